This design comes from an exercise in tuning for small area on the open sky130 flow, not from production work. Only simulation tests tie the RTL to the original design; equivalence was not proved. Order is by start time. A run may have started before the one above it ended, and the first run may already hold edits. The series may have gaps, and a smaller design here may also do less where the tests do not look. Power figures rest on the tool's default switching activity, not on a simulated workload.

--- flow/run.sh ---
#!/bin/bash
# synth_recipe.tcl (not shown) runs the flow's synth.tcl, then flattens the netlist and writes it again
# the make line also repeats each setting of config.mk as NAME=value (left out here)
make -C /OpenROAD-flow-scripts/flow DESIGN_CONFIG=/design/flow/config.mk WORK_HOME=/design/flow/orfs CLKGATE_MAP_FILE= SYNTH_SCRIPT=/design/flow/synth_recipe.tcl finish
--- flow/config.mk ---
export PLATFORM = sky130hd
export DESIGN_NAME = lcd_rect_fill_streamer_top
export DESIGN_NICKNAME = lcd_rect_fill_streamer_top
export VERILOG_FILES = /design/flow/design.v
export SDC_FILE = /design/flow/constraint.sdc
export NUM_CORES = 4
export LEC_CHECK = 0
export CAP_MARGIN = 20
export CORE_MARGIN = 2
export CORE_UTILIZATION = 40
export SLEW_MARGIN = 20
--- flow/constraint.sdc ---
create_clock -name core_clock -period 10.0 [get_ports {i_clk}]
set_input_delay 2.0000 -clock core_clock [delete_from_list [all_inputs] [get_ports {i_clk}]]
set_output_delay 2.0000 -clock core_clock [all_outputs]
set_load 0.01 [all_outputs]
--- flow/design.v ---
`timescale 1ns / 1ps
`default_nettype none
package lrf_pkg;
    localparam int MAX_SIDE_DEF = 1024;
    localparam logic [7:0] CMD_COL_SET   = 8'h2A;
    localparam logic [7:0] CMD_ROW_SET   = 8'h2B;
    localparam logic [7:0] CMD_MEM_WRITE = 8'h2C;
    localparam int          PANEL_REG_W      = 11;
    localparam logic [10:0] PANEL_W_RESET    = 11'd240;
    localparam logic [10:0] PANEL_H_RESET    = 11'd320;
    localparam int          CFG_ADDR_W       = 3;
    localparam logic [0:0]  REG_PANEL_WIDTH  = 1'b0;
    localparam logic [0:0]  REG_PANEL_HEIGHT = 1'b1;
    localparam logic KIND_FILL = 1'b0;
    localparam logic KIND_TICK = 1'b1;
    typedef enum logic [1:0] {
        ST_BYTE     = 2'd0,
        ST_ACCEPTED = 2'd1,
        ST_REJECTED = 2'd2,
        ST_BUSY     = 2'd3
    } t_status;
    typedef enum logic [3:0] {
        PH_IDLE    = 4'd0,
        PH_COL_CMD = 4'd1,
        PH_COL_D0  = 4'd2,
        PH_COL_D1  = 4'd3,
        PH_COL_D2  = 4'd4,
        PH_COL_D3  = 4'd5,
        PH_ROW_CMD = 4'd6,
        PH_ROW_D0  = 4'd7,
        PH_ROW_D1  = 4'd8,
        PH_ROW_D2  = 4'd9,
        PH_ROW_D3  = 4'd10,
        PH_MEM_CMD = 4'd11,
        PH_PIXELS  = 4'd12
    } t_phase;
    typedef struct packed {
        logic [PANEL_REG_W-1:0] width;
        logic [PANEL_REG_W-1:0] height;
    } t_panel_cfg;
    typedef struct packed {
        logic               kind;
        logic signed [15:0] origin_col;
        logic signed [15:0] origin_row;
        logic signed [15:0] rect_width;
        logic signed [15:0] rect_height;
        logic [15:0]        fill_color;
    } t_req;
    typedef struct packed {
        t_status     status;
        logic [7:0]  spi_byte;
        logic        is_data;
        logic        release_select;
        logic        fill_done;
    } t_res;
endpackage
`default_nettype wire
`timescale 1ns / 1ps
`default_nettype none
module lrf_cfg_regs (
    input  wire logic                  i_clk,
    input  wire logic                  i_rst_n,
    input  wire logic                  psel,
    input  wire logic                  penable,
    input  wire logic                  pwrite,
    input  wire logic [lrf_pkg::CFG_ADDR_W-1:0] paddr,
    input  wire logic [31:0]           pwdata,
    output logic [31:0]                prdata,
    output logic                       pready,
    output lrf_pkg::t_panel_cfg        o_panel
);
    logic [lrf_pkg::PANEL_REG_W-1:0] r_panel_width;
    logic [lrf_pkg::PANEL_REG_W-1:0] r_panel_height;
    logic [0:0]             w_index;
    logic                   w_write;
    assign w_index = paddr[lrf_pkg::CFG_ADDR_W-1:2];
    assign w_write = psel && penable && pwrite && pready;
    assign pready  = 1'b1;
    always_ff @(posedge i_clk) begin
        if (!i_rst_n) begin
            r_panel_width  <= lrf_pkg::PANEL_W_RESET;
            r_panel_height <= lrf_pkg::PANEL_H_RESET;
        end else if (w_write) begin
            case (w_index)
                lrf_pkg::REG_PANEL_WIDTH:  r_panel_width  <= pwdata[lrf_pkg::PANEL_REG_W-1:0];
                lrf_pkg::REG_PANEL_HEIGHT: r_panel_height <= pwdata[lrf_pkg::PANEL_REG_W-1:0];
                default: ;
            endcase
        end
    end
    always_comb begin
        case (w_index)
            lrf_pkg::REG_PANEL_WIDTH:  prdata = 32'(r_panel_width);
            lrf_pkg::REG_PANEL_HEIGHT: prdata = 32'(r_panel_height);
            default:          prdata = '0;
        endcase
    end
    assign o_panel.width  = r_panel_width;
    assign o_panel.height = r_panel_height;
endmodule
`default_nettype wire
`timescale 1ns / 1ps
`default_nettype none
module lrf_clip #(
    parameter int MAX_SIDE = lrf_pkg::MAX_SIDE_DEF
) (
    input  wire logic signed [15:0] i_origin_col,
    input  wire logic signed [15:0] i_origin_row,
    input  wire logic signed [15:0] i_rect_width,
    input  wire logic signed [15:0] i_rect_height,
    input  lrf_pkg::t_panel_cfg        i_panel,
    output logic                     o_reject,
    output logic [$clog2(MAX_SIDE+1)-1:0] o_col_start,
    output logic [$clog2(MAX_SIDE+1)-1:0] o_col_end,
    output logic [$clog2(MAX_SIDE+1)-1:0] o_row_start,
    output logic [$clog2(MAX_SIDE+1)-1:0] o_row_end,
    output logic [$clog2(MAX_SIDE+1)-1:0] o_clip_w,
    output logic [$clog2(MAX_SIDE+1)-1:0] o_clip_h
);
    localparam int SW = $clog2(MAX_SIDE + 1);
    logic [SW-1:0] w_pw;
    logic [SW-1:0] w_ph;
    logic          w_col_bad;
    logic          w_row_bad;
    logic          w_col_over;
    logic          w_row_over;
    logic [SW-1:0] w_x;
    logic [SW-1:0] w_y;
    logic          w_single;
    assign w_pw = ({21'd0, i_panel.width}  > 32'(MAX_SIDE)) ? SW'(MAX_SIDE) : SW'(i_panel.width);
    assign w_ph = ({21'd0, i_panel.height} > 32'(MAX_SIDE)) ? SW'(MAX_SIDE) : SW'(i_panel.height);
    assign w_col_bad = i_origin_col[15] || (i_origin_col >= $signed({1'b0, 15'(w_pw)}))
                       || i_rect_width[15] || (i_rect_width == 16'sd0);
    assign w_row_bad = i_origin_row[15] || (i_origin_row >= $signed({1'b0, 15'(w_ph)}))
                       || i_rect_height[15] || (i_rect_height == 16'sd0);
    assign o_reject  = w_col_bad || w_row_bad;
    assign w_x = i_origin_col[SW-1:0];
    assign w_y = i_origin_row[SW-1:0];
    assign w_col_over = ({1'b0, i_origin_col} + {1'b0, i_rect_width}) > 17'(w_pw);
    assign w_row_over = ({1'b0, i_origin_row} + {1'b0, i_rect_height}) > 17'(w_ph);
    assign o_clip_w   = w_col_over ? (w_pw - w_x) : i_rect_width[SW-1:0];
    assign o_clip_h   = w_row_over ? (w_ph - w_y) : i_rect_height[SW-1:0];
    assign w_single    = (o_clip_w == SW'(1)) && (o_clip_h == SW'(1));
    assign o_col_start = w_x;
    assign o_row_start = w_y;
    assign o_col_end   = w_single ? (w_x + SW'(1)) : (w_x + o_clip_w - SW'(1));
    assign o_row_end   = w_single ? (w_y + SW'(1)) : (w_y + o_clip_h - SW'(1));
endmodule
`default_nettype wire
`timescale 1ns / 1ps
`default_nettype none
module lrf_engine #(
    parameter int MAX_SIDE = lrf_pkg::MAX_SIDE_DEF
) (
    input  wire logic               i_clk,
    input  wire logic               i_rst_n,
    input  lrf_pkg::t_panel_cfg     i_panel,
    input  wire logic               i_req_valid,
    output logic                    i_req_ready,
    input  wire logic               i_req_kind,
    input  wire logic signed [15:0] i_req_origin_col,
    input  wire logic signed [15:0] i_req_origin_row,
    input  wire logic signed [15:0] i_req_rect_width,
    input  wire logic signed [15:0] i_req_rect_height,
    input  wire logic [15:0]        i_req_fill_color,
    output logic                    o_res_valid,
    input  wire logic               o_res_ready,
    output logic [1:0]              o_res_status,
    output logic [7:0]              o_res_spi_byte,
    output logic                    o_res_is_data,
    output logic                    o_res_release_select,
    output logic                    o_res_fill_done
);
    localparam int SW = $clog2(MAX_SIDE + 1);
    localparam int PW = 2 * SW;
    logic          r_in_valid;
    lrf_pkg::t_req          r_in;
    logic          w_advance;
    lrf_pkg::t_phase        r_phase;
    lrf_pkg::t_phase        n_phase;
    logic          r_low_next;
    logic          n_low_next;
    logic          r_load;
    logic [PW-1:0] r_pixels;
    logic [PW-1:0] n_pixels;
    logic [PW-1:0] w_pix_dec;
    logic [SW-1:0] r_col_start;
    logic [SW-1:0] r_col_end;
    logic [SW-1:0] r_row_start;
    logic [SW-1:0] r_row_end;
    logic [SW-1:0] r_clip_w;
    logic [SW-1:0] r_clip_h;
    logic [15:0]   r_color;
    logic          r_out_valid;
    logic          n_out_valid;
    lrf_pkg::t_res          r_res;
    lrf_pkg::t_res          n_res;
    logic          w_take;
    logic          w_reject;
    logic [SW-1:0] w_col_start;
    logic [SW-1:0] w_col_end;
    logic [SW-1:0] w_row_start;
    logic [SW-1:0] w_row_end;
    logic [SW-1:0] w_clip_w;
    logic [SW-1:0] w_clip_h;
    function automatic logic [7:0] win_byte(input logic [15:0] s, input logic [15:0] e,
                                            input logic [1:0] idx);
        logic [7:0] b;
        case (idx)
            2'd0:    b = s[15:8];
            2'd1:    b = s[7:0];
            2'd2:    b = e[15:8];
            default: b = e[7:0];
        endcase
        win_byte = b;
    endfunction
    assign w_advance   = r_in_valid && (!r_out_valid || o_res_ready);
    assign i_req_ready = !r_in_valid || w_advance;
    always_ff @(posedge i_clk) begin
        if (!i_rst_n) begin
            r_in_valid <= 1'b0;
        end else if (i_req_ready) begin
            r_in_valid <= i_req_valid;
        end
    end
    always_ff @(posedge i_clk) begin
        if (i_req_valid && i_req_ready) begin
            r_in.kind        <= i_req_kind;
            r_in.origin_col  <= i_req_origin_col;
            r_in.origin_row  <= i_req_origin_row;
            r_in.rect_width  <= i_req_rect_width;
            r_in.rect_height <= i_req_rect_height;
            r_in.fill_color  <= i_req_fill_color;
        end
    end
    lrf_clip #(
        .MAX_SIDE (MAX_SIDE)
    ) u_clip (
        .i_origin_col  (r_in.origin_col),
        .i_origin_row  (r_in.origin_row),
        .i_rect_width  (r_in.rect_width),
        .i_rect_height (r_in.rect_height),
        .i_panel       (i_panel),
        .o_reject      (w_reject),
        .o_col_start   (w_col_start),
        .o_col_end     (w_col_end),
        .o_row_start   (w_row_start),
        .o_row_end     (w_row_end),
        .o_clip_w      (w_clip_w),
        .o_clip_h      (w_clip_h)
    );
    assign w_pix_dec = (r_pixels != '0) ? (r_pixels - PW'(1)) : r_pixels;
    always_comb begin
        n_phase    = r_phase;
        n_low_next = r_low_next;
        n_pixels   = r_pixels;
        n_out_valid = 1'b0;
        w_take     = 1'b0;
        n_res      = '0;
        n_res.status = lrf_pkg::ST_BYTE;
        if (r_in.kind == lrf_pkg::KIND_FILL) begin
            n_out_valid = 1'b1;
            if (r_phase != lrf_pkg::PH_IDLE) begin
                n_res.status = lrf_pkg::ST_BUSY;
            end else if (w_reject) begin
                n_res.status = lrf_pkg::ST_REJECTED;
            end else begin
                n_res.status = lrf_pkg::ST_ACCEPTED;
                n_phase      = lrf_pkg::PH_COL_CMD;
                n_low_next   = 1'b0;
                w_take       = 1'b1;
            end
        end else begin
            case (r_phase)
                lrf_pkg::PH_IDLE: begin
                end
                lrf_pkg::PH_COL_CMD: begin
                    n_out_valid          = 1'b1;
                    n_res.spi_byte       = lrf_pkg::CMD_COL_SET;
                    n_res.release_select = 1'b1;
                    n_phase              = lrf_pkg::PH_COL_D0;
                end
                lrf_pkg::PH_COL_D0, lrf_pkg::PH_COL_D1, lrf_pkg::PH_COL_D2, lrf_pkg::PH_COL_D3: begin
                    n_out_valid    = 1'b1;
                    n_res.is_data  = 1'b1;
                    n_res.spi_byte = win_byte(16'(r_col_start), 16'(r_col_end),
                                              2'(r_phase - lrf_pkg::PH_COL_D0));
                    n_phase = (r_phase == lrf_pkg::PH_COL_D3) ? lrf_pkg::PH_ROW_CMD
                                                     : lrf_pkg::t_phase'(r_phase + 4'd1);
                end
                lrf_pkg::PH_ROW_CMD: begin
                    n_out_valid          = 1'b1;
                    n_res.spi_byte       = lrf_pkg::CMD_ROW_SET;
                    n_res.release_select = 1'b1;
                    n_phase              = lrf_pkg::PH_ROW_D0;
                end
                lrf_pkg::PH_ROW_D0, lrf_pkg::PH_ROW_D1, lrf_pkg::PH_ROW_D2, lrf_pkg::PH_ROW_D3: begin
                    n_out_valid    = 1'b1;
                    n_res.is_data  = 1'b1;
                    n_res.spi_byte = win_byte(16'(r_row_start), 16'(r_row_end),
                                              2'(r_phase - lrf_pkg::PH_ROW_D0));
                    n_phase = (r_phase == lrf_pkg::PH_ROW_D3) ? lrf_pkg::PH_MEM_CMD
                                                     : lrf_pkg::t_phase'(r_phase + 4'd1);
                end
                lrf_pkg::PH_MEM_CMD: begin
                    n_out_valid          = 1'b1;
                    n_res.spi_byte       = lrf_pkg::CMD_MEM_WRITE;
                    n_res.release_select = 1'b1;
                    n_low_next           = 1'b0;
                    n_phase              = lrf_pkg::PH_PIXELS;
                end
                lrf_pkg::PH_PIXELS: begin
                    n_out_valid   = 1'b1;
                    n_res.is_data = 1'b1;
                    if (!r_low_next) begin
                        n_res.spi_byte = r_color[15:8];
                        n_low_next     = 1'b1;
                    end else begin
                        n_res.spi_byte = r_color[7:0];
                        n_low_next     = 1'b0;
                        n_pixels       = w_pix_dec;
                        if (w_pix_dec == '0) begin
                            n_phase              = lrf_pkg::PH_IDLE;
                            n_res.release_select = 1'b1;
                            n_res.fill_done      = 1'b1;
                        end
                    end
                end
                default: begin
                    n_phase = lrf_pkg::PH_IDLE;
                end
            endcase
        end
    end
    always_ff @(posedge i_clk) begin
        if (!i_rst_n) begin
            r_phase     <= lrf_pkg::PH_IDLE;
            r_low_next  <= 1'b0;
            r_load      <= 1'b0;
            r_out_valid <= 1'b0;
        end else begin
            r_load <= w_advance && w_take;
            if (w_advance) begin
                r_phase     <= n_phase;
                r_low_next  <= n_low_next;
                r_out_valid <= n_out_valid;
            end else if (o_res_ready) begin
                r_out_valid <= 1'b0;
            end
        end
    end
    always_ff @(posedge i_clk) begin
        if (w_advance) begin
            r_res <= n_res;
        end
        if (w_advance && w_take) begin
            r_col_start <= w_col_start;
            r_col_end   <= w_col_end;
            r_row_start <= w_row_start;
            r_row_end   <= w_row_end;
            r_clip_w    <= w_clip_w;
            r_clip_h    <= w_clip_h;
            r_color     <= r_in.fill_color;
        end
    end
    always_ff @(posedge i_clk) begin
        if (r_load) begin
            r_pixels <= PW'(r_clip_w) * PW'(r_clip_h);
        end else if (w_advance) begin
            r_pixels <= n_pixels;
        end
    end
    assign o_res_valid          = r_out_valid;
    assign o_res_status         = r_res.status;
    assign o_res_spi_byte       = r_res.spi_byte;
    assign o_res_is_data        = r_res.is_data;
    assign o_res_release_select = r_res.release_select;
    assign o_res_fill_done      = r_res.fill_done;
endmodule
`default_nettype wire
`timescale 1ns / 1ps
`default_nettype none
module lcd_rect_fill_streamer_top #(
    parameter int MAX_SIDE = lrf_pkg::MAX_SIDE_DEF
) (
    input  wire logic                  i_clk,
    input  wire logic                  i_rst_n,
    input  wire logic                  i_req_valid,
    output logic                       i_req_ready,
    input  wire logic                  i_req_kind,
    input  wire logic signed [15:0]    i_req_origin_col,
    input  wire logic signed [15:0]    i_req_origin_row,
    input  wire logic signed [15:0]    i_req_rect_width,
    input  wire logic signed [15:0]    i_req_rect_height,
    input  wire logic [15:0]           i_req_fill_color,
    output logic                       o_res_valid,
    input  wire logic                  o_res_ready,
    output logic [1:0]                 o_res_status,
    output logic [7:0]                 o_res_spi_byte,
    output logic                       o_res_is_data,
    output logic                       o_res_release_select,
    output logic                       o_res_fill_done,
    input  wire logic                  psel,
    input  wire logic                  penable,
    input  wire logic                  pwrite,
    input  wire logic [lrf_pkg::CFG_ADDR_W-1:0] paddr,
    input  wire logic [31:0]           pwdata,
    output logic [31:0]                prdata,
    output logic                       pready
);
    lrf_pkg::t_panel_cfg w_panel;
    lrf_cfg_regs u_cfg (
        .i_clk   (i_clk),
        .i_rst_n (i_rst_n),
        .psel    (psel),
        .penable (penable),
        .pwrite  (pwrite),
        .paddr   (paddr),
        .pwdata  (pwdata),
        .prdata  (prdata),
        .pready  (pready),
        .o_panel (w_panel)
    );
    lrf_engine #(
        .MAX_SIDE (MAX_SIDE)
    ) u_engine (
        .i_clk   (i_clk),
        .i_rst_n (i_rst_n),
        .i_panel              (w_panel),
        .i_req_valid          (i_req_valid),
        .i_req_ready          (i_req_ready),
        .i_req_kind           (i_req_kind),
        .i_req_origin_col     (i_req_origin_col),
        .i_req_origin_row     (i_req_origin_row),
        .i_req_rect_width     (i_req_rect_width),
        .i_req_rect_height    (i_req_rect_height),
        .i_req_fill_color     (i_req_fill_color),
        .o_res_valid          (o_res_valid),
        .o_res_ready          (o_res_ready),
        .o_res_status         (o_res_status),
        .o_res_spi_byte       (o_res_spi_byte),
        .o_res_is_data        (o_res_is_data),
        .o_res_release_select (o_res_release_select),
        .o_res_fill_done      (o_res_fill_done)
    );
endmodule
`default_nettype wire
==> out/metrics.json, run 1 <==
{
  "status": {"value": "timing/DRC/antenna clean"},
  "hold-path-endpoint": {"value": "u_engine.r_color[3]"},
  "slew_violations": {"value": 0},
  "max_cap_viol_count": {"value": 0},
  "routed_wire_length_per_instance": {"value": 17.58, "unit": "um"},
  "dp_hpwl": {"value": 36300, "unit": "um"},
  "seq_power_share": {"value": 41.8, "unit": "%"},
  "tightest_slew": {"value": 0.9401, "unit": "ns"},
  "design.die.area": {"value": 0.04820, "unit": "mm^2"},
  "cellInternalPower": {"value": 0.001924, "unit": "W"},
  "total_via_count_after_detailed_routing": {"value": 13977},
  "setup_viol_count_final": {"value": 0},
  "layout-drive-gt1-share": {"value": 4.393, "unit": "%"},
  "critical_path_class": {"value": "flip-flop to flip-flop"},
  "most_common_cell_after_layout_fill_and_taps_aside": {"value": "nand2_1"},
  "core.rowCount": {"value": 78},
  "cp_data_required_time": {"value": 10.31, "unit": "ns"},
  "arrival": {"value": 7.98, "unit": "ns"},
  "h_tree_levels": {"value": 1},
  "finalSetupTns": {"value": 0, "unit": "ns"},
  "critical_path.max_stage_delay": {"value": 0.57, "unit": "ns"},
  "worst_case_clock_buffer_depth": {"value": 3},
  "gr-total-overflow": {"value": 0},
  "routabilityCongestion": {"value": 0.8589},
  "io-pin-count": {"value": 171},
  "cts_tree": {"value": "done"},
  "timing.reg2reg.setup_slack": {"value": 2.33, "unit": "ns"},
  "grt_pass1_vias": {"value": 14344},
  "n_antenna_cell": {"value": 0},
  "max-slew-margin-rel": {"value": 37.33, "unit": "%"},
  "period_share": {"value": 76.67, "unit": "%"},
  "final_routed_wirelength_across_all_metal_layers": {"value": 46170, "unit": "um"},
  "synthToLayoutAreaGrowth": {"value": 13.96, "unit": "%"},
  "start_util": {"value": 40.78, "unit": "%"},
  "yosys.cell_types.count": {"value": 82},
  "async_reset_ff_share": {"value": 0, "unit": "%"},
  "drc": {"value": 0},
  "groute.usage.overall": {"value": 19.45, "unit": "%"},
  "clkSlewWorstSetupHoldPaths": {"value": 0.06, "unit": "ns"},
  "total_switching_power": {"value": 0.0007318, "unit": "W"},
  "worst_setup_path_start_kind": {"value": "flip-flop"},
  "hold-path-cell-count": {"value": 0},
  "most_used_cell_cp": {"value": "ha_1"},
  "design_power_total": {"value": 0.002655, "unit": "W"},
  "num-fill-cells": {"value": 4238},
  "syn-mean-instance-area": {"value": 9.725, "unit": "um^2"},
  "fin_skew": {"value": 0.03496, "unit": "ns"},
  "insertion_delay": {"value": 0.58, "unit": "ns"},
  "slowest_stage_cell_cp": {"value": "edfxtp_1"},
  "vias_per_cell": {"value": 5.323},
  "reg_to_reg_end": {"value": "u_engine.r_col_end[10]"},
  "period_needed": {"value": 7.667, "unit": "ns"},
  "grt_first_pass_wirelength": {"value": 74780, "unit": "um"},
  "place.port_buffers": {"value": 125},
  "critPathMaxFanout": {"value": 13},
  "floorplan.die.width": {"value": 219.5, "unit": "um"},
  "antenna_found_initial": {"value": 0},
  "tritoncts_num_sinks": {"value": 228},
  "maximum_number_of_pins_on_one_net_before_global_route_repair": {"value": 75},
  "cts_hold_buf": {"value": 0},
  "p_leak": {"value": 8.885, "unit": "nW"},
  "p_clk_share": {"value": 36.9, "unit": "%"},
  "synth_seq_cells": {"value": 228},
  "drt.antenna.violating_nets": {"value": 0},
  "regToRegStartpoint": {"value": "u_engine.r_in[64]"},
  "hold_class": {"value": "flip-flop to flip-flop"},
  "rr_worst_depth": {"value": 32},
  "synth-edff-count": {"value": 198},
  "seq_area_frac_synth": {"value": 35.23, "unit": "%"},
  "synthesis.yosys.warnings": {"value": 2},
  "chipHeight": {"value": 219.5, "unit": "um"},
  "dr_iter_0_viols": {"value": 806},
  "post-cts-setup-buffers": {"value": 0},
  "clock-root-buffer": {"value": "clkbuf_16"},
  "fp.coreArea": {"value": 0.04558, "unit": "mm^2"},
  "post_synth_instance_area": {"value": 0.01858, "unit": "mm^2"},
  "flip_flop_cell_with_the_highest_count_after_synthesis": {"value": "edfxtp_1"},
  "tritoncts.num_buffers": {"value": 27},
  "grt_setup_unrepaired": {"value": "no"},
  "layout.cells.most_common_list": {"value": "nand2_1, inv_1, ha_1"},
  "hp-start": {"value": "u_engine.r_in[3]"},
  "power.density": {"value": 125.4, "unit": "mW/mm^2"},
  "finalNetCount": {"value": 2415},
  "drt_pre_antenna_iters": {"value": 9},
  "report.final.hold_viol_count": {"value": 0},
  "worst_ir_drop_vdd": {"value": 117.5, "unit": "uV"},
  "timing.critical_path.to_type": {"value": "flip-flop"},
  "switching_portion_of_total_power": {"value": 27.56, "unit": "%"},
  "postCtsResizedCells": {"value": 0},
  "pwr-share-comb": {"value": 21.3, "unit": "%"},
  "max_clock_freq": {"value": 0.1304, "unit": "GHz"},
  "synthCells": {"value": 1911}
}
cell type report:
type                    count  area [um^2]  share of cell area [%]
multi-input cells        1394        10870                   51.35
flip-flops and latches    228         6546                   30.91
repair buffers            131         1296                   6.121
inverters                 223        837.1                   3.953
well taps                 600        750.7                   3.545
clock buffers              36        709.4                   3.350
clock inverters            14        163.9                  0.7740
metal layers:
| metal | part of all wire (%) | GRT usage [%] | up-vias |
|---|---|---|---|
| li1 | - | - | 6816 |
| met2 | 49 | 34.11 | 316 |
| met5 | 0 | 0 | - |
| met1 | 44 | 24.75 | 6763 |
| met3 | 3.7 | 2.236 | 82 |
| met4 | 3.5 | 6.779 | 0 |
sequential cells by signal (all words and copies together), names as in the netlist:
name / flops
u_engine.r_clip_w: 11
u_engine.r_phase: 4
u_engine.r_res: 13
u_cfg.r_panel_width: 11
u_engine.r_load: 1
u_engine.r_in: 81
u_engine.r_row_start: 11
u_engine.r_pixels: 22
u_engine.r_in_valid: 1
u_engine.r_low_next: 1
u_engine.r_out_valid: 1
u_engine.r_color: 16
u_engine.r_clip_h: 11
u_engine.r_col_start: 11
u_engine.r_col_end: 11
u_cfg.r_panel_height: 11
u_engine.r_row_end: 11
cells in the mapped netlist, drive strengths merged, types with 4 or more instances:
| library cell | count | share of area [%] |
|---|---|---|
| a311oi | 10 | 0.47 |
| a2111oi | 4 | 0.19 |
| nor2b | 16 | 0.54 |
| or3 | 12 | 0.41 |
| clkbuf | 52 | 1.1 |
| a21boi | 8 | 0.32 |
| o21a | 20 | 0.81 |
| nand2b | 9 | 0.30 |
| nand3 | 44 | 1.2 |
| a211oi | 15 | 0.61 |
| o21bai | 8 | 0.32 |
| a21oi | 99 | 2.7 |
| or4 | 13 | 0.55 |
| dfxtp | 30 | 3.2 |
| a221oi | 4 | 0.19 |
| o211ai | 8 | 0.32 |
| ha | 201 | 14 |
| o31ai | 7 | 0.28 |
| nor2 | 115 | 2.3 |
| xnor2 | 76 | 3.6 |
| a21o | 24 | 0.97 |
| a31oi | 10 | 0.34 |
| nor4 | 21 | 0.82 |
| inv | 223 | 4.5 |
| o22ai | 8 | 0.27 |
| mux2i | 36 | 1.9 |
| edfxtp | 198 | 32 |
| o21ai | 79 | 2.1 |
| xor2 | 21 | 0.99 |
| a222oi | 6 | 0.32 |
| nand4 | 6 | 0.20 |
| and3 | 8 | 0.27 |
| nand2 | 225 | 4.6 |
| buf | 34 | 1.3 |
| mux2 | 22 | 1.3 |
| nand3b | 7 | 0.28 |
| a22oi | 6 | 0.24 |
| nor3 | 33 | 0.94 |
| and2 | 54 | 1.8 |
| a211o | 6 | 0.28 |
| fa | 86 | 9.3 |
logic make-up (layout without fill, tap and decap cells):
group | count (synthesis) | after routing | share of synthesized area, %
AO/OA/AOI/OAI | 350 | 350 | 12.16
XOR/XNOR | 97 | 97 | 4.571
adder cells (fa/ha/maj) | 287 | 287 | 22.80
buffers and inverters | 309 | 404 | 6.807
flip-flops | 228 | 228 | 35.23
multiplexers | 58 | 58 | 3.272
other | 2 | 22 | 0.04041
AND/OR/NAND/NOR | 580 | 580 | 15.13
critical path: cells and delay by family, from the launching register on:
kind	cells	cell delay [ns]
mux	2	0.41
fa+ha+maj	5	1.61
simple gates	9	1.87
buf+inv	2	0.37
flops	1	0.57
compound gates	10	2.05
xor+xnor	4	0.54
power by group through the flow:
stage          Combinational (W)  Sequential, W  Clock (W)
2_1_floorplan           0.000416        0.00111          0
3_3_place_gp            0.000551        0.00113          0
3_5_place_dp            0.000563        0.00113          0
4_1_cts                 0.000568        0.00111    0.00100
5_1_grt                 0.000642        0.00111    0.00104
6_report                0.000566        0.00111   0.000980
stage by stage:
step	setup WS (ns)	std cells	util (%)	cell area [um^2]	hold slack (ns)
4_1_cts	2.348	2626	46.47	21180	0.4166
3_5_place_dp	2.355	2576	44.55	20300	0.4045
2_1_floorplan	1.536	1931	-	18660	0.4003
3_3_place_gp	2.417	2576	44.53	20300	0.4037
5_1_grt	1.768	2626	46.47	21180	0.4274
6_report	2.333	2626	46.47	21180	0.4164
how the worst max path moves through the flow:
stage | startpoint | slack (ns) | depth (start not counted) | endpoint
detailed placement | u_engine.r_in[64] | 2.35 | 32 | u_engine.r_col_end[10]
global placement | u_engine.r_in[64] | 2.42 | 32 | u_engine.r_col_end[10]
floorplan | o_res_ready | 1.54 | 3 | u_engine.r_clip_h[0]
CTS | u_engine.r_in[64] | 2.35 | 32 | u_engine.r_col_end[10]
global route | u_engine.r_in[64] | 1.77 | 32 | u_engine.r_col_end[10]
finish | u_engine.r_in[64] | 2.33 | 32 | u_engine.r_col_end[10]
==> inputs of run 2 (changes only) <==
==> flow/design.v (replaced) <==
`timescale 1ns / 1ps
`default_nettype none
package lrf_pkg;
    localparam int MAX_SIDE_DEF = 1024;
    localparam logic [7:0] CMD_COL_SET   = 8'h2A;
    localparam logic [7:0] CMD_ROW_SET   = 8'h2B;
    localparam logic [7:0] CMD_MEM_WRITE = 8'h2C;
    localparam int          PANEL_REG_W      = 11;
    localparam logic [10:0] PANEL_W_RESET    = 11'd240;
    localparam logic [10:0] PANEL_H_RESET    = 11'd320;
    localparam int          CFG_ADDR_W       = 3;
    localparam logic [0:0]  REG_PANEL_WIDTH  = 1'b0;
    localparam logic [0:0]  REG_PANEL_HEIGHT = 1'b1;
    localparam logic KIND_FILL = 1'b0;
    localparam logic KIND_TICK = 1'b1;
    typedef enum logic [1:0] {
        ST_BYTE     = 2'd0,
        ST_ACCEPTED = 2'd1,
        ST_REJECTED = 2'd2,
        ST_BUSY     = 2'd3
    } t_status;
    typedef enum logic [3:0] {
        PH_IDLE    = 4'd0,
        PH_COL_CMD = 4'd1,
        PH_COL_D0  = 4'd2,
        PH_COL_D1  = 4'd3,
        PH_COL_D2  = 4'd4,
        PH_COL_D3  = 4'd5,
        PH_ROW_CMD = 4'd6,
        PH_ROW_D0  = 4'd7,
        PH_ROW_D1  = 4'd8,
        PH_ROW_D2  = 4'd9,
        PH_ROW_D3  = 4'd10,
        PH_MEM_CMD = 4'd11,
        PH_PIXELS  = 4'd12
    } t_phase;
    typedef struct packed {
        logic [PANEL_REG_W-1:0] width;
        logic [PANEL_REG_W-1:0] height;
    } t_panel_cfg;
    typedef struct packed {
        logic               kind;
        logic signed [15:0] origin_col;
        logic signed [15:0] origin_row;
        logic signed [15:0] rect_width;
        logic signed [15:0] rect_height;
        logic [15:0]        fill_color;
    } t_req;
    typedef struct packed {
        t_status     status;
        logic [7:0]  spi_byte;
        logic        is_data;
        logic        release_select;
        logic        fill_done;
    } t_res;
endpackage
`default_nettype wire
`timescale 1ns / 1ps
`default_nettype none
module lrf_cfg_regs (
    input  wire logic                  i_clk,
    input  wire logic                  i_rst_n,
    input  wire logic                  psel,
    input  wire logic                  penable,
    input  wire logic                  pwrite,
    input  wire logic [lrf_pkg::CFG_ADDR_W-1:0] paddr,
    input  wire logic [31:0]           pwdata,
    output logic [31:0]                prdata,
    output logic                       pready,
    output lrf_pkg::t_panel_cfg        o_panel
);
    logic [lrf_pkg::PANEL_REG_W-1:0] r_panel_width;
    logic [lrf_pkg::PANEL_REG_W-1:0] r_panel_height;
    logic                   w_write;
    assign w_write = psel && penable && pwrite;
    assign pready  = 1'b1;
    always_ff @(posedge i_clk) begin
        if (!i_rst_n) begin
            r_panel_width  <= lrf_pkg::PANEL_W_RESET;
            r_panel_height <= lrf_pkg::PANEL_H_RESET;
        end else if (w_write) begin
            if (paddr[2]) r_panel_height <= pwdata[lrf_pkg::PANEL_REG_W-1:0];
            else          r_panel_width  <= pwdata[lrf_pkg::PANEL_REG_W-1:0];
        end
    end
    assign prdata = {21'd0, paddr[2] ? r_panel_height : r_panel_width};
    assign o_panel.width  = r_panel_width;
    assign o_panel.height = r_panel_height;
endmodule
`default_nettype wire
`timescale 1ns / 1ps
`default_nettype none
module lrf_clip (
    input  wire logic signed [15:0] i_origin,
    input  wire logic signed [15:0] i_size,
    output logic                    o_bad,      
    output logic [9:0]              o_start,    
    output logic [9:0]              o_size_m1   
);
    assign o_bad     = i_origin[15] || (i_origin[14:10] != 5'd0)
                       || i_size[15] || (i_size == 16'sd0);
    assign o_start   = i_origin[9:0];
    assign o_size_m1 = (i_size[14:10] != 5'd0) ? 10'h3FF : (i_size[9:0] - 10'd1);
endmodule
`default_nettype wire
`timescale 1ns / 1ps
`default_nettype none
module lrf_engine (
    input  wire logic               i_clk,
    input  wire logic               i_rst_n,
    input  lrf_pkg::t_panel_cfg     i_panel,
    input  wire logic               i_req_valid,
    output logic                    i_req_ready,
    input  wire logic               i_req_kind,
    input  wire logic signed [15:0] i_req_origin_col,
    input  wire logic signed [15:0] i_req_origin_row,
    input  wire logic signed [15:0] i_req_rect_width,
    input  wire logic signed [15:0] i_req_rect_height,
    input  wire logic [15:0]        i_req_fill_color,
    output logic                    o_res_valid,
    input  wire logic               o_res_ready,
    output logic [1:0]              o_res_status,
    output logic [7:0]              o_res_spi_byte,
    output logic                    o_res_is_data,
    output logic                    o_res_release_select,
    output logic                    o_res_fill_done
);
    localparam logic [3:0] PH_IDLE    = 4'd0;
    localparam logic [3:0] PH_COL_CMD = 4'd1;
    localparam logic [3:0] PH_COL_D0  = 4'd2;
    localparam logic [3:0] PH_COL_D1  = 4'd3;
    localparam logic [3:0] PH_COL_D2  = 4'd4;
    localparam logic [3:0] PH_COL_D3  = 4'd5;
    localparam logic [3:0] PH_ROW_CMD = 4'd6;
    localparam logic [3:0] PH_ROW_D0  = 4'd7;
    localparam logic [3:0] PH_ROW_D1  = 4'd8;
    localparam logic [3:0] PH_ROW_D2  = 4'd9;
    localparam logic [3:0] PH_ROW_D3  = 4'd10;
    localparam logic [3:0] PH_MEM_CMD = 4'd11;
    localparam logic [3:0] PH_PIX_HI  = 4'd12;
    localparam logic [3:0] PH_PIX_LO  = 4'd13;
    logic        r_in_valid;
    logic        r_kind;
    logic        w_advance;
    logic        r_bad;        
    logic [9:0]  r_x;          
    logic [9:0]  r_y;          
    logic [9:0]  r_cw;         
    logic [9:0]  r_ch;         
    logic [15:0] r_color;
    logic [3:0]  r_phase;
    logic [3:0]  n_phase;
    logic        r_out_valid;
    logic        n_out_valid;
    logic [1:0]  r_status;
    logic [1:0]  n_status;
    logic [7:0]  r_byte;
    logic [7:0]  n_byte;
    logic        r_is_data, n_is_data;
    logic        r_rel, n_rel;
    logic        r_done, n_done;
    logic        w_bad_c, w_bad_r;
    logic [9:0]  w_x_in, w_y_in, w_cw_in, w_ch_in;
    lrf_clip u_clip_col (
        .i_origin (i_req_origin_col), .i_size (i_req_rect_width),
        .o_bad (w_bad_c), .o_start (w_x_in), .o_size_m1 (w_cw_in)
    );
    lrf_clip u_clip_row (
        .i_origin (i_req_origin_row), .i_size (i_req_rect_height),
        .o_bad (w_bad_r), .o_start (w_y_in), .o_size_m1 (w_ch_in)
    );
    logic [10:0] w_pw, w_ph;
    assign w_pw = {i_panel.width[10],  i_panel.width[9:0]  & {10{~i_panel.width[10]}}};
    assign w_ph = {i_panel.height[10], i_panel.height[9:0] & {10{~i_panel.height[10]}}};
    logic        w_idle, w_pix_lo, w_single;
    logic [10:0] w_bx, w_by, w_sx, w_sy;
    logic        w_cx, w_cy;
    assign w_idle   = (r_phase == PH_IDLE);
    assign w_pix_lo = (r_phase == PH_PIX_LO);
    assign w_single = (r_cw == 10'd0) && (r_ch == 10'd0);
    always_comb begin
        if (w_idle) begin
            w_bx = ~w_pw; w_by = ~w_ph; w_cx = 1'b1; w_cy = 1'b1;
        end else if (w_pix_lo) begin
            w_bx = 11'h7FF; w_by = 11'h7FF; w_cx = 1'b0; w_cy = 1'b0;
        end else begin
            w_bx = {1'b0, r_cw}; w_by = {1'b0, r_ch}; w_cx = w_single; w_cy = w_single;
        end
    end
    assign w_sx = {1'b0, r_x} + w_bx + 11'(w_cx);
    assign w_sy = {1'b0, r_y} + w_by + 11'(w_cy);
    logic        w_reject;
    logic [9:0]  w_room_x, w_room_y;
    assign w_reject = r_bad || !w_sx[10] || !w_sy[10];
    assign w_room_x = ~w_sx[9:0];
    assign w_room_y = ~w_sy[9:0];
    assign w_advance   = r_in_valid && (!r_out_valid || o_res_ready);
    assign i_req_ready = !r_in_valid || w_advance;
    logic w_accept;
    logic w_ld_cnt;      
    logic w_col_wrap;    
    logic w_x_dec;
    always_comb begin
        n_phase     = r_phase;
        n_out_valid = 1'b0;
        n_status    = 2'd0;
        n_byte      = 8'h00;
        n_is_data   = 1'b0;
        n_rel       = 1'b0;
        n_done      = 1'b0;
        w_accept    = 1'b0;
        w_ld_cnt    = 1'b0;
        w_col_wrap  = 1'b0;
        w_x_dec     = 1'b0;
        if (!r_kind) begin
            n_out_valid = 1'b1;
            if (!w_idle) begin
                n_status = 2'd3;
            end else if (w_reject) begin
                n_status = 2'd2;
            end else begin
                n_status = 2'd1;
                n_phase  = PH_COL_CMD;
                w_accept = 1'b1;
            end
        end else if (!w_idle) begin
            n_out_valid = 1'b1;
            n_phase     = r_phase + 4'd1;
            n_is_data   = 1'b1;
            case (r_phase)
                PH_COL_CMD: begin n_byte = 8'h2A; n_is_data = 1'b0; n_rel = 1'b1; end
                PH_COL_D0:  n_byte = {6'd0, r_x[9:8]};
                PH_COL_D1:  n_byte = r_x[7:0];
                PH_COL_D2:  n_byte = {5'd0, w_sx[10:8]};
                PH_COL_D3:  n_byte = w_sx[7:0];
                PH_ROW_CMD: begin n_byte = 8'h2B; n_is_data = 1'b0; n_rel = 1'b1; end
                PH_ROW_D0:  n_byte = {6'd0, r_y[9:8]};
                PH_ROW_D1:  n_byte = r_y[7:0];
                PH_ROW_D2:  n_byte = {5'd0, w_sy[10:8]};
                PH_ROW_D3:  n_byte = w_sy[7:0];
                PH_MEM_CMD: begin
                    n_byte = 8'h2C; n_is_data = 1'b0; n_rel = 1'b1; w_ld_cnt = 1'b1;
                end
                PH_PIX_HI:  n_byte = r_color[15:8];
                default: begin
                    n_byte = r_color[7:0];
                    if (!w_sx[10]) begin
                        w_x_dec = 1'b1;
                        n_phase = PH_PIX_HI;
                    end else if (!w_sy[10]) begin
                        w_col_wrap = 1'b1;
                        n_phase    = PH_PIX_HI;
                    end else begin
                        n_phase = PH_IDLE;
                        n_rel   = 1'b1;
                        n_done  = 1'b1;
                    end
                end
            endcase
        end
    end
    logic w_run_next;
    assign w_run_next = w_advance ? (n_phase != PH_IDLE) : !w_idle;
    always_ff @(posedge i_clk) begin
        if (!i_rst_n) begin
            r_in_valid  <= 1'b0;
            r_phase     <= PH_IDLE;
            r_out_valid <= 1'b0;
        end else begin
            if (i_req_ready) r_in_valid <= i_req_valid;
            if (w_advance) begin
                r_phase     <= n_phase;
                r_out_valid <= n_out_valid;
            end else if (o_res_ready) begin
                r_out_valid <= 1'b0;
            end
        end
    end
    always_ff @(posedge i_clk) begin
        if (i_req_ready) r_kind <= i_req_kind;
        if (w_advance) begin
            r_status  <= n_status;
            r_byte    <= n_byte;
            r_is_data <= n_is_data;
            r_rel     <= n_rel;
            r_done    <= n_done;
        end
        if (i_req_ready && !w_run_next) begin
            r_bad   <= w_bad_c || w_bad_r;
            r_x     <= w_x_in;
            r_y     <= w_y_in;
            r_cw    <= w_cw_in;
            r_ch    <= w_ch_in;
            r_color <= i_req_fill_color;
        end else if (w_advance) begin
            if (w_accept) begin
                if (r_cw > w_room_x) r_cw <= w_room_x;
                if (r_ch > w_room_y) r_ch <= w_room_y;
            end
            if (w_ld_cnt) begin
                r_x <= r_cw;
                r_y <= r_ch;
            end
            if (w_x_dec) r_x <= w_sx[9:0];
            if (w_col_wrap) begin
                r_x <= r_cw;
                r_y <= w_sy[9:0];
            end
        end
    end
    assign o_res_valid          = r_out_valid;
    assign o_res_status         = r_status;
    assign o_res_spi_byte       = r_byte;
    assign o_res_is_data        = r_is_data;
    assign o_res_release_select = r_rel;
    assign o_res_fill_done      = r_done;
endmodule
`default_nettype wire
`timescale 1ns / 1ps
`default_nettype none
module lcd_rect_fill_streamer_top (
    input  wire logic                  i_clk,
    input  wire logic                  i_rst_n,
    input  wire logic                  i_req_valid,
    output logic                       i_req_ready,
    input  wire logic                  i_req_kind,
    input  wire logic signed [15:0]    i_req_origin_col,
    input  wire logic signed [15:0]    i_req_origin_row,
    input  wire logic signed [15:0]    i_req_rect_width,
    input  wire logic signed [15:0]    i_req_rect_height,
    input  wire logic [15:0]           i_req_fill_color,
    output logic                       o_res_valid,
    input  wire logic                  o_res_ready,
    output logic [1:0]                 o_res_status,
    output logic [7:0]                 o_res_spi_byte,
    output logic                       o_res_is_data,
    output logic                       o_res_release_select,
    output logic                       o_res_fill_done,
    input  wire logic                  psel,
    input  wire logic                  penable,
    input  wire logic                  pwrite,
    input  wire logic [lrf_pkg::CFG_ADDR_W-1:0] paddr,
    input  wire logic [31:0]           pwdata,
    output logic [31:0]                prdata,
    output logic                       pready
);
    lrf_pkg::t_panel_cfg w_panel;
    lrf_cfg_regs u_cfg (
        .i_clk   (i_clk),
        .i_rst_n (i_rst_n),
        .psel    (psel),
        .penable (penable),
        .pwrite  (pwrite),
        .paddr   (paddr),
        .pwdata  (pwdata),
        .prdata  (prdata),
        .pready  (pready),
        .o_panel (w_panel)
    );
    lrf_engine u_engine (
        .i_clk                (i_clk),
        .i_rst_n              (i_rst_n),
        .i_panel              (w_panel),
        .i_req_valid          (i_req_valid),
        .i_req_ready          (i_req_ready),
        .i_req_kind           (i_req_kind),
        .i_req_origin_col     (i_req_origin_col),
        .i_req_origin_row     (i_req_origin_row),
        .i_req_rect_width     (i_req_rect_width),
        .i_req_rect_height    (i_req_rect_height),
        .i_req_fill_color     (i_req_fill_color),
        .o_res_valid          (o_res_valid),
        .o_res_ready          (o_res_ready),
        .o_res_status         (o_res_status),
        .o_res_spi_byte       (o_res_spi_byte),
        .o_res_is_data        (o_res_is_data),
        .o_res_release_select (o_res_release_select),
        .o_res_fill_done      (o_res_fill_done)
    );
endmodule
`default_nettype wire
==> run 2 against run 1 <==
  * Via count down 56%
  * First-iteration DRC count decreased by 39%
  * Largest cell class unchanged
  * Cell count decreased by 58%
  * Global-route usage rose by 3.1 points
  * Register-to-register slack better by 0.97 ns
  * Sequential share of layout area down 0.40 points
  * Total power decreased by 36%
  * Still clean
  * Die area fell by 60%
  * Clock-buffer cell count is 24 lower
==> out/metrics.json, run 2 <==
{
  "status": {"value": "timing/DRC/antenna clean"},
  "yosys.cell_types.count": {"value": 66, "change": "-20%"},
  "report.final.hold_viol_count": {"value": 0, "change": "unchanged"},
  "critical_path_class": {"value": "flip-flop to flip-flop"},
  "grt_setup_unrepaired": {"value": "no"},
  "routabilityCongestion": {"value": 0.9200, "change": "+7.1%"},
  "maximum_number_of_pins_on_one_net_before_global_route_repair": {"value": 34, "change": "-55%"},
  "arrival": {"value": 6.70, "unit": "ns", "change": "-1.28 ns"},
  "core.rowCount": {"value": 49, "change": "-37%"},
  "place.port_buffers": {"value": 125, "change": "unchanged"},
  "async_reset_ff_share": {"value": 0, "unit": "%", "change": "unchanged"},
  "synthToLayoutAreaGrowth": {"value": 22.23, "unit": "%"},
  "synthesis.yosys.warnings": {"value": 2, "change": "unchanged"},
  "finalNetCount": {"value": 1029, "change": "-57%"},
  "cts_tree": {"value": "done"},
  "cp_data_required_time": {"value": 10.01, "unit": "ns", "change": "-0.30 ns"},
  "placement.setup.worst_slack": {"value": 3.311, "unit": "ns", "change": "+0.9557 ns"},
  "setup_viol_count_final": {"value": 0, "change": "unchanged"},
  "chipHeight": {"value": 138.4, "unit": "um", "change": "-37%"},
  "critPathMaxFanout": {"value": 31, "change": "+18"},
  "synth_top_area_cell": {"value": "edfxtp_1"},
  "reg_top3": {"value": "u_engine.r_color (16), u_cfg.r_panel_height (11), u_cfg.r_panel_width (11)"},
  "drt_pre_antenna_iters": {"value": 5, "change": "-4"},
  "period_share": {"value": 66.93, "unit": "%", "change": "-9.7 points"},
  "vias_per_cell": {"value": 5.599, "change": "+5.2%"},
  "worst_setup_path_start_kind": {"value": "flip-flop"},
  "max_clock_freq": {"value": 0.1494, "unit": "GHz", "change": "+15%"},
  "yosysMostFrequentCell": {"value": "nand2_1"},
  "tritoncts_num_sinks": {"value": 99, "change": "-57%"},
  "clock-root-buffer": {"value": "clkbuf_16"},
  "fin_skew": {"value": 0.009391, "unit": "ns", "change": "-0.02557 ns"},
  "slew_violations": {"value": 0, "change": "unchanged"},
  "max_cap_viol_count": {"value": 0, "change": "unchanged"},
  "largest_register_ffs": {"value": 16, "change": "-80%"},
  "p_leak": {"value": 3.317, "unit": "nW", "change": "-63%"},
  "syn-mean-instance-area": {"value": 9.564, "unit": "um^2", "change": "-1.7%"},
  "synth-edff-count": {"value": 71, "change": "-64%"},
  "power.density": {"value": 193.1, "unit": "mW/mm^2", "change": "+54%"},
  "drt.antenna.violating_nets": {"value": 0, "change": "unchanged"},
  "final.setup.worst_slack": {"value": 3.307, "unit": "ns", "change": "+0.9740 ns"},
  "synth_seq_cells": {"value": 99, "change": "-57%"},
  "synth_top_cell_area_share": {"value": 29.53, "unit": "%", "change": "-2.5 points"},
  "period_needed": {"value": 6.693, "unit": "ns", "change": "-0.9740 ns"},
  "finalSetupTns": {"value": 0, "unit": "ns", "change": "unchanged"},
  "synthCells": {"value": 755, "change": "-60%"},
  "post-cts-setup-buffers": {"value": 0, "change": "unchanged"},
  "groute.usage.overall": {"value": 22.51, "unit": "%", "change": "+3.1 points"},
  "final_routed_wirelength_across_all_metal_layers": {"value": 21760, "unit": "um", "change": "-53%"},
  "most_common_cell_after_layout_fill_and_taps_aside": {"value": "clkdlybuf4s50_1"},
  "max-slew-margin-rel": {"value": 29.16, "unit": "%", "change": "-8.2 points"},
  "routed_wire_length_per_instance": {"value": 19.93, "unit": "um", "change": "+13%"},
  "flip_flop_cell_with_the_highest_count_after_synthesis": {"value": "edfxtp_1"},
  "dp_hpwl": {"value": 17230, "unit": "um", "change": "-53%"},
  "design.die.area": {"value": 0.01914, "unit": "mm^2", "change": "-60%"},
  "timing.critical_path.to_type": {"value": "flip-flop"},
  "layout-drive-gt1-share": {"value": 9.502, "unit": "%", "change": "+5.1 points"},
  "tritoncts.num_buffers": {"value": 9, "change": "-67%"},
  "total_via_count_after_detailed_routing": {"value": 6114, "change": "-56%"},
  "fp.coreArea": {"value": 0.01784, "unit": "mm^2", "change": "-61%"},
  "start_util": {"value": 40.47, "unit": "%", "change": "-0.30 points"},
  "postCtsResizedCells": {"value": 0, "change": "unchanged"},
  "layout.cells.most_common_list": {"value": "clkdlybuf4s50_1, nand2_1, nor2_1"},
  "drc": {"value": 0, "change": "unchanged"},
  "io-pin-count": {"value": 171, "change": "unchanged"},
  "tightest_slew": {"value": 1.060, "unit": "ns", "change": "+0.1203 ns"},
  "final_util": {"value": 49.47, "unit": "%", "change": "+3.0 points"},
  "h_tree_levels": {"value": 3, "change": "+2"},
  "worst_case_clock_buffer_depth": {"value": 2, "change": "-1"},
  "clkSlewWorstSetupHoldPaths": {"value": 0.06, "unit": "ns", "change": "about the same"},
  "post_synth_instance_area": {"value": 0.007221, "unit": "mm^2", "change": "-61%"},
  "cts_hold_buf": {"value": 0, "change": "unchanged"},
  "timing.reg2reg.setup_slack": {"value": 3.31, "unit": "ns", "change": "+0.97 ns"},
  "dr_iter_0_viols": {"value": 490, "change": "-39%"},
  "antenna_found_initial": {"value": 0, "change": "unchanged"},
  "worst_ir_drop_vdd": {"value": 72.21, "unit": "uV", "change": "-39%"},
  "seq_area_frac_synth": {"value": 37.29, "unit": "%", "change": "+2.1 points"},
  "synth_common_cells": {"value": "nand2_1, nor2_1, edfxtp_1, a21oi_1, ha_1"},
  "grt_pass1_vias": {"value": 5941, "change": "-59%"},
  "post_synth_main_area_contributors": {"value": "edfxtp_1, dfxtp_1, ha_1, mux2_2, nand2_1"},
  "gr-total-overflow": {"value": 0, "change": "unchanged"},
  "hold_class": {"value": "flip-flop to flip-flop"},
  "grt_first_pass_wirelength": {"value": 33680, "unit": "um", "change": "-55%"},
  "insertion_delay": {"value": 0.36, "unit": "ns", "change": "-0.22 ns"},
  "n_antenna_cell": {"value": 0, "change": "unchanged"},
  "floorplan.die.width": {"value": 138.4, "unit": "um", "change": "-37%"},
  "regMostFlops": {"value": "u_engine.r_color"}
}
==> run 2: cell types whose count changed after synthesis, moves of 25 or more <==
cell and change:
inv_1 -201, ha_1 -157, nand2_1 -147, edfxtp_1 -127, fa_1 -82, xnor2_1 -57, and2_1 -47, a21oi_1 -46
nor2_1 -41, o21ai_0 -34, nand3_1 -29, clkbuf_1 -25
==> run 2: through the flow <==
stage,power (W),area [um^2],hold slack [ns],instances
6_report,0.001704,8826,0.5249,1092
3_5_place_dp,0.001363,8542,0.5085,1076
5_1_grt,0.001809,8826,0.5486,1092
3_3_place_gp,0.001340,8542,0.4969,1076
2_1_floorplan,0.001098,7296,0.4535,775
4_1_cts,0.001704,8826,0.5233,1092
==> run 2: routing by layer <==
metal  vias up  wire length [um]  track usage (%)
met5         -                 0                0
met1      2921              9853            30.84
li1       2937                 -                -
met4         0               593            7.626
met3        30              1208            3.395
met2       226             10100            36.56
==> run 2: area by class of cell <==
cell class                      count  area, um^2
Timing Repair Buffer              130        1289
Inverter                           22       82.58
Clock inverter                      4       16.27
Fill cell                        1667        9015
Sequential cell                    99        2693
Tap cell                          229       286.5
Clock buffer                       12       267.8
Multi-Input combinational cell    596        4192
==> run 2: worst paths after layout <==
path	from	end	depth (start not counted)
setup / recovery	u_engine.r_phase[0]	u_engine.r_cw[2]	17
setup reg to reg	u_engine.r_phase[0]	u_engine.r_cw[2]	17
hold / removal	u_cfg.r_panel_height[8]	u_cfg.r_panel_height[8]	2
hold reg to reg	u_cfg.r_panel_height[8]	u_cfg.r_panel_height[8]	2
==> run 2: worst max-delay path: stages (launching register included) <==
cell and delay (ns):
dfxtp_1 0.42, inv_1 0.13, ha_1 0.44, nand2_1 0.36, nand2_1 0.45, o21ai_0 0.38, fa_1 0.26, inv_1 0.07
fa_1 0.44, a211oi_1 0.32, nor3b_1 0.14, o21ba_2 0.24, a311oi_2 0.46, nand2_1 0.20, or4_4 0.52, a41o_2 0.61
buf_4 0.44, o21bai_1 0.45
==> run 2: logic make-up (layout without fill, tap and decap cells) <==
family,count (synthesis),count (layout),share of synthesized area [%]
adders and majority gates,48,48,8.733
buffers and inverters,80,168,5.718
DFF,99,99,37.29
other,2,22,0.1040
xor gates and xnor gates,30,30,3.639
and+or+nand+nor,246,246,16.24
muxes,75,75,12.11
AOI/OAI and AO/OA,175,175,16.17
==> run 2: power by group <==
part           switching, W  leakage (nW)  total [W]  internal [W]
Sequential        0.0000580         0.900   0.000580      0.000522
Clock              0.000152         0.151   0.000340      0.000188
Combinational      0.000451          2.27   0.000784      0.000333
Total              0.000661          3.32    0.00170       0.00104
==> inputs of run 3 (changes only) <==
--- a/flow/design.v
+++ b/flow/design.v
@@ -137,8 +137,9 @@
     localparam logic [3:0] PH_ROW_D2  = 4'd9;
     localparam logic [3:0] PH_ROW_D3  = 4'd10;
     localparam logic [3:0] PH_MEM_CMD = 4'd11;
-    localparam logic [3:0] PH_PIX_HI  = 4'd12;
+    localparam logic [3:0] PH_PIX_HI  = 4'd12;   
     localparam logic [3:0] PH_PIX_LO  = 4'd13;
+    localparam logic [3:0] PH_PIX_HI1 = 4'd14;   
     logic        r_in_valid;
     logic        r_kind;
     logic        w_advance;
@@ -156,9 +157,6 @@
     logic [1:0]  n_status;
     logic [7:0]  r_byte;
     logic [7:0]  n_byte;
-    logic        r_is_data, n_is_data;
-    logic        r_rel, n_rel;
-    logic        r_done, n_done;
     logic        w_bad_c, w_bad_r;
     logic [9:0]  w_x_in, w_y_in, w_cw_in, w_ch_in;
     lrf_clip u_clip_col (
@@ -172,23 +170,30 @@
     logic [10:0] w_pw, w_ph;
     assign w_pw = {i_panel.width[10],  i_panel.width[9:0]  & {10{~i_panel.width[10]}}};
     assign w_ph = {i_panel.height[10], i_panel.height[9:0] & {10{~i_panel.height[10]}}};
-    logic        w_idle, w_pix_lo, w_single;
+    logic        w_idle, w_pix_lo, w_end, w_single;
     logic [10:0] w_bx, w_by, w_sx, w_sy;
     logic        w_cx, w_cy;
     assign w_idle   = (r_phase == PH_IDLE);
     assign w_pix_lo = (r_phase == PH_PIX_LO);
+    assign w_end    = (r_phase == PH_COL_D2) || (r_phase == PH_COL_D3)
+                      || (r_phase == PH_ROW_D2) || (r_phase == PH_ROW_D3);
     assign w_single = (r_cw == 10'd0) && (r_ch == 10'd0);
     always_comb begin
         if (w_idle) begin
             w_bx = ~w_pw; w_by = ~w_ph; w_cx = 1'b1; w_cy = 1'b1;
         end else if (w_pix_lo) begin
             w_bx = 11'h7FF; w_by = 11'h7FF; w_cx = 1'b0; w_cy = 1'b0;
-        end else begin
+        end else if (w_end) begin
             w_bx = {1'b0, r_cw}; w_by = {1'b0, r_ch}; w_cx = w_single; w_cy = w_single;
+        end else begin
+            w_bx = 11'd0; w_by = 11'd0; w_cx = 1'b0; w_cy = 1'b0;
         end
     end
-    assign w_sx = {1'b0, r_x} + w_bx + 11'(w_cx);
-    assign w_sy = {1'b0, r_y} + w_by + 11'(w_cy);
+    logic [11:0] w_tx, w_ty;
+    assign w_tx = {1'b0, r_x, w_cx} + {w_bx, w_cx};
+    assign w_ty = {1'b0, r_y, w_cy} + {w_by, w_cy};
+    assign w_sx = w_tx[11:1];
+    assign w_sy = w_ty[11:1];
     logic        w_reject;
     logic [9:0]  w_room_x, w_room_y;
     assign w_reject = r_bad || !w_sx[10] || !w_sy[10];
@@ -205,9 +210,6 @@
         n_out_valid = 1'b0;
         n_status    = 2'd0;
         n_byte      = 8'h00;
-        n_is_data   = 1'b0;
-        n_rel       = 1'b0;
-        n_done      = 1'b0;
         w_accept    = 1'b0;
         w_ld_cnt    = 1'b0;
         w_col_wrap  = 1'b0;
@@ -226,22 +228,22 @@
         end else if (!w_idle) begin
             n_out_valid = 1'b1;
             n_phase     = r_phase + 4'd1;
-            n_is_data   = 1'b1;
             case (r_phase)
-                PH_COL_CMD: begin n_byte = 8'h2A; n_is_data = 1'b0; n_rel = 1'b1; end
-                PH_COL_D0:  n_byte = {6'd0, r_x[9:8]};
-                PH_COL_D1:  n_byte = r_x[7:0];
-                PH_COL_D2:  n_byte = {5'd0, w_sx[10:8]};
-                PH_COL_D3:  n_byte = w_sx[7:0];
-                PH_ROW_CMD: begin n_byte = 8'h2B; n_is_data = 1'b0; n_rel = 1'b1; end
-                PH_ROW_D0:  n_byte = {6'd0, r_y[9:8]};
-                PH_ROW_D1:  n_byte = r_y[7:0];
-                PH_ROW_D2:  n_byte = {5'd0, w_sy[10:8]};
-                PH_ROW_D3:  n_byte = w_sy[7:0];
+                PH_COL_CMD: n_byte = 8'h2A;
+                PH_COL_D0, PH_COL_D2: n_byte = {5'd0, w_sx[10:8]};
+                PH_COL_D1, PH_COL_D3: n_byte = w_sx[7:0];
+                PH_ROW_CMD: n_byte = 8'h2B;
+                PH_ROW_D0, PH_ROW_D2: n_byte = {5'd0, w_sy[10:8]};
+                PH_ROW_D1, PH_ROW_D3: n_byte = w_sy[7:0];
                 PH_MEM_CMD: begin
-                    n_byte = 8'h2C; n_is_data = 1'b0; n_rel = 1'b1; w_ld_cnt = 1'b1;
+                    n_byte   = 8'h2C;
+                    n_phase  = PH_PIX_HI1;
+                    w_ld_cnt = 1'b1;
+                end
+                PH_PIX_HI, PH_PIX_HI1: begin
+                    n_byte  = r_color[15:8];
+                    n_phase = PH_PIX_LO;
                 end
-                PH_PIX_HI:  n_byte = r_color[15:8];
                 default: begin
                     n_byte = r_color[7:0];
                     if (!w_sx[10]) begin
@@ -252,8 +254,6 @@
                         n_phase    = PH_PIX_HI;
                     end else begin
                         n_phase = PH_IDLE;
-                        n_rel   = 1'b1;
-                        n_done  = 1'b1;
                     end
                 end
             endcase
@@ -279,11 +279,8 @@
     always_ff @(posedge i_clk) begin
         if (i_req_ready) r_kind <= i_req_kind;
         if (w_advance) begin
-            r_status  <= n_status;
-            r_byte    <= n_byte;
-            r_is_data <= n_is_data;
-            r_rel     <= n_rel;
-            r_done    <= n_done;
+            r_status <= n_status;
+            r_byte   <= n_byte;
         end
         if (i_req_ready && !w_run_next) begin
             r_bad   <= w_bad_c || w_bad_r;
@@ -308,12 +305,16 @@
             end
         end
     end
+    logic w_byte, w_cmd, w_last;
+    assign w_byte = (r_status == 2'd0);
+    assign w_cmd  = (r_phase == PH_COL_D0) || (r_phase == PH_ROW_D0) || (r_phase == PH_PIX_HI1);
+    assign w_last = w_idle;
     assign o_res_valid          = r_out_valid;
     assign o_res_status         = r_status;
     assign o_res_spi_byte       = r_byte;
-    assign o_res_is_data        = r_is_data;
-    assign o_res_release_select = r_rel;
-    assign o_res_fill_done      = r_done;
+    assign o_res_is_data        = w_byte && !w_cmd;
+    assign o_res_release_select = w_byte && (w_cmd || w_last);
+    assign o_res_fill_done      = w_byte && w_last;
 endmodule
 `default_nettype wire
 `timescale 1ns / 1ps
==> flow/flow/run.sh (new file) <==
#!/bin/bash
# Standard ORFS layout, with the port buffers made from the smallest buffer cell.
set -euo pipefail
export BUFFER_PORTS_ARGS="-buffer_cell sky130_fd_sc_hd__buf_1"
bash standard.sh finish > standard_flow.log 2>&1
==> flow/standard.sh (new file) <==
#!/bin/bash
# synth_recipe.tcl (not shown) runs the flow's synth.tcl, then flattens the netlist and writes it again
# the make line also repeats each setting of config.mk as NAME=value (left out here)
make -C /OpenROAD-flow-scripts/flow DESIGN_CONFIG=/design/flow/config.mk WORK_HOME=/design/flow/orfs CLKGATE_MAP_FILE= SYNTH_SCRIPT=/design/flow/synth_recipe.tcl "${@:-finish}"
removed: flow/run.sh
==> run 3 against run 2 <==
  * Total power shrank 6.1%
  * Largest cell class unchanged
  * Final area fell by 8.9%
  * Still clean on timing, DRC and antenna
  * First-iteration DRC count grew 8.0%
  * Highest routed layer unchanged
  * Sequential share of layout area is 1.8 points higher
==> out/metrics.json, run 3 <==
{
  "arrival": {"value": 6.70, "unit": "ns", "change": "about the same"},
  "slowest_stage_cell_cp": {"value": "or3b_1"},
  "tritoncts_num_sinks": {"value": 96, "change": "-3.0%"},
  "grt_pass1_vias": {"value": 5890, "change": "-0.86%"},
  "rr_worst_depth": {"value": 17, "change": "unchanged"},
  "period_share": {"value": 67.03, "unit": "%", "change": "+0.097 points"},
  "core.rowCount": {"value": 48, "change": "-2.0%"},
  "worst_setup_path_startpoint": {"value": "u_engine.r_phase[0]"},
  "fin_skew": {"value": 0.007351, "unit": "ns", "change": "-0.002039 ns"},
  "final_util": {"value": 46.19, "unit": "%", "change": "-3.3 points"},
  "hold_class": {"value": "flip-flop to flip-flop"},
  "clock-root-buffer": {"value": "clkbuf_16"},
  "critPathMaxFanout": {"value": 40, "change": "+29%"},
  "max_cap_viol_count": {"value": 0, "change": "unchanged"},
  "critPathTopFamily": {"value": "simple AND/OR/NAND/NOR gates"},
  "most_common_cell_after_layout_fill_and_taps_aside": {"value": "buf_1"},
  "seq_power_share": {"value": 34.1, "unit": "%", "change": "about the same"},
  "chipHeight": {"value": 137.9, "unit": "um", "change": "-0.33%"},
  "floorplan.die.width": {"value": 137.9, "unit": "um", "change": "-0.33%"},
  "p_clk_share": {"value": 23.9, "unit": "%", "change": "+3.9 points"},
  "num-fill-cells": {"value": 1730, "change": "+3.8%"},
  "p_leak": {"value": 2.968, "unit": "nW", "change": "-11%"},
  "postCtsResizedCells": {"value": 0, "change": "unchanged"},
  "syn-mean-instance-area": {"value": 9.148, "unit": "um^2", "change": "-4.3%"},
  "worst_case_clock_buffer_depth": {"value": 2, "change": "unchanged"},
  "tightest_slew": {"value": 0.8301, "unit": "ns", "change": "-0.2303 ns"},
  "final-seq-area": {"value": 0.002603, "unit": "mm^2", "change": "-3.3%"},
  "seq_area_frac_synth": {"value": 36.29, "unit": "%", "change": "-1.0 points"},
  "synth_common_cells": {"value": "nand2_1, a21oi_1, edfxtp_1, nor2_1, ha_1"},
  "tritoncts.num_buffers": {"value": 9, "change": "unchanged"},
  "synthCells": {"value": 784, "change": "+3.8%"},
  "finalNetCount": {"value": 1060, "change": "+3.0%"},
  "routabilityCongestion": {"value": 0.8811, "change": "-4.2%"},
  "io-pin-count": {"value": 171, "change": "unchanged"},
  "dr_iter_0_viols": {"value": 529, "change": "+8.0%"},
  "grtUsageMet3": {"value": 2.961, "unit": "%", "change": "-0.43 points"},
  "period_needed": {"value": 6.703, "unit": "ns", "change": "+0.009720 ns"},
  "drc": {"value": 0, "change": "unchanged"},
  "design.die.area": {"value": 0.01902, "unit": "mm^2", "change": "-0.66%"},
  "multi_input_gate_area_in_the_final_layout": {"value": 0.004215, "unit": "mm^2", "change": "+0.57%"},
  "timing.critical_path.to_type": {"value": "flip-flop"},
  "place.port_buffers": {"value": 125, "change": "unchanged"},
  "async_reset_ff_share": {"value": 0, "unit": "%", "change": "unchanged"},
  "fp.coreArea": {"value": 0.01742, "unit": "mm^2", "change": "-2.4%"},
  "dp_hpwl": {"value": 15400, "unit": "um", "change": "-11%"},
  "critical_path.max_stage_delay": {"value": 0.61, "unit": "ns", "change": "about the same"},
  "worst_setup_path_start_kind": {"value": "flip-flop"},
  "cts_tree": {"value": "done"},
  "cellInternalPower": {"value": 0.0009807, "unit": "W", "change": "-6.0%"},
  "synthesis.yosys.warnings": {"value": 2, "change": "unchanged"},
  "finalSetupTns": {"value": 0, "unit": "ns", "change": "unchanged"},
  "drt.antenna.violating_nets": {"value": 0, "change": "unchanged"},
  "slew_violations": {"value": 0, "change": "unchanged"},
  "status": {"value": "timing/DRC/antenna clean"},
  "post_synth_main_area_contributors": {"value": "edfxtp_1, ha_1, dfxtp_1, nand2_1, a21oi_1"},
  "h_tree_levels": {"value": 3, "change": "unchanged"},
  "grt_first_pass_wirelength": {"value": 31470, "unit": "um", "change": "-6.6%"},
  "critical_path_class": {"value": "flip-flop to flip-flop"},
  "final_routed_wirelength_across_all_metal_layers": {"value": 20040, "unit": "um", "change": "-7.9%"},
  "max_clock_freq": {"value": 0.1492, "unit": "GHz", "change": "-0.15%"},
  "busiest_layer": {"value": "met2"},
  "layout-drive-gt1-share": {"value": 6.488, "unit": "%", "change": "-3.0 points"},
  "post-cts-setup-buffers": {"value": 0, "change": "unchanged"},
  "timing.reg2reg.setup_slack": {"value": 3.30, "unit": "ns", "change": "about the same"},
  "start_util": {"value": 41.18, "unit": "%", "change": "+0.71 points"},
  "report.final.hold_viol_count": {"value": 0, "change": "unchanged"},
  "maximum_number_of_pins_on_one_net_before_global_route_repair": {"value": 41, "change": "+21%"},
  "switching_portion_of_total_power": {"value": 38.69, "unit": "%", "change": "-0.12 points"},
  "largest_register_ffs": {"value": 16, "change": "unchanged"},
  "synth_top_cell_area_share": {"value": 28.47, "unit": "%", "change": "-1.1 points"},
  "path_depth": {"value": 17, "change": "unchanged"},
  "regMostFlops": {"value": "u_engine.r_color"},
  "flip_flop_cell_with_the_highest_count_after_synthesis": {"value": "edfxtp_1"},
  "post_synth_instance_area": {"value": 0.007172, "unit": "mm^2", "change": "-0.68%"},
  "critPathCapture": {"value": "u_engine.r_y[6]"},
  "groute.usage.overall": {"value": 21.83, "unit": "%", "change": "-0.68 points"},
  "synthToLayoutAreaGrowth": {"value": 12.16, "unit": "%"},
  "reg_top3": {"value": "u_engine.r_color (16), u_cfg.r_panel_height (11), u_cfg.r_panel_width (11)"},
  "cts_hold_buf": {"value": 0, "change": "unchanged"},
  "cp_data_required_time": {"value": 10.00, "unit": "ns", "change": "about the same"},
  "clkSlewWorstSetupHoldPaths": {"value": 0.07, "unit": "ns", "change": "about the same"},
  "global_routing_met1_resource_utilization": {"value": 31.04, "unit": "%", "change": "+0.20 points"},
  "grt_setup_unrepaired": {"value": "no"},
  "setup_viol_count_final": {"value": 0, "change": "unchanged"},
  "yosys.cell_types.count": {"value": 71, "change": "+7.6%"},
  "path_cells": {"value": "inv_1 > ha_1 > or3b_1 > nand2_1 > a21oi_1 > a21oi_1 > ha_1 > nand2_1 > or3_1 > nand4b_2 > a21o_1 > a221oi_4 > nor3_2 > or4_1 > o32ai_4 > buf_4 > o22a_1"},
  "insertion_delay": {"value": 0.36, "unit": "ns", "change": "about the same"},
  "antenna_found_initial": {"value": 0, "change": "unchanged"},
  "reg_to_reg_end": {"value": "u_engine.r_y[6]"},
  "max-slew-margin-rel": {"value": 44.46, "unit": "%", "change": "+15 points"},
  "yosysMostFrequentCell": {"value": "nand2_1"},
  "total_via_count_after_detailed_routing": {"value": 6210, "change": "+1.6%"},
  "total_switching_power": {"value": 0.0006188, "unit": "W", "change": "-6.4%"},
  "n_antenna_cell": {"value": 0, "change": "unchanged"},
  "synth_seq_cells": {"value": 96, "change": "-3.0%"},
  "drt_pre_antenna_iters": {"value": 7, "change": "+2"},
  "pwr-share-comb": {"value": 42.0, "unit": "%", "change": "-4.0 points"},
  "vias_per_cell": {"value": 5.550, "change": "-0.88%"},
  "layout.cells.most_common_list": {"value": "buf_1, nand2_1, a21oi_1"},
  "worst_ir_drop_vdd": {"value": 114.2, "unit": "uV", "change": "+58%"},
  "regToRegStartpoint": {"value": "u_engine.r_phase[0]"},
  "routed_wire_length_per_instance": {"value": 17.91, "unit": "um", "change": "-10%"},
  "power.density": {"value": 198.8, "unit": "mW/mm^2", "change": "+3.0%"},
  "gr-total-overflow": {"value": 0, "change": "unchanged"},
  "grt_use_met2": {"value": 34.63, "unit": "%", "change": "-1.9 points"},
  "cp_num_buf_inv": {"value": 2, "change": "-1"},
  "synth-edff-count": {"value": 68, "change": "-4.2%"},
  "synth_top_area_cell": {"value": "edfxtp_1"}
}
run 3: changes by cell type after synthesis, moves of 7 or more:
cell / change
mux2_1: +22
a21oi_1: +16
nand2_1: +16
mux2_4: -15
nor2_1: -12
mux2_2: -10
a22oi_1: -7
run 3: cell type report:
type / count / area share, %
Timing Repair Buffer: 130 / 6.393
Clock buffer: 10 / 2.846
Multi-Input combinational cell: 623 / 52.40
Inverter: 29 / 1.353
Clock inverter: 6 / 1.151
Tap cell: 225 / 3.500
Sequential cell: 96 / 32.35
run 3: stage by stage:
step                      hold WS, ns  worst slack, ns  cell area [um^2]  instances  power [W]
after floorplan                0.4535            4.683              7247        804   0.001011
after global placement         0.4743            3.529              7707       1102   0.001201
after detailed placement       0.4797            3.436              7722       1103   0.001208
after CTS                      0.4897            3.402              8044       1119   0.001595
after global routing           0.5213            2.861              8044       1119   0.001701
final                          0.4904            3.297              8044       1119   0.001600
run 3: power by group through the flow:
stage	Sequential (W)	Clock, W	Combinational [W]
floorplan	0.000526	0	0.000485
global placement	0.000551	0	0.000649
detailed placement	0.000552	0	0.000656
CTS	0.000543	0.000385	0.000667
global route	0.000550	0.000402	0.000749
finish	0.000546	0.000382	0.000671
run 3: routing by layer:
layer  part of all wire, %  vias to the layer above
li1                      -                     3045
met1                    47                     2924
met2                    45                      215
met3                   6.2                       26
met4                   1.8                        0
met5                     0                        -
run 3: how the worst min path moves through the flow:
stage / start / endpoint / depth (start not counted)
after detailed placement: u_cfg.r_panel_width[9] / u_cfg.r_panel_width[9] / 2
after floorplan: u_cfg.r_panel_height[0] / u_cfg.r_panel_height[0] / 2
after global placement: u_cfg.r_panel_width[9] / u_cfg.r_panel_width[9] / 2
final: u_cfg.r_panel_width[2] / u_cfg.r_panel_width[2] / 2
after CTS: u_cfg.r_panel_width[9] / u_cfg.r_panel_width[9] / 2
after global routing: u_cfg.r_panel_width[9] / u_cfg.r_panel_width[9] / 2
run 3: worst register-to-register path: cells and delay by family, from the launching register on:
| family | cells | cell delay [ns] |
|---|---|---|
| simple gates | 7 | 2.61 |
| buf+inv | 2 | 0.66 |
| flops | 1 | 0.44 |
| compound gates | 6 | 1.90 |
| fa+ha+maj | 2 | 0.71 |
run 3: cell families after synthesis:
group	synth area share, %
fa+ha+maj	8.583
flops	36.29
simple gates	18.30
xor+xnor	3.297
compound gates	16.52
mux	10.66
other cells	0.1047
buf+inv	6.246
==> inputs of run 4 (changes only) <==
==> flow/flow/run.sh (replaced) <==
#!/bin/bash
# Layout flow: the standard synthesis, then the same synthesis with an area-oriented
# ABC script; its netlist is used if its registers match the standard one exactly (names
# and cell types). Then the standard ORFS layout, with port buffers of the smallest cell.
set -uo pipefail
HERE=$PWD
RES=$HERE/orfs/results/$FLOW_PLATFORM/lcd_rect_fill_streamer_top/base

bash standard.sh synth > std_synth.log 2>&1 || exit 1
cp $RES/1_2_yosys.v std_1_2_yosys.v

export MY_ABC_SCRIPT=$HERE/flow/area.abc
make -C $FLOW_HOME DESIGN_CONFIG=$HERE/config.mk WORK_HOME=$HERE/area_orfs CLKGATE_MAP_FILE= \
  SYNTH_SCRIPT=$HERE/flow/my_synth.tcl synth > area_synth.log 2>&1
AREA_NET=$HERE/area_orfs/results/$FLOW_PLATFORM/lcd_rect_fill_streamer_top/base/1_2_yosys.v

if [[ -s $AREA_NET ]]; then
  python3 flow/regs.py std_1_2_yosys.v > regs_std.txt
  python3 flow/regs.py $AREA_NET > regs_area.txt
  if [[ -s regs_std.txt ]] && cmp -s regs_std.txt regs_area.txt; then
    echo "using area netlist" > choice.log
    cp $AREA_NET $RES/1_2_yosys.v
    rm -f $RES/1_synth.odb $RES/1_synth.sdc
  else
    echo "registers differ; using standard netlist" > choice.log
  fi
else
  echo "area synthesis failed; using standard netlist" > choice.log
fi

export BUFFER_PORTS_ARGS="-buffer_cell sky130_fd_sc_hd__buf_1"
bash standard.sh finish > standard_flow.log 2>&1
==> flow/flow/area.abc (new file) <==
strash
&get -n
&deepsyn -T 30
&put
&get -n
&dch -f
&nf -a -R 1000
&put
==> flow/flow/my_synth.tcl (new file) <==
# The standard synthesis (synth_recipe.tcl), with the ABC mapping step run on an
# area-oriented script instead of ORFS's speed script. Everything before and after the
# combinational mapping, and so every register, is the same as the standard synthesis.
proc synth {args} { yosys synth -nofsm -noshare {*}$args }
proc abc {args} {
  set i [lsearch $args -script]
  if {$i >= 0} {
    lset args [expr {$i+1}] $::env(MY_ABC_SCRIPT)
  }
  puts "area abc: $args"
  yosys abc {*}$args
}
source $::env(SCRIPTS_DIR)/synth.tcl
# left out here: clear keep_hierarchy, flatten, clean up, hide names made inside functions, write 1_2_yosys.v
==> flow/flow/regs.py (new file) <==
# Print "celltype-without-drive instance" for every flip-flop in a Yosys netlist.
import re, sys
txt = open(sys.argv[1]).read()
out = []
for m in re.finditer(r'^\s*(sky130_fd_sc_hd__(\w+?)_\d+)\s+(\S+)\s*\(', txt, re.M):
    base = m.group(2)
    if re.match(r'(e?dfx|dfr|dfs|dfb|sdf|edfx|dlx|dlr)', base):
        out.append(base + ' ' + m.group(3))
for line in sorted(out):
    print(line)
==> run 4 against run 3 <==
  * Still clean on timing, DRC and antenna
  * Sequential share of layout area increased by 4.2 points
  * Via count decreased by 11%
  * Cell count decreased by 15%
  * Total power increased by 19%
  * Utilization increased by 0.95 points
  * Sequential cell count unchanged
  * Non-clock buffer count increased by 5
  * Register-to-register slack got worse by 0.81 ns
  * Worst hold slack improved by 0.022 ns
  * Sequential power increased by 14%
  * Critical endpoint is now u_engine.r_x[0]
  * Largest cell class unchanged
==> out/metrics.json, run 4 <==
{
  "finalNetCount": {"value": 933, "change": "-12%"},
  "reg_top3": {"value": "u_engine.r_color (16), u_cfg.r_panel_height (11), u_cfg.r_panel_width (11)"},
  "tritoncts.num_buffers": {"value": 9, "change": "unchanged"},
  "start_util": {"value": 40.71, "unit": "%", "change": "-0.47 points"},
  "critical_path.max_stage_delay": {"value": 0.80, "unit": "ns", "change": "+0.19 ns"},
  "maximum_number_of_pins_on_one_net_before_global_route_repair": {"value": 34, "change": "-17%"},
  "grt_first_pass_wirelength": {"value": 28700, "unit": "um", "change": "-8.8%"},
  "cp_data_required_time": {"value": 10.06, "unit": "ns", "change": "+0.06 ns"},
  "max_cap_viol_count": {"value": 0, "change": "unchanged"},
  "max-slew-margin-rel": {"value": 39.34, "unit": "%", "change": "-5.1 points"},
  "most_common_cell_after_layout_fill_and_taps_aside": {"value": "buf_1"},
  "timing.reg2reg.setup_slack": {"value": 2.48, "unit": "ns", "change": "-0.81 ns"},
  "seq_power_share": {"value": 32.7, "unit": "%", "change": "-1.4 points"},
  "finalSetupTns": {"value": 0, "unit": "ns", "change": "unchanged"},
  "cts_hold_buf": {"value": 0, "change": "unchanged"},
  "critPathCapture": {"value": "u_engine.r_x[0]"},
  "final_util": {"value": 47.13, "unit": "%", "change": "+0.95 points"},
  "layout.cells.non_filler": {"value": 954, "change": "-15%"},
  "syn-mean-instance-area": {"value": 9.941, "unit": "um^2", "change": "+8.7%"},
  "design_power_total": {"value": 0.001907, "unit": "W", "change": "+19%"},
  "groute.usage.overall": {"value": 23.16, "unit": "%", "change": "+1.3 points"},
  "synthesis.yosys.warnings": {"value": 2, "change": "unchanged"},
  "drt_pre_antenna_iters": {"value": 7, "change": "unchanged"},
  "clock-root-buffer": {"value": "clkbuf_16"},
  "drc": {"value": 0, "change": "unchanged"},
  "period_needed": {"value": 7.516, "unit": "ns", "change": "+0.8132 ns"},
  "synthCells": {"value": 618, "change": "-21%"},
  "final_routed_wirelength_across_all_metal_layers": {"value": 18780, "unit": "um", "change": "-6.3%"},
  "most_used_cell_cp": {"value": "a21oi_1"},
  "rr_worst_depth": {"value": 27, "change": "+10"},
  "drt.antenna.violating_nets": {"value": 0, "change": "unchanged"},
  "layout-drive-gt1-share": {"value": 2.872, "unit": "%", "change": "-3.6 points"},
  "design.die.area": {"value": 0.01637, "unit": "mm^2", "change": "-14%"},
  "setup_viol_count_final": {"value": 0, "change": "unchanged"},
  "place.port_buffers": {"value": 125, "change": "unchanged"},
  "clkSlewWorstSetupHoldPaths": {"value": 0.07, "unit": "ns", "change": "about the same"},
  "fin_skew": {"value": 0.008561, "unit": "ns", "change": "+0.001209 ns"},
  "routed_wire_length_per_instance": {"value": 19.68, "unit": "um", "change": "+9.9%"},
  "dr_iter_0_viols": {"value": 505, "change": "-4.5%"},
  "tightest_slew": {"value": 0.9099, "unit": "ns", "change": "+0.07984 ns"},
  "total_switching_power": {"value": 0.0008094, "unit": "W", "change": "+31%"},
  "report.final.hold_viol_count": {"value": 0, "change": "unchanged"},
  "chipHeight": {"value": 127.9, "unit": "um", "change": "-7.2%"},
  "hp-start": {"value": "u_cfg.r_panel_height[2]"},
  "worst_ir_drop_vdd": {"value": 96.36, "unit": "uV", "change": "-16%"},
  "h_tree_levels": {"value": 3, "change": "unchanged"},
  "cellInternalPower": {"value": 0.001097, "unit": "W", "change": "+12%"},
  "worst_setup_path_startpoint": {"value": "u_engine.r_phase[2]"},
  "switching_portion_of_total_power": {"value": 42.45, "unit": "%", "change": "+3.8 points"},
  "largest_register_ffs": {"value": 16, "change": "unchanged"},
  "fp.coreArea": {"value": 0.01509, "unit": "mm^2", "change": "-13%"},
  "io-pin-count": {"value": 171, "change": "unchanged"},
  "core.rowCount": {"value": 45, "change": "-6.3%"},
  "routabilityCongestion": {"value": 0.9799, "change": "+11%"},
  "period_share": {"value": 75.16, "unit": "%", "change": "+8.1 points"},
  "regMostFlops": {"value": "u_engine.r_color"},
  "gr-total-overflow": {"value": 0, "change": "unchanged"},
  "pwr-share-comb": {"value": 49.6, "unit": "%", "change": "+7.6 points"},
  "insertion_delay": {"value": 0.36, "unit": "ns", "change": "about the same"},
  "n_antenna_cell": {"value": 0, "change": "unchanged"},
  "status": {"value": "timing/DRC/antenna clean"},
  "slew_violations": {"value": 0, "change": "unchanged"},
  "antenna_found_initial": {"value": 0, "change": "unchanged"},
  "p_clk_share": {"value": 17.7, "unit": "%", "change": "-6.2 points"},
  "reg_to_reg_end": {"value": "u_engine.r_x[0]"},
  "max_clock_freq": {"value": 0.1330, "unit": "GHz", "change": "-11%"},
  "layout.cells.most_common_list": {"value": "buf_1, nand2_1, edfxtp_1"},
  "critical_path_class": {"value": "flip-flop to flip-flop"},
  "arrival": {"value": 7.58, "unit": "ns", "change": "+0.88 ns"},
  "slowest_stage_cell_cp": {"value": "nand2b_1"},
  "vias_per_cell": {"value": 5.787, "change": "+4.3%"},
  "hold_class": {"value": "flip-flop to flip-flop"},
  "tritoncts_num_sinks": {"value": 96, "change": "unchanged"},
  "total_via_count_after_detailed_routing": {"value": 5521, "change": "-11%"},
  "grt_pass1_vias": {"value": 5237, "change": "-11%"},
  "cts_tree": {"value": "done"},
  "regToRegStartpoint": {"value": "u_engine.r_phase[2]"},
  "worst_setup_path_start_kind": {"value": "flip-flop"},
  "placedCellCount": {"value": 939, "change": "-15%"},
  "critPathMaxFanout": {"value": 33, "change": "-18%"},
  "floorplan.die.width": {"value": 127.9, "unit": "um", "change": "-7.2%"},
  "grt_setup_unrepaired": {"value": "no"},
  "postCtsResizedCells": {"value": 0, "change": "unchanged"},
  "power.density": {"value": 268.1, "unit": "mW/mm^2", "change": "+35%"},
  "synthToLayoutAreaGrowth": {"value": 15.76, "unit": "%"},
  "timing.critical_path.to_type": {"value": "flip-flop"},
  "p_leak": {"value": 2.696, "unit": "nW", "change": "-9.2%"},
  "worst_case_clock_buffer_depth": {"value": 2, "change": "unchanged"},
  "dp_hpwl": {"value": 14250, "unit": "um", "change": "-7.5%"},
  "post-cts-setup-buffers": {"value": 0, "change": "unchanged"},
  "post_synth_instance_area": {"value": 0.006143, "unit": "mm^2", "change": "-14%"}
}
[run 4: layer usage]
metal	vias up	GRT usage (%)	part of all wire (%)
li1	2625	-	-
met1	2631	31.15	42
met2	228	37.15	48
met3	37	3.631	7.0
met4	0	10.02	2.9
met5	-	0	0
[run 4: worst max-delay path, delay by kind of cell, from the launching register on]
kind / cells / cell delay (ns)
buffers and inverters: 4 / 1.01
XOR/XNOR: 1 / 0.17
flip-flops: 1 / 0.43
AO/OA/AOI/OAI: 11 / 1.98
adder cells (fa/ha/maj): 1 / 0.24
AND/OR/NAND/NOR: 10 / 3.37
[run 4: how the worst min path moves through the flow]
stage / to / slack (ns) / cells past startpoint
finish: u_cfg.r_panel_height[2] / 0.51 / 1
CTS: u_cfg.r_panel_height[0] / 0.51 / 1
global placement: u_cfg.r_panel_width[8] / 0.49 / 1
floorplan: u_cfg.r_panel_width[4] / 0.45 / 1
global route: u_cfg.r_panel_width[7] / 0.53 / 1
detailed placement: u_cfg.r_panel_width[8] / 0.49 / 1
[run 4: power by group through the flow]
stage / clock network (W) / registers (W) / logic, W
2_1_floorplan: 0 / 0.000594 / 0.000663
3_3_place_gp: 0 / 0.000629 / 0.000911
3_5_place_dp: 0 / 0.000630 / 0.000935
4_1_cts: 0.000343 / 0.000622 / 0.000945
5_1_grt: 0.000360 / 0.000631 / 0.00106
6_report: 0.000337 / 0.000623 / 0.000946
[run 4: cell type report]
cell class / instances / area [um^2]
well taps: 188 / 235.2
multi-input cells: 494 / 3353
clock buffers: 11 / 232.7
clock inverters: 4 / 46.29
inverters: 26 / 97.59
fillers: 1453 / 7978
flip-flops and latches: 96 / 2603
repair buffers: 135 / 544.3
[run 4: stage by stage]
stage	hold slack (ns)	area (um^2)	setup slack (ns)
2_1_floorplan	0.4526	6218	2.584
3_3_place_gp	0.4857	6833	2.723
3_5_place_dp	0.4866	6833	2.671
4_1_cts	0.5079	7112	2.620
5_1_grt	0.5306	7112	1.927
6_report	0.5121	7112	2.484
==> inputs of run 5 (changes only) <==
--- a/flow/flow/run.sh
+++ b/flow/flow/run.sh
@@ -29,4 +29,6 @@
 fi
 
 export BUFFER_PORTS_ARGS="-buffer_cell sky130_fd_sc_hd__buf_1"
+# One tie cell per constant instead of one per constant output port.
+export SKIP_REPAIR_TIE_FANOUT=1
 bash standard.sh finish > standard_flow.log 2>&1
==> flow/flow/my_synth.tcl (replaced) <==
# The standard synthesis (synth_recipe.tcl), with the ABC mapping step run on an
# area-oriented script instead of ORFS's speed script, and adders mapped by ABC too. Everything before and after the
# combinational mapping, and so every register, is the same as the standard synthesis.
proc synth {args} { yosys synth -nofsm -noshare {*}$args }
proc abc {args} {
  set i [lsearch $args -script]
  if {$i >= 0} {
    lset args [expr {$i+1}] $::env(MY_ABC_SCRIPT)
  }
  puts "area abc: $args"
  yosys abc {*}$args
}
# Adders are left to ABC as plain logic: no half/full adder cells, no Kogge-Stone carry map.
set ::env(ADDER_MAP_FILE) ""
set ::env(SYNTH_OPERATIONS_ARGS) " "
source $::env(SCRIPTS_DIR)/synth.tcl
# left out here: clear keep_hierarchy, flatten, clean up, hide names made inside functions, write 1_2_yosys.v
==> run 5 against run 4 <==
  * Critical path depth up 4
  * Setup slack worse by 0.94 ns
  * Still clean
  * Largest cell class unchanged
  * Largest power group is now sequential cells
  * Sequential power down 15%
  * Clock skew about the same
  * Non-clock buffer count down 1
  * Wire length down 14%
  * Sequential share of layout area up 2.6 points
  * Total power down 32%
  * Global-route usage down 1.6 points
  * Cell count down 9.1%
  * Combinational power down 57%
  * Clock-buffer cell count up 1
  * Critical endpoint is now u_engine.r_x[8]
==> out/metrics.json, run 5 <==
{
  "finalSetupTns": {"value": 0, "unit": "ns", "change": "unchanged"},
  "hold_class": {"value": "flip-flop to flip-flop"},
  "fin_hold_ws": {"value": 0.5077, "unit": "ns", "change": "-0.004389 ns"},
  "routed_wire_length_per_instance": {"value": 18.62, "unit": "um", "change": "-5.4%"},
  "slowest_stage_cell_cp": {"value": "dfxtp_1"},
  "placement.setup.worst_slack": {"value": 1.614, "unit": "ns", "change": "-1.057 ns"},
  "status": {"value": "timing/DRC/antenna clean"},
  "core.rowCount": {"value": 43, "change": "-4.4%"},
  "worst_setup_path_start_kind": {"value": "flip-flop"},
  "largest_register_ffs": {"value": 16, "change": "unchanged"},
  "grt_setup_unrepaired": {"value": "no"},
  "postCtsResizedCells": {"value": 0, "change": "unchanged"},
  "layout.cells.most_common_list": {"value": "buf_1, edfxtp_1, nand2_1"},
  "post_synth_instance_area": {"value": 0.005732, "unit": "mm^2", "change": "-6.7%"},
  "most_used_cell_cp": {"value": "maj3_1"},
  "seq_power_share": {"value": 40.9, "unit": "%", "change": "+8.2 points"},
  "max-slew-margin-rel": {"value": 41.24, "unit": "%", "change": "+1.9 points"},
  "setup_viol_count_final": {"value": 0, "change": "unchanged"},
  "worst_case_clock_buffer_depth": {"value": 2, "change": "unchanged"},
  "h_tree_levels": {"value": 3, "change": "unchanged"},
  "cts_hold_buf": {"value": 0, "change": "unchanged"},
  "final_routed_wirelength_across_all_metal_layers": {"value": 16150, "unit": "um", "change": "-14%"},
  "timing.critical_path.to_type": {"value": "flip-flop"},
  "final-seq-area": {"value": 0.002603, "unit": "mm^2", "change": "unchanged"},
  "vias_per_cell": {"value": 5.699, "change": "-1.5%"},
  "synthCells": {"value": 559, "change": "-9.5%"},
  "hp-start": {"value": "u_cfg.r_panel_height[3]"},
  "synthToLayoutAreaGrowth": {"value": 15.74, "unit": "%", "change": "about the same"},
  "finalNetCount": {"value": 805, "change": "-14%"},
  "regMostFlops": {"value": "u_engine.r_color"},
  "max_clock_freq": {"value": 0.1183, "unit": "GHz", "change": "-11%"},
  "insertion_delay": {"value": 0.35, "unit": "ns", "change": "about the same"},
  "power.density": {"value": 194.9, "unit": "mW/mm^2", "change": "-27%"},
  "maximum_number_of_pins_on_one_net_before_global_route_repair": {"value": 27, "change": "-21%"},
  "period_share": {"value": 84.51, "unit": "%", "change": "+9.4 points"},
  "cellInternalPower": {"value": 0.0008717, "unit": "W", "change": "-21%"},
  "dp_hpwl": {"value": 12450, "unit": "um", "change": "-13%"},
  "p_leak": {"value": 2.246, "unit": "nW", "change": "-17%"},
  "tritoncts.num_buffers": {"value": 9, "change": "unchanged"},
  "regToRegStartpoint": {"value": "u_engine.r_phase[1]"},
  "start_util": {"value": 41.13, "unit": "%", "change": "+0.42 points"},
  "routabilityCongestion": {"value": 0.9013, "change": "-8.0%"},
  "total_switching_power": {"value": 0.0004213, "unit": "W", "change": "-48%"},
  "worst_setup_path_startpoint": {"value": "u_engine.r_phase[1]"},
  "drt_pre_antenna_iters": {"value": 5, "change": "-2"},
  "grt_first_pass_wirelength": {"value": 24840, "unit": "um", "change": "-13%"},
  "critical_path.max_stage_delay": {"value": 0.63, "unit": "ns", "change": "-0.17 ns"},
  "critical_path_class": {"value": "flip-flop to flip-flop"},
  "report.final.hold_viol_count": {"value": 0, "change": "unchanged"},
  "clock-root-buffer": {"value": "clkbuf_16"},
  "cts_tree": {"value": "done"},
  "arrival": {"value": 8.43, "unit": "ns", "change": "+0.85 ns"},
  "synthesis.yosys.warnings": {"value": 2, "change": "unchanged"},
  "clkSlewWorstSetupHoldPaths": {"value": 0.07, "unit": "ns", "change": "about the same"},
  "total_via_count_after_detailed_routing": {"value": 4941, "change": "-11%"},
  "grt_pass1_vias": {"value": 4774, "change": "-8.8%"},
  "period_needed": {"value": 8.451, "unit": "ns", "change": "+0.9351 ns"},
  "drt.antenna.violating_nets": {"value": 0, "change": "unchanged"},
  "gr-total-overflow": {"value": 0, "change": "unchanged"},
  "timing.reg2reg.setup_slack": {"value": 1.55, "unit": "ns", "change": "-0.94 ns"},
  "groute.usage.overall": {"value": 21.61, "unit": "%", "change": "-1.6 points"},
  "layout-drive-gt1-share": {"value": 3.057, "unit": "%", "change": "+0.18 points"},
  "chipHeight": {"value": 123.7, "unit": "um", "change": "-3.3%"},
  "tritoncts_num_sinks": {"value": 96, "change": "unchanged"},
  "num-fill-cells": {"value": 1322, "change": "-9.0%"},
  "p_clk_share": {"value": 27.8, "unit": "%", "change": "+10 points"},
  "cp_num_buf_inv": {"value": 4, "change": "unchanged"},
  "floorplan.die.width": {"value": 123.7, "unit": "um", "change": "-3.3%"},
  "drc": {"value": 0, "change": "unchanged"},
  "critPathTopFamily": {"value": "adder cells"},
  "tightest_slew": {"value": 0.8782, "unit": "ns", "change": "-0.03172 ns"},
  "most_common_cell_after_layout_fill_and_taps_aside": {"value": "buf_1"},
  "critPathMaxFanout": {"value": 26, "change": "-21%"},
  "multi_input_gate_area_in_the_final_layout": {"value": 0.002878, "unit": "mm^2", "change": "-14%"},
  "final.setup.worst_slack": {"value": 1.549, "unit": "ns", "change": "-0.9351 ns"},
  "syn-mean-instance-area": {"value": 10.25, "unit": "um^2", "change": "+3.1%"},
  "place.port_buffers": {"value": 125, "change": "unchanged"},
  "fin_skew": {"value": 0.008193, "unit": "ns", "change": "-0.0003676 ns"},
  "design.die.area": {"value": 0.01530, "unit": "mm^2", "change": "-6.5%"},
  "pwr-share-comb": {"value": 31.3, "unit": "%", "change": "-18 points"},
  "fp.coreArea": {"value": 0.01393, "unit": "mm^2", "change": "-7.7%"},
  "io-pin-count": {"value": 171, "change": "unchanged"},
  "antenna_found_initial": {"value": 0, "change": "unchanged"},
  "slew_violations": {"value": 0, "change": "unchanged"},
  "layout.cells.non_filler": {"value": 867, "change": "-9.1%"},
  "placedCellCount": {"value": 851, "change": "-9.4%"},
  "reg_top3": {"value": "u_engine.r_color (16), u_cfg.r_panel_height (11), u_cfg.r_panel_width (11)"},
  "cp_data_required_time": {"value": 9.98, "unit": "ns", "change": "-0.08 ns"},
  "switching_portion_of_total_power": {"value": 32.59, "unit": "%", "change": "-9.9 points"},
  "dr_iter_0_viols": {"value": 329, "change": "-35%"},
  "max_cap_viol_count": {"value": 0, "change": "unchanged"},
  "post-cts-setup-buffers": {"value": 0, "change": "unchanged"},
  "n_antenna_cell": {"value": 0, "change": "unchanged"},
  "worst_ir_drop_vdd": {"value": 83.97, "unit": "uV", "change": "-13%"}
}
## run 5: final timing paths
kind / end / cells after the start
hold reg to reg: u_cfg.r_panel_height[3] / 1
setup reg to reg: u_engine.r_x[8] / 31
hold / removal: u_cfg.r_panel_height[3] / 1
setup / recovery: u_engine.r_x[8] / 31
## run 5: final cells by class
type,instances,area share [%]
multi-input combinational,418,43.38
sequential,96,39.23
timing repair buffer,134,8.091
clock buffer,12,3.565
tap,180,3.395
inverter,23,1.301
clock inverter,4,1.037
## run 5: power groups by stage
| stage | Clock, W | Combinational (W) | Sequential, W |
|---|---|---|---|
| final | 0.000360 | 0.000404 | 0.000529 |
| after floorplan | 0 | 0.000287 | 0.000522 |
| after detailed placement | 0 | 0.000401 | 0.000536 |
| after global routing | 0.000380 | 0.000443 | 0.000534 |
| after CTS | 0.000367 | 0.000404 | 0.000527 |
| after global placement | 0 | 0.000396 | 0.000535 |
## run 5: layer usage
layer  up-vias  GRT usage [%]  share of wire [%]
met5         -              0                  0
met4         0          7.457                2.6
met3        33          4.899                6.8
met2       196          35.23                 46
met1      2338          28.34                 44
li1       2374              -                  -
## run 5: stage by stage
| step | total power [W] | util [%] | instance area, um^2 |
|---|---|---|---|
| floorplan | 0.0008094 | - | 5732 |
| global placement | 0.0009314 | 45.42 | 6329 |
| CTS | 0.001298 | 47.61 | 6634 |
| global route | 0.001356 | 47.61 | 6634 |
| detailed placement | 0.0009364 | 45.42 | 6329 |
| finish | 0.001293 | 47.61 | 6634 |
==> inputs of run 6 (changes only) <==
--- a/flow/design.v
+++ b/flow/design.v
@@ -170,28 +170,34 @@
     logic [10:0] w_pw, w_ph;
     assign w_pw = {i_panel.width[10],  i_panel.width[9:0]  & {10{~i_panel.width[10]}}};
     assign w_ph = {i_panel.height[10], i_panel.height[9:0] & {10{~i_panel.height[10]}}};
-    logic        w_idle, w_pix_lo, w_end, w_single;
+    logic        w_idle, w_pix_lo, w_mem, w_end, w_single, w_xz;
     logic [10:0] w_bx, w_by, w_sx, w_sy;
+    logic [9:0]  w_ax, w_ay;
     logic        w_cx, w_cy;
     assign w_idle   = (r_phase == PH_IDLE);
     assign w_pix_lo = (r_phase == PH_PIX_LO);
+    assign w_mem    = (r_phase == PH_MEM_CMD);
     assign w_end    = (r_phase == PH_COL_D2) || (r_phase == PH_COL_D3)
                       || (r_phase == PH_ROW_D2) || (r_phase == PH_ROW_D3);
     assign w_single = (r_cw == 10'd0) && (r_ch == 10'd0);
+    assign w_xz     = (r_x == 10'd0);
     always_comb begin
+        w_ax = w_mem ? 10'd0 : r_x;
+        w_ay = w_mem ? 10'd0 : r_y;
         if (w_idle) begin
             w_bx = ~w_pw; w_by = ~w_ph; w_cx = 1'b1; w_cy = 1'b1;
         end else if (w_pix_lo) begin
-            w_bx = 11'h7FF; w_by = 11'h7FF; w_cx = 1'b0; w_cy = 1'b0;
-        end else if (w_end) begin
-            w_bx = {1'b0, r_cw}; w_by = {1'b0, r_ch}; w_cx = w_single; w_cy = w_single;
+            w_bx = w_xz ? {1'b0, r_cw} : 11'h7FF; w_by = 11'h7FF; w_cx = 1'b0; w_cy = 1'b0;
+        end else if (w_end || w_mem) begin
+            w_bx = {1'b0, r_cw}; w_by = {1'b0, r_ch};
+            w_cx = w_single && !w_mem; w_cy = w_single && !w_mem;
         end else begin
             w_bx = 11'd0; w_by = 11'd0; w_cx = 1'b0; w_cy = 1'b0;
         end
     end
     logic [11:0] w_tx, w_ty;
-    assign w_tx = {1'b0, r_x, w_cx} + {w_bx, w_cx};
-    assign w_ty = {1'b0, r_y, w_cy} + {w_by, w_cy};
+    assign w_tx = {1'b0, w_ax, w_cx} + {w_bx, w_cx};
+    assign w_ty = {1'b0, w_ay, w_cy} + {w_by, w_cy};
     assign w_sx = w_tx[11:1];
     assign w_sy = w_ty[11:1];
     logic        w_reject;
@@ -203,8 +209,6 @@
     assign i_req_ready = !r_in_valid || w_advance;
     logic w_accept;
     logic w_ld_cnt;      
-    logic w_col_wrap;    
-    logic w_x_dec;
     always_comb begin
         n_phase     = r_phase;
         n_out_valid = 1'b0;
@@ -212,8 +216,6 @@
         n_byte      = 8'h00;
         w_accept    = 1'b0;
         w_ld_cnt    = 1'b0;
-        w_col_wrap  = 1'b0;
-        w_x_dec     = 1'b0;
         if (!r_kind) begin
             n_out_valid = 1'b1;
             if (!w_idle) begin
@@ -245,13 +247,10 @@
                     n_phase = PH_PIX_LO;
                 end
                 default: begin
-                    n_byte = r_color[7:0];
-                    if (!w_sx[10]) begin
-                        w_x_dec = 1'b1;
+                    n_byte   = r_color[7:0];
+                    w_ld_cnt = 1'b1;
+                    if (!w_xz || !w_sy[10]) begin
                         n_phase = PH_PIX_HI;
-                    end else if (!w_sy[10]) begin
-                        w_col_wrap = 1'b1;
-                        n_phase    = PH_PIX_HI;
                     end else begin
                         n_phase = PH_IDLE;
                     end
@@ -295,13 +294,8 @@
                 if (r_ch > w_room_y) r_ch <= w_room_y;
             end
             if (w_ld_cnt) begin
-                r_x <= r_cw;
-                r_y <= r_ch;
-            end
-            if (w_x_dec) r_x <= w_sx[9:0];
-            if (w_col_wrap) begin
-                r_x <= r_cw;
-                r_y <= w_sy[9:0];
+                r_x <= w_sx[9:0];
+                if (w_mem || w_xz) r_y <= w_sy[9:0];
             end
         end
     end
--- a/flow/flow/run.sh
+++ b/flow/flow/run.sh
@@ -31,4 +31,6 @@
 export BUFFER_PORTS_ARGS="-buffer_cell sky130_fd_sc_hd__buf_1"
 # One tie cell per constant instead of one per constant output port.
 export SKIP_REPAIR_TIE_FANOUT=1
+# Clock tree from a few mid-size buffers over large sink clusters, without dummy loads.
+export CTS_ARGS="-sink_clustering_enable -repair_clock_nets -buf_list sky130_fd_sc_hd__clkbuf_8 -root_buf sky130_fd_sc_hd__clkbuf_8 -sink_clustering_size 25 -sink_clustering_max_diameter 100 -dont_use_dummy_load"
 bash standard.sh finish > standard_flow.log 2>&1
==> run 6 against run 5 <==
  * Final area shrank 4.6%
  * Worst hold slack got worse by 0.0077 ns
  * Synthesized cell count shrank 0.89%
  * Via count decreased by 1.4%
  * Utilization is 1.7 points lower
  * Sequential power grew 15%
  * Maximum frequency increased by 3.5%
  * Combinational power grew 67%
==> out/metrics.json, run 6 <==
{
  "status": {"value": "timing/DRC/antenna clean"},
  "layout.cells.non_filler": {"value": 857, "change": "-1.2%"},
  "place.port_buffers": {"value": 125, "change": "unchanged"},
  "fp.coreArea": {"value": 0.01377, "unit": "mm^2", "change": "-1.2%"},
  "post_synth_instance_area": {"value": 0.005578, "unit": "mm^2", "change": "-2.7%"},
  "max_clock_freq": {"value": 0.1224, "unit": "GHz", "change": "+3.5%"},
  "routed_wire_length_per_instance": {"value": 18.38, "unit": "um", "change": "-1.3%"},
  "syn-mean-instance-area": {"value": 10.07, "unit": "um^2", "change": "-1.8%"},
  "placedCellCount": {"value": 848, "change": "-0.35%"},
  "final_routed_wirelength_across_all_metal_layers": {"value": 15750, "unit": "um", "change": "-2.4%"},
  "period_needed": {"value": 8.167, "unit": "ns", "change": "-0.2838 ns"},
  "tightest_slew": {"value": 0.7707, "unit": "ns", "change": "-0.1075 ns"},
  "total_via_count_after_detailed_routing": {"value": 4871, "change": "-1.4%"},
  "period_share": {"value": 81.67, "unit": "%", "change": "-2.8 points"},
  "synthToLayoutAreaGrowth": {"value": 13.46, "unit": "%"},
  "insertion_delay": {"value": 0.39, "unit": "ns", "change": "+0.04 ns"},
  "critPathTopFamily": {"value": "compound AO/OA/AOI/OAI gates"},
  "gr-total-overflow": {"value": 0, "change": "unchanged"},
  "chipHeight": {"value": 122.1, "unit": "um", "change": "-1.3%"},
  "cp_data_required_time": {"value": 10.09, "unit": "ns", "change": "+0.11 ns"},
  "slew_violations": {"value": 0, "change": "unchanged"},
  "core.rowCount": {"value": 43, "change": "unchanged"},
  "worst_setup_path_start_kind": {"value": "flip-flop"},
  "vias_per_cell": {"value": 5.684, "change": "-0.27%"},
  "antenna_found_initial": {"value": 0, "change": "unchanged"},
  "worst_ir_drop_vdd": {"value": 91.71, "unit": "uV", "change": "+9.2%"},
  "maximum_number_of_pins_on_one_net_before_global_route_repair": {"value": 22, "change": "-19%"},
  "synthCells": {"value": 554, "change": "-0.89%"},
  "max_cap_viol_count": {"value": 0, "change": "unchanged"},
  "synthesis.yosys.warnings": {"value": 2, "change": "unchanged"},
  "dr_iter_0_viols": {"value": 421, "change": "+28%"},
  "critical_path_class": {"value": "flip-flop to flip-flop"},
  "critPathMaxFanout": {"value": 21, "change": "-19%"},
  "worst_case_clock_buffer_depth": {"value": 2, "change": "unchanged"},
  "power.density": {"value": 234.7, "unit": "mW/mm^2", "change": "+20%"},
  "postCtsResizedCells": {"value": 0, "change": "unchanged"},
  "critical_path.max_stage_delay": {"value": 0.69, "unit": "ns", "change": "+0.06 ns"},
  "io-pin-count": {"value": 171, "change": "unchanged"},
  "final.setup.worst_slack": {"value": 1.833, "unit": "ns", "change": "+0.2838 ns"},
  "h_tree_levels": {"value": 3, "change": "unchanged"},
  "drt_pre_antenna_iters": {"value": 5, "change": "unchanged"},
  "drc": {"value": 0, "change": "unchanged"},
  "reg_top3": {"value": "u_engine.r_color (16), u_cfg.r_panel_height (11), u_cfg.r_panel_width (11)"},
  "tritoncts.num_buffers": {"value": 9, "change": "unchanged"},
  "tritoncts_num_sinks": {"value": 96, "change": "unchanged"},
  "grt_first_pass_wirelength": {"value": 24630, "unit": "um", "change": "-0.83%"},
  "floorplan.die.width": {"value": 122.1, "unit": "um", "change": "-1.3%"},
  "p_leak": {"value": 2.054, "unit": "nW", "change": "-8.5%"},
  "clkSlewWorstSetupHoldPaths": {"value": 0.08, "unit": "ns", "change": "about the same"},
  "fin_skew": {"value": 0.02575, "unit": "ns", "change": "+0.01756 ns"},
  "setup_viol_count_final": {"value": 0, "change": "unchanged"},
  "most_common_cell_after_layout_fill_and_taps_aside": {"value": "buf_1"},
  "grt_pass1_vias": {"value": 4797, "change": "+0.48%"},
  "layout.cells.most_common_list": {"value": "buf_1, edfxtp_1, nand2_1"},
  "report.final.hold_viol_count": {"value": 0, "change": "unchanged"},
  "largest_register_ffs": {"value": 16, "change": "unchanged"},
  "dp_hpwl": {"value": 12220, "unit": "um", "change": "-1.9%"},
  "finalSetupTns": {"value": 0, "unit": "ns", "change": "unchanged"},
  "timing.critical_path.to_type": {"value": "flip-flop"},
  "clock-root-buffer": {"value": "clkbuf_8"},
  "grt_setup_unrepaired": {"value": "no"},
  "final_util": {"value": 45.95, "unit": "%", "change": "-1.7 points"},
  "routabilityCongestion": {"value": 0.8949, "change": "-0.71%"},
  "hold_class": {"value": "flip-flop to flip-flop"},
  "layout-drive-gt1-share": {"value": 3.102, "unit": "%", "change": "+0.045 points"},
  "regMostFlops": {"value": "u_engine.r_color"},
  "groute.usage.overall": {"value": 21.95, "unit": "%", "change": "+0.34 points"},
  "cp_num_buf_inv": {"value": 4, "change": "unchanged"},
  "arrival": {"value": 8.26, "unit": "ns", "change": "-0.17 ns"},
  "finalNetCount": {"value": 802, "change": "-0.37%"},
  "placement.setup.worst_slack": {"value": 1.943, "unit": "ns", "change": "+0.3298 ns"},
  "drt.antenna.violating_nets": {"value": 0, "change": "unchanged"},
  "slowest_stage_cell_cp": {"value": "o311ai_0"},
  "start_util": {"value": 40.50, "unit": "%", "change": "-0.64 points"},
  "design.die.area": {"value": 0.01490, "unit": "mm^2", "change": "-2.6%"},
  "most_used_cell_cp": {"value": "maj3_1"},
  "cts_tree": {"value": "done"},
  "cts_hold_buf": {"value": 0, "change": "unchanged"},
  "post-cts-setup-buffers": {"value": 0, "change": "unchanged"},
  "max-slew-margin-rel": {"value": 48.25, "unit": "%", "change": "+7.0 points"},
  "n_antenna_cell": {"value": 0, "change": "unchanged"}
}
run 6: cell type report:
class,count,area [um^2]
flip-flops and latches,96,2603
inverters,14,52.55
well taps,180,225.2
clock buffers,9,123.9
repair buffers,136,551.8
fillers,1379,7445
multi-input cells,422,2773
run 6: where the power goes:
| group | total (W) | switching (W) | internal (W) |
|---|---|---|---|
| clock network | 0.000204 | 0.000123 | 0.0000808 |
| registers | 0.000607 | 0.0000613 | 0.000546 |
| logic | 0.000675 | 0.000413 | 0.000262 |
run 6: routing by layer:
| layer | track usage [%] | share of wire [%] | up-vias |
|---|---|---|---|
| met1 | 27.98 | 44 | 2263 |
| met3 | 5.805 | 7.7 | 42 |
| met2 | 34.22 | 44 | 228 |
| met5 | 0 | 0 | - |
| met4 | 11.42 | 4.4 | 0 |
| li1 | - | - | 2338 |
run 6: worst paths after layout:
path	from	to	slack [ns]	depth (start not counted)
max	u_engine.r_x[0]	u_engine.r_y[1]	1.83	32
min	u_cfg.r_panel_height[6]	u_cfg.r_panel_height[6]	0.50	1
max reg2reg	u_engine.r_x[0]	u_engine.r_y[1]	1.83	32
min reg2reg	u_cfg.r_panel_height[6]	u_cfg.r_panel_height[6]	0.50	1
run 6: per-stage QoR:
stage | instance area (um^2) | hold WS [ns] | power [W]
2_1_floorplan | 5584 | 0.4468 | 0.001073
3_3_place_gp | 6205 | 0.4762 | 0.001268
3_5_place_dp | 6205 | 0.4797 | 0.001280
4_1_cts | 6329 | 0.5009 | 0.001484
5_1_grt | 6329 | 0.5340 | 0.001576
6_report | 6329 | 0.5000 | 0.001486
==> inputs of run 7 (changes only) <==
--- a/flow/config.mk
+++ b/flow/config.mk
@@ -8,4 +8,5 @@
 export CAP_MARGIN = 20
 export CORE_MARGIN = 2
 export CORE_UTILIZATION = 40
+export GPL_TIMING_DRIVEN = 0
 export SLEW_MARGIN = 20
==> run 7 against run 6 <==
  * Clock power barely moved
  * Via count is 0.16% higher
  * Clock-buffer cell count unchanged
  * Sequential power barely moved
  * Sequential cell count stayed put
  * Synthesized cell count is the same
  * Clock skew is 0.0021 ns lower
  * Cell count rose by 1.9%
  * First-iteration DRC count down 2.4%
==> out/metrics.json, run 7 <==
{
  "report.final.hold_viol_count": {"value": 0, "change": "unchanged"},
  "drt.antenna.violating_nets": {"value": 0, "change": "unchanged"},
  "clkSlewWorstSetupHoldPaths": {"value": 0.08, "unit": "ns", "change": "about the same"},
  "routed_wire_length_per_instance": {"value": 18.25, "unit": "um", "change": "-0.74%"},
  "period_needed": {"value": 8.918, "unit": "ns", "change": "+0.7507 ns"},
  "final_routed_wirelength_across_all_metal_layers": {"value": 15930, "unit": "um", "change": "+1.1%"},
  "power.density": {"value": 229.3, "unit": "mW/mm^2", "change": "-2.3%"},
  "most_used_cell_cp": {"value": "maj3_1"},
  "start_util": {"value": 40.50, "unit": "%", "change": "unchanged"},
  "cp_data_required_time": {"value": 10.23, "unit": "ns", "change": "+0.14 ns"},
  "synthCells": {"value": 554, "change": "unchanged"},
  "insertion_delay": {"value": 0.39, "unit": "ns", "change": "about the same"},
  "max_clock_freq": {"value": 0.1121, "unit": "GHz", "change": "-8.4%"},
  "synthToLayoutAreaGrowth": {"value": 16.82, "unit": "%"},
  "postCtsResizedCells": {"value": 0, "change": "unchanged"},
  "synthesis.yosys.warnings": {"value": 2, "change": "unchanged"},
  "rr_worst_depth": {"value": 32, "change": "unchanged"},
  "tritoncts_num_sinks": {"value": 96, "change": "unchanged"},
  "gr-total-overflow": {"value": 0, "change": "unchanged"},
  "post_synth_instance_area": {"value": 0.005578, "unit": "mm^2", "change": "unchanged"},
  "routabilityCongestion": {"value": 0.8973, "change": "+0.27%"},
  "cts_hold_buf": {"value": 0, "change": "unchanged"},
  "layout.cells.most_common_list": {"value": "buf_1, edfxtp_1, nand2_1"},
  "critical_path_class": {"value": "flip-flop to flip-flop"},
  "chipHeight": {"value": 122.1, "unit": "um", "change": "unchanged"},
  "drc": {"value": 0, "change": "unchanged"},
  "setup_viol_count_final": {"value": 0, "change": "unchanged"},
  "tightest_slew": {"value": 1.002, "unit": "ns", "change": "+0.2310 ns"},
  "timing.critical_path.to_type": {"value": "flip-flop"},
  "dr_iter_0_viols": {"value": 411, "change": "-2.4%"},
  "critical_path.max_stage_delay": {"value": 0.73, "unit": "ns", "change": "+0.04 ns"},
  "arrival": {"value": 9.14, "unit": "ns", "change": "+0.88 ns"},
  "cts_tree": {"value": "done"},
  "clock-root-buffer": {"value": "clkbuf_8"},
  "finalNetCount": {"value": 818, "change": "+2.0%"},
  "hold_class": {"value": "flip-flop to flip-flop"},
  "reg_top3": {"value": "u_engine.r_color (16), u_cfg.r_panel_height (11), u_cfg.r_panel_width (11)"},
  "grt_setup_unrepaired": {"value": "no"},
  "fp.coreArea": {"value": 0.01377, "unit": "mm^2", "change": "unchanged"},
  "regMostFlops": {"value": "u_engine.r_color"},
  "h_tree_levels": {"value": 3, "change": "unchanged"},
  "critPathMaxFanout": {"value": 23, "change": "+9.5%"},
  "dp_hpwl": {"value": 12330, "unit": "um", "change": "+0.96%"},
  "worst_ir_drop_vdd": {"value": 83.19, "unit": "uV", "change": "-9.3%"},
  "period_share": {"value": 89.18, "unit": "%", "change": "+7.5 points"},
  "slew_violations": {"value": 0, "change": "unchanged"},
  "layout.cells.non_filler": {"value": 873, "change": "+1.9%"},
  "core.rowCount": {"value": 43, "change": "unchanged"},
  "design.die.area": {"value": 0.01490, "unit": "mm^2", "change": "unchanged"},
  "max_cap_viol_count": {"value": 0, "change": "unchanged"},
  "most_common_cell_after_layout_fill_and_taps_aside": {"value": "buf_1"},
  "total_via_count_after_detailed_routing": {"value": 4879, "change": "+0.16%"},
  "p_leak": {"value": 2.167, "unit": "nW", "change": "+5.5%"},
  "grt_first_pass_wirelength": {"value": 24940, "unit": "um", "change": "+1.2%"},
  "max-slew-margin-rel": {"value": 33.08, "unit": "%", "change": "-15 points"},
  "post-cts-setup-buffers": {"value": 0, "change": "unchanged"},
  "grt_pass1_vias": {"value": 4682, "change": "-2.4%"},
  "placedCellCount": {"value": 864, "change": "+1.9%"},
  "worst_case_clock_buffer_depth": {"value": 2, "change": "unchanged"},
  "status": {"value": "timing/DRC/antenna clean"},
  "drt_pre_antenna_iters": {"value": 5, "change": "unchanged"},
  "largest_register_ffs": {"value": 16, "change": "unchanged"},
  "tritoncts.num_buffers": {"value": 9, "change": "unchanged"},
  "vias_per_cell": {"value": 5.589, "change": "-1.7%"},
  "fin_skew": {"value": 0.02367, "unit": "ns", "change": "-0.002083 ns"},
  "layout-drive-gt1-share": {"value": 5.772, "unit": "%", "change": "+2.7 points"},
  "place.port_buffers": {"value": 125, "change": "unchanged"},
  "slowest_stage_cell_cp": {"value": "o311ai_0"},
  "antenna_found_initial": {"value": 0, "change": "unchanged"},
  "floorplan.die.width": {"value": 122.1, "unit": "um", "change": "unchanged"},
  "final_util": {"value": 47.31, "unit": "%", "change": "+1.4 points"},
  "n_antenna_cell": {"value": 0, "change": "unchanged"},
  "hold-path-cell-count": {"value": 2, "change": "+1"},
  "worst_setup_path_start_kind": {"value": "flip-flop"},
  "groute.usage.overall": {"value": 22.14, "unit": "%", "change": "+0.18 points"},
  "io-pin-count": {"value": 171, "change": "unchanged"},
  "maximum_number_of_pins_on_one_net_before_global_route_repair": {"value": 24, "change": "+9.1%"},
  "syn-mean-instance-area": {"value": 10.07, "unit": "um^2", "change": "unchanged"}
}
-- run 7: power breakdown --
group / internal, W / switching, W
clock network: 0.0000809 / 0.000125
registers: 0.000546 / 0.0000597
logic: 0.000269 / 0.000413
total: 0.000896 / 0.000598
-- run 7: through the flow --
step           instance area, um^2  hold WS, ns  setup TNS (ns)  total power, W  worst slack, ns
6_report                      6516       0.5049               0        0.001494            1.082
3_5_place_dp                  6392       0.4896               0        0.001288            1.097
5_1_grt                       6516       0.5358               0        0.001589           0.1847
2_1_floorplan                 5584       0.4468               0        0.001073           0.8992
3_3_place_gp                  6279       0.4748          -82.00        0.001263           -1.590
4_1_cts                       6516       0.5017               0        0.001493            1.061
-- run 7: final cells by class --
class	instances	area (um^2)
fill	1343	7257
sequential	96	2603
multi-input combinational	422	2789
timing repair buffer	130	558.0
buffer	22	165.2
clock buffer	9	123.9
inverter	14	52.55
tap	180	225.2
-- run 7: path summary, 6_finish.rpt --
check	startpoint	to	slack, ns
max	u_engine.r_x[0]	u_engine.r_ch[3]	1.08
min reg2reg	u_cfg.r_panel_width[0]	u_cfg.r_panel_width[0]	0.50
min	u_cfg.r_panel_width[0]	u_cfg.r_panel_width[0]	0.50
max reg2reg	u_engine.r_x[0]	u_engine.r_ch[3]	1.08
-- run 7: routing by layer --
metal / part of all wire [%] / up-vias / global-route usage (%)
met5: 0 / - / 0
met4: 1.6 / 0 / 7.040
met3: 7.2 / 19 / 4.588
met2: 47 / 211 / 35.96
met1: 44 / 2283 / 29.64
li1: - / 2366 / -
-- run 7: critical path: cells and delay by family (launching register included) --
kind / cells / cell delay, ns
AO/OA/AOI/OAI: 10 / 2.55
XOR/XNOR: 2 / 0.35
adder cells (fa/ha/maj): 5 / 1.79
buffers and inverters: 4 / 1.08
flip-flops: 1 / 0.46
AND/OR/NAND/NOR: 11 / 2.51
==> inputs of run 8 (changes only) <==
--- a/flow/config.mk
+++ b/flow/config.mk
@@ -5,8 +5,8 @@
 export SDC_FILE = /design/flow/constraint.sdc
 export NUM_CORES = 4
 export LEC_CHECK = 0
-export CAP_MARGIN = 20
+export CAP_MARGIN = 0
 export CORE_MARGIN = 2
 export CORE_UTILIZATION = 40
 export GPL_TIMING_DRIVEN = 0
-export SLEW_MARGIN = 20
+export SLEW_MARGIN = 0
==> run 8 against run 7 <==
  * Still clean on timing, DRC and antenna
  * Register-to-register slack barely moved
  * Clock skew shrank 0.00058 ns
  * Total power fell by 0.25%
  * Cell count shrank 0.11%
  * Critical path depth fell by 1
  * Worst hold slack improved by 0.0063 ns
  * Wire length fell by 0.26%
==> out/metrics.json, run 8 <==
{
  "status": {"value": "timing/DRC/antenna clean"},
  "worst_ir_drop_vdd": {"value": 122.8, "unit": "uV", "change": "+48%"},
  "grt_pass1_vias": {"value": 4660, "change": "-0.47%"},
  "final-seq-area": {"value": 0.002603, "unit": "mm^2", "change": "unchanged"},
  "synthCells": {"value": 554, "change": "unchanged"},
  "p_leak": {"value": 2.150, "unit": "nW", "change": "-0.81%"},
  "final_util": {"value": 47.07, "unit": "%", "change": "-0.25 points"},
  "most_common_cell_after_layout_fill_and_taps_aside": {"value": "buf_1"},
  "gr-total-overflow": {"value": 0, "change": "unchanged"},
  "synthesis.yosys.warnings": {"value": 2, "change": "unchanged"},
  "design.die.area": {"value": 0.01490, "unit": "mm^2", "change": "unchanged"},
  "setup_viol_count_final": {"value": 0, "change": "unchanged"},
  "placement.setup.worst_slack": {"value": 0.3863, "unit": "ns", "change": "-0.7103 ns"},
  "max-slew-margin-rel": {"value": 30.71, "unit": "%", "change": "-2.4 points"},
  "critPathMaxFanout": {"value": 23, "change": "unchanged"},
  "reg_top3": {"value": "u_engine.r_color (16), u_cfg.r_panel_height (11), u_cfg.r_panel_width (11)"},
  "maximum_number_of_pins_on_one_net_before_global_route_repair": {"value": 24, "change": "unchanged"},
  "tightest_slew": {"value": 1.037, "unit": "ns", "change": "+0.03554 ns"},
  "cp_data_required_time": {"value": 10.23, "unit": "ns", "change": "about the same"},
  "core.rowCount": {"value": 43, "change": "unchanged"},
  "floorplan.die.width": {"value": 122.1, "unit": "um", "change": "unchanged"},
  "arrival": {"value": 9.15, "unit": "ns", "change": "about the same"},
  "post_synth_instance_area": {"value": 0.005578, "unit": "mm^2", "change": "unchanged"},
  "max_clock_freq": {"value": 0.1121, "unit": "GHz", "change": "about the same"},
  "max_cap_viol_count": {"value": 0, "change": "unchanged"},
  "total_via_count_after_detailed_routing": {"value": 4915, "change": "+0.74%"},
  "grt_setup_unrepaired": {"value": "no"},
  "start_util": {"value": 40.50, "unit": "%", "change": "unchanged"},
  "place.port_buffers": {"value": 125, "change": "unchanged"},
  "critical_path_class": {"value": "flip-flop to flip-flop"},
  "antenna_found_initial": {"value": 0, "change": "unchanged"},
  "multi_input_gate_area_in_the_final_layout": {"value": 0.002789, "unit": "mm^2", "change": "unchanged"},
  "period_share": {"value": 89.18, "unit": "%", "change": "about the same"},
  "clkSlewWorstSetupHoldPaths": {"value": 0.09, "unit": "ns", "change": "about the same"},
  "drt.antenna.violating_nets": {"value": 0, "change": "unchanged"},
  "hold_class": {"value": "flip-flop to flip-flop"},
  "io-pin-count": {"value": 171, "change": "unchanged"},
  "tritoncts.num_buffers": {"value": 9, "change": "unchanged"},
  "dr_iter_0_viols": {"value": 360, "change": "-12%"},
  "drc": {"value": 0, "change": "unchanged"},
  "syn-mean-instance-area": {"value": 10.07, "unit": "um^2", "change": "unchanged"},
  "tritoncts_num_sinks": {"value": 96, "change": "unchanged"},
  "grt_first_pass_wirelength": {"value": 24650, "unit": "um", "change": "-1.1%"},
  "timing.critical_path.to_type": {"value": "flip-flop"},
  "fin_skew": {"value": 0.02308, "unit": "ns", "change": "-0.0005827 ns"},
  "cts_hold_buf": {"value": 0, "change": "unchanged"},
  "layout.cells.most_common_list": {"value": "buf_1, edfxtp_1, nand2_1"},
  "h_tree_levels": {"value": 3, "change": "unchanged"},
  "final.setup.worst_slack": {"value": 1.082, "unit": "ns", "change": "+0.0004600 ns"},
  "dp_hpwl": {"value": 12290, "unit": "um", "change": "-0.35%"},
  "drt_pre_antenna_iters": {"value": 5, "change": "unchanged"},
  "most_used_cell_cp": {"value": "maj3_1"},
  "postCtsResizedCells": {"value": 0, "change": "unchanged"},
  "power.density": {"value": 229.9, "unit": "mW/mm^2", "change": "+0.27%"},
  "synthToLayoutAreaGrowth": {"value": 16.22, "unit": "%"},
  "n_antenna_cell": {"value": 0, "change": "unchanged"},
  "routed_wire_length_per_instance": {"value": 18.22, "unit": "um", "change": "-0.15%"},
  "clock-root-buffer": {"value": "clkbuf_8"},
  "final_routed_wirelength_across_all_metal_layers": {"value": 15890, "unit": "um", "change": "-0.26%"},
  "layout-drive-gt1-share": {"value": 5.780, "unit": "%", "change": "+0.0083 points"},
  "worst_case_clock_buffer_depth": {"value": 2, "change": "unchanged"},
  "chipHeight": {"value": 122.1, "unit": "um", "change": "unchanged"},
  "worst_setup_path_start_kind": {"value": "flip-flop"},
  "period_needed": {"value": 8.918, "unit": "ns", "change": "-0.0004600 ns"},
  "post-cts-setup-buffers": {"value": 0, "change": "unchanged"},
  "num-fill-cells": {"value": 1363, "change": "+1.5%"},
  "vias_per_cell": {"value": 5.636, "change": "+0.85%"},
  "slowest_stage_cell_cp": {"value": "nor4_2"},
  "routabilityCongestion": {"value": 0.8973, "change": "unchanged"},
  "insertion_delay": {"value": 0.39, "unit": "ns", "change": "about the same"},
  "cts_tree": {"value": "done"},
  "groute.usage.overall": {"value": 21.94, "unit": "%", "change": "-0.20 points"},
  "report.final.hold_viol_count": {"value": 0, "change": "unchanged"},
  "fp.coreArea": {"value": 0.01377, "unit": "mm^2", "change": "unchanged"},
  "critical_path.max_stage_delay": {"value": 0.77, "unit": "ns", "change": "+0.04 ns"},
  "slew_violations": {"value": 0, "change": "unchanged"},
  "regMostFlops": {"value": "u_engine.r_color"},
  "largest_register_ffs": {"value": 16, "change": "unchanged"},
  "finalNetCount": {"value": 817, "change": "-0.12%"}
}
==> run 8: path summary, 6_finish.rpt <==
path                          start                     end  slack [ns]  cells after the start
min reg2reg  u_cfg.r_panel_width[0]  u_cfg.r_panel_width[0]        0.51                      2
max             u_engine.r_phase[2]        u_engine.r_ch[7]        1.08                     31
max reg2reg     u_engine.r_phase[2]        u_engine.r_ch[7]        1.08                     31
min          u_cfg.r_panel_width[0]  u_cfg.r_panel_width[0]        0.51                      2
==> run 8: metrics by stage <==
stage | setup TNS (ns) | hold WS [ns] | instances | instance area, um^2 | total power, W
2_1_floorplan | 0 | 0.4468 | 554 | 5584 | 0.001073
5_1_grt | 0 | 0.5380 | 872 | 6482 | 0.001581
4_1_cts | 0 | 0.5138 | 871 | 6460 | 0.001487
3_3_place_gp | -82.00 | 0.4748 | 859 | 6279 | 0.001263
3_5_place_dp | 0 | 0.4906 | 862 | 6336 | 0.001284
6_report | 0 | 0.5112 | 872 | 6482 | 0.001490
==> run 8: worst max-delay path: cells and delay by family, from the launching register on <==
family	cells	cell delay, ns
xor gates and xnor gates	2	0.36
buffers and inverters	3	0.75
and+or+nand+nor	11	2.69
DFF	1	0.51
adders and majority gates	5	1.76
AOI/OAI and AO/OA	10	2.65
==> run 8: routing by layer <==
metal / part of all wire [%] / routed length [um] / GRT usage, % / vias up
met2: 46 / 7362 / 35.65 / 210
li1: - / - / - / 2357
met1: 44 / 7024 / 29.24 / 2324
met5: 0 / 0 / 0 / -
met3: 7.0 / 1115 / 3.652 / 24
met4: 2.4 / 383 / 8.621 / 0
==> run 8: report_power, final <==
group	total [W]	internal [W]	switching (W)	leakage, nW
clock	0.000207	0.0000809	0.000126	0.0647
combinational	0.000677	0.000266	0.000412	1.21
sequential	0.000606	0.000546	0.0000602	0.876
==> run 8: final cells by class <==
| type | count | share of cell area, % |
|---|---|---|
| Buffer | 22 | 2.548 |
| Clock buffer | 9 | 1.911 |
| Multi-Input combinational cell | 422 | 43.02 |
| Inverter | 14 | 0.8686 |
| Timing Repair Buffer | 129 | 8.029 |
| Tap cell | 180 | 3.474 |
| Sequential cell | 96 | 40.15 |
==> inputs of run 9 (changes only) <==
==> flow/config.mk (replaced) <==
export PLATFORM = sky130hd
export DESIGN_NAME = lcd_rect_fill_streamer_top
export DESIGN_NICKNAME = lcd_rect_fill_streamer_top
export VERILOG_FILES = /design/flow/design.v
export SDC_FILE = /design/flow/constraint.sdc
export NUM_CORES = 4
export LEC_CHECK = 0
export CAP_MARGIN = 20
export CORE_MARGIN = 2
export CORE_UTILIZATION = 60
export SLEW_MARGIN = 20
==> run 9 against run 8 <==
  * Still clean on timing, DRC and antenna
  * Die area down 32%
  * Utilization up 21 points
  * Combinational power about the same
  * Non-clock buffer count down 16
  * Global-route usage up 8.2 points
  * Critical endpoint is now u_engine.r_cw[3]
  * Largest power group unchanged
  * Highest routed layer unchanged
==> out/metrics.json, run 9 <==
{
  "design.die.area": {"value": 0.01008, "unit": "mm^2", "change": "-32%"},
  "num-fill-cells": {"value": 762, "change": "-44%"},
  "max_cap_viol_count": {"value": 0, "change": "unchanged"},
  "hold_class": {"value": "flip-flop to flip-flop"},
  "max-slew-margin-rel": {"value": 46.79, "unit": "%", "change": "+16 points"},
  "maximum_number_of_pins_on_one_net_before_global_route_repair": {"value": 41, "change": "+71%"},
  "h_tree_levels": {"value": 3, "change": "unchanged"},
  "insertion_delay": {"value": 0.36, "unit": "ns", "change": "-0.03 ns"},
  "finalSetupTns": {"value": 0, "unit": "ns", "change": "unchanged"},
  "arrival": {"value": 8.26, "unit": "ns", "change": "-0.89 ns"},
  "dp_hpwl": {"value": 11370, "unit": "um", "change": "-7.5%"},
  "drt.antenna.violating_nets": {"value": 0, "change": "unchanged"},
  "gr-total-overflow": {"value": 0, "change": "unchanged"},
  "slew_violations": {"value": 0, "change": "unchanged"},
  "status": {"value": "timing/DRC/antenna clean"},
  "clock-root-buffer": {"value": "clkbuf_8"},
  "drt_pre_antenna_iters": {"value": 8, "change": "+3"},
  "place.port_buffers": {"value": 125, "change": "unchanged"},
  "regMostFlops": {"value": "u_engine.r_color"},
  "setup_viol_count_final": {"value": 0, "change": "unchanged"},
  "largest_register_ffs": {"value": 16, "change": "unchanged"},
  "groute.usage.overall": {"value": 30.17, "unit": "%", "change": "+8.2 points"},
  "rr_worst_depth": {"value": 27, "change": "-13%"},
  "chipHeight": {"value": 100.4, "unit": "um", "change": "-18%"},
  "synthToLayoutAreaGrowth": {"value": 11.78, "unit": "%"},
  "cts_hold_buf": {"value": 0, "change": "unchanged"},
  "critical_path_class": {"value": "flip-flop to flip-flop"},
  "vias_per_cell": {"value": 6.219, "change": "+10%"},
  "fin_skew": {"value": 0.02345, "unit": "ns", "change": "+0.0003695 ns"},
  "cts_tree": {"value": "done"},
  "worst_setup_path_start_kind": {"value": "flip-flop"},
  "grt_first_pass_wirelength": {"value": 23080, "unit": "um", "change": "-6.4%"},
  "synthesis.yosys.warnings": {"value": 2, "change": "unchanged"},
  "timing.critical_path.to_type": {"value": "flip-flop"},
  "period_share": {"value": 81.73, "unit": "%", "change": "-7.4 points"},
  "layout.cells.most_common_list": {"value": "buf_1, edfxtp_1, nand2_1"},
  "core.rowCount": {"value": 35, "change": "-19%"},
  "max_clock_freq": {"value": 0.1223, "unit": "GHz", "change": "+9.1%"},
  "start_util": {"value": 61.24, "unit": "%", "change": "+21 points"},
  "finalNetCount": {"value": 801, "change": "-2.0%"},
  "tightest_slew": {"value": 0.7982, "unit": "ns", "change": "-0.2390 ns"},
  "io-pin-count": {"value": 171, "change": "unchanged"},
  "final_routed_wirelength_across_all_metal_layers": {"value": 14800, "unit": "um", "change": "-6.8%"},
  "syn-mean-instance-area": {"value": 10.07, "unit": "um^2", "change": "unchanged"},
  "total_via_count_after_detailed_routing": {"value": 4894, "change": "-0.43%"},
  "synthCells": {"value": 554, "change": "unchanged"},
  "tritoncts.num_buffers": {"value": 9, "change": "unchanged"},
  "critPathMaxFanout": {"value": 40, "change": "+74%"},
  "post_synth_instance_area": {"value": 0.005578, "unit": "mm^2", "change": "unchanged"},
  "n_antenna_cell": {"value": 0, "change": "unchanged"},
  "multi_input_gate_area_in_the_final_layout": {"value": 0.002773, "unit": "mm^2", "change": "-0.58%"},
  "fp.coreArea": {"value": 0.009109, "unit": "mm^2", "change": "-34%"},
  "place_area": {"value": 0.006111, "unit": "mm^2", "change": "-3.6%"},
  "reg_top3": {"value": "u_engine.r_color (16), u_cfg.r_panel_height (11), u_cfg.r_panel_width (11)"},
  "grt_pass1_vias": {"value": 4523, "change": "-2.9%"},
  "routabilityCongestion": {"value": 0.9643, "change": "+7.5%"},
  "final_util": {"value": 68.45, "unit": "%", "change": "+21 points"},
  "clkSlewWorstSetupHoldPaths": {"value": 0.09, "unit": "ns", "change": "about the same"},
  "drc": {"value": 0, "change": "unchanged"},
  "floorplan.die.width": {"value": 100.4, "unit": "um", "change": "-18%"},
  "worst_case_clock_buffer_depth": {"value": 2, "change": "unchanged"},
  "most_common_cell_after_layout_fill_and_taps_aside": {"value": "buf_1"},
  "hold-path-cell-count": {"value": 2, "change": "unchanged"},
  "power.density": {"value": 238.7, "unit": "mW/mm^2", "change": "+3.8%"},
  "routed_wire_length_per_instance": {"value": 18.81, "unit": "um", "change": "+3.2%"},
  "post-cts-setup-buffers": {"value": 0, "change": "unchanged"},
  "period_needed": {"value": 8.173, "unit": "ns", "change": "-0.7442 ns"},
  "placement.setup.worst_slack": {"value": 1.999, "unit": "ns", "change": "+1.613 ns"},
  "dr_iter_0_viols": {"value": 446, "change": "+24%"},
  "stdcell_area": {"value": 0.006235, "unit": "mm^2", "change": "-3.8%"},
  "final-seq-area": {"value": 0.002603, "unit": "mm^2", "change": "unchanged"},
  "postCtsResizedCells": {"value": 0, "change": "unchanged"},
  "grt_setup_unrepaired": {"value": "no"},
  "design_power_total": {"value": 0.001488, "unit": "W", "change": "-0.14%"},
  "report.final.hold_viol_count": {"value": 0, "change": "unchanged"},
  "cp_data_required_time": {"value": 10.09, "unit": "ns", "change": "-0.14 ns"},
  "tritoncts_num_sinks": {"value": 96, "change": "unchanged"},
  "worst_ir_drop_vdd": {"value": 101.5, "unit": "uV", "change": "-17%"},
  "p_leak": {"value": 2.049, "unit": "nW", "change": "-4.7%"},
  "antenna_found_initial": {"value": 0, "change": "unchanged"},
  "final.setup.worst_slack": {"value": 1.827, "unit": "ns", "change": "+0.7442 ns"},
  "layout-drive-gt1-share": {"value": 2.959, "unit": "%", "change": "-2.8 points"}
}
## run 9: worst paths after layout
kind                           from                      to  slack (ns)
max             u_engine.r_phase[3]        u_engine.r_cw[3]        1.83
min          u_cfg.r_panel_width[0]  u_cfg.r_panel_width[0]        0.48
max reg2reg     u_engine.r_phase[3]        u_engine.r_cw[3]        1.83
min reg2reg  u_cfg.r_panel_width[0]  u_cfg.r_panel_width[0]        0.48
## run 9: per-layer routing
layer  wire [um]  part of all wire, %  track usage, %  vias to the layer above
li1            -                    -               -                     2321
met1        6367                   43           41.55                     2264
met2        6707                   45           47.29                      271
met3        1240                  8.4           5.153                       38
met4         486                  3.3           12.86                        0
met5           0                    0               0                        -
## run 9: metrics by stage
stage / hold slack, ns / std cells
3_3_place_gp: 0.4710 / 778
2_1_floorplan: 0.4468 / 554
3_5_place_dp: 0.4711 / 778
6_report: 0.4792 / 787
4_1_cts: 0.4845 / 787
5_1_grt: 0.5378 / 787
## run 9: cell type report
cell class                 count  share of cell area, %
clock buffer                   9                  1.987
inverter                      14                 0.8429
multi-input combinational    422                  44.47
sequential                    96                  41.74
tap                          111                  2.228
timing repair buffer         135                  8.730
## run 9: power by group
group	total (W)	internal [W]	leakage (nW)	switching, W
registers	0.000610	0.000546	0.876	0.0000642
clock network	0.000203	0.0000810	0.0647	0.000122
logic	0.000676	0.000261	1.11	0.000414
## run 9: critical path: stages, from the launching register on
cell and delay (ns):
dfxtp_1 0.68, nor2_1 0.22, nand2_1 0.40, nand2_1 0.44
o31ai_1 0.44, o22a_1 0.21, maj3_1 0.17, clkinv_1 0.09
a21oi_1 0.22, a22oi_1 0.14, maj3_1 0.40, maj3_1 0.40
maj3_1 0.40, maj3_1 0.40, mux2i_1 0.24, a22o_1 0.20
mux2i_1 0.28, nand2_1 0.11, a22oi_1 0.24, o21ai_0 0.24
nor3_1 0.23, o21ai_0 0.11, a21oi_1 0.23, o31a_1 0.25
a31oi_4 0.10, buf_4 0.31, nor2_1 0.55, a32oi_1 0.18
==> inputs of run 10 (changes only) <==
--- a/flow/config.mk
+++ b/flow/config.mk
@@ -7,5 +7,5 @@
 export LEC_CHECK = 0
 export CAP_MARGIN = 20
 export CORE_MARGIN = 2
-export CORE_UTILIZATION = 60
+export CORE_UTILIZATION = 75
 export SLEW_MARGIN = 20
==> run 10 against run 9 <==
  * Synthesized cell count unchanged
  * First-iteration DRC count up 43%
  * Clock power barely moved
  * Utilization rose by 18 points
  * Cell count is 1.8% lower
  * Final area is 0.48% lower
  * Sequential share of layout area grew 0.20 points
  * Die area decreased by 19%
  * Total power increased by 1.6%
  * Critical path depth rose by 6
  * Critical endpoint is now u_engine.r_y[1]
==> out/metrics.json, run 10 <==
{
  "vias_per_cell": {"value": 6.675, "change": "+7.3%"},
  "gr-total-overflow": {"value": 0, "change": "unchanged"},
  "regToRegStartpoint": {"value": "u_engine.r_phase[2]"},
  "worst_setup_path_startpoint": {"value": "u_engine.r_phase[2]"},
  "antenna_found_initial": {"value": 0, "change": "unchanged"},
  "n_antenna_cell": {"value": 0, "change": "unchanged"},
  "max_clock_freq": {"value": 0.1128, "unit": "GHz", "change": "-7.8%"},
  "arrival": {"value": 8.97, "unit": "ns", "change": "+0.71 ns"},
  "period_share": {"value": 88.66, "unit": "%", "change": "+6.9 points"},
  "critPathMaxFanout": {"value": 31, "change": "-23%"},
  "design.die.area": {"value": 0.008143, "unit": "mm^2", "change": "-19%"},
  "clock-root-buffer": {"value": "clkbuf_8"},
  "p_leak": {"value": 2.041, "unit": "nW", "change": "-0.43%"},
  "finalSetupTns": {"value": 0, "unit": "ns", "change": "unchanged"},
  "cellInternalPower": {"value": 0.0008872, "unit": "W", "change": "about the same"},
  "slew_violations": {"value": 0, "change": "unchanged"},
  "h_tree_levels": {"value": 3, "change": "unchanged"},
  "setup_viol_count_final": {"value": 0, "change": "unchanged"},
  "maximum_number_of_pins_on_one_net_before_global_route_repair": {"value": 32, "change": "-22%"},
  "status": {"value": "timing/DRC/antenna clean"},
  "p_clk_share": {"value": 13.5, "unit": "%", "change": "about the same"},
  "multi_input_gate_area_in_the_final_layout": {"value": 0.002773, "unit": "mm^2", "change": "unchanged"},
  "timing.critical_path.to_type": {"value": "flip-flop"},
  "insertion_delay": {"value": 0.37, "unit": "ns", "change": "about the same"},
  "postCtsResizedCells": {"value": 0, "change": "unchanged"},
  "worst_setup_path_start_kind": {"value": "flip-flop"},
  "most_common_cell_after_layout_fill_and_taps_aside": {"value": "buf_1"},
  "period_needed": {"value": 8.866, "unit": "ns", "change": "+0.6922 ns"},
  "cp_data_required_time": {"value": 10.10, "unit": "ns", "change": "about the same"},
  "grt_first_pass_wirelength": {"value": 25650, "unit": "um", "change": "+11%"},
  "largest_register_ffs": {"value": 16, "change": "unchanged"},
  "hp-start": {"value": "u_cfg.r_panel_height[6]"},
  "tritoncts.num_buffers": {"value": 9, "change": "unchanged"},
  "report.final.hold_viol_count": {"value": 0, "change": "unchanged"},
  "drt_pre_antenna_iters": {"value": 6, "change": "-2"},
  "cts_tree": {"value": "done"},
  "groute.usage.overall": {"value": 40.29, "unit": "%", "change": "+10 points"},
  "grt_pass1_vias": {"value": 5072, "change": "+12%"},
  "floorplan.die.width": {"value": 90.24, "unit": "um", "change": "-10%"},
  "post_synth_instance_area": {"value": 0.005578, "unit": "mm^2", "change": "unchanged"},
  "critical_path.max_stage_delay": {"value": 0.74, "unit": "ns", "change": "+0.06 ns"},
  "start_util": {"value": 77.32, "unit": "%", "change": "+16 points"},
  "drc": {"value": 0, "change": "unchanged"},
  "routabilityCongestion": {"value": 0.9948, "change": "+3.2%"},
  "synthToLayoutAreaGrowth": {"value": 11.24, "unit": "%"},
  "fp.coreArea": {"value": 0.007214, "unit": "mm^2", "change": "-21%"},
  "timing.reg2reg.setup_slack": {"value": 1.13, "unit": "ns", "change": "-0.69 ns"},
  "final_routed_wirelength_across_all_metal_layers": {"value": 16190, "unit": "um", "change": "+9.4%"},
  "cts_hold_buf": {"value": 0, "change": "unchanged"},
  "pwr-share-comb": {"value": 45.9, "unit": "%", "change": "+0.5 points"},
  "seq_power_share": {"value": 40.6, "unit": "%", "change": "-0.4 points"},
  "critical_path_class": {"value": "flip-flop to flip-flop"},
  "worst_ir_drop_vdd": {"value": 144.8, "unit": "uV", "change": "+43%"},
  "io-pin-count": {"value": 171, "change": "unchanged"},
  "place.port_buffers": {"value": 125, "change": "unchanged"},
  "tritoncts_num_sinks": {"value": 96, "change": "unchanged"},
  "grt_setup_unrepaired": {"value": "no"},
  "tightest_slew": {"value": 0.8833, "unit": "ns", "change": "+0.08506 ns"},
  "worst_case_clock_buffer_depth": {"value": 2, "change": "unchanged"},
  "layout.cells.most_common_list": {"value": "buf_1, edfxtp_1, nand2_1"},
  "slowest_stage_cell_cp": {"value": "dfxtp_1"},
  "hold_class": {"value": "flip-flop to flip-flop"},
  "fin_hold_ws": {"value": 0.5105, "unit": "ns", "change": "+0.03135 ns"},
  "max-slew-margin-rel": {"value": 40.72, "unit": "%", "change": "-6.1 points"},
  "clkSlewWorstSetupHoldPaths": {"value": 0.09, "unit": "ns", "change": "about the same"},
  "finalNetCount": {"value": 799, "change": "-0.25%"},
  "max_cap_viol_count": {"value": 0, "change": "unchanged"},
  "dr_iter_0_viols": {"value": 638, "change": "+43%"},
  "dp_hpwl": {"value": 12310, "unit": "um", "change": "+8.2%"},
  "drt.antenna.violating_nets": {"value": 0, "change": "unchanged"},
  "total_via_count_after_detailed_routing": {"value": 5160, "change": "+5.4%"},
  "total_switching_power": {"value": 0.0006244, "unit": "W", "change": "+4.0%"},
  "layout-drive-gt1-share": {"value": 2.671, "unit": "%", "change": "-0.29 points"},
  "final-seq-area": {"value": 0.002603, "unit": "mm^2", "change": "unchanged"},
  "fin_skew": {"value": 0.02044, "unit": "ns", "change": "-0.003016 ns"},
  "reg_top3": {"value": "u_engine.r_color (16), u_cfg.r_panel_height (11), u_cfg.r_panel_width (11)"},
  "synthCells": {"value": 554, "change": "unchanged"},
  "num-fill-cells": {"value": 400, "change": "-48%"},
  "chipHeight": {"value": 90.24, "unit": "um", "change": "-10%"},
  "syn-mean-instance-area": {"value": 10.07, "unit": "um^2", "change": "unchanged"},
  "most_used_cell_cp": {"value": "maj3_1"},
  "post-cts-setup-buffers": {"value": 0, "change": "unchanged"},
  "synthesis.yosys.warnings": {"value": 2, "change": "unchanged"},
  "core.rowCount": {"value": 31, "change": "-11%"},
  "power.density": {"value": 243.6, "unit": "mW/mm^2", "change": "+2.0%"},
  "regMostFlops": {"value": "u_engine.r_color"},
  "switching_portion_of_total_power": {"value": 41.31, "unit": "%", "change": "+0.96 points"},
  "routed_wire_length_per_instance": {"value": 20.95, "unit": "um", "change": "+11%"}
}
## run 10: final cells by class
| class | count | area share (%) |
|---|---|---|
| sequential | 96 | 41.94 |
| inverter | 14 | 0.8469 |
| multi-input combinational | 422 | 44.69 |
| clock buffer | 9 | 1.996 |
| tap | 99 | 1.996 |
| timing repair buffer | 133 | 8.530 |
## run 10: worst paths after layout
kind | endpoint | depth (start not counted)
worst max-delay path | u_engine.r_y[1] | 33
worst min-delay path | u_cfg.r_panel_height[6] | 1
worst max register to register | u_engine.r_y[1] | 33
worst min register to register | u_cfg.r_panel_height[6] | 1
## run 10: per-stage QoR
step / setup slack [ns] / util, % / cell area [um^2] / instances / power (W)
final: 1.134 / 86.00 / 6205 / 773 / 0.001512
after global routing: 0.4808 / 86.00 / 6205 / 773 / 0.001570
after CTS: 1.392 / 86.00 / 6205 / 773 / 0.001476
after detailed placement: 1.474 / 84.29 / 6081 / 764 / 0.001280
after global placement: 1.884 / 84.29 / 6081 / 764 / 0.001232
after floorplan: 0.8992 / - / 5584 / 554 / 0.001073
## run 10: routing by layer
layer	up-vias	global-route usage [%]	wire, um
li1	2318	-	-
met1	2332	50.94	5718
met2	434	67.36	7781
met3	76	7.125	1930
met4	0	19.62	764
met5	-	0	0
## run 10: power groups by stage
stage,combinational [W],clock (W),sequential (W)
floorplan,0.000478,0,0.000595
global placement,0.000622,0,0.000610
detailed placement,0.000663,0,0.000617
CTS,0.000668,0.000200,0.000608
global route,0.000735,0.000215,0.000620
finish,0.000694,0.000204,0.000614
## run 10: critical path, delay by kind of cell (launching register included)
kind                     cells  cell delay (ns)
AO/OA/AOI/OAI               11             2.67
XOR/XNOR                     2             0.39
adder cells (fa/ha/maj)      5             1.79
buffers and inverters        4             0.92
flip-flops                   1             0.74
AND/OR/NAND/NOR             11             2.06
==> inputs of run 11 (changes only) <==
==> flow/flow/area.abc (replaced) <==
strash
&get -n
&deepsyn -T 30
&put
&get -n
&dch -f
&nf -a -R 1000 -F 10 -A 10 -C 32 -E 20
&put
--- a/flow/config.mk
+++ b/flow/config.mk
@@ -7,5 +7,5 @@
 export LEC_CHECK = 0
 export CAP_MARGIN = 20
 export CORE_MARGIN = 2
-export CORE_UTILIZATION = 75
+export CORE_UTILIZATION = 60
 export SLEW_MARGIN = 20
==> run 11 against run 10 <==
  * Critical path type unchanged
  * Maximum frequency is 2.9% higher
  * Still clean on timing, DRC and antenna
  * Sequential share of layout area is 0.059 points higher
  * Non-clock buffer count is 1 lower
  * Wire length is 9.8% lower
  * First-iteration DRC count is 32% lower
  * Area after synthesis is 0.36% lower
  * Sequential power is 0.8% lower
  * Clock power is 2% lower
  * Combinational power is 2% lower
  * Synthesized cell count is 1.8% lower
==> out/metrics.json, run 11 <==
{
  "status": {"value": "timing/DRC/antenna clean"},
  "p_leak": {"value": 2.017, "unit": "nW", "change": "-1.2%"},
  "post-cts-setup-buffers": {"value": 0, "change": "unchanged"},
  "vias_per_cell": {"value": 6.301, "change": "-5.6%"},
  "timing.critical_path.to_type": {"value": "flip-flop"},
  "period_needed": {"value": 8.614, "unit": "ns", "change": "-0.2514 ns"},
  "cellInternalPower": {"value": 0.0008879, "unit": "W", "change": "about the same"},
  "stdcell_area": {"value": 0.006196, "unit": "mm^2", "change": "-0.14%"},
  "dp_hpwl": {"value": 11140, "unit": "um", "change": "-9.5%"},
  "arrival": {"value": 8.70, "unit": "ns", "change": "-0.27 ns"},
  "start_util": {"value": 61.02, "unit": "%", "change": "-16 points"},
  "most_used_cell_cp": {"value": "a21oi_1"},
  "post_synth_instance_area": {"value": 0.005558, "unit": "mm^2", "change": "-0.36%"},
  "period_share": {"value": 86.14, "unit": "%", "change": "-2.5 points"},
  "place.port_buffers": {"value": 125, "change": "unchanged"},
  "max_clock_freq": {"value": 0.1161, "unit": "GHz", "change": "+2.9%"},
  "finalSetupTns": {"value": 0, "unit": "ns", "change": "unchanged"},
  "dr_iter_0_viols": {"value": 434, "change": "-32%"},
  "place_area": {"value": 0.006068, "unit": "mm^2", "change": "-0.21%"},
  "layout.cells.most_common_list": {"value": "buf_1, edfxtp_1, nand2_1"},
  "num-fill-cells": {"value": 750, "change": "+88%"},
  "seq_power_share": {"value": 41.0, "unit": "%", "change": "+0.4 points"},
  "cts_tree": {"value": "done"},
  "floorplan.die.width": {"value": 100.2, "unit": "um", "change": "+11%"},
  "worst_case_clock_buffer_depth": {"value": 2, "change": "unchanged"},
  "routabilityCongestion": {"value": 0.9337, "change": "-6.1%"},
  "drt_pre_antenna_iters": {"value": 6, "change": "unchanged"},
  "final.setup.worst_slack": {"value": 1.386, "unit": "ns", "change": "+0.2514 ns"},
  "antenna_found_initial": {"value": 0, "change": "unchanged"},
  "reg_top3": {"value": "u_engine.r_color (16), u_cfg.r_panel_height (11), u_cfg.r_panel_width (11)"},
  "critical_path_class": {"value": "flip-flop to flip-flop"},
  "routed_wire_length_per_instance": {"value": 18.87, "unit": "um", "change": "-9.9%"},
  "synthCells": {"value": 544, "change": "-1.8%"},
  "most_common_cell_after_layout_fill_and_taps_aside": {"value": "buf_1"},
  "synthesis.yosys.warnings": {"value": 2, "change": "unchanged"},
  "postCtsResizedCells": {"value": 0, "change": "unchanged"},
  "power.density": {"value": 239.9, "unit": "mW/mm^2", "change": "-1.5%"},
  "design.die.area": {"value": 0.01005, "unit": "mm^2", "change": "+23%"},
  "grt_pass1_vias": {"value": 4604, "change": "-9.2%"},
  "n_antenna_cell": {"value": 0, "change": "unchanged"},
  "slew_violations": {"value": 0, "change": "unchanged"},
  "regMostFlops": {"value": "u_engine.r_color"},
  "hold_class": {"value": "flip-flop to flip-flop"},
  "grt_first_pass_wirelength": {"value": 22940, "unit": "um", "change": "-11%"},
  "clkSlewWorstSetupHoldPaths": {"value": 0.09, "unit": "ns", "change": "about the same"},
  "multi_input_gate_area_in_the_final_layout": {"value": 0.002738, "unit": "mm^2", "change": "-1.3%"},
  "cp_data_required_time": {"value": 10.08, "unit": "ns", "change": "-0.02 ns"},
  "total_via_count_after_detailed_routing": {"value": 4877, "change": "-5.5%"},
  "chipHeight": {"value": 100.2, "unit": "um", "change": "+11%"},
  "worst_setup_path_start_kind": {"value": "flip-flop"},
  "critPathMaxFanout": {"value": 43, "change": "+39%"},
  "max_cap_viol_count": {"value": 0, "change": "unchanged"},
  "final_routed_wirelength_across_all_metal_layers": {"value": 14600, "unit": "um", "change": "-9.8%"},
  "max-slew-margin-rel": {"value": 43.84, "unit": "%", "change": "+3.1 points"},
  "setup_viol_count_final": {"value": 0, "change": "unchanged"},
  "switching_portion_of_total_power": {"value": 40.26, "unit": "%", "change": "-1.0 points"},
  "cts_hold_buf": {"value": 0, "change": "unchanged"},
  "gr-total-overflow": {"value": 0, "change": "unchanged"},
  "insertion_delay": {"value": 0.37, "unit": "ns", "change": "about the same"},
  "p_clk_share": {"value": 13.4, "unit": "%", "change": "about the same"},
  "core.rowCount": {"value": 35, "change": "+13%"},
  "h_tree_levels": {"value": 3, "change": "unchanged"},
  "report.final.hold_viol_count": {"value": 0, "change": "unchanged"},
  "fp.coreArea": {"value": 0.009109, "unit": "mm^2", "change": "+26%"},
  "io-pin-count": {"value": 171, "change": "unchanged"},
  "placement.setup.worst_slack": {"value": 1.495, "unit": "ns", "change": "+0.02087 ns"},
  "slowest_stage_cell_cp": {"value": "dfxtp_1"},
  "design_power_total": {"value": 0.001486, "unit": "W", "change": "-1.7%"},
  "tightest_slew": {"value": 0.8425, "unit": "ns", "change": "-0.04080 ns"},
  "total_switching_power": {"value": 0.0005984, "unit": "W", "change": "-4.2%"},
  "synthToLayoutAreaGrowth": {"value": 11.48, "unit": "%"},
  "clock-root-buffer": {"value": "clkbuf_8"},
  "worst_ir_drop_vdd": {"value": 121.2, "unit": "uV", "change": "-16%"},
  "tritoncts.num_buffers": {"value": 9, "change": "unchanged"},
  "drc": {"value": 0, "change": "unchanged"},
  "pwr-share-comb": {"value": 45.6, "unit": "%", "change": "-0.3 points"},
  "finalNetCount": {"value": 788, "change": "-1.4%"},
  "critical_path.max_stage_delay": {"value": 0.65, "unit": "ns", "change": "-0.09 ns"},
  "final-seq-area": {"value": 0.002603, "unit": "mm^2", "change": "unchanged"},
  "groute.usage.overall": {"value": 29.56, "unit": "%", "change": "-11 points"},
  "syn-mean-instance-area": {"value": 10.22, "unit": "um^2", "change": "+1.5%"},
  "tritoncts_num_sinks": {"value": 96, "change": "unchanged"},
  "layout-drive-gt1-share": {"value": 2.715, "unit": "%", "change": "+0.044 points"},
  "drt.antenna.violating_nets": {"value": 0, "change": "unchanged"},
  "fin_skew": {"value": 0.03614, "unit": "ns", "change": "+0.01570 ns"},
  "grt_setup_unrepaired": {"value": "no"},
  "maximum_number_of_pins_on_one_net_before_global_route_repair": {"value": 44, "change": "+38%"},
  "largest_register_ffs": {"value": 16, "change": "unchanged"}
}
-- run 11: path summary, 6_finish.rpt --
kind                                             start                endpoint  slack (ns)  cells past startpoint
worst max-delay path               u_engine.r_phase[0]        u_engine.r_ch[2]        1.39                     34
worst min-delay path            u_cfg.r_panel_width[0]  u_cfg.r_panel_width[0]        0.48                      2
worst max register to register     u_engine.r_phase[0]        u_engine.r_ch[2]        1.39                     34
worst min register to register  u_cfg.r_panel_width[0]  u_cfg.r_panel_width[0]        0.48                      2
-- run 11: worst max-delay path: cells and delay by family (launching register included) --
kind	cells	cell delay (ns)
AO/OA/AOI/OAI	10	1.91
flip-flops	1	0.65
AND/OR/NAND/NOR	12	2.22
XOR/XNOR	3	0.59
adder cells (fa/ha/maj)	5	1.78
buffers and inverters	4	1.16
-- run 11: cell type report --
| cell class | instances | area share [%] |
|---|---|---|
| multi-input cells | 407 | 44.18 |
| flip-flops and latches | 96 | 42.00 |
| repair buffers | 132 | 8.421 |
| well taps | 111 | 2.242 |
| clock buffers | 9 | 1.999 |
| inverters | 19 | 1.151 |
-- run 11: stage by stage --
| step | util [%] | hold WS (ns) | cells |
|---|---|---|---|
| detailed placement | 66.62 | 0.4775 | 765 |
| finish | 68.02 | 0.4801 | 774 |
| CTS | 67.98 | 0.4869 | 774 |
| global route | 68.02 | 0.5138 | 774 |
| floorplan | - | 0.4468 | 544 |
| global placement | 66.62 | 0.4763 | 765 |
-- run 11: power groups by stage --
stage / Combinational (W) / Clock (W) / Sequential (W)
after global placement: 0.000646 / 0 / 0.000613
after global routing: 0.000732 / 0.000214 / 0.000617
after floorplan: 0.000478 / 0 / 0.000595
final: 0.000678 / 0.000199 / 0.000609
after CTS: 0.000665 / 0.000200 / 0.000607
after detailed placement: 0.000659 / 0 / 0.000616
-- run 11: routing by layer --
metal | vias up | track usage (%) | share of wire, %
met5 | - | 0 | 0
met3 | 32 | 5.153 | 9.3
met1 | 2281 | 40.99 | 42
li1 | 2291 | - | -
met2 | 273 | 47.70 | 46
met4 | 0 | 9.062 | 2.5
==> inputs of run 12 (changes only) <==
--- a/flow/config.mk
+++ b/flow/config.mk
@@ -7,5 +7,5 @@
 export LEC_CHECK = 0
 export CAP_MARGIN = 20
 export CORE_MARGIN = 2
-export CORE_UTILIZATION = 60
+export CORE_UTILIZATION = 75
 export SLEW_MARGIN = 20
==> run 12 against run 11 <==
  * First-iteration DRC count grew 48%
  * Critical endpoint is now u_engine.r_x[4]
  * Critical path type unchanged
  * Sequential power grew 0.8%
  * Utilization grew 18 points
  * Sequential share of layout area grew 0.076 points
==> out/metrics.json, run 12 <==
{
  "status": {"value": "timing/DRC/antenna clean"},
  "synthesis.yosys.warnings": {"value": 2, "change": "unchanged"},
  "layout-drive-gt1-share": {"value": 2.711, "unit": "%", "change": "-0.0041 points"},
  "grt_setup_unrepaired": {"value": "no"},
  "drt_pre_antenna_iters": {"value": 6, "change": "unchanged"},
  "power.density": {"value": 242.2, "unit": "mW/mm^2", "change": "+0.97%"},
  "finalSetupTns": {"value": 0, "unit": "ns", "change": "unchanged"},
  "total_via_count_after_detailed_routing": {"value": 5104, "change": "+4.7%"},
  "cp_data_required_time": {"value": 10.09, "unit": "ns", "change": "about the same"},
  "worst_setup_path_startpoint": {"value": "u_engine.r_phase[0]"},
  "grt_first_pass_wirelength": {"value": 23980, "unit": "um", "change": "+4.5%"},
  "hold_class": {"value": "flip-flop to flip-flop"},
  "worst_ir_drop_vdd": {"value": 169.4, "unit": "uV", "change": "+40%"},
  "clkSlewWorstSetupHoldPaths": {"value": 0.08, "unit": "ns", "change": "about the same"},
  "chipHeight": {"value": 90.09, "unit": "um", "change": "-10%"},
  "insertion_delay": {"value": 0.37, "unit": "ns", "change": "about the same"},
  "hp-start": {"value": "u_cfg.r_panel_width[0]"},
  "postCtsResizedCells": {"value": 0, "change": "unchanged"},
  "drc": {"value": 0, "change": "unchanged"},
  "tritoncts_num_sinks": {"value": 96, "change": "unchanged"},
  "syn-mean-instance-area": {"value": 10.22, "unit": "um^2", "change": "unchanged"},
  "post_synth_instance_area": {"value": 0.005558, "unit": "mm^2", "change": "unchanged"},
  "tritoncts.num_buffers": {"value": 9, "change": "unchanged"},
  "regToRegStartpoint": {"value": "u_engine.r_phase[0]"},
  "routed_wire_length_per_instance": {"value": 19.80, "unit": "um", "change": "+5.0%"},
  "final_routed_wirelength_across_all_metal_layers": {"value": 15110, "unit": "um", "change": "+3.5%"},
  "finalNetCount": {"value": 789, "change": "+0.13%"},
  "multi_input_gate_area_in_the_final_layout": {"value": 0.002734, "unit": "mm^2", "change": "-0.14%"},
  "regMostFlops": {"value": "u_engine.r_color"},
  "place.port_buffers": {"value": 125, "change": "unchanged"},
  "design.die.area": {"value": 0.008115, "unit": "mm^2", "change": "-19%"},
  "num-fill-cells": {"value": 422, "change": "-44%"},
  "groute.usage.overall": {"value": 37.73, "unit": "%", "change": "+8.2 points"},
  "reg_top3": {"value": "u_engine.r_color (16), u_cfg.r_panel_height (11), u_cfg.r_panel_width (11)"},
  "period_needed": {"value": 8.763, "unit": "ns", "change": "+0.1484 ns"},
  "cp_num_buf_inv": {"value": 4, "change": "unchanged"},
  "critPathTopFamily": {"value": "compound AO/OA/AOI/OAI gates"},
  "timing.critical_path.to_type": {"value": "flip-flop"},
  "worst_case_clock_buffer_depth": {"value": 2, "change": "unchanged"},
  "antenna_found_initial": {"value": 0, "change": "unchanged"},
  "period_share": {"value": 87.63, "unit": "%", "change": "+1.5 points"},
  "critPathMaxFanout": {"value": 30, "change": "-30%"},
  "stdcell_area": {"value": 0.006185, "unit": "mm^2", "change": "-0.18%"},
  "core.rowCount": {"value": 31, "change": "-11%"},
  "grt_pass1_vias": {"value": 4915, "change": "+6.8%"},
  "most_common_cell_after_layout_fill_and_taps_aside": {"value": "buf_1"},
  "cts_hold_buf": {"value": 0, "change": "unchanged"},
  "tightest_slew": {"value": 0.8632, "unit": "ns", "change": "+0.02072 ns"},
  "h_tree_levels": {"value": 3, "change": "unchanged"},
  "dr_iter_0_viols": {"value": 641, "change": "+48%"},
  "gr-total-overflow": {"value": 0, "change": "unchanged"},
  "worst_setup_path_start_kind": {"value": "flip-flop"},
  "timing.reg2reg.setup_slack": {"value": 1.24, "unit": "ns", "change": "-0.15 ns"},
  "start_util": {"value": 77.04, "unit": "%", "change": "+16 points"},
  "max-slew-margin-rel": {"value": 42.45, "unit": "%", "change": "-1.4 points"},
  "critical_path.max_stage_delay": {"value": 0.67, "unit": "ns", "change": "+0.02 ns"},
  "place_area": {"value": 0.006061, "unit": "mm^2", "change": "-0.12%"},
  "setup_viol_count_final": {"value": 0, "change": "unchanged"},
  "arrival": {"value": 8.85, "unit": "ns", "change": "+0.15 ns"},
  "vias_per_cell": {"value": 6.689, "change": "+6.2%"},
  "report.final.hold_viol_count": {"value": 0, "change": "unchanged"},
  "io-pin-count": {"value": 171, "change": "unchanged"},
  "slew_violations": {"value": 0, "change": "unchanged"},
  "clock-root-buffer": {"value": "clkbuf_8"},
  "slowest_stage_cell_cp": {"value": "dfxtp_1"},
  "synthToLayoutAreaGrowth": {"value": 11.28, "unit": "%"},
  "cts_tree": {"value": "done"},
  "post-cts-setup-buffers": {"value": 0, "change": "unchanged"},
  "synthCells": {"value": 544, "change": "unchanged"},
  "final-seq-area": {"value": 0.002603, "unit": "mm^2", "change": "unchanged"},
  "fp.coreArea": {"value": 0.007214, "unit": "mm^2", "change": "-21%"},
  "maximum_number_of_pins_on_one_net_before_global_route_repair": {"value": 31, "change": "-30%"},
  "p_leak": {"value": 2.021, "unit": "nW", "change": "+0.20%"},
  "critical_path_class": {"value": "flip-flop to flip-flop"},
  "fin_skew": {"value": 0.03050, "unit": "ns", "change": "-0.005645 ns"},
  "max_clock_freq": {"value": 0.1141, "unit": "GHz", "change": "-1.7%"},
  "max_cap_viol_count": {"value": 0, "change": "unchanged"},
  "dp_hpwl": {"value": 11310, "unit": "um", "change": "+1.5%"},
  "routabilityCongestion": {"value": 0.9581, "change": "+2.6%"},
  "floorplan.die.width": {"value": 90.09, "unit": "um", "change": "-10%"},
  "largest_register_ffs": {"value": 16, "change": "unchanged"},
  "n_antenna_cell": {"value": 0, "change": "unchanged"},
  "layout.cells.most_common_list": {"value": "buf_1, edfxtp_1, nand2_1"},
  "drt.antenna.violating_nets": {"value": 0, "change": "unchanged"}
}
-- run 12: routing by layer --
layer	vias to the layer above	share of wire (%)	global-route usage, %
met1	2347	37	47.62
met4	0	5.0	21.54
met5	-	0	0
met3	62	11	7.795
li1	2287	-	-
met2	408	46	60.78
-- run 12: worst paths after layout --
check        depth (start not counted)                     end
max                                 33         u_engine.r_x[4]
min                                  2  u_cfg.r_panel_width[0]
max reg2reg                         33         u_engine.r_x[4]
min reg2reg                          2  u_cfg.r_panel_width[0]
-- run 12: through the flow --
step | cells | hold WS, ns | power [W] | util (%) | worst slack, ns
global placement | 754 | 0.4677 | 0.001243 | 84.01 | 1.719
floorplan | 544 | 0.4468 | 0.001073 | - | 0.7474
CTS | 763 | 0.5001 | 0.001472 | 85.73 | 1.514
detailed placement | 754 | 0.4833 | 0.001278 | 84.01 | 1.554
global route | 763 | 0.5171 | 0.001562 | 85.73 | 0.6856
finish | 763 | 0.5038 | 0.001498 | 85.73 | 1.237
-- run 12: final cells by class --
type                            count  area share [%]
Multi-Input combinational cell    407           44.20
Sequential cell                    96           42.08
Timing Repair Buffer              133           8.558
Clock buffer                        9           2.003
Tap cell                           99           2.003
Inverter                           19           1.153
-- run 12: tightest hold or removal path, stage by stage, from the launching register on --
cell      delay (ns)
dfxtp_1         0.30
clkinv_1        0.06
o21ai_0         0.08
-- run 12: report_power, final --
part	switching (W)	internal (W)
Clock	0.000119	0.0000810
Sequential	0.0000669	0.000547
Combinational	0.000423	0.000260
==> inputs of run 13 (changes only) <==
--- a/flow/design.v
+++ b/flow/design.v
@@ -140,10 +140,9 @@
     localparam logic [3:0] PH_PIX_HI  = 4'd12;   
     localparam logic [3:0] PH_PIX_LO  = 4'd13;
     localparam logic [3:0] PH_PIX_HI1 = 4'd14;   
+    logic [1:0]  r_item;
     logic        r_in_valid;
-    logic        r_kind;
     logic        w_advance;
-    logic        r_bad;        
     logic [9:0]  r_x;          
     logic [9:0]  r_y;          
     logic [9:0]  r_cw;         
@@ -202,9 +201,10 @@
     assign w_sy = w_ty[11:1];
     logic        w_reject;
     logic [9:0]  w_room_x, w_room_y;
-    assign w_reject = r_bad || !w_sx[10] || !w_sy[10];
+    assign w_reject = r_item[0] || !w_sx[10] || !w_sy[10];
     assign w_room_x = ~w_sx[9:0];
     assign w_room_y = ~w_sy[9:0];
+    assign r_in_valid  = r_item != 2'b00;
     assign w_advance   = r_in_valid && (!r_out_valid || o_res_ready);
     assign i_req_ready = !r_in_valid || w_advance;
     logic w_accept;
@@ -216,7 +216,7 @@
         n_byte      = 8'h00;
         w_accept    = 1'b0;
         w_ld_cnt    = 1'b0;
-        if (!r_kind) begin
+        if (r_item[1]) begin
             n_out_valid = 1'b1;
             if (!w_idle) begin
                 n_status = 2'd3;
@@ -262,11 +262,12 @@
     assign w_run_next = w_advance ? (n_phase != PH_IDLE) : !w_idle;
     always_ff @(posedge i_clk) begin
         if (!i_rst_n) begin
-            r_in_valid  <= 1'b0;
+            r_item      <= 2'b00;
             r_phase     <= PH_IDLE;
             r_out_valid <= 1'b0;
         end else begin
-            if (i_req_ready) r_in_valid <= i_req_valid;
+            if (i_req_ready) r_item <= !i_req_valid ? 2'b00 :
+                                       i_req_kind ? 2'b01 : {1'b1, w_bad_c || w_bad_r};
             if (w_advance) begin
                 r_phase     <= n_phase;
                 r_out_valid <= n_out_valid;
@@ -276,13 +277,11 @@
         end
     end
     always_ff @(posedge i_clk) begin
-        if (i_req_ready) r_kind <= i_req_kind;
         if (w_advance) begin
             r_status <= n_status;
             r_byte   <= n_byte;
         end
         if (i_req_ready && !w_run_next) begin
-            r_bad   <= w_bad_c || w_bad_r;
             r_x     <= w_x_in;
             r_y     <= w_y_in;
             r_cw    <= w_cw_in;
--- a/flow/config.mk
+++ b/flow/config.mk
@@ -7,5 +7,5 @@
 export LEC_CHECK = 0
 export CAP_MARGIN = 20
 export CORE_MARGIN = 2
-export CORE_UTILIZATION = 75
+export CORE_UTILIZATION = 60
 export SLEW_MARGIN = 20
==> run 13 against run 12 <==
  * Maximum frequency decreased by 2.4%
  * Wire length is 4.5% lower
  * Combinational power is 4.1% higher
  * Synthesized cell count down 0.74%
  * Area after synthesis is 0.18% lower
  * Global-route usage shrank 8.7 points
  * First-iteration DRC count fell by 49%
  * Clock skew up 0.0019 ns
  * Critical endpoint is now u_engine.r_x[6]
  * Largest power group unchanged
  * Highest routed layer unchanged
==> out/metrics.json, run 13 <==
{
  "period_needed": {"value": 8.981, "unit": "ns", "change": "+0.2182 ns"},
  "fin_skew": {"value": 0.03240, "unit": "ns", "change": "+0.001906 ns"},
  "period_share": {"value": 89.81, "unit": "%", "change": "+2.2 points"},
  "cts_tree": {"value": "done"},
  "slowest_stage_cell_cp": {"value": "dfxtp_1"},
  "cts_hold_buf": {"value": 0, "change": "unchanged"},
  "final.setup.worst_slack": {"value": 1.019, "unit": "ns", "change": "-0.2182 ns"},
  "h_tree_levels": {"value": 3, "change": "unchanged"},
  "layout-drive-gt1-share": {"value": 2.874, "unit": "%", "change": "+0.16 points"},
  "hold-path-cell-count": {"value": 1, "change": "-1"},
  "finalSetupTns": {"value": 0, "unit": "ns", "change": "unchanged"},
  "status": {"value": "timing/DRC/antenna clean"},
  "io-pin-count": {"value": 171, "change": "unchanged"},
  "design.die.area": {"value": 0.01003, "unit": "mm^2", "change": "+24%"},
  "seq_power_share": {"value": 40.7, "unit": "%", "change": "-0.3 points"},
  "hold_class": {"value": "flip-flop to flip-flop"},
  "largest_register_ffs": {"value": 16, "change": "unchanged"},
  "groute.usage.overall": {"value": 29.08, "unit": "%", "change": "-8.7 points"},
  "placement.setup.worst_slack": {"value": 1.241, "unit": "ns", "change": "-0.3138 ns"},
  "vias_per_cell": {"value": 6.242, "change": "-6.7%"},
  "power.density": {"value": 248.7, "unit": "mW/mm^2", "change": "+2.7%"},
  "drt_pre_antenna_iters": {"value": 5, "change": "-1"},
  "grt_setup_unrepaired": {"value": "no"},
  "n_antenna_cell": {"value": 0, "change": "unchanged"},
  "timing.reg2reg.setup_slack": {"value": 1.02, "unit": "ns", "change": "-0.22 ns"},
  "critical_path.max_stage_delay": {"value": 0.61, "unit": "ns", "change": "-0.06 ns"},
  "fp.coreArea": {"value": 0.009109, "unit": "mm^2", "change": "+26%"},
  "finalNetCount": {"value": 786, "change": "-0.38%"},
  "routed_wire_length_per_instance": {"value": 18.70, "unit": "um", "change": "-5.6%"},
  "hold-path-endpoint": {"value": "u_cfg.r_panel_width[4]"},
  "max_clock_freq": {"value": 0.1114, "unit": "GHz", "change": "-2.4%"},
  "design_power_total": {"value": 0.001540, "unit": "W", "change": "+2.8%"},
  "gr-total-overflow": {"value": 0, "change": "unchanged"},
  "p_leak": {"value": 2.084, "unit": "nW", "change": "+3.1%"},
  "worst_case_clock_buffer_depth": {"value": 2, "change": "unchanged"},
  "post-cts-setup-buffers": {"value": 0, "change": "unchanged"},
  "arrival": {"value": 8.97, "unit": "ns", "change": "+0.12 ns"},
  "critPathMaxFanout": {"value": 21, "change": "-30%"},
  "dp_hpwl": {"value": 11250, "unit": "um", "change": "-0.55%"},
  "dr.max_layer_used": {"value": "met4"},
  "hp-start": {"value": "u_cfg.r_panel_width[4]"},
  "start_util": {"value": 60.91, "unit": "%", "change": "-16 points"},
  "tritoncts_num_sinks": {"value": 95, "change": "-1.0%"},
  "chipHeight": {"value": 100.2, "unit": "um", "change": "+11%"},
  "insertion_delay": {"value": 0.37, "unit": "ns", "change": "about the same"},
  "met2_wirelength": {"value": 6846, "unit": "um", "change": "-2.0%"},
  "most_used_cell_cp": {"value": "maj3_1"},
  "clkSlewWorstSetupHoldPaths": {"value": 0.09, "unit": "ns", "change": "about the same"},
  "reg_top3": {"value": "u_engine.r_color (16), u_cfg.r_panel_height (11), u_cfg.r_panel_width (11)"},
  "max_cap_viol_count": {"value": 0, "change": "unchanged"},
  "synthToLayoutAreaGrowth": {"value": 11.64, "unit": "%"},
  "antenna_found_initial": {"value": 0, "change": "unchanged"},
  "post_synth_instance_area": {"value": 0.005548, "unit": "mm^2", "change": "-0.18%"},
  "regMostFlops": {"value": "u_engine.r_color"},
  "postCtsResizedCells": {"value": 0, "change": "unchanged"},
  "final_routed_wirelength_across_all_metal_layers": {"value": 14430, "unit": "um", "change": "-4.5%"},
  "total_via_count_after_detailed_routing": {"value": 4819, "change": "-5.6%"},
  "wl_met3": {"value": 1122, "unit": "um", "change": "-35%"},
  "clock-root-buffer": {"value": "clkbuf_8"},
  "syn-mean-instance-area": {"value": 10.27, "unit": "um^2", "change": "+0.56%"},
  "core.rowCount": {"value": 35, "change": "+13%"},
  "tightest_slew": {"value": 0.9846, "unit": "ns", "change": "+0.1214 ns"},
  "switching_portion_of_total_power": {"value": 40.28, "unit": "%", "change": "-0.41 points"},
  "regToRegStartpoint": {"value": "u_engine.r_phase[2]"},
  "p_clk_share": {"value": 13.0, "unit": "%", "change": "-0.4 points"},
  "setup_viol_count_final": {"value": 0, "change": "unchanged"},
  "total_switching_power": {"value": 0.0006204, "unit": "W", "change": "+1.8%"},
  "report.final.hold_viol_count": {"value": 0, "change": "unchanged"},
  "slew_violations": {"value": 0, "change": "unchanged"},
  "dr_iter_0_viols": {"value": 329, "change": "-49%"},
  "cellInternalPower": {"value": 0.0009197, "unit": "W", "change": "+3.5%"},
  "pwr-share-comb": {"value": 46.2, "unit": "%", "change": "+0.6 points"},
  "reg_to_reg_end": {"value": "u_engine.r_x[6]"},
  "maximum_number_of_pins_on_one_net_before_global_route_repair": {"value": 22, "change": "-29%"},
  "cp_num_buf_inv": {"value": 3, "change": "-1"},
  "tritoncts.num_buffers": {"value": 9, "change": "unchanged"},
  "layout.cells.most_common_list": {"value": "buf_1, edfxtp_1, nand2_1"},
  "drt.antenna.violating_nets": {"value": 0, "change": "unchanged"},
  "grt_pass1_vias": {"value": 4400, "change": "-10%"},
  "worst_ir_drop_vdd": {"value": 115.8, "unit": "uV", "change": "-32%"},
  "timing.critical_path.to_type": {"value": "flip-flop"},
  "worst_setup_path_start_kind": {"value": "flip-flop"},
  "critPathTopFamily": {"value": "adder cells"},
  "drc": {"value": 0, "change": "unchanged"},
  "synthesis.yosys.warnings": {"value": 2, "change": "unchanged"},
  "most_common_cell_after_layout_fill_and_taps_aside": {"value": "buf_1"},
  "floorplan.die.width": {"value": 100.2, "unit": "um", "change": "+11%"},
  "grt_first_pass_wirelength": {"value": 22380, "unit": "um", "change": "-6.7%"},
  "routabilityCongestion": {"value": 0.9158, "change": "-4.4%"},
  "max-slew-margin-rel": {"value": 33.67, "unit": "%", "change": "-8.8 points"},
  "place.port_buffers": {"value": 125, "change": "unchanged"},
  "synthCells": {"value": 540, "change": "-0.74%"},
  "critical_path_class": {"value": "flip-flop to flip-flop"},
  "cp_data_required_time": {"value": 9.99, "unit": "ns", "change": "-0.10 ns"},
  "rr_worst_depth": {"value": 30, "change": "-9.1%"},
  "route.layer.met1.wl": {"value": 6207, "unit": "um", "change": "+10%"}
}
## run 13: per-layer routing
metal  up-vias  global-route usage (%)
met4         0                   8.325
met2       223                   47.50
met3        23                   4.596
li1       2287                       -
met1      2286                   40.42
met5         -                       0
## run 13: area by class of cell
type	instances	area, um^2
timing repair buffer	134	536.8
tap	111	138.9
multi-input combinational	412	2790
sequential	95	2562
clock buffer	9	123.9
fill	746	2915
inverter	11	41.29
## run 13: how the worst max path moves through the flow
stage,startpoint,endpoint,slack (ns),cells past startpoint
floorplan,u_engine.r_phase[2],u_engine.r_ch[0],0.69,30
global placement,u_engine.r_phase[2],u_engine.r_cw[3],1.44,35
detailed placement,u_engine.r_phase[2],u_engine.r_x[0],1.24,30
CTS,u_engine.r_phase[2],u_engine.r_x[6],1.15,30
global route,u_engine.r_phase[2],u_engine.r_x[6],0.37,30
finish,u_engine.r_phase[2],u_engine.r_x[6],1.02,30
## run 13: metrics by stage
step | cell area [um^2] | hold slack [ns] | instances | util, %
after floorplan | 5552 | 0.4520 | 540 | -
after global placement | 6070 | 0.4671 | 763 | 66.63
after detailed placement | 6070 | 0.4729 | 763 | 66.63
after CTS | 6193 | 0.4937 | 772 | 67.99
after global routing | 6193 | 0.5113 | 772 | 67.99
final | 6193 | 0.4890 | 772 | 67.99
## run 13: power by group through the flow
stage	clock network, W	logic, W	registers (W)
floorplan	0	0.000512	0.000612
global placement	0	0.000681	0.000629
detailed placement	0	0.000699	0.000632
CTS	0.000203	0.000705	0.000623
global route	0.000218	0.000773	0.000634
finish	0.000201	0.000712	0.000627
==> inputs of run 14 (changes only) <==
--- a/flow/config.mk
+++ b/flow/config.mk
@@ -8,4 +8,5 @@
 export CAP_MARGIN = 20
 export CORE_MARGIN = 2
 export CORE_UTILIZATION = 60
+export PLACE_DENSITY = 0.8
 export SLEW_MARGIN = 20
==> run 14 against run 13 <==
  * Global-route usage rose by 1.1 points
  * Critical path type unchanged
  * Clock skew grew 0.0051 ns
  * Die area hardly changed
  * Utilization up 0.54 points
  * Final area is 0.79% higher
  * Largest cell class unchanged
  * Still clean
  * First-iteration DRC count is 12% higher
  * Synthesized cell count rose by 6.7%
  * Highest routed layer unchanged
  * Critical endpoint is now u_engine.r_cw[7]
==> out/metrics.json, run 14 <==
{
  "status": {"value": "timing/DRC/antenna clean"},
  "grt_first_pass_wirelength": {"value": 23780, "unit": "um", "change": "+6.3%"},
  "h_tree_levels": {"value": 3, "change": "unchanged"},
  "cts_tree": {"value": "done"},
  "finalNetCount": {"value": 826, "change": "+5.1%"},
  "p_leak": {"value": 2.133, "unit": "nW", "change": "+2.3%"},
  "layout.cells.most_common_list": {"value": "buf_1, nor2_1, edfxtp_1"},
  "maximum_number_of_pins_on_one_net_before_global_route_repair": {"value": 23, "change": "+4.5%"},
  "timing.critical_path.to_type": {"value": "flip-flop"},
  "regMostFlops": {"value": "u_engine.r_color"},
  "reg_top3": {"value": "u_engine.r_color (16), u_cfg.r_panel_height (11), u_cfg.r_panel_width (11)"},
  "total_via_count_after_detailed_routing": {"value": 5115, "change": "+6.1%"},
  "floorplan.die.width": {"value": 100.2, "unit": "um", "change": "about the same"},
  "dp_hpwl": {"value": 11300, "unit": "um", "change": "+0.48%"},
  "hold-path-cell-count": {"value": 1, "change": "unchanged"},
  "cts_hold_buf": {"value": 0, "change": "unchanged"},
  "synthCells": {"value": 576, "change": "+6.7%"},
  "grt_pass1_vias": {"value": 4874, "change": "+11%"},
  "arrival": {"value": 9.17, "unit": "ns", "change": "+0.20 ns"},
  "dr_iter_0_viols": {"value": 367, "change": "+12%"},
  "critPathMaxFanout": {"value": 19, "change": "-9.5%"},
  "tritoncts_num_sinks": {"value": 95, "change": "unchanged"},
  "clock-root-buffer": {"value": "clkbuf_8"},
  "final.setup.worst_slack": {"value": 0.9063, "unit": "ns", "change": "-0.1130 ns"},
  "placement.setup.worst_slack": {"value": 0.5629, "unit": "ns", "change": "-0.6777 ns"},
  "drt_pre_antenna_iters": {"value": 5, "change": "unchanged"},
  "final_routed_wirelength_across_all_metal_layers": {"value": 15030, "unit": "um", "change": "+4.1%"},
  "tightest_slew": {"value": 0.8784, "unit": "ns", "change": "-0.1062 ns"},
  "drt.antenna.violating_nets": {"value": 0, "change": "unchanged"},
  "post_synth_instance_area": {"value": 0.005550, "unit": "mm^2", "change": "about the same"},
  "worst_case_clock_buffer_depth": {"value": 2, "change": "unchanged"},
  "io-pin-count": {"value": 171, "change": "unchanged"},
  "routabilityCongestion": {"value": 0.9349, "change": "+2.1%"},
  "power.density": {"value": 301.9, "unit": "mW/mm^2", "change": "+21%"},
  "slew_violations": {"value": 0, "change": "unchanged"},
  "report.final.hold_viol_count": {"value": 0, "change": "unchanged"},
  "layout-drive-gt1-share": {"value": 4.137, "unit": "%", "change": "+1.3 points"},
  "critical_path.max_stage_delay": {"value": 0.50, "unit": "ns", "change": "-0.11 ns"},
  "n_antenna_cell": {"value": 0, "change": "unchanged"},
  "chipHeight": {"value": 100.2, "unit": "um", "change": "about the same"},
  "synthesis.yosys.warnings": {"value": 2, "change": "unchanged"},
  "groute.usage.overall": {"value": 30.20, "unit": "%", "change": "+1.1 points"},
  "core.rowCount": {"value": 35, "change": "unchanged"},
  "rr_worst_depth": {"value": 49, "change": "+63%"},
  "worst_setup_path_startpoint": {"value": "u_engine.r_cw[5]"},
  "finalSetupTns": {"value": 0, "unit": "ns", "change": "unchanged"},
  "fp.coreArea": {"value": 0.009109, "unit": "mm^2", "change": "unchanged"},
  "most_used_cell_cp": {"value": "a21oi_1"},
  "synthToLayoutAreaGrowth": {"value": 12.47, "unit": "%"},
  "worst_ir_drop_vdd": {"value": 118.9, "unit": "uV", "change": "+2.7%"},
  "routed_wire_length_per_instance": {"value": 18.50, "unit": "um", "change": "-1.0%"},
  "slowest_stage_cell_cp": {"value": "or4_1"},
  "cp_data_required_time": {"value": 10.08, "unit": "ns", "change": "+0.09 ns"},
  "clkSlewWorstSetupHoldPaths": {"value": 0.08, "unit": "ns", "change": "about the same"},
  "gr-total-overflow": {"value": 0, "change": "unchanged"},
  "period_needed": {"value": 9.094, "unit": "ns", "change": "+0.1130 ns"},
  "design.die.area": {"value": 0.01004, "unit": "mm^2", "change": "about the same"},
  "antenna_found_initial": {"value": 0, "change": "unchanged"},
  "critical_path_class": {"value": "flip-flop to flip-flop"},
  "drc": {"value": 0, "change": "unchanged"},
  "hp-start": {"value": "u_cfg.r_panel_width[3]"},
  "hold_class": {"value": "flip-flop to flip-flop"},
  "max_clock_freq": {"value": 0.1100, "unit": "GHz", "change": "-1.2%"},
  "insertion_delay": {"value": 0.37, "unit": "ns", "change": "about the same"},
  "grt_setup_unrepaired": {"value": "no"},
  "period_share": {"value": 90.94, "unit": "%", "change": "+1.1 points"},
  "start_util": {"value": 60.93, "unit": "%", "change": "about the same"},
  "post-cts-setup-buffers": {"value": 0, "change": "unchanged"},
  "max-slew-margin-rel": {"value": 41.23, "unit": "%", "change": "+7.6 points"},
  "tritoncts.num_buffers": {"value": 9, "change": "unchanged"},
  "fin_skew": {"value": 0.03747, "unit": "ns", "change": "+0.005064 ns"},
  "most_common_cell_after_layout_fill_and_taps_aside": {"value": "buf_1"},
  "regToRegStartpoint": {"value": "u_engine.r_cw[5]"},
  "design_power_total": {"value": 0.001885, "unit": "W", "change": "+22%"},
  "place.port_buffers": {"value": 125, "change": "unchanged"},
  "max_cap_viol_count": {"value": 0, "change": "unchanged"},
  "largest_register_ffs": {"value": 16, "change": "unchanged"},
  "worst_setup_path_start_kind": {"value": "flip-flop"},
  "vias_per_cell": {"value": 6.299, "change": "+0.91%"},
  "setup_viol_count_final": {"value": 0, "change": "unchanged"},
  "syn-mean-instance-area": {"value": 9.636, "unit": "um^2", "change": "-6.2%"}
}
-- run 14: power breakdown --
| group | switching (W) | internal (W) | leakage [nW] |
|---|---|---|---|
| combinational | 0.000630 | 0.000376 | 1.19 |
| sequential | 0.0000901 | 0.000587 | 0.878 |
| clock | 0.000121 | 0.0000809 | 0.0647 |
| total | 0.000841 | 0.00104 | 2.13 |
-- run 14: area by class of cell --
| type | count | area [um^2] |
|---|---|---|
| clock buffers | 9 | 123.9 |
| fillers | 747 | 2867 |
| inverters | 13 | 48.80 |
| multi-input cells | 446 | 2794 |
| flip-flops and latches | 95 | 2566 |
| well taps | 111 | 138.9 |
| repair buffers | 138 | 570.5 |
-- run 14: final timing paths --
| path | end | slack, ns |
|---|---|---|
| min reg2reg | u_cfg.r_panel_width[3] | 0.52 |
| max reg2reg | u_engine.r_cw[7] | 0.91 |
| min | u_cfg.r_panel_width[3] | 0.52 |
| max | u_engine.r_cw[7] | 0.91 |
-- run 14: metrics by stage --
stage	hold WS, ns	cell area (um^2)	instances	utilization, %
2_1_floorplan	0.4520	5558	576	-
3_3_place_gp	0.4774	6098	803	66.95
3_5_place_dp	0.4821	6098	803	66.95
4_1_cts	0.5080	6222	812	68.31
5_1_grt	0.5316	6242	812	68.53
6_report	0.5172	6242	812	68.53
-- run 14: what timing repair did --
action | 4_1_cts | 5_1_grt
gates resized for setup | 0 | 13
setup endpoints to repair | 0 | 96
endpoints found under the hold margin | 0 | 0
-- run 14: metal layers --
layer	track usage, %	share of wire (%)	vias up
li1	-	-	2392
met1	39.75	41	2366
met2	48.89	46	315
met3	5.641	9.7	42
met4	13.28	3.1	0
met5	0	0	-
-- run 14: worst max-delay path: cells and delay by family, from the launching register on --
family,cells,cell delay (ns)
flip-flops,1,0.44
AO/OA/AOI/OAI,24,4.29
AND/OR/NAND/NOR,21,3.40
buffers and inverters,4,0.68
==> inputs of run 15 (changes only) <==
--- a/flow/config.mk
+++ b/flow/config.mk
@@ -8,5 +8,5 @@
 export CAP_MARGIN = 20
 export CORE_MARGIN = 2
 export CORE_UTILIZATION = 60
-export PLACE_DENSITY = 0.8
+export PLACE_DENSITY = 0.92
 export SLEW_MARGIN = 20
==> run 15 against run 14 <==
  * Register-to-register slack worse by 0.15 ns
  * Clock-buffer cell count stayed put
  * Final area is 0.26% lower
  * Die area stayed put
  * Clock power hardly changed
  * Worst hold slack better by 0.0022 ns
  * Setup slack worse by 0.15 ns
  * Cell count is 0.37% lower
  * Synthesized cell count stayed put
  * Critical endpoint is now u_engine.r_y[0]
==> out/metrics.json, run 15 <==
{
  "status": {"value": "timing/DRC/antenna clean"},
  "largest_register_ffs": {"value": 16, "change": "unchanged"},
  "pwr-share-comb": {"value": 53.2, "unit": "%", "change": "-0.2 points"},
  "timing.critical_path.to_type": {"value": "flip-flop"},
  "arrival": {"value": 9.30, "unit": "ns", "change": "+0.13 ns"},
  "synthCells": {"value": 576, "change": "unchanged"},
  "max_clock_freq": {"value": 0.1081, "unit": "GHz", "change": "-1.7%"},
  "power.density": {"value": 303.1, "unit": "mW/mm^2", "change": "+0.39%"},
  "design.die.area": {"value": 0.01004, "unit": "mm^2", "change": "unchanged"},
  "n_antenna_cell": {"value": 0, "change": "unchanged"},
  "max-slew-margin-rel": {"value": 40.75, "unit": "%", "change": "-0.48 points"},
  "finalNetCount": {"value": 823, "change": "-0.36%"},
  "grt_pass1_vias": {"value": 4978, "change": "+2.1%"},
  "start_util": {"value": 60.93, "unit": "%", "change": "unchanged"},
  "tritoncts_num_sinks": {"value": 95, "change": "unchanged"},
  "critPathMaxFanout": {"value": 10, "change": "-9"},
  "report.final.hold_viol_count": {"value": 0, "change": "unchanged"},
  "drt_pre_antenna_iters": {"value": 6, "change": "+1"},
  "total_via_count_after_detailed_routing": {"value": 5153, "change": "+0.74%"},
  "hold_class": {"value": "flip-flop to flip-flop"},
  "slew_violations": {"value": 0, "change": "unchanged"},
  "antenna_found_initial": {"value": 0, "change": "unchanged"},
  "final.setup.worst_slack": {"value": 0.7516, "unit": "ns", "change": "-0.1547 ns"},
  "placement.setup.worst_slack": {"value": 0.3384, "unit": "ns", "change": "-0.2245 ns"},
  "regMostFlops": {"value": "u_engine.r_color"},
  "tightest_slew": {"value": 0.8855, "unit": "ns", "change": "+0.007103 ns"},
  "dp_hpwl": {"value": 11680, "unit": "um", "change": "+3.3%"},
  "core.rowCount": {"value": 35, "change": "unchanged"},
  "worst_ir_drop_vdd": {"value": 154.4, "unit": "uV", "change": "+30%"},
  "reg_top3": {"value": "u_engine.r_color (16), u_cfg.r_panel_height (11), u_cfg.r_panel_width (11)"},
  "total_switching_power": {"value": 0.0008465, "unit": "W", "change": "+0.69%"},
  "io-pin-count": {"value": 171, "change": "unchanged"},
  "seq_power_share": {"value": 36.3, "unit": "%", "change": "+0.4 points"},
  "clkSlewWorstSetupHoldPaths": {"value": 0.09, "unit": "ns", "change": "about the same"},
  "most_used_cell_cp": {"value": "a21oi_1"},
  "worst_case_clock_buffer_depth": {"value": 2, "change": "unchanged"},
  "tritoncts.num_buffers": {"value": 9, "change": "unchanged"},
  "chipHeight": {"value": 100.2, "unit": "um", "change": "unchanged"},
  "grt_first_pass_wirelength": {"value": 24040, "unit": "um", "change": "+1.1%"},
  "cts_tree": {"value": "done"},
  "maximum_number_of_pins_on_one_net_before_global_route_repair": {"value": 37, "change": "+61%"},
  "syn-mean-instance-area": {"value": 9.636, "unit": "um^2", "change": "unchanged"},
  "finalSetupTns": {"value": 0, "unit": "ns", "change": "unchanged"},
  "synthToLayoutAreaGrowth": {"value": 12.17, "unit": "%"},
  "critical_path_class": {"value": "flip-flop to flip-flop"},
  "vias_per_cell": {"value": 6.370, "change": "+1.1%"},
  "clock-root-buffer": {"value": "clkbuf_8"},
  "post_synth_instance_area": {"value": 0.005550, "unit": "mm^2", "change": "unchanged"},
  "most_common_cell_after_layout_fill_and_taps_aside": {"value": "buf_1"},
  "switching_portion_of_total_power": {"value": 44.85, "unit": "%", "change": "+0.25 points"},
  "critPathTopFamily": {"value": "compound AO/OA/AOI/OAI gates"},
  "setup_viol_count_final": {"value": 0, "change": "unchanged"},
  "final_routed_wirelength_across_all_metal_layers": {"value": 15200, "unit": "um", "change": "+1.2%"},
  "routabilityCongestion": {"value": 0.9476, "change": "+1.4%"},
  "worst_setup_path_start_kind": {"value": "flip-flop"},
  "postCtsResizedCells": {"value": 0, "change": "unchanged"},
  "groute.usage.overall": {"value": 30.91, "unit": "%", "change": "+0.72 points"},
  "slowest_stage_cell_cp": {"value": "or4_1"},
  "grt_setup_unrepaired": {"value": "no"},
  "cp_data_required_time": {"value": 10.05, "unit": "ns", "change": "-0.03 ns"},
  "floorplan.die.width": {"value": 100.2, "unit": "um", "change": "unchanged"},
  "drc": {"value": 0, "change": "unchanged"},
  "insertion_delay": {"value": 0.37, "unit": "ns", "change": "about the same"},
  "post-cts-setup-buffers": {"value": 0, "change": "unchanged"},
  "fin_skew": {"value": 0.02647, "unit": "ns", "change": "-0.01099 ns"},
  "drt.antenna.violating_nets": {"value": 0, "change": "unchanged"},
  "p_clk_share": {"value": 10.6, "unit": "%", "change": "about the same"},
  "period_needed": {"value": 9.248, "unit": "ns", "change": "+0.1547 ns"},
  "gr-total-overflow": {"value": 0, "change": "unchanged"},
  "dr_iter_0_viols": {"value": 418, "change": "+14%"},
  "synthesis.yosys.warnings": {"value": 2, "change": "unchanged"},
  "fp.coreArea": {"value": 0.009109, "unit": "mm^2", "change": "unchanged"},
  "cts_hold_buf": {"value": 0, "change": "unchanged"},
  "h_tree_levels": {"value": 3, "change": "unchanged"},
  "period_share": {"value": 92.48, "unit": "%", "change": "+1.5 points"},
  "layout.cells.most_common_list": {"value": "buf_1, nor2_1, edfxtp_1"},
  "layout-drive-gt1-share": {"value": 3.582, "unit": "%", "change": "-0.56 points"},
  "p_leak": {"value": 2.118, "unit": "nW", "change": "-0.69%"},
  "placedCellCount": {"value": 800, "change": "-0.37%"},
  "critical_path.max_stage_delay": {"value": 0.50, "unit": "ns", "change": "about the same"},
  "cellInternalPower": {"value": 0.001041, "unit": "W", "change": "-0.32%"},
  "routed_wire_length_per_instance": {"value": 18.79, "unit": "um", "change": "+1.5%"},
  "max_cap_viol_count": {"value": 0, "change": "unchanged"},
  "layout.cells.non_filler": {"value": 809, "change": "-0.37%"},
  "cp_num_buf_inv": {"value": 4, "change": "unchanged"},
  "place.port_buffers": {"value": 125, "change": "unchanged"},
  "num-fill-cells": {"value": 724, "change": "-3.1%"}
}
==> run 15: power by group through the flow <==
stage / clock network (W) / logic [W] / registers, W
after floorplan: 0 / 0.000698 / 0.000652
after global placement: 0 / 0.000911 / 0.000680
after detailed placement: 0 / 0.000952 / 0.000684
after CTS: 0.000200 / 0.000966 / 0.000676
after global routing: 0.000213 / 0.00109 / 0.000696
final: 0.000199 / 0.00100 / 0.000685
==> run 15: path summary, 6_finish.rpt <==
kind                                from                      to  slack [ns]  depth (start not counted)
hold reg to reg   u_cfg.r_panel_width[9]  u_cfg.r_panel_width[9]        0.52                          1
setup / recovery        u_engine.r_cw[5]         u_engine.r_y[0]        0.75                         49
setup reg to reg        u_engine.r_cw[5]         u_engine.r_y[0]        0.75                         49
hold / removal    u_cfg.r_panel_width[9]  u_cfg.r_panel_width[9]        0.52                          1
==> run 15: cell type report <==
cell class                      instances  area, um^2  share of cell area [%]
Clock buffer                            9       123.9                   1.990
Inverter                               13       48.80                  0.7838
Multi-Input combinational cell        446        2798                   44.94
Sequential cell                        95        2565                   41.20
Tap cell                              111       138.9                   2.231
Timing Repair Buffer                  135       551.8                   8.863
==> run 15: metrics by stage <==
step | hold WS (ns) | utilization, % | power, W | instance area, um^2
finish | 0.5194 | 68.35 | 0.001887 | 6226
global route | 0.5333 | 68.35 | 0.001998 | 6226
CTS | 0.5132 | 68.06 | 0.001843 | 6200
detailed placement | 0.4951 | 66.70 | 0.001637 | 6076
global placement | 0.4795 | 66.70 | 0.001591 | 6076
floorplan | 0.4520 | - | 0.001350 | 5558
==> run 15: routing by layer <==
metal / GRT usage (%) / vias to the layer above / part of all wire [%]
met5: 0 / - / 0
met1: 39.20 / 2403 / 38
met4: 14.23 / 0 / 4.3
li1: - / 2388 / -
met3: 6.407 / 54 / 9.5
met2: 51.01 / 308 / 48

port drivers added, routing unchanged:
How much do the figures lean on ideal ports? The routed layouts below were timed once more, with nothing changed but the port constraints.
Step 1 (the two cells are an assumption about what drives the block):
set clk [get_ports {i_clk}]
set_driving_cell -lib_cell sky130_fd_sc_hd__clkbuf_16 $clk
set_driving_cell -lib_cell sky130_fd_sc_hd__buf_2 [delete_from_list [all_inputs] $clk]
Step 2, shift: input delay + t, output delay - t, t = (earliest + latest rising clock arrival at the registers) / 2. This alone moves slack from input paths to output paths.
a / b / c = no drivers / after step 1 / after step 2; a / b = the first two.
run	t, ns	setup slack, ns	hold slack, ns	slew at the worst register clock pin (ns)	pins driven straight from the clock port
run 1	0.610	2.333 / 2.333 / 2.333	0.416 / 0.416 / 0.416	0.06 / 0.06	1
run 2	0.393	3.307 / 3.307 / 3.307	0.525 / 0.525 / 0.525	0.07 / 0.07	1
run 3	0.395	3.297 / 3.297 / 3.297	0.490 / 0.490 / 0.490	0.07 / 0.07	1
run 4	0.397	2.484 / 2.484 / 2.484	0.512 / 0.512 / 0.512	0.07 / 0.07	1
run 5	0.383	1.549 / 1.549 / 1.549	0.508 / 0.508 / 0.508	0.07 / 0.07	1
run 6	0.416	1.833 / 1.833 / 1.833	0.500 / 0.500 / 0.500	0.10 / 0.10	1
run 7	0.414	1.082 / 1.082 / 1.082	0.505 / 0.505 / 0.505	0.10 / 0.10	1
run 8	0.415	1.082 / 1.082 / 1.082	0.511 / 0.511 / 0.511	0.10 / 0.10	1
run 9	0.386	1.827 / 1.827 / 1.827	0.479 / 0.479 / 0.479	0.09 / 0.09	1
run 10	0.391	1.134 / 1.134 / 1.134	0.511 / 0.511 / 0.511	0.09 / 0.09	1
run 11	0.383	1.386 / 1.386 / 1.386	0.480 / 0.480 / 0.480	0.11 / 0.11	1
run 12	0.388	1.237 / 1.237 / 1.237	0.504 / 0.504 / 0.504	0.10 / 0.10	1
run 13	0.384	1.019 / 1.019 / 1.019	0.489 / 0.489 / 0.489	0.10 / 0.10	1
run 14	0.387	0.906 / 0.906 / 0.906	0.517 / 0.517 / 0.517	0.10 / 0.10	1
run 15	0.391	0.752 / 0.752 / 0.752	0.519 / 0.519 / 0.519	0.10 / 0.10	1
After both steps setup and hold are still met in every run listed.
